This is an optimization exercise on Yosys and OpenROAD, whose aim is a short achievable clock period and few clock cycles per item, not a production implementation.
RTL that was checked went through simulation tests only; none was proved equivalent to the original.
Runs are listed by start time; runs that overlapped did not see each other's results, and the first one shown may already differ from the original design.
Not every run is shown, and edits may drop behaviour that the tests do not exercise.
No functional check of the RTL was part of runs 3 and 5.
Power is estimated from default activity; no workload was simulated.

### design/flow/config.mk
export PLATFORM = sky130hd
export DESIGN_NAME = aes_round_core
export DESIGN_NICKNAME = aes_round_core
export VERILOG_FILES = /design/flow/design.v
export SDC_FILE = /design/flow/constraint.sdc
export NUM_CORES = 4
export LEC_CHECK = 0
export CAP_MARGIN = 20
export CORE_MARGIN = 2
export CORE_UTILIZATION = 40
export SLEW_MARGIN = 20
### design/flow/constraint.sdc
create_clock -name core_clock -period 12.0 [get_ports {i_clk}]
set_input_delay 2.4000 -clock core_clock [delete_from_list [all_inputs] [get_ports {i_clk}]]
set_output_delay 2.4000 -clock core_clock [all_outputs]
set_load 0.01 [all_outputs]
### design/flow/design.v
package aes_gf_pkg;
	typedef logic [8-1:0] gf_byte_t;
	typedef logic [3:0] gf_nibble_t;
	typedef logic [1:0] gf_pair_t;
	typedef logic [(16/4)*8-1:0] aes_column_t;
	typedef logic [16*8-1:0] aes_state_t;
	typedef struct packed {
		gf_nibble_t val;
		gf_pair_t sum;
		logic hi;
		logic lo;
		logic all;
	} gf_nibble_sf_t;
	function automatic gf_pair_t gf2_sq(gf_pair_t a);
		gf2_sq = {a[0], a[1]};
	endfunction
	function automatic gf_pair_t gf2_muls(gf_pair_t a, logic ab, gf_pair_t b, logic cd);
		logic abcd;
		abcd = ~(ab & cd);
		gf2_muls = {~(a[1] & b[1]) ^ abcd, ~(a[0] & b[0]) ^ abcd};
	endfunction
	function automatic gf_pair_t gf2_muls_scl(gf_pair_t a, logic ab, gf_pair_t b, logic cd);
		logic t;
		t = ~(a[0] & b[0]);
		gf2_muls_scl = {~(ab & cd) ^ t, ~(a[1] & b[1]) ^ t};
	endfunction
	function automatic gf_nibble_sf_t gf4_factors(gf_nibble_t x);
		gf_nibble_sf_t f;
		f.val = x;
		f.sum = x[3:2] ^ x[1:0];
		f.hi = x[3] ^ x[2];
		f.lo = x[1] ^ x[0];
		f.all = f.sum[1] ^ f.sum[0];
		gf4_factors = f;
	endfunction
	function automatic gf_nibble_t gf4_muls(gf_nibble_sf_t x, gf_nibble_sf_t y);
		gf_pair_t ph;
		gf_pair_t pl;
		gf_pair_t p;
		ph = gf2_muls(x.val[3:2], x.hi, y.val[3:2], y.hi);
		pl = gf2_muls(x.val[1:0], x.lo, y.val[1:0], y.lo);
		p = gf2_muls_scl(x.sum, x.all, y.sum, y.all);
		gf4_muls = {ph ^ p, pl ^ p};
	endfunction
	function automatic gf_nibble_t gf4_inv(gf_nibble_t x);
		gf_pair_t a;
		gf_pair_t b;
		gf_pair_t c;
		gf_pair_t d;
		logic sa;
		logic sb;
		logic sd;
		a = x[3:2];
		b = x[1:0];
		sa = a[1] ^ a[0];
		sb = b[1] ^ b[0];
		c = {~(a[1] | b[1]) ^ ~(sa & sb), ~(sa | sb) ^ ~(a[0] & b[0])};
		d = gf2_sq(c);
		sd = d[1] ^ d[0];
		gf4_inv = {gf2_muls(d, sd, b, sb), gf2_muls(d, sd, a, sa)};
	endfunction
	function automatic gf_byte_t gf_select_not(gf_byte_t a, gf_byte_t b, logic s);
		gf_select_not = ~(s ? a : b);
	endfunction
	function automatic gf_byte_t xtime(gf_byte_t b);
		xtime = {b[8-2:0], 1'b0} ^ (8'h1b & {8{b[8-1]}});
	endfunction
endpackage
package aes_round_pkg;
	typedef struct packed {
		logic valid;
		logic decrypt;
		logic skip_mix;
	} round_ctrl_t;
	typedef struct packed {
		round_ctrl_t ctrl;
		logic [16*8-1:0] state;
	} round_stage_t;
endpackage
module aes_row_shifter (
	input logic i_clk,
	input logic i_rst,
	input logic i_valid,
	input logic i_decrypt,
	input logic i_skip_mix,
	input aes_gf_pkg::aes_state_t i_state,
	output aes_round_pkg::round_stage_t o_stage
);
	localparam int ROWS = 16 / 4;
	localparam int COLS = 4;
	localparam int BW = 8;
	aes_gf_pkg::aes_state_t shifted;
	always_comb
	begin
		for (int c = 0; c < COLS; c++)
		begin
			for (int r = 0; r < ROWS; r++)
			begin
				if (i_decrypt)
					shifted[(16-1-(c*ROWS+r))*BW +: BW] =
						i_state[(16-1-(((c+COLS-r)%COLS)*ROWS+r))*BW +: BW];
				else
					shifted[(16-1-(c*ROWS+r))*BW +: BW] =
						i_state[(16-1-(((c+r)%COLS)*ROWS+r))*BW +: BW];
			end
		end
	end
	always_ff @(posedge i_clk)
	begin
		o_stage.state <= shifted;
		o_stage.ctrl.decrypt <= i_decrypt;
		o_stage.ctrl.skip_mix <= i_skip_mix;
		if (i_rst)
			o_stage.ctrl.valid <= 1'b0;
		else
			o_stage.ctrl.valid <= i_valid;
	end
endmodule
module aes_gf256_inverter (
	input logic i_clk,
	input aes_gf_pkg::gf_byte_t i_elem,
	output aes_gf_pkg::gf_byte_t o_inv
);
	aes_gf_pkg::gf_nibble_sf_t a;
	aes_gf_pkg::gf_nibble_sf_t b;
	aes_gf_pkg::gf_nibble_t c;
	logic c1;
	logic c2;
	logic c3;
	aes_gf_pkg::gf_nibble_t d;
	aes_gf_pkg::gf_nibble_sf_t a_q;
	aes_gf_pkg::gf_nibble_sf_t b_q;
	aes_gf_pkg::gf_nibble_t d_q;
	aes_gf_pkg::gf_nibble_sf_t d_sf;
	aes_gf_pkg::gf_nibble_t p;
	aes_gf_pkg::gf_nibble_t q;
	assign a = aes_gf_pkg::gf4_factors(i_elem[7:4]);
	assign b = aes_gf_pkg::gf4_factors(i_elem[3:0]);
	assign c1 = ~(a.hi & b.hi);
	assign c2 = ~(a.sum[0] & b.sum[0]);
	assign c3 = ~(a.all & b.all);
	assign c[3] = ~(a.sum[0] | b.sum[0]) ^ ~(a.val[3] & b.val[3]) ^ c1 ^ c3;
	assign c[2] = ~(a.sum[1] | b.sum[1]) ^ ~(a.val[2] & b.val[2]) ^ c1 ^ c2;
	assign c[1] = ~(a.lo | b.lo) ^ ~(a.val[1] & b.val[1]) ^ c2 ^ c3;
	assign c[0] = ~(a.val[0] | b.val[0]) ^ ~(a.lo & b.lo) ^ ~(a.sum[1] & b.sum[1]) ^ c2;
	assign d = aes_gf_pkg::gf4_inv(c);
	always_ff @(posedge i_clk)
	begin
		a_q <= a;
		b_q <= b;
		d_q <= d;
	end
	assign d_sf = aes_gf_pkg::gf4_factors(d_q);
	assign p = aes_gf_pkg::gf4_muls(d_sf, b_q);
	assign q = aes_gf_pkg::gf4_muls(d_sf, a_q);
	assign o_inv = {p, q};
endmodule
module aes_sbox_lane (
	input logic i_clk,
	input logic i_decrypt,
	input aes_gf_pkg::gf_byte_t i_byte,
	output aes_gf_pkg::gf_byte_t o_byte
);
	logic [9:1] r;
	logic [10:1] t;
	aes_gf_pkg::gf_byte_t in_enc;
	aes_gf_pkg::gf_byte_t in_dec;
	aes_gf_pkg::gf_byte_t in_sel;
	aes_gf_pkg::gf_byte_t inv;
	aes_gf_pkg::gf_byte_t out_enc;
	aes_gf_pkg::gf_byte_t out_dec;
	logic decrypt_q;
	assign r[1] = i_byte[7] ^ i_byte[5];
	assign r[2] = i_byte[7] ~^ i_byte[4];
	assign r[3] = i_byte[6] ^ i_byte[0];
	assign r[4] = i_byte[5] ~^ r[3];
	assign r[5] = i_byte[4] ^ r[4];
	assign r[6] = i_byte[3] ^ i_byte[0];
	assign r[7] = i_byte[2] ^ r[1];
	assign r[8] = i_byte[1] ^ r[3];
	assign r[9] = i_byte[3] ^ r[8];
	assign in_enc = {r[7] ~^ r[8], r[5], i_byte[1] ^ r[4], r[1] ~^ r[3],
		i_byte[1] ^ r[2] ^ r[6], ~i_byte[0], r[4], i_byte[2] ~^ r[9]};
	assign in_dec = {r[2], i_byte[4] ^ r[8], i_byte[6] ^ i_byte[4], r[9],
		i_byte[6] ~^ r[2], r[7], i_byte[4] ^ r[6], i_byte[1] ^ r[5]};
	assign in_sel = aes_gf_pkg::gf_select_not(in_enc, in_dec, ~i_decrypt);
	aes_gf256_inverter u_inverter (
		.i_clk(i_clk),
		.i_elem(in_sel),
		.o_inv(inv)
	);
	always_ff @(posedge i_clk)
		decrypt_q <= i_decrypt;
	assign t[1] = inv[7] ^ inv[3];
	assign t[2] = inv[6] ^ inv[4];
	assign t[3] = inv[6] ^ inv[0];
	assign t[4] = inv[5] ~^ inv[3];
	assign t[5] = inv[5] ~^ t[1];
	assign t[6] = inv[5] ~^ inv[1];
	assign t[7] = inv[4] ~^ t[6];
	assign t[8] = inv[2] ^ t[4];
	assign t[9] = inv[1] ^ t[2];
	assign t[10] = t[3] ^ t[5];
	assign out_enc = {t[4], t[1], t[3], t[5], t[2] ^ t[5], t[3] ^ t[8], t[7], t[9]};
	assign out_dec = {inv[4] ~^ inv[1], inv[1] ^ t[10], inv[2] ^ t[10], inv[6] ~^ inv[1],
		t[8] ^ t[9], inv[7] ~^ t[7], t[6], ~inv[2]};
	assign o_byte = aes_gf_pkg::gf_select_not(out_enc, out_dec, ~decrypt_q);
endmodule
module aes_column_mixer (
	input logic i_clk,
	input logic i_rst,
	input aes_round_pkg::round_ctrl_t i_ctrl,
	input aes_gf_pkg::aes_state_t i_bytes,
	output logic o_valid,
	output aes_gf_pkg::aes_state_t o_state
);
	localparam int ROWS = 16 / 4;
	localparam int BW = 8;
	localparam int COL_W = ROWS * BW;
	aes_round_pkg::round_ctrl_t ctrl_q;
	aes_gf_pkg::aes_state_t mixed;
	always_ff @(posedge i_clk)
	begin
		if (i_rst)
			ctrl_q <= '0;
		else
			ctrl_q <= i_ctrl;
	end
	always_comb
	begin
		aes_gf_pkg::aes_column_t col;
		aes_gf_pkg::aes_column_t col_out;
		aes_gf_pkg::gf_byte_t s [ROWS];
		aes_gf_pkg::gf_byte_t x2 [ROWS];
		aes_gf_pkg::gf_byte_t x4 [ROWS];
		aes_gf_pkg::gf_byte_t x8 [ROWS];
		aes_gf_pkg::gf_byte_t fwd;
		aes_gf_pkg::gf_byte_t inv;
		int r1;
		int r2;
		int r3;
		for (int c = 0; c < 4; c++)
		begin
			col = i_bytes[(4-1-c)*COL_W +: COL_W];
			for (int r = 0; r < ROWS; r++)
			begin
				s[r] = col[(ROWS-1-r)*BW +: BW];
				x2[r] = aes_gf_pkg::xtime(s[r]);
				x4[r] = aes_gf_pkg::xtime(x2[r]);
				x8[r] = aes_gf_pkg::xtime(x4[r]);
			end
			for (int r = 0; r < ROWS; r++)
			begin
				r1 = (r + 1) % ROWS;
				r2 = (r + 2) % ROWS;
				r3 = (r + 3) % ROWS;
				fwd = x2[r] ^ x2[r1] ^ s[r1] ^ s[r2] ^ s[r3];
				inv = (x8[r] ^ x4[r] ^ x2[r]) ^ (x8[r1] ^ x2[r1] ^ s[r1])
					^ (x8[r2] ^ x4[r2] ^ s[r2]) ^ (x8[r3] ^ s[r3]);
				if (ctrl_q.skip_mix)
					col_out[(ROWS-1-r)*BW +: BW] = s[r];
				else if (ctrl_q.decrypt)
					col_out[(ROWS-1-r)*BW +: BW] = inv;
				else
					col_out[(ROWS-1-r)*BW +: BW] = fwd;
			end
			mixed[(4-1-c)*COL_W +: COL_W] = col_out;
		end
	end
	always_ff @(posedge i_clk)
	begin
		o_state <= mixed;
		if (i_rst)
			o_valid <= 1'b0;
		else
			o_valid <= ctrl_q.valid;
	end
endmodule
module aes_round_core (
	input logic i_clk,
	input logic i_rst,
	input logic i_valid,
	input logic i_decrypt,
	input logic i_skip_mix,
	input aes_gf_pkg::aes_state_t i_state,
	output logic o_valid,
	output aes_gf_pkg::aes_state_t o_state
);
	localparam int BW = 8;
	aes_round_pkg::round_stage_t stage1;
	aes_gf_pkg::aes_state_t lane_bytes;
	aes_row_shifter u_shifter (
		.i_clk(i_clk),
		.i_rst(i_rst),
		.i_valid(i_valid),
		.i_decrypt(i_decrypt),
		.i_skip_mix(i_skip_mix),
		.i_state(i_state),
		.o_stage(stage1)
	);
	for (genvar k = 0; k < 16; k++)
	begin : g_lane
		aes_sbox_lane u_lane (
			.i_clk(i_clk),
			.i_decrypt(stage1.ctrl.decrypt),
			.i_byte(stage1.state[(16-1-k)*BW +: BW]),
			.o_byte(lane_bytes[(16-1-k)*BW +: BW])
		);
	end
	aes_column_mixer u_mixer (
		.i_clk(i_clk),
		.i_rst(i_rst),
		.i_ctrl(stage1.ctrl),
		.i_bytes(lane_bytes),
		.o_valid(o_valid),
		.o_state(o_state)
	);
endmodule
### design/flow/run.sh
#!/bin/bash
# synth_recipe.tcl (not shown) runs the flow's synth.tcl, then flattens the netlist and writes it again
# the make line also repeats each setting of config.mk as NAME=value (left out here)
make -C /OpenROAD-flow-scripts/flow DESIGN_CONFIG=/design/flow/config.mk WORK_HOME=/design/flow/orfs CLKGATE_MAP_FILE= SYNTH_SCRIPT=/design/flow/synth_recipe.tcl finish
==> results.yml, run 1 <==
clock_tree:
  htreeDepth: 3
  cts.path.max_buffers: 3
  clk_latency_ns: 0.68
  cts_buffers: 74
  path_clk_slew_ns: 0.07
  post-cts-setup-buffer-count: 0
  cts-root-buf: "clkbuf_16"
  cts_tree: "built"
  clock_sinks: 616
  cts_hold_buf: 0
  cts_resized: 0
setup_path:
  crit_chain: "clkinv_2 -> buf_4 -> mux2i_1 -> xor2_1 -> xnor2_1 -> xnor2_1 -> xor2_1 -> xnor2_1 -> xnor2_1 -> nand2_1 -> xnor2_1 -> mux2i_1"
  cp-start-kind: "flop"
  crit_start: "g_lane[15].u_lane.decrypt_q$_DFF_P_"
  rr_startpoint: "g_lane[15].u_lane.decrypt_q$_DFF_P_"
  path_buf_inv: 2
  cpMostUsedCell: "xnor2_1"
  crit_family: "XOR/XNOR gates"
  reg2reg_setup_slack_ns: 6.81
  cp_slowest_cell: "xor2_1"
  worstPathRequired_ns: 12.57
  timing.critical_path.arrival_ns: 5.76
  path_class: "reg -> reg"
  cpPeakStageDelay_ns: 0.91
  cp_max_fo: 41
  worst_setup_path_end_kind: "flop"
floorplan:
  dieArea_mm2: 0.1320
  fp.dieH_um: 363.3
  start_util_pct: 40.39
  chipWidth_um: 363.3
  num_rows: 131
  core-area_mm2: 0.1278
  boundaryPins: 262
yosys:
  ys_warn_count: 8
  netlist_area_mm2: 0.05164
  synth.avg_cell_area_um2: 8.513
  yosys_register_bits: 616
  synthXorXnorAreaFrac_pct: 38.32
  synth_ff_type: "dfxtp_1"
  yosysSeqAreaShare_pct: 23.88
  synth-compound-area-share_pct: 14.70
  yosys.area_share.adder_pct: 0.01938
  synth_cells: 6066
  synthMuxAreaShare_pct: 7.991
  synth_comb_area_leader: "XOR/XNOR gates"
  synth_edf_count: 0
  async_flop_share_pct: 0
  yosys.cell_types.count: 90
  yosys.area_share.simple_pct: 11.16
  synth_nets: 6199
global_route:
  antenna_found_initial: 2
  grt_use_total_pct: 20.39
  grt_pass1_wl_mm: 216.3
  grt_max_degree: 97
  grt_pass1_vias: 38700
  grt.overflow.total: 0
routing:
  antenna_left: 0
  wl_per_cell_um: 17.52
  routed_wl_mm: 138.0
  vias: 40940
  dr.pass1.iters: 7
  drt_iter0_drc: 2769
  viasPerCell: 5.197
  route.detailed.drc: 0
timing:
  worstMarginPinSlew_ns: 1.160
  final.min_clock_period_ns: 5.189
  fmax_ghz: 0.1927
  slew_headroom_pct: 22.08
  setup_viol: 0
  tns_ns: 0
  finClkSkew_ns: 0.03006
  fin_crit_sh_pct: 43.24
  drv_slew: 0
  rsz0062_at_grt: "false"
  finalHoldViolations: 0
placement:
  routabilityCongestion: 0.9461
  portBuffers: 261
  dp_hpwl_mm: 106.5
  placed_cell_area_mm2: 0.05560
min_path:
  min_path_type: "reg -> reg"
  hold_start: "u_mixer.ctrl_q[2]$_SDFF_PP0_"
layout:
  num_antenna_cells: 0
  regArea_mm2: 0.01235
  fin_area_mm2: 0.05823
  drive_above_1_share_pct: 8.364
  final_common_cell: "xnor2_1"
  areaGrowthSynthToFinish_pct: 12.77
  nets: 6291
  most-common-layout-cells: "xnor2_1 (1,251), xor2_1 (675), dfxtp_1 (612)"
  n_fill_cell: 12390
  multiInputGateArea_mm2: 0.03737
run_status:
  status: "no timing/DRC/antenna violations"
run:
  drv_cap: 0
## final timing paths
path / to / depth (start not counted)
max reg2reg: u_mixer.o_state[126]$_DFF_P_ / 12
min reg2reg: u_mixer.o_valid$_SDFF_PP0_ / 1
min: u_mixer.o_valid$_SDFF_PP0_ / 1
max: u_mixer.o_state[126]$_DFF_P_ / 12
## cell families (layout without fill, tap and decap cells)
kind of cell	count (synthesis)	count (layout)
mux	368	368
flops	616	616
fa+ha+maj	1	1
simple gates	1288	1288
buf+inv	496	647
xor+xnor	2077	2077
compound gates	1220	1220
## metal layers
| metal | part of all wire [%] | global-route usage (%) |
|---|---|---|
| met1 | 47 | 28.20 |
| met2 | 44 | 31.86 |
| met3 | 6.9 | 4.188 |
| met4 | 2.2 | 5.923 |
| met5 | 0 | 0 |
## area by class of cell
class	count	share of cell area (%)
Timing Repair Buffer	349	5.617
Clock inverter	36	0.7091
Inverter	163	1.057
Multi-Input combinational cell	4954	64.17
Tap cell	1662	3.571
Clock buffer	99	3.674
Sequential cell	616	21.20
## Yosys cell counts (all sizes together) (95+ instances only)
cell       n  share of area, %
mux2i    191               3.8
buf       96              0.94
xnor2   1298                23
clkbuf   236               1.8
xor2     704                12
mux2     163               3.6
nor2     401               2.9
o22ai     99               1.3
nor2b     95               1.2
o21ai    344               3.3
dfxtp    616                24
a21oi    347               3.4
inv      159               1.2
nand2    512               3.7
## sequential cells by signal, indices dropped and copies added (netlist names)
name                          count
g_lane.u_lane.u_inverter.b_q    144
g_lane.u_lane.decrypt_q           1
g_lane.u_lane.u_inverter.a_q    144
u_shifter.o_stage               131
u_mixer.ctrl_q                    3
u_mixer.o_valid                   1
u_mixer.o_state                 128
g_lane.u_lane.u_inverter.d_q     64
## per-stage QoR
stage	setup WS (ns)	hold WS, ns	std cells	utilization, %
floorplan	7.677	0.3834	6066	-
global placement	6.994	0.4168	7742	43.47
global route	6.538	0.4623	7879	45.55
detailed placement	6.877	0.4271	7743	43.49
CTS	6.855	0.4453	7878	45.48
finish	6.811	0.4391	7879	45.55
Testbench counts, summed over its fixed seeds: cycles 48,000, items 16,000.
Power of run 1 is not shown: default switching activity piles up to over one toggle a cycle in this logic, so the estimate is an artifact.
--- run 2: outline of the changes from run 1 ---
design/flow/design.v: 318 -> 2255 lines; modules unchanged: 0
  aes_round_core: edited, 40 -> 2255 lines, shown in part
  removed: aes_row_shifter, aes_gf256_inverter, aes_sbox_lane, aes_column_mixer
  code outside the modules changed too, not shown
==> module aes_round_core, changes in run 2, first 67 of 2283 lines <==
@@ -4,37 +4,2252 @@
 	input logic i_valid,
 	input logic i_decrypt,
 	input logic i_skip_mix,
-	input aes_gf_pkg::aes_state_t i_state,
+	input logic [127:0] i_state,
 	output logic o_valid,
-	output aes_gf_pkg::aes_state_t o_state
+	output logic [127:0] o_state
 );
-	localparam int BW = 8;
-	aes_round_pkg::round_stage_t stage1;
-	aes_gf_pkg::aes_state_t lane_bytes;
-	aes_row_shifter u_shifter (
-		.i_clk(i_clk),
-		.i_rst(i_rst),
-		.i_valid(i_valid),
-		.i_decrypt(i_decrypt),
-		.i_skip_mix(i_skip_mix),
-		.i_state(i_state),
-		.o_stage(stage1)
-	);
-	for (genvar k = 0; k < 16; k++)
-	begin : g_lane
-		aes_sbox_lane u_lane (
-			.i_clk(i_clk),
-			.i_decrypt(stage1.ctrl.decrypt),
-			.i_byte(stage1.state[(16-1-k)*BW +: BW]),
-			.o_byte(lane_bytes[(16-1-k)*BW +: BW])
-		);
+	function automatic [7:0] enc_m1(input [7:0] x);
+		case (x)
+			8'h00: enc_m1 = 8'h63;
+			8'h01: enc_m1 = 8'h7c;
+			8'h02: enc_m1 = 8'h77;
+			8'h03: enc_m1 = 8'h7b;
+			8'h04: enc_m1 = 8'hf2;
+			8'h05: enc_m1 = 8'h6b;
+			8'h06: enc_m1 = 8'h6f;
+			8'h07: enc_m1 = 8'hc5;
+			8'h08: enc_m1 = 8'h30;
+			8'h09: enc_m1 = 8'h01;
+			8'h0a: enc_m1 = 8'h67;
+			8'h0b: enc_m1 = 8'h2b;
+			8'h0c: enc_m1 = 8'hfe;
+			8'h0d: enc_m1 = 8'hd7;
+			8'h0e: enc_m1 = 8'hab;
+			8'h0f: enc_m1 = 8'h76;
+			8'h10: enc_m1 = 8'hca;
+			8'h11: enc_m1 = 8'h82;
+			8'h12: enc_m1 = 8'hc9;
+			8'h13: enc_m1 = 8'h7d;
+			8'h14: enc_m1 = 8'hfa;
+			8'h15: enc_m1 = 8'h59;
+			8'h16: enc_m1 = 8'h47;
+			8'h17: enc_m1 = 8'hf0;
+			8'h18: enc_m1 = 8'had;
+			8'h19: enc_m1 = 8'hd4;
+			8'h1a: enc_m1 = 8'ha2;
+			8'h1b: enc_m1 = 8'haf;
+			8'h1c: enc_m1 = 8'h9c;
+			8'h1d: enc_m1 = 8'ha4;
+			8'h1e: enc_m1 = 8'h72;
+			8'h1f: enc_m1 = 8'hc0;
+			8'h20: enc_m1 = 8'hb7;
+			8'h21: enc_m1 = 8'hfd;
+			8'h22: enc_m1 = 8'h93;
==> run 2 against run 1 <==
Net effect:
- the flow now stops in global routing
- synthesized area grew to 5.3 times the previous value
- synthesized cell count grew to 7.5 times the previous value
==> results.yml, run 2 <==
run_status:
  status: "stopped before the end"
  haltStage: "global routing"
  firstError: "[ERROR GRT-0116] Global routing finished with congestion. Check the congestion regions in the DRC Viewer."
yosys:
  synth_edf_count: 0
  ys_warn_count: 1
  async_flop_share_pct: 0
  synthTopCellsByArea: "a21oi_1 (8.9%), o21ai_0 (8.3%), nand2_1 (6.4%), nor2_1 (5.8%), clkbuf_1 (4.5%)"
  yosys.cell_types.count: 118
  yosysSeqAreaShare_pct: 3.748
  synth_cells: 45290
  synth_ff_type: "dfxtp_1"
  synthTopCellsByCount: "a21oi_1 (4,878), nand2_1 (4,685), o21ai_0 (4,518), nor2_1 (4,240), clkbuf_1 (3,308)"
  yosysMostFrequentCell: "a21oi_1"
  synth.avg_cell_area_um2: 6.050
  yosys_register_bits: 513
  netlist_area_mm2: 0.2740
  synth_top_area_share_pct: 8.910
  synth_nets: 45810
  yosysTopAreaCell: "a21oi_1"
floorplan:
  start_util_pct: 40.07
  boundaryPins: 262
  chipWidth_um: 831.7
  fp.dieH_um: 831.7
  num_rows: 304
placement:
  dp_hpwl_mm: 2251
  portBuffers: 261
  routabilityCongestion: 1.600
clock_tree:
  htreeDepth: 3
  cts-root-buf: "clkbuf_16"
  cts_hold_buf: 0
  cts.path.max_buffers: 4
  post-cts-setup-buffer-count: 0
  cts_buffers: 92
  cts_resized: 0
  clock_sinks: 513
global_route:
  grt_use_total_pct: 99.47
  grt.overflow.total: 35420
  grt_pass1_wl_mm: 5093
  grt_max_degree: 196
  grt_pass1_vias: 543400
==> run 2: stage by stage <==
step / hold WS [ns] / area, um2 / worst slack, ns / instances
after CTS: 1.822 / 287600 / 4.476 / 51320
after detailed placement: 2.865 / 284400 / 3.527 / 51160
after global placement: 2.850 / 283800 / 3.363 / 51130
after floorplan: 2.472 / 274000 / 6.284 / 45290
==> run 2: cells by family after synthesis <==
kind of cell / Yosys count / synth area share (%)
DFF: 513 / 3.748
xor gates and xnor gates: 439 / 1.409
AOI/OAI and AO/OA: 21660 / 53.06
buffers and inverters: 6397 / 10.01
adders and majority gates: 386 / 1.761
muxes: 740 / 4.813
and+or+nand+nor: 15160 / 25.20
==> run 2: per-layer routing <==
layer,GRT overflow,GRT usage [%]
met1,5007,96.56
met2,15940,107.4
met3,5507,95.64
met4,8176,99.35
met5,793,85.92
==> run 2: worst max path at each step <==
stage | end | slack (ns) | cells after the start
floorplan | t_q[213]$_DFF_P_ | 6.28 | 13
global placement | t_q[86]$_DFF_P_ | 3.36 | 13
detailed placement | t_q[108]$_SDFF_PP0_ | 3.53 | 12
CTS | t_q[108]$_SDFF_PP0_ | 4.48 | 12
Testbench counts for the RTL of run 2, summed over its fixed seeds: cycles 16,000, items 16,000.
==> run 3: changes to the inputs <==
==> design/flow/design.v (replaced) <==
module aes_round_core (
	input logic i_clk,
	input logic i_rst,
	input logic i_valid,
	input logic i_decrypt,
	input logic i_skip_mix,
	input logic [127:0] i_state,
	output logic o_valid,
	output logic [127:0] o_state
);
	function automatic [7:0] sbox_0(input [7:0] x);
		case (x)
			8'h0: sbox_0 = 8'h63;
			8'h1: sbox_0 = 8'h7c;
			8'h2: sbox_0 = 8'h77;
			8'h3: sbox_0 = 8'h7b;
			8'h4: sbox_0 = 8'hf2;
			8'h5: sbox_0 = 8'h6b;
			8'h6: sbox_0 = 8'h6f;
			8'h7: sbox_0 = 8'hc5;
			8'h8: sbox_0 = 8'h30;
			8'h9: sbox_0 = 8'h01;
			8'ha: sbox_0 = 8'h67;
			8'hb: sbox_0 = 8'h2b;
			8'hc: sbox_0 = 8'hfe;
			8'hd: sbox_0 = 8'hd7;
			8'he: sbox_0 = 8'hab;
			8'hf: sbox_0 = 8'h76;
			8'h10: sbox_0 = 8'hca;
			8'h11: sbox_0 = 8'h82;
			8'h12: sbox_0 = 8'hc9;
			8'h13: sbox_0 = 8'h7d;
			8'h14: sbox_0 = 8'hfa;
			8'h15: sbox_0 = 8'h59;
			8'h16: sbox_0 = 8'h47;
			8'h17: sbox_0 = 8'hf0;
			8'h18: sbox_0 = 8'had;
			8'h19: sbox_0 = 8'hd4;
			8'h1a: sbox_0 = 8'ha2;
			8'h1b: sbox_0 = 8'haf;
			8'h1c: sbox_0 = 8'h9c;
			8'h1d: sbox_0 = 8'ha4;
			8'h1e: sbox_0 = 8'h72;
			8'h1f: sbox_0 = 8'hc0;
			8'h20: sbox_0 = 8'hb7;
			8'h21: sbox_0 = 8'hfd;
			8'h22: sbox_0 = 8'h93;
			8'h23: sbox_0 = 8'h26;
			8'h24: sbox_0 = 8'h36;
			8'h25: sbox_0 = 8'h3f;
			8'h26: sbox_0 = 8'hf7;
			8'h27: sbox_0 = 8'hcc;
			8'h28: sbox_0 = 8'h34;
			8'h29: sbox_0 = 8'ha5;
			8'h2a: sbox_0 = 8'he5;
			8'h2b: sbox_0 = 8'hf1;
			8'h2c: sbox_0 = 8'h71;
			8'h2d: sbox_0 = 8'hd8;
			8'h2e: sbox_0 = 8'h31;
			8'h2f: sbox_0 = 8'h15;
			8'h30: sbox_0 = 8'h04;
			8'h31: sbox_0 = 8'hc7;
			8'h32: sbox_0 = 8'h23;
			8'h33: sbox_0 = 8'hc3;
			8'h34: sbox_0 = 8'h18;
			8'h35: sbox_0 = 8'h96;
			8'h36: sbox_0 = 8'h05;
			8'h37: sbox_0 = 8'h9a;
			8'h38: sbox_0 = 8'h07;
			8'h39: sbox_0 = 8'h12;
			8'h3a: sbox_0 = 8'h80;
			8'h3b: sbox_0 = 8'he2;
			8'h3c: sbox_0 = 8'heb;
			8'h3d: sbox_0 = 8'h27;
			8'h3e: sbox_0 = 8'hb2;
			8'h3f: sbox_0 = 8'h75;
			8'h40: sbox_0 = 8'h09;
			8'h41: sbox_0 = 8'h83;
			8'h42: sbox_0 = 8'h2c;
			8'h43: sbox_0 = 8'h1a;
			8'h44: sbox_0 = 8'h1b;
			8'h45: sbox_0 = 8'h6e;
			8'h46: sbox_0 = 8'h5a;
			8'h47: sbox_0 = 8'ha0;
			8'h48: sbox_0 = 8'h52;
			8'h49: sbox_0 = 8'h3b;
			8'h4a: sbox_0 = 8'hd6;
			8'h4b: sbox_0 = 8'hb3;
			8'h4c: sbox_0 = 8'h29;
			8'h4d: sbox_0 = 8'he3;
			8'h4e: sbox_0 = 8'h2f;
			8'h4f: sbox_0 = 8'h84;
			8'h50: sbox_0 = 8'h53;
			8'h51: sbox_0 = 8'hd1;
			8'h52: sbox_0 = 8'h00;
			8'h53: sbox_0 = 8'hed;
			8'h54: sbox_0 = 8'h20;
			8'h55: sbox_0 = 8'hfc;
			8'h56: sbox_0 = 8'hb1;
			8'h57: sbox_0 = 8'h5b;
			8'h58: sbox_0 = 8'h6a;
			8'h59: sbox_0 = 8'hcb;
			8'h5a: sbox_0 = 8'hbe;
			8'h5b: sbox_0 = 8'h39;
			8'h5c: sbox_0 = 8'h4a;
			8'h5d: sbox_0 = 8'h4c;
			8'h5e: sbox_0 = 8'h58;
			8'h5f: sbox_0 = 8'hcf;
			8'h60: sbox_0 = 8'hd0;
			8'h61: sbox_0 = 8'hef;
			8'h62: sbox_0 = 8'haa;
			8'h63: sbox_0 = 8'hfb;
			8'h64: sbox_0 = 8'h43;
			8'h65: sbox_0 = 8'h4d;
			8'h66: sbox_0 = 8'h33;
			8'h67: sbox_0 = 8'h85;
			8'h68: sbox_0 = 8'h45;
			8'h69: sbox_0 = 8'hf9;
			8'h6a: sbox_0 = 8'h02;
			8'h6b: sbox_0 = 8'h7f;
			8'h6c: sbox_0 = 8'h50;
			8'h6d: sbox_0 = 8'h3c;
			8'h6e: sbox_0 = 8'h9f;
			8'h6f: sbox_0 = 8'ha8;
			8'h70: sbox_0 = 8'h51;
			8'h71: sbox_0 = 8'ha3;
			8'h72: sbox_0 = 8'h40;
			8'h73: sbox_0 = 8'h8f;
			8'h74: sbox_0 = 8'h92;
			8'h75: sbox_0 = 8'h9d;
			8'h76: sbox_0 = 8'h38;
			8'h77: sbox_0 = 8'hf5;
			8'h78: sbox_0 = 8'hbc;
			8'h79: sbox_0 = 8'hb6;
			8'h7a: sbox_0 = 8'hda;
			8'h7b: sbox_0 = 8'h21;
			8'h7c: sbox_0 = 8'h10;
			8'h7d: sbox_0 = 8'hff;
			8'h7e: sbox_0 = 8'hf3;
			8'h7f: sbox_0 = 8'hd2;
			8'h80: sbox_0 = 8'hcd;
			8'h81: sbox_0 = 8'h0c;
			8'h82: sbox_0 = 8'h13;
			8'h83: sbox_0 = 8'hec;
			8'h84: sbox_0 = 8'h5f;
			8'h85: sbox_0 = 8'h97;
			8'h86: sbox_0 = 8'h44;
			8'h87: sbox_0 = 8'h17;
			8'h88: sbox_0 = 8'hc4;
			8'h89: sbox_0 = 8'ha7;
			8'h8a: sbox_0 = 8'h7e;
			8'h8b: sbox_0 = 8'h3d;
			8'h8c: sbox_0 = 8'h64;
			8'h8d: sbox_0 = 8'h5d;
			8'h8e: sbox_0 = 8'h19;
			8'h8f: sbox_0 = 8'h73;
			8'h90: sbox_0 = 8'h60;
			8'h91: sbox_0 = 8'h81;
			8'h92: sbox_0 = 8'h4f;
			8'h93: sbox_0 = 8'hdc;
			8'h94: sbox_0 = 8'h22;
			8'h95: sbox_0 = 8'h2a;
			8'h96: sbox_0 = 8'h90;
			8'h97: sbox_0 = 8'h88;
			8'h98: sbox_0 = 8'h46;
			8'h99: sbox_0 = 8'hee;
			8'h9a: sbox_0 = 8'hb8;
			8'h9b: sbox_0 = 8'h14;
			8'h9c: sbox_0 = 8'hde;
			8'h9d: sbox_0 = 8'h5e;
			8'h9e: sbox_0 = 8'h0b;
			8'h9f: sbox_0 = 8'hdb;
			8'ha0: sbox_0 = 8'he0;
			8'ha1: sbox_0 = 8'h32;
			8'ha2: sbox_0 = 8'h3a;
			8'ha3: sbox_0 = 8'h0a;
			8'ha4: sbox_0 = 8'h49;
			8'ha5: sbox_0 = 8'h06;
			8'ha6: sbox_0 = 8'h24;
			8'ha7: sbox_0 = 8'h5c;
			8'ha8: sbox_0 = 8'hc2;
			8'ha9: sbox_0 = 8'hd3;
			8'haa: sbox_0 = 8'hac;
			8'hab: sbox_0 = 8'h62;
			8'hac: sbox_0 = 8'h91;
			8'had: sbox_0 = 8'h95;
			8'hae: sbox_0 = 8'he4;
			8'haf: sbox_0 = 8'h79;
			8'hb0: sbox_0 = 8'he7;
			8'hb1: sbox_0 = 8'hc8;
			8'hb2: sbox_0 = 8'h37;
			8'hb3: sbox_0 = 8'h6d;
			8'hb4: sbox_0 = 8'h8d;
			8'hb5: sbox_0 = 8'hd5;
			8'hb6: sbox_0 = 8'h4e;
			8'hb7: sbox_0 = 8'ha9;
			8'hb8: sbox_0 = 8'h6c;
			8'hb9: sbox_0 = 8'h56;
			8'hba: sbox_0 = 8'hf4;
			8'hbb: sbox_0 = 8'hea;
			8'hbc: sbox_0 = 8'h65;
			8'hbd: sbox_0 = 8'h7a;
			8'hbe: sbox_0 = 8'hae;
			8'hbf: sbox_0 = 8'h08;
			8'hc0: sbox_0 = 8'hba;
			8'hc1: sbox_0 = 8'h78;
			8'hc2: sbox_0 = 8'h25;
			8'hc3: sbox_0 = 8'h2e;
			8'hc4: sbox_0 = 8'h1c;
			8'hc5: sbox_0 = 8'ha6;
			8'hc6: sbox_0 = 8'hb4;
			8'hc7: sbox_0 = 8'hc6;
			8'hc8: sbox_0 = 8'he8;
			8'hc9: sbox_0 = 8'hdd;
			8'hca: sbox_0 = 8'h74;
			8'hcb: sbox_0 = 8'h1f;
			8'hcc: sbox_0 = 8'h4b;
			8'hcd: sbox_0 = 8'hbd;
			8'hce: sbox_0 = 8'h8b;
			8'hcf: sbox_0 = 8'h8a;
			8'hd0: sbox_0 = 8'h70;
			8'hd1: sbox_0 = 8'h3e;
			8'hd2: sbox_0 = 8'hb5;
			8'hd3: sbox_0 = 8'h66;
			8'hd4: sbox_0 = 8'h48;
			8'hd5: sbox_0 = 8'h03;
			8'hd6: sbox_0 = 8'hf6;
			8'hd7: sbox_0 = 8'h0e;
			8'hd8: sbox_0 = 8'h61;
			8'hd9: sbox_0 = 8'h35;
			8'hda: sbox_0 = 8'h57;
			8'hdb: sbox_0 = 8'hb9;
			8'hdc: sbox_0 = 8'h86;
			8'hdd: sbox_0 = 8'hc1;
			8'hde: sbox_0 = 8'h1d;
			8'hdf: sbox_0 = 8'h9e;
			8'he0: sbox_0 = 8'he1;
			8'he1: sbox_0 = 8'hf8;
			8'he2: sbox_0 = 8'h98;
			8'he3: sbox_0 = 8'h11;
			8'he4: sbox_0 = 8'h69;
			8'he5: sbox_0 = 8'hd9;
			8'he6: sbox_0 = 8'h8e;
			8'he7: sbox_0 = 8'h94;
			8'he8: sbox_0 = 8'h9b;
			8'he9: sbox_0 = 8'h1e;
			8'hea: sbox_0 = 8'h87;
			8'heb: sbox_0 = 8'he9;
			8'hec: sbox_0 = 8'hce;
			8'hed: sbox_0 = 8'h55;
			8'hee: sbox_0 = 8'h28;
			8'hef: sbox_0 = 8'hdf;
			8'hf0: sbox_0 = 8'h8c;
			8'hf1: sbox_0 = 8'ha1;
			8'hf2: sbox_0 = 8'h89;
			8'hf3: sbox_0 = 8'h0d;
			8'hf4: sbox_0 = 8'hbf;
			8'hf5: sbox_0 = 8'he6;
			8'hf6: sbox_0 = 8'h42;
			8'hf7: sbox_0 = 8'h68;
			8'hf8: sbox_0 = 8'h41;
			8'hf9: sbox_0 = 8'h99;
			8'hfa: sbox_0 = 8'h2d;
			8'hfb: sbox_0 = 8'h0f;
			8'hfc: sbox_0 = 8'hb0;
			8'hfd: sbox_0 = 8'h54;
			8'hfe: sbox_0 = 8'hbb;
			8'hff: sbox_0 = 8'h16;
			default: sbox_0 = 8'h00;
		endcase
	endfunction
	function automatic [7:0] isbox_0(input [7:0] x);
		case (x)
			8'h0: isbox_0 = 8'h52;
			8'h1: isbox_0 = 8'h09;
			8'h2: isbox_0 = 8'h6a;
			8'h3: isbox_0 = 8'hd5;
			8'h4: isbox_0 = 8'h30;
			8'h5: isbox_0 = 8'h36;
			8'h6: isbox_0 = 8'ha5;
			8'h7: isbox_0 = 8'h38;
			8'h8: isbox_0 = 8'hbf;
			8'h9: isbox_0 = 8'h40;
			8'ha: isbox_0 = 8'ha3;
			8'hb: isbox_0 = 8'h9e;
			8'hc: isbox_0 = 8'h81;
			8'hd: isbox_0 = 8'hf3;
			8'he: isbox_0 = 8'hd7;
			8'hf: isbox_0 = 8'hfb;
			8'h10: isbox_0 = 8'h7c;
			8'h11: isbox_0 = 8'he3;
			8'h12: isbox_0 = 8'h39;
			8'h13: isbox_0 = 8'h82;
			8'h14: isbox_0 = 8'h9b;
			8'h15: isbox_0 = 8'h2f;
			8'h16: isbox_0 = 8'hff;
			8'h17: isbox_0 = 8'h87;
			8'h18: isbox_0 = 8'h34;
			8'h19: isbox_0 = 8'h8e;
			8'h1a: isbox_0 = 8'h43;
			8'h1b: isbox_0 = 8'h44;
			8'h1c: isbox_0 = 8'hc4;
			8'h1d: isbox_0 = 8'hde;
			8'h1e: isbox_0 = 8'he9;
			8'h1f: isbox_0 = 8'hcb;
			8'h20: isbox_0 = 8'h54;
			8'h21: isbox_0 = 8'h7b;
			8'h22: isbox_0 = 8'h94;
			8'h23: isbox_0 = 8'h32;
			8'h24: isbox_0 = 8'ha6;
			8'h25: isbox_0 = 8'hc2;
			8'h26: isbox_0 = 8'h23;
			8'h27: isbox_0 = 8'h3d;
			8'h28: isbox_0 = 8'hee;
			8'h29: isbox_0 = 8'h4c;
			8'h2a: isbox_0 = 8'h95;
			8'h2b: isbox_0 = 8'h0b;
			8'h2c: isbox_0 = 8'h42;
			8'h2d: isbox_0 = 8'hfa;
			8'h2e: isbox_0 = 8'hc3;
			8'h2f: isbox_0 = 8'h4e;
			8'h30: isbox_0 = 8'h08;
			8'h31: isbox_0 = 8'h2e;
			8'h32: isbox_0 = 8'ha1;
			8'h33: isbox_0 = 8'h66;
			8'h34: isbox_0 = 8'h28;
			8'h35: isbox_0 = 8'hd9;
			8'h36: isbox_0 = 8'h24;
			8'h37: isbox_0 = 8'hb2;
			8'h38: isbox_0 = 8'h76;
			8'h39: isbox_0 = 8'h5b;
			8'h3a: isbox_0 = 8'ha2;
			8'h3b: isbox_0 = 8'h49;
			8'h3c: isbox_0 = 8'h6d;
			8'h3d: isbox_0 = 8'h8b;
			8'h3e: isbox_0 = 8'hd1;
			8'h3f: isbox_0 = 8'h25;
			8'h40: isbox_0 = 8'h72;
			8'h41: isbox_0 = 8'hf8;
			8'h42: isbox_0 = 8'hf6;
			8'h43: isbox_0 = 8'h64;
			8'h44: isbox_0 = 8'h86;
			8'h45: isbox_0 = 8'h68;
			8'h46: isbox_0 = 8'h98;
			8'h47: isbox_0 = 8'h16;
			8'h48: isbox_0 = 8'hd4;
			8'h49: isbox_0 = 8'ha4;
			8'h4a: isbox_0 = 8'h5c;
			8'h4b: isbox_0 = 8'hcc;
			8'h4c: isbox_0 = 8'h5d;
			8'h4d: isbox_0 = 8'h65;
			8'h4e: isbox_0 = 8'hb6;
			8'h4f: isbox_0 = 8'h92;
			8'h50: isbox_0 = 8'h6c;
			8'h51: isbox_0 = 8'h70;
			8'h52: isbox_0 = 8'h48;
			8'h53: isbox_0 = 8'h50;
			8'h54: isbox_0 = 8'hfd;
			8'h55: isbox_0 = 8'hed;
			8'h56: isbox_0 = 8'hb9;
			8'h57: isbox_0 = 8'hda;
			8'h58: isbox_0 = 8'h5e;
			8'h59: isbox_0 = 8'h15;
			8'h5a: isbox_0 = 8'h46;
			8'h5b: isbox_0 = 8'h57;
			8'h5c: isbox_0 = 8'ha7;
			8'h5d: isbox_0 = 8'h8d;
			8'h5e: isbox_0 = 8'h9d;
			8'h5f: isbox_0 = 8'h84;
			8'h60: isbox_0 = 8'h90;
			8'h61: isbox_0 = 8'hd8;
			8'h62: isbox_0 = 8'hab;
			8'h63: isbox_0 = 8'h00;
			8'h64: isbox_0 = 8'h8c;
			8'h65: isbox_0 = 8'hbc;
			8'h66: isbox_0 = 8'hd3;
			8'h67: isbox_0 = 8'h0a;
			8'h68: isbox_0 = 8'hf7;
			8'h69: isbox_0 = 8'he4;
			8'h6a: isbox_0 = 8'h58;
			8'h6b: isbox_0 = 8'h05;
			8'h6c: isbox_0 = 8'hb8;
			8'h6d: isbox_0 = 8'hb3;
			8'h6e: isbox_0 = 8'h45;
			8'h6f: isbox_0 = 8'h06;
			8'h70: isbox_0 = 8'hd0;
			8'h71: isbox_0 = 8'h2c;
			8'h72: isbox_0 = 8'h1e;
			8'h73: isbox_0 = 8'h8f;
			8'h74: isbox_0 = 8'hca;
			8'h75: isbox_0 = 8'h3f;
			8'h76: isbox_0 = 8'h0f;
			8'h77: isbox_0 = 8'h02;
			8'h78: isbox_0 = 8'hc1;
			8'h79: isbox_0 = 8'haf;
			8'h7a: isbox_0 = 8'hbd;
			8'h7b: isbox_0 = 8'h03;
			8'h7c: isbox_0 = 8'h01;
			8'h7d: isbox_0 = 8'h13;
			8'h7e: isbox_0 = 8'h8a;
			8'h7f: isbox_0 = 8'h6b;
			8'h80: isbox_0 = 8'h3a;
			8'h81: isbox_0 = 8'h91;
			8'h82: isbox_0 = 8'h11;
			8'h83: isbox_0 = 8'h41;
			8'h84: isbox_0 = 8'h4f;
			8'h85: isbox_0 = 8'h67;
			8'h86: isbox_0 = 8'hdc;
			8'h87: isbox_0 = 8'hea;
			8'h88: isbox_0 = 8'h97;
			8'h89: isbox_0 = 8'hf2;
			8'h8a: isbox_0 = 8'hcf;
			8'h8b: isbox_0 = 8'hce;
			8'h8c: isbox_0 = 8'hf0;
			8'h8d: isbox_0 = 8'hb4;
			8'h8e: isbox_0 = 8'he6;
			8'h8f: isbox_0 = 8'h73;
			8'h90: isbox_0 = 8'h96;
			8'h91: isbox_0 = 8'hac;
			8'h92: isbox_0 = 8'h74;
			8'h93: isbox_0 = 8'h22;
			8'h94: isbox_0 = 8'he7;
			8'h95: isbox_0 = 8'had;
			8'h96: isbox_0 = 8'h35;
			8'h97: isbox_0 = 8'h85;
			8'h98: isbox_0 = 8'he2;
			8'h99: isbox_0 = 8'hf9;
			8'h9a: isbox_0 = 8'h37;
			8'h9b: isbox_0 = 8'he8;
			8'h9c: isbox_0 = 8'h1c;
			8'h9d: isbox_0 = 8'h75;
			8'h9e: isbox_0 = 8'hdf;
			8'h9f: isbox_0 = 8'h6e;
			8'ha0: isbox_0 = 8'h47;
			8'ha1: isbox_0 = 8'hf1;
			8'ha2: isbox_0 = 8'h1a;
			8'ha3: isbox_0 = 8'h71;
			8'ha4: isbox_0 = 8'h1d;
			8'ha5: isbox_0 = 8'h29;
			8'ha6: isbox_0 = 8'hc5;
			8'ha7: isbox_0 = 8'h89;
			8'ha8: isbox_0 = 8'h6f;
			8'ha9: isbox_0 = 8'hb7;
			8'haa: isbox_0 = 8'h62;
			8'hab: isbox_0 = 8'h0e;
			8'hac: isbox_0 = 8'haa;
			8'had: isbox_0 = 8'h18;
			8'hae: isbox_0 = 8'hbe;
			8'haf: isbox_0 = 8'h1b;
			8'hb0: isbox_0 = 8'hfc;
			8'hb1: isbox_0 = 8'h56;
			8'hb2: isbox_0 = 8'h3e;
			8'hb3: isbox_0 = 8'h4b;
			8'hb4: isbox_0 = 8'hc6;
			8'hb5: isbox_0 = 8'hd2;
			8'hb6: isbox_0 = 8'h79;
			8'hb7: isbox_0 = 8'h20;
			8'hb8: isbox_0 = 8'h9a;
			8'hb9: isbox_0 = 8'hdb;
			8'hba: isbox_0 = 8'hc0;
			8'hbb: isbox_0 = 8'hfe;
			8'hbc: isbox_0 = 8'h78;
			8'hbd: isbox_0 = 8'hcd;
			8'hbe: isbox_0 = 8'h5a;
			8'hbf: isbox_0 = 8'hf4;
			8'hc0: isbox_0 = 8'h1f;
			8'hc1: isbox_0 = 8'hdd;
			8'hc2: isbox_0 = 8'ha8;
			8'hc3: isbox_0 = 8'h33;
			8'hc4: isbox_0 = 8'h88;
			8'hc5: isbox_0 = 8'h07;
			8'hc6: isbox_0 = 8'hc7;
			8'hc7: isbox_0 = 8'h31;
			8'hc8: isbox_0 = 8'hb1;
			8'hc9: isbox_0 = 8'h12;
			8'hca: isbox_0 = 8'h10;
			8'hcb: isbox_0 = 8'h59;
			8'hcc: isbox_0 = 8'h27;
			8'hcd: isbox_0 = 8'h80;
			8'hce: isbox_0 = 8'hec;
			8'hcf: isbox_0 = 8'h5f;
			8'hd0: isbox_0 = 8'h60;
			8'hd1: isbox_0 = 8'h51;
			8'hd2: isbox_0 = 8'h7f;
			8'hd3: isbox_0 = 8'ha9;
			8'hd4: isbox_0 = 8'h19;
			8'hd5: isbox_0 = 8'hb5;
			8'hd6: isbox_0 = 8'h4a;
			8'hd7: isbox_0 = 8'h0d;
			8'hd8: isbox_0 = 8'h2d;
			8'hd9: isbox_0 = 8'he5;
			8'hda: isbox_0 = 8'h7a;
			8'hdb: isbox_0 = 8'h9f;
			8'hdc: isbox_0 = 8'h93;
			8'hdd: isbox_0 = 8'hc9;
			8'hde: isbox_0 = 8'h9c;
			8'hdf: isbox_0 = 8'hef;
			8'he0: isbox_0 = 8'ha0;
			8'he1: isbox_0 = 8'he0;
			8'he2: isbox_0 = 8'h3b;
			8'he3: isbox_0 = 8'h4d;
			8'he4: isbox_0 = 8'hae;
			8'he5: isbox_0 = 8'h2a;
			8'he6: isbox_0 = 8'hf5;
			8'he7: isbox_0 = 8'hb0;
			8'he8: isbox_0 = 8'hc8;
			8'he9: isbox_0 = 8'heb;
			8'hea: isbox_0 = 8'hbb;
			8'heb: isbox_0 = 8'h3c;
			8'hec: isbox_0 = 8'h83;
			8'hed: isbox_0 = 8'h53;
			8'hee: isbox_0 = 8'h99;
			8'hef: isbox_0 = 8'h61;
			8'hf0: isbox_0 = 8'h17;
			8'hf1: isbox_0 = 8'h2b;
			8'hf2: isbox_0 = 8'h04;
			8'hf3: isbox_0 = 8'h7e;
			8'hf4: isbox_0 = 8'hba;
			8'hf5: isbox_0 = 8'h77;
			8'hf6: isbox_0 = 8'hd6;
			8'hf7: isbox_0 = 8'h26;
			8'hf8: isbox_0 = 8'he1;
			8'hf9: isbox_0 = 8'h69;
			8'hfa: isbox_0 = 8'h14;
			8'hfb: isbox_0 = 8'h63;
			8'hfc: isbox_0 = 8'h55;
			8'hfd: isbox_0 = 8'h21;
			8'hfe: isbox_0 = 8'h0c;
			8'hff: isbox_0 = 8'h7d;
			default: isbox_0 = 8'h00;
		endcase
	endfunction
	function automatic [7:0] gf_mul1(input [7:0] x);
		gf_mul1[0] = x[0];
		gf_mul1[1] = x[1];
		gf_mul1[2] = x[2];
		gf_mul1[3] = x[3];
		gf_mul1[4] = x[4];
		gf_mul1[5] = x[5];
		gf_mul1[6] = x[6];
		gf_mul1[7] = x[7];
	endfunction
	function automatic [7:0] gf_mul2(input [7:0] x);
		gf_mul2[0] = x[7];
		gf_mul2[1] = x[0] ^ x[7];
		gf_mul2[2] = x[1];
		gf_mul2[3] = x[2] ^ x[7];
		gf_mul2[4] = x[3] ^ x[7];
		gf_mul2[5] = x[4];
		gf_mul2[6] = x[5];
		gf_mul2[7] = x[6];
	endfunction
	function automatic [7:0] gf_mul3(input [7:0] x);
		gf_mul3[0] = x[0] ^ x[7];
		gf_mul3[1] = x[0] ^ x[1] ^ x[7];
		gf_mul3[2] = x[1] ^ x[2];
		gf_mul3[3] = x[2] ^ x[3] ^ x[7];
		gf_mul3[4] = x[3] ^ x[4] ^ x[7];
		gf_mul3[5] = x[4] ^ x[5];
		gf_mul3[6] = x[5] ^ x[6];
		gf_mul3[7] = x[6] ^ x[7];
	endfunction
	function automatic [7:0] gf_mul9(input [7:0] x);
		gf_mul9[0] = x[0] ^ x[5];
		gf_mul9[1] = x[1] ^ x[5] ^ x[6];
		gf_mul9[2] = x[2] ^ x[6] ^ x[7];
		gf_mul9[3] = x[0] ^ x[3] ^ x[5] ^ x[7];
		gf_mul9[4] = x[1] ^ x[4] ^ x[5] ^ x[6];
		gf_mul9[5] = x[2] ^ x[5] ^ x[6] ^ x[7];
		gf_mul9[6] = x[3] ^ x[6] ^ x[7];
		gf_mul9[7] = x[4] ^ x[7];
	endfunction
	function automatic [7:0] gf_mulb(input [7:0] x);
		gf_mulb[0] = x[0] ^ x[5] ^ x[7];
		gf_mulb[1] = x[0] ^ x[1] ^ x[5] ^ x[6] ^ x[7];
		gf_mulb[2] = x[1] ^ x[2] ^ x[6] ^ x[7];
		gf_mulb[3] = x[0] ^ x[2] ^ x[3] ^ x[5];
		gf_mulb[4] = x[1] ^ x[3] ^ x[4] ^ x[5] ^ x[6] ^ x[7];
		gf_mulb[5] = x[2] ^ x[4] ^ x[5] ^ x[6] ^ x[7];
		gf_mulb[6] = x[3] ^ x[5] ^ x[6] ^ x[7];
		gf_mulb[7] = x[4] ^ x[6] ^ x[7];
	endfunction
	function automatic [7:0] gf_muld(input [7:0] x);
		gf_muld[0] = x[0] ^ x[5] ^ x[6];
		gf_muld[1] = x[1] ^ x[5] ^ x[7];
		gf_muld[2] = x[0] ^ x[2] ^ x[6];
		gf_muld[3] = x[0] ^ x[1] ^ x[3] ^ x[5] ^ x[6] ^ x[7];
		gf_muld[4] = x[1] ^ x[2] ^ x[4] ^ x[5] ^ x[7];
		gf_muld[5] = x[2] ^ x[3] ^ x[5] ^ x[6];
		gf_muld[6] = x[3] ^ x[4] ^ x[6] ^ x[7];
		gf_muld[7] = x[4] ^ x[5] ^ x[7];
	endfunction
	function automatic [7:0] gf_mule(input [7:0] x);
		gf_mule[0] = x[5] ^ x[6] ^ x[7];
		gf_mule[1] = x[0] ^ x[5];
		gf_mule[2] = x[0] ^ x[1] ^ x[6];
		gf_mule[3] = x[0] ^ x[1] ^ x[2] ^ x[5] ^ x[6];
		gf_mule[4] = x[1] ^ x[2] ^ x[3] ^ x[5];
		gf_mule[5] = x[2] ^ x[3] ^ x[4] ^ x[6];
		gf_mule[6] = x[3] ^ x[4] ^ x[5] ^ x[7];
		gf_mule[7] = x[4] ^ x[5] ^ x[6];
	endfunction
	logic [7:0] s [16];
	logic [7:0] si [16];
	logic [511:0] t_d;
	logic [511:0] t_q;
	logic valid_q;
	assign s[0] = sbox_0(i_state[127:120]);
	assign si[0] = isbox_0(i_state[127:120]);
	assign s[1] = sbox_0(i_state[119:112]);
	assign si[1] = isbox_0(i_state[119:112]);
	assign s[2] = sbox_0(i_state[111:104]);
	assign si[2] = isbox_0(i_state[111:104]);
	assign s[3] = sbox_0(i_state[103:96]);
	assign si[3] = isbox_0(i_state[103:96]);
	assign s[4] = sbox_0(i_state[95:88]);
	assign si[4] = isbox_0(i_state[95:88]);
	assign s[5] = sbox_0(i_state[87:80]);
	assign si[5] = isbox_0(i_state[87:80]);
	assign s[6] = sbox_0(i_state[79:72]);
	assign si[6] = isbox_0(i_state[79:72]);
	assign s[7] = sbox_0(i_state[71:64]);
	assign si[7] = isbox_0(i_state[71:64]);
	assign s[8] = sbox_0(i_state[63:56]);
	assign si[8] = isbox_0(i_state[63:56]);
	assign s[9] = sbox_0(i_state[55:48]);
	assign si[9] = isbox_0(i_state[55:48]);
	assign s[10] = sbox_0(i_state[47:40]);
	assign si[10] = isbox_0(i_state[47:40]);
	assign s[11] = sbox_0(i_state[39:32]);
	assign si[11] = isbox_0(i_state[39:32]);
	assign s[12] = sbox_0(i_state[31:24]);
	assign si[12] = isbox_0(i_state[31:24]);
	assign s[13] = sbox_0(i_state[23:16]);
	assign si[13] = isbox_0(i_state[23:16]);
	assign s[14] = sbox_0(i_state[15:8]);
	assign si[14] = isbox_0(i_state[15:8]);
	assign s[15] = sbox_0(i_state[7:0]);
	assign si[15] = isbox_0(i_state[7:0]);
	assign t_d[7:0] = i_skip_mix ? (i_decrypt ? si[0] : s[0])
		: (i_decrypt ? gf_mule(si[0]) : gf_mul2(s[0]));
	assign t_d[15:8] = i_skip_mix ? (i_decrypt ? 8'h00 : 8'h00)
		: (i_decrypt ? gf_mulb(si[13]) : gf_mul3(s[5]));
	assign t_d[23:16] = i_skip_mix ? (i_decrypt ? 8'h00 : 8'h00)
		: (i_decrypt ? gf_muld(si[10]) : gf_mul1(s[10]));
	assign t_d[31:24] = i_skip_mix ? (i_decrypt ? 8'h00 : 8'h00)
		: (i_decrypt ? gf_mul9(si[7]) : gf_mul1(s[15]));
	assign t_d[39:32] = i_skip_mix ? (i_decrypt ? 8'h00 : 8'h00)
		: (i_decrypt ? gf_mul9(si[0]) : gf_mul1(s[0]));
	assign t_d[47:40] = i_skip_mix ? (i_decrypt ? si[13] : s[5])
		: (i_decrypt ? gf_mule(si[13]) : gf_mul2(s[5]));
	assign t_d[55:48] = i_skip_mix ? (i_decrypt ? 8'h00 : 8'h00)
		: (i_decrypt ? gf_mulb(si[10]) : gf_mul3(s[10]));
	assign t_d[63:56] = i_skip_mix ? (i_decrypt ? 8'h00 : 8'h00)
		: (i_decrypt ? gf_muld(si[7]) : gf_mul1(s[15]));
	assign t_d[71:64] = i_skip_mix ? (i_decrypt ? 8'h00 : 8'h00)
		: (i_decrypt ? gf_muld(si[0]) : gf_mul1(s[0]));
	assign t_d[79:72] = i_skip_mix ? (i_decrypt ? 8'h00 : 8'h00)
		: (i_decrypt ? gf_mul9(si[13]) : gf_mul1(s[5]));
	assign t_d[87:80] = i_skip_mix ? (i_decrypt ? si[10] : s[10])
		: (i_decrypt ? gf_mule(si[10]) : gf_mul2(s[10]));
	assign t_d[95:88] = i_skip_mix ? (i_decrypt ? 8'h00 : 8'h00)
		: (i_decrypt ? gf_mulb(si[7]) : gf_mul3(s[15]));
	assign t_d[103:96] = i_skip_mix ? (i_decrypt ? 8'h00 : 8'h00)
		: (i_decrypt ? gf_mulb(si[0]) : gf_mul3(s[0]));
	assign t_d[111:104] = i_skip_mix ? (i_decrypt ? 8'h00 : 8'h00)
		: (i_decrypt ? gf_muld(si[13]) : gf_mul1(s[5]));
	assign t_d[119:112] = i_skip_mix ? (i_decrypt ? 8'h00 : 8'h00)
		: (i_decrypt ? gf_mul9(si[10]) : gf_mul1(s[10]));
	assign t_d[127:120] = i_skip_mix ? (i_decrypt ? si[7] : s[15])
		: (i_decrypt ? gf_mule(si[7]) : gf_mul2(s[15]));
	assign t_d[135:128] = i_skip_mix ? (i_decrypt ? si[4] : s[4])
		: (i_decrypt ? gf_mule(si[4]) : gf_mul2(s[4]));
	assign t_d[143:136] = i_skip_mix ? (i_decrypt ? 8'h00 : 8'h00)
		: (i_decrypt ? gf_mulb(si[1]) : gf_mul3(s[9]));
	assign t_d[151:144] = i_skip_mix ? (i_decrypt ? 8'h00 : 8'h00)
		: (i_decrypt ? gf_muld(si[14]) : gf_mul1(s[14]));
	assign t_d[159:152] = i_skip_mix ? (i_decrypt ? 8'h00 : 8'h00)
		: (i_decrypt ? gf_mul9(si[11]) : gf_mul1(s[3]));
	assign t_d[167:160] = i_skip_mix ? (i_decrypt ? 8'h00 : 8'h00)
		: (i_decrypt ? gf_mul9(si[4]) : gf_mul1(s[4]));
	assign t_d[175:168] = i_skip_mix ? (i_decrypt ? si[1] : s[9])
		: (i_decrypt ? gf_mule(si[1]) : gf_mul2(s[9]));
	assign t_d[183:176] = i_skip_mix ? (i_decrypt ? 8'h00 : 8'h00)
		: (i_decrypt ? gf_mulb(si[14]) : gf_mul3(s[14]));
	assign t_d[191:184] = i_skip_mix ? (i_decrypt ? 8'h00 : 8'h00)
		: (i_decrypt ? gf_muld(si[11]) : gf_mul1(s[3]));
	assign t_d[199:192] = i_skip_mix ? (i_decrypt ? 8'h00 : 8'h00)
		: (i_decrypt ? gf_muld(si[4]) : gf_mul1(s[4]));
	assign t_d[207:200] = i_skip_mix ? (i_decrypt ? 8'h00 : 8'h00)
		: (i_decrypt ? gf_mul9(si[1]) : gf_mul1(s[9]));
	assign t_d[215:208] = i_skip_mix ? (i_decrypt ? si[14] : s[14])
		: (i_decrypt ? gf_mule(si[14]) : gf_mul2(s[14]));
	assign t_d[223:216] = i_skip_mix ? (i_decrypt ? 8'h00 : 8'h00)
		: (i_decrypt ? gf_mulb(si[11]) : gf_mul3(s[3]));
	assign t_d[231:224] = i_skip_mix ? (i_decrypt ? 8'h00 : 8'h00)
		: (i_decrypt ? gf_mulb(si[4]) : gf_mul3(s[4]));
	assign t_d[239:232] = i_skip_mix ? (i_decrypt ? 8'h00 : 8'h00)
		: (i_decrypt ? gf_muld(si[1]) : gf_mul1(s[9]));
	assign t_d[247:240] = i_skip_mix ? (i_decrypt ? 8'h00 : 8'h00)
		: (i_decrypt ? gf_mul9(si[14]) : gf_mul1(s[14]));
	assign t_d[255:248] = i_skip_mix ? (i_decrypt ? si[11] : s[3])
		: (i_decrypt ? gf_mule(si[11]) : gf_mul2(s[3]));
	assign t_d[263:256] = i_skip_mix ? (i_decrypt ? si[8] : s[8])
		: (i_decrypt ? gf_mule(si[8]) : gf_mul2(s[8]));
	assign t_d[271:264] = i_skip_mix ? (i_decrypt ? 8'h00 : 8'h00)
		: (i_decrypt ? gf_mulb(si[5]) : gf_mul3(s[13]));
	assign t_d[279:272] = i_skip_mix ? (i_decrypt ? 8'h00 : 8'h00)
		: (i_decrypt ? gf_muld(si[2]) : gf_mul1(s[2]));
	assign t_d[287:280] = i_skip_mix ? (i_decrypt ? 8'h00 : 8'h00)
		: (i_decrypt ? gf_mul9(si[15]) : gf_mul1(s[7]));
	assign t_d[295:288] = i_skip_mix ? (i_decrypt ? 8'h00 : 8'h00)
		: (i_decrypt ? gf_mul9(si[8]) : gf_mul1(s[8]));
	assign t_d[303:296] = i_skip_mix ? (i_decrypt ? si[5] : s[13])
		: (i_decrypt ? gf_mule(si[5]) : gf_mul2(s[13]));
	assign t_d[311:304] = i_skip_mix ? (i_decrypt ? 8'h00 : 8'h00)
		: (i_decrypt ? gf_mulb(si[2]) : gf_mul3(s[2]));
	assign t_d[319:312] = i_skip_mix ? (i_decrypt ? 8'h00 : 8'h00)
		: (i_decrypt ? gf_muld(si[15]) : gf_mul1(s[7]));
	assign t_d[327:320] = i_skip_mix ? (i_decrypt ? 8'h00 : 8'h00)
		: (i_decrypt ? gf_muld(si[8]) : gf_mul1(s[8]));
	assign t_d[335:328] = i_skip_mix ? (i_decrypt ? 8'h00 : 8'h00)
		: (i_decrypt ? gf_mul9(si[5]) : gf_mul1(s[13]));
	assign t_d[343:336] = i_skip_mix ? (i_decrypt ? si[2] : s[2])
		: (i_decrypt ? gf_mule(si[2]) : gf_mul2(s[2]));
	assign t_d[351:344] = i_skip_mix ? (i_decrypt ? 8'h00 : 8'h00)
		: (i_decrypt ? gf_mulb(si[15]) : gf_mul3(s[7]));
	assign t_d[359:352] = i_skip_mix ? (i_decrypt ? 8'h00 : 8'h00)
		: (i_decrypt ? gf_mulb(si[8]) : gf_mul3(s[8]));
	assign t_d[367:360] = i_skip_mix ? (i_decrypt ? 8'h00 : 8'h00)
		: (i_decrypt ? gf_muld(si[5]) : gf_mul1(s[13]));
	assign t_d[375:368] = i_skip_mix ? (i_decrypt ? 8'h00 : 8'h00)
		: (i_decrypt ? gf_mul9(si[2]) : gf_mul1(s[2]));
	assign t_d[383:376] = i_skip_mix ? (i_decrypt ? si[15] : s[7])
		: (i_decrypt ? gf_mule(si[15]) : gf_mul2(s[7]));
	assign t_d[391:384] = i_skip_mix ? (i_decrypt ? si[12] : s[12])
		: (i_decrypt ? gf_mule(si[12]) : gf_mul2(s[12]));
	assign t_d[399:392] = i_skip_mix ? (i_decrypt ? 8'h00 : 8'h00)
		: (i_decrypt ? gf_mulb(si[9]) : gf_mul3(s[1]));
	assign t_d[407:400] = i_skip_mix ? (i_decrypt ? 8'h00 : 8'h00)
		: (i_decrypt ? gf_muld(si[6]) : gf_mul1(s[6]));
	assign t_d[415:408] = i_skip_mix ? (i_decrypt ? 8'h00 : 8'h00)
		: (i_decrypt ? gf_mul9(si[3]) : gf_mul1(s[11]));
	assign t_d[423:416] = i_skip_mix ? (i_decrypt ? 8'h00 : 8'h00)
		: (i_decrypt ? gf_mul9(si[12]) : gf_mul1(s[12]));
	assign t_d[431:424] = i_skip_mix ? (i_decrypt ? si[9] : s[1])
		: (i_decrypt ? gf_mule(si[9]) : gf_mul2(s[1]));
	assign t_d[439:432] = i_skip_mix ? (i_decrypt ? 8'h00 : 8'h00)
		: (i_decrypt ? gf_mulb(si[6]) : gf_mul3(s[6]));
	assign t_d[447:440] = i_skip_mix ? (i_decrypt ? 8'h00 : 8'h00)
		: (i_decrypt ? gf_muld(si[3]) : gf_mul1(s[11]));
	assign t_d[455:448] = i_skip_mix ? (i_decrypt ? 8'h00 : 8'h00)
		: (i_decrypt ? gf_muld(si[12]) : gf_mul1(s[12]));
	assign t_d[463:456] = i_skip_mix ? (i_decrypt ? 8'h00 : 8'h00)
		: (i_decrypt ? gf_mul9(si[9]) : gf_mul1(s[1]));
	assign t_d[471:464] = i_skip_mix ? (i_decrypt ? si[6] : s[6])
		: (i_decrypt ? gf_mule(si[6]) : gf_mul2(s[6]));
	assign t_d[479:472] = i_skip_mix ? (i_decrypt ? 8'h00 : 8'h00)
		: (i_decrypt ? gf_mulb(si[3]) : gf_mul3(s[11]));
	assign t_d[487:480] = i_skip_mix ? (i_decrypt ? 8'h00 : 8'h00)
		: (i_decrypt ? gf_mulb(si[12]) : gf_mul3(s[12]));
	assign t_d[495:488] = i_skip_mix ? (i_decrypt ? 8'h00 : 8'h00)
		: (i_decrypt ? gf_muld(si[9]) : gf_mul1(s[1]));
	assign t_d[503:496] = i_skip_mix ? (i_decrypt ? 8'h00 : 8'h00)
		: (i_decrypt ? gf_mul9(si[6]) : gf_mul1(s[6]));
	assign t_d[511:504] = i_skip_mix ? (i_decrypt ? si[3] : s[11])
		: (i_decrypt ? gf_mule(si[3]) : gf_mul2(s[11]));
	always_ff @(posedge i_clk)
	begin
		if (i_rst)
			valid_q <= 1'b0;
		else
			valid_q <= i_valid;
		t_q <= t_d;
	end
	assign o_valid = valid_q;
	assign o_state[127:120] = t_q[7:0] ^ t_q[15:8] ^ t_q[23:16] ^ t_q[31:24];
	assign o_state[119:112] = t_q[39:32] ^ t_q[47:40] ^ t_q[55:48] ^ t_q[63:56];
	assign o_state[111:104] = t_q[71:64] ^ t_q[79:72] ^ t_q[87:80] ^ t_q[95:88];
	assign o_state[103:96] = t_q[103:96] ^ t_q[111:104] ^ t_q[119:112] ^ t_q[127:120];
	assign o_state[95:88] = t_q[135:128] ^ t_q[143:136] ^ t_q[151:144] ^ t_q[159:152];
	assign o_state[87:80] = t_q[167:160] ^ t_q[175:168] ^ t_q[183:176] ^ t_q[191:184];
	assign o_state[79:72] = t_q[199:192] ^ t_q[207:200] ^ t_q[215:208] ^ t_q[223:216];
	assign o_state[71:64] = t_q[231:224] ^ t_q[239:232] ^ t_q[247:240] ^ t_q[255:248];
	assign o_state[63:56] = t_q[263:256] ^ t_q[271:264] ^ t_q[279:272] ^ t_q[287:280];
	assign o_state[55:48] = t_q[295:288] ^ t_q[303:296] ^ t_q[311:304] ^ t_q[319:312];
	assign o_state[47:40] = t_q[327:320] ^ t_q[335:328] ^ t_q[343:336] ^ t_q[351:344];
	assign o_state[39:32] = t_q[359:352] ^ t_q[367:360] ^ t_q[375:368] ^ t_q[383:376];
	assign o_state[31:24] = t_q[391:384] ^ t_q[399:392] ^ t_q[407:400] ^ t_q[415:408];
	assign o_state[23:16] = t_q[423:416] ^ t_q[431:424] ^ t_q[439:432] ^ t_q[447:440];
	assign o_state[15:8] = t_q[455:448] ^ t_q[463:456] ^ t_q[471:464] ^ t_q[479:472];
	assign o_state[7:0] = t_q[487:480] ^ t_q[495:488] ^ t_q[503:496] ^ t_q[511:504];
endmodule
==> design/flow/flow/run.sh (new file) <==
#!/bin/bash
# Standard ORFS layout (standard.sh) with stronger timing repair:
# a larger setup repair margin, sizing not tied to the cell footprint, and a
# setup repair right after global placement (post_resize.tcl). The
# constraints (constraint.sdc) are untouched. The ORFS logs stay under
# orfs/logs; standard.log here holds the make output.
set -euo pipefail
here=$(pwd)
source flow/settings.sh
bash standard.sh "${SETTINGS[@]}" POST_RESIZE_TCL=$here/flow/post_resize.tcl finish > standard.log 2>&1
==> design/flow/flow/post_resize.tcl (new file) <==
# setup repair right after global placement, before detailed placement
estimate_parasitics -placement
repair_timing -setup -setup_margin $::env(SETUP_SLACK_MARGIN) -repair_tns 100 -verbose
==> design/flow/flow/settings.sh (new file) <==
SETTINGS=(SETUP_SLACK_MARGIN=8.5 MATCH_CELL_FOOTPRINT=0)
==> design/flow/standard.sh (new file) <==
#!/bin/bash
# synth_recipe.tcl (not shown) runs the flow's synth.tcl, then flattens the netlist and writes it again
# the make line also repeats each setting of config.mk as NAME=value (left out here)
make -C /OpenROAD-flow-scripts/flow DESIGN_CONFIG=/design/flow/config.mk WORK_HOME=/design/flow/orfs CLKGATE_MAP_FILE= SYNTH_SCRIPT=/design/flow/synth_recipe.tcl "${@:-finish}"
--- a/design/flow/config.mk
+++ b/design/flow/config.mk
@@ -7,5 +7,6 @@
 export LEC_CHECK = 0
 export CAP_MARGIN = 20
 export CORE_MARGIN = 2
-export CORE_UTILIZATION = 40
+export CORE_UTILIZATION = 35
 export SLEW_MARGIN = 20
+export TNS_END_PERCENT = 100
removed: design/flow/run.sh
==> run 3 against run 2 <==
Net effect:
- synthesized area down 56%
- synthesized cell count down 60%
- the flow stops in placement repair
==> results.yml, run 3 <==
yosys:
  synth_edf_count: 0
  synthTopCellsByArea: "dfxtp_1 (8.5%), a21oi_1 (6.9%), o21ai_0 (6.7%), mux4_2 (6.3%), xnor2_1 (5.2%)"
  yosys.cell_types.count: 136
  async_flop_share_pct: 0
  synth_cells: 17910
  yosys_register_bits: 513
  synth_top_area_share_pct: 8.458
  netlist_area_mm2: 0.1214
  yosysSeqAreaShare_pct: 8.458
  synth_nets: 18340
  synth_ff_type: "dfxtp_1"
  synth.avg_cell_area_um2: 6.781
  synthTopCellsByCount: "a21oi_1 (1,680), o21ai_0 (1,626), nand2_1 (1,463), nor2_1 (1,348), clkbuf_1 (1,163)"
  ys_warn_count: 3
  yosysMostFrequentCell: "a21oi_1"
  yosysTopAreaCell: "dfxtp_1"
run_status:
  firstError: "Error: resize.tcl, 39 can't read \"::env(SETUP_SLACK_MARGIN)\": no such variable"
  haltStage: "placement repair"
  status: "stopped before the end"
floorplan:
  chipWidth_um: 593.0
  start_util_pct: 35.13
  num_rows: 216
  boundaryPins: 262
  fp.dieH_um: 593.0
placement:
  portBuffers: 261
  routabilityCongestion: 1.076
-- run 3: cell types whose count changed after synthesis, moves of 640 or more --
cell | previous run | this run
a21oi_1 | 4878 | 1680
a211oi_1 | 1250 | 420
nor2_1 | 4240 | 1348
a221oi_1 | 817 | 177
o211ai_1 | 1162 | 319
nor3_1 | 1572 | 611
buf_2 | 1882 | 743
o21ai_0 | 4518 | 1626
nand3_1 | 1650 | 620
clkbuf_1 | 3308 | 1163
a31oi_1 | 1393 | 420
nand2_1 | 4685 | 1463
-- run 3: worst max path at each step --
stage	cells past startpoint	slack [ns]	end
2_1_floorplan	15	6.50	t_q[211]$_DFF_P_
3_3_place_gp	13	4.36	t_q[303]$_DFF_P_
-- run 3: cell families after synthesis --
group                    synth area share, %
AO/OA/AOI/OAI                          39.88
AND/OR/NAND/NOR                        22.47
buffers and inverters                  8.667
XOR/XNOR                               9.467
multiplexers                           7.951
flip-flops                             8.458
adder cells (fa/ha/maj)                3.110
-- run 3: metrics by stage --
stage                   hold slack [ns]  instance area [um2]
after global placement            2.787               128800
after floorplan                   2.472               129200
==> run 4: changes to the inputs <==
==> design/flow/design.v (replaced) <==
module aes_round_core (
	input logic i_clk,
	input logic i_rst,
	input logic i_valid,
	input logic i_decrypt,
	input logic i_skip_mix,
	input logic [127:0] i_state,
	output logic o_valid,
	output logic [127:0] o_state
);
	function automatic [7:0] sbox_g0(input [6:0] x);
		case (x)
			7'h0: sbox_g0 = 8'h63;
			7'h1: sbox_g0 = 8'h7c;
			7'h2: sbox_g0 = 8'h77;
			7'h3: sbox_g0 = 8'h7b;
			7'h4: sbox_g0 = 8'hf2;
			7'h5: sbox_g0 = 8'h6b;
			7'h6: sbox_g0 = 8'h6f;
			7'h7: sbox_g0 = 8'hc5;
			7'h8: sbox_g0 = 8'h30;
			7'h9: sbox_g0 = 8'h01;
			7'ha: sbox_g0 = 8'h67;
			7'hb: sbox_g0 = 8'h2b;
			7'hc: sbox_g0 = 8'hfe;
			7'hd: sbox_g0 = 8'hd7;
			7'he: sbox_g0 = 8'hab;
			7'hf: sbox_g0 = 8'h76;
			7'h10: sbox_g0 = 8'hca;
			7'h11: sbox_g0 = 8'h82;
			7'h12: sbox_g0 = 8'hc9;
			7'h13: sbox_g0 = 8'h7d;
			7'h14: sbox_g0 = 8'hfa;
			7'h15: sbox_g0 = 8'h59;
			7'h16: sbox_g0 = 8'h47;
			7'h17: sbox_g0 = 8'hf0;
			7'h18: sbox_g0 = 8'had;
			7'h19: sbox_g0 = 8'hd4;
			7'h1a: sbox_g0 = 8'ha2;
			7'h1b: sbox_g0 = 8'haf;
			7'h1c: sbox_g0 = 8'h9c;
			7'h1d: sbox_g0 = 8'ha4;
			7'h1e: sbox_g0 = 8'h72;
			7'h1f: sbox_g0 = 8'hc0;
			7'h20: sbox_g0 = 8'hb7;
			7'h21: sbox_g0 = 8'hfd;
			7'h22: sbox_g0 = 8'h93;
			7'h23: sbox_g0 = 8'h26;
			7'h24: sbox_g0 = 8'h36;
			7'h25: sbox_g0 = 8'h3f;
			7'h26: sbox_g0 = 8'hf7;
			7'h27: sbox_g0 = 8'hcc;
			7'h28: sbox_g0 = 8'h34;
			7'h29: sbox_g0 = 8'ha5;
			7'h2a: sbox_g0 = 8'he5;
			7'h2b: sbox_g0 = 8'hf1;
			7'h2c: sbox_g0 = 8'h71;
			7'h2d: sbox_g0 = 8'hd8;
			7'h2e: sbox_g0 = 8'h31;
			7'h2f: sbox_g0 = 8'h15;
			7'h30: sbox_g0 = 8'h04;
			7'h31: sbox_g0 = 8'hc7;
			7'h32: sbox_g0 = 8'h23;
			7'h33: sbox_g0 = 8'hc3;
			7'h34: sbox_g0 = 8'h18;
			7'h35: sbox_g0 = 8'h96;
			7'h36: sbox_g0 = 8'h05;
			7'h37: sbox_g0 = 8'h9a;
			7'h38: sbox_g0 = 8'h07;
			7'h39: sbox_g0 = 8'h12;
			7'h3a: sbox_g0 = 8'h80;
			7'h3b: sbox_g0 = 8'he2;
			7'h3c: sbox_g0 = 8'heb;
			7'h3d: sbox_g0 = 8'h27;
			7'h3e: sbox_g0 = 8'hb2;
			7'h3f: sbox_g0 = 8'h75;
			7'h40: sbox_g0 = 8'h09;
			7'h41: sbox_g0 = 8'h83;
			7'h42: sbox_g0 = 8'h2c;
			7'h43: sbox_g0 = 8'h1a;
			7'h44: sbox_g0 = 8'h1b;
			7'h45: sbox_g0 = 8'h6e;
			7'h46: sbox_g0 = 8'h5a;
			7'h47: sbox_g0 = 8'ha0;
			7'h48: sbox_g0 = 8'h52;
			7'h49: sbox_g0 = 8'h3b;
			7'h4a: sbox_g0 = 8'hd6;
			7'h4b: sbox_g0 = 8'hb3;
			7'h4c: sbox_g0 = 8'h29;
			7'h4d: sbox_g0 = 8'he3;
			7'h4e: sbox_g0 = 8'h2f;
			7'h4f: sbox_g0 = 8'h84;
			7'h50: sbox_g0 = 8'h53;
			7'h51: sbox_g0 = 8'hd1;
			7'h52: sbox_g0 = 8'h00;
			7'h53: sbox_g0 = 8'hed;
			7'h54: sbox_g0 = 8'h20;
			7'h55: sbox_g0 = 8'hfc;
			7'h56: sbox_g0 = 8'hb1;
			7'h57: sbox_g0 = 8'h5b;
			7'h58: sbox_g0 = 8'h6a;
			7'h59: sbox_g0 = 8'hcb;
			7'h5a: sbox_g0 = 8'hbe;
			7'h5b: sbox_g0 = 8'h39;
			7'h5c: sbox_g0 = 8'h4a;
			7'h5d: sbox_g0 = 8'h4c;
			7'h5e: sbox_g0 = 8'h58;
			7'h5f: sbox_g0 = 8'hcf;
			7'h60: sbox_g0 = 8'hd0;
			7'h61: sbox_g0 = 8'hef;
			7'h62: sbox_g0 = 8'haa;
			7'h63: sbox_g0 = 8'hfb;
			7'h64: sbox_g0 = 8'h43;
			7'h65: sbox_g0 = 8'h4d;
			7'h66: sbox_g0 = 8'h33;
			7'h67: sbox_g0 = 8'h85;
			7'h68: sbox_g0 = 8'h45;
			7'h69: sbox_g0 = 8'hf9;
			7'h6a: sbox_g0 = 8'h02;
			7'h6b: sbox_g0 = 8'h7f;
			7'h6c: sbox_g0 = 8'h50;
			7'h6d: sbox_g0 = 8'h3c;
			7'h6e: sbox_g0 = 8'h9f;
			7'h6f: sbox_g0 = 8'ha8;
			7'h70: sbox_g0 = 8'h51;
			7'h71: sbox_g0 = 8'ha3;
			7'h72: sbox_g0 = 8'h40;
			7'h73: sbox_g0 = 8'h8f;
			7'h74: sbox_g0 = 8'h92;
			7'h75: sbox_g0 = 8'h9d;
			7'h76: sbox_g0 = 8'h38;
			7'h77: sbox_g0 = 8'hf5;
			7'h78: sbox_g0 = 8'hbc;
			7'h79: sbox_g0 = 8'hb6;
			7'h7a: sbox_g0 = 8'hda;
			7'h7b: sbox_g0 = 8'h21;
			7'h7c: sbox_g0 = 8'h10;
			7'h7d: sbox_g0 = 8'hff;
			7'h7e: sbox_g0 = 8'hf3;
			7'h7f: sbox_g0 = 8'hd2;
			default: sbox_g0 = 8'h00;
		endcase
	endfunction
	function automatic [7:0] sbox_g1(input [6:0] x);
		case (x)
			7'h0: sbox_g1 = 8'hae;
			7'h1: sbox_g1 = 8'h70;
			7'h2: sbox_g1 = 8'h64;
			7'h3: sbox_g1 = 8'h97;
			7'h4: sbox_g1 = 8'had;
			7'h5: sbox_g1 = 8'hfc;
			7'h6: sbox_g1 = 8'h2b;
			7'h7: sbox_g1 = 8'hd2;
			7'h8: sbox_g1 = 8'hf4;
			7'h9: sbox_g1 = 8'ha6;
			7'ha: sbox_g1 = 8'h19;
			7'hb: sbox_g1 = 8'h16;
			7'hc: sbox_g1 = 8'h9a;
			7'hd: sbox_g1 = 8'h8a;
			7'he: sbox_g1 = 8'hb2;
			7'hf: sbox_g1 = 8'h05;
			7'h10: sbox_g1 = 8'haa;
			7'h11: sbox_g1 = 8'h03;
			7'h12: sbox_g1 = 8'h86;
			7'h13: sbox_g1 = 8'ha1;
			7'h14: sbox_g1 = 8'hd8;
			7'h15: sbox_g1 = 8'h73;
			7'h16: sbox_g1 = 8'hd7;
			7'h17: sbox_g1 = 8'h78;
			7'h18: sbox_g1 = 8'heb;
			7'h19: sbox_g1 = 8'h3a;
			7'h1a: sbox_g1 = 8'h1a;
			7'h1b: sbox_g1 = 8'hbb;
			7'h1c: sbox_g1 = 8'h42;
			7'h1d: sbox_g1 = 8'hfa;
			7'h1e: sbox_g1 = 8'h79;
			7'h1f: sbox_g1 = 8'h1b;
			7'h20: sbox_g1 = 8'h57;
			7'h21: sbox_g1 = 8'hcf;
			7'h22: sbox_g1 = 8'ha9;
			7'h23: sbox_g1 = 8'h2c;
			7'h24: sbox_g1 = 8'h7f;
			7'h25: sbox_g1 = 8'h39;
			7'h26: sbox_g1 = 8'hd3;
			7'h27: sbox_g1 = 8'h90;
			7'h28: sbox_g1 = 8'hf6;
			7'h29: sbox_g1 = 8'h76;
			7'h2a: sbox_g1 = 8'h49;
			7'h2b: sbox_g1 = 8'h93;
			7'h2c: sbox_g1 = 8'he0;
			7'h2d: sbox_g1 = 8'h4d;
			7'h2e: sbox_g1 = 8'hd5;
			7'h2f: sbox_g1 = 8'h6c;
			7'h30: sbox_g1 = 8'he3;
			7'h31: sbox_g1 = 8'h0f;
			7'h32: sbox_g1 = 8'h14;
			7'h33: sbox_g1 = 8'hae;
			7'h34: sbox_g1 = 8'h95;
			7'h35: sbox_g1 = 8'h43;
			7'h36: sbox_g1 = 8'h4b;
			7'h37: sbox_g1 = 8'h33;
			7'h38: sbox_g1 = 8'h6b;
			7'h39: sbox_g1 = 8'h44;
			7'h3a: sbox_g1 = 8'h74;
			7'h3b: sbox_g1 = 8'h08;
			7'h3c: sbox_g1 = 8'h8e;
			7'h3d: sbox_g1 = 8'h5d;
			7'h3e: sbox_g1 = 8'h1c;
			7'h3f: sbox_g1 = 8'h7d;
			7'h40: sbox_g1 = 8'hb3;
			7'h41: sbox_g1 = 8'hfb;
			7'h42: sbox_g1 = 8'h09;
			7'h43: sbox_g1 = 8'h34;
			7'h44: sbox_g1 = 8'h07;
			7'h45: sbox_g1 = 8'hc8;
			7'h46: sbox_g1 = 8'hee;
			7'h47: sbox_g1 = 8'h66;
			7'h48: sbox_g1 = 8'hba;
			7'h49: sbox_g1 = 8'he6;
			7'h4a: sbox_g1 = 8'ha2;
			7'h4b: sbox_g1 = 8'hac;
			7'h4c: sbox_g1 = 8'h62;
			7'h4d: sbox_g1 = 8'h5e;
			7'h4e: sbox_g1 = 8'ha4;
			7'h4f: sbox_g1 = 8'h0e;
			7'h50: sbox_g1 = 8'h23;
			7'h51: sbox_g1 = 8'hef;
			7'h52: sbox_g1 = 8'hb5;
			7'h53: sbox_g1 = 8'h8b;
			7'h54: sbox_g1 = 8'h68;
			7'h55: sbox_g1 = 8'hff;
			7'h56: sbox_g1 = 8'h47;
			7'h57: sbox_g1 = 8'h55;
			7'h58: sbox_g1 = 8'h0b;
			7'h59: sbox_g1 = 8'hfe;
			7'h5a: sbox_g1 = 8'he9;
			7'h5b: sbox_g1 = 8'h80;
			7'h5c: sbox_g1 = 8'hcc;
			7'h5d: sbox_g1 = 8'h8d;
			7'h5e: sbox_g1 = 8'h45;
			7'h5f: sbox_g1 = 8'h51;
			7'h60: sbox_g1 = 8'h31;
			7'h61: sbox_g1 = 8'h17;
			7'h62: sbox_g1 = 8'h32;
			7'h63: sbox_g1 = 8'hea;
			7'h64: sbox_g1 = 8'h2a;
			7'h65: sbox_g1 = 8'h94;
			7'h66: sbox_g1 = 8'hbd;
			7'h67: sbox_g1 = 8'h11;
			7'h68: sbox_g1 = 8'hde;
			7'h69: sbox_g1 = 8'he7;
			7'h6a: sbox_g1 = 8'h85;
			7'h6b: sbox_g1 = 8'h96;
			7'h6c: sbox_g1 = 8'h9e;
			7'h6d: sbox_g1 = 8'h69;
			7'h6e: sbox_g1 = 8'hb7;
			7'h6f: sbox_g1 = 8'h77;
			7'h70: sbox_g1 = 8'hdd;
			7'h71: sbox_g1 = 8'h02;
			7'h72: sbox_g1 = 8'hc9;
			7'h73: sbox_g1 = 8'h82;
			7'h74: sbox_g1 = 8'h2d;
			7'h75: sbox_g1 = 8'h7b;
			7'h76: sbox_g1 = 8'h7a;
			7'h77: sbox_g1 = 8'h9d;
			7'h78: sbox_g1 = 8'hfd;
			7'h79: sbox_g1 = 8'h2f;
			7'h7a: sbox_g1 = 8'hf7;
			7'h7b: sbox_g1 = 8'h2e;
			7'h7c: sbox_g1 = 8'ha0;
			7'h7d: sbox_g1 = 8'hab;
			7'h7e: sbox_g1 = 8'h48;
			7'h7f: sbox_g1 = 8'hc4;
			default: sbox_g1 = 8'h00;
		endcase
	endfunction
	function automatic [7:0] isbox_g0(input [6:0] x);
		case (x)
			7'h0: isbox_g0 = 8'h52;
			7'h1: isbox_g0 = 8'h09;
			7'h2: isbox_g0 = 8'h6a;
			7'h3: isbox_g0 = 8'hd5;
			7'h4: isbox_g0 = 8'h30;
			7'h5: isbox_g0 = 8'h36;
			7'h6: isbox_g0 = 8'ha5;
			7'h7: isbox_g0 = 8'h38;
			7'h8: isbox_g0 = 8'hbf;
			7'h9: isbox_g0 = 8'h40;
			7'ha: isbox_g0 = 8'ha3;
			7'hb: isbox_g0 = 8'h9e;
			7'hc: isbox_g0 = 8'h81;
			7'hd: isbox_g0 = 8'hf3;
			7'he: isbox_g0 = 8'hd7;
			7'hf: isbox_g0 = 8'hfb;
			7'h10: isbox_g0 = 8'h7c;
			7'h11: isbox_g0 = 8'he3;
			7'h12: isbox_g0 = 8'h39;
			7'h13: isbox_g0 = 8'h82;
			7'h14: isbox_g0 = 8'h9b;
			7'h15: isbox_g0 = 8'h2f;
			7'h16: isbox_g0 = 8'hff;
			7'h17: isbox_g0 = 8'h87;
			7'h18: isbox_g0 = 8'h34;
			7'h19: isbox_g0 = 8'h8e;
			7'h1a: isbox_g0 = 8'h43;
			7'h1b: isbox_g0 = 8'h44;
			7'h1c: isbox_g0 = 8'hc4;
			7'h1d: isbox_g0 = 8'hde;
			7'h1e: isbox_g0 = 8'he9;
			7'h1f: isbox_g0 = 8'hcb;
			7'h20: isbox_g0 = 8'h54;
			7'h21: isbox_g0 = 8'h7b;
			7'h22: isbox_g0 = 8'h94;
			7'h23: isbox_g0 = 8'h32;
			7'h24: isbox_g0 = 8'ha6;
			7'h25: isbox_g0 = 8'hc2;
			7'h26: isbox_g0 = 8'h23;
			7'h27: isbox_g0 = 8'h3d;
			7'h28: isbox_g0 = 8'hee;
			7'h29: isbox_g0 = 8'h4c;
			7'h2a: isbox_g0 = 8'h95;
			7'h2b: isbox_g0 = 8'h0b;
			7'h2c: isbox_g0 = 8'h42;
			7'h2d: isbox_g0 = 8'hfa;
			7'h2e: isbox_g0 = 8'hc3;
			7'h2f: isbox_g0 = 8'h4e;
			7'h30: isbox_g0 = 8'h08;
			7'h31: isbox_g0 = 8'h2e;
			7'h32: isbox_g0 = 8'ha1;
			7'h33: isbox_g0 = 8'h66;
			7'h34: isbox_g0 = 8'h28;
			7'h35: isbox_g0 = 8'hd9;
			7'h36: isbox_g0 = 8'h24;
			7'h37: isbox_g0 = 8'hb2;
			7'h38: isbox_g0 = 8'h76;
			7'h39: isbox_g0 = 8'h5b;
			7'h3a: isbox_g0 = 8'ha2;
			7'h3b: isbox_g0 = 8'h49;
			7'h3c: isbox_g0 = 8'h6d;
			7'h3d: isbox_g0 = 8'h8b;
			7'h3e: isbox_g0 = 8'hd1;
			7'h3f: isbox_g0 = 8'h25;
			7'h40: isbox_g0 = 8'h72;
			7'h41: isbox_g0 = 8'hf8;
			7'h42: isbox_g0 = 8'hf6;
			7'h43: isbox_g0 = 8'h64;
			7'h44: isbox_g0 = 8'h86;
			7'h45: isbox_g0 = 8'h68;
			7'h46: isbox_g0 = 8'h98;
			7'h47: isbox_g0 = 8'h16;
			7'h48: isbox_g0 = 8'hd4;
			7'h49: isbox_g0 = 8'ha4;
			7'h4a: isbox_g0 = 8'h5c;
			7'h4b: isbox_g0 = 8'hcc;
			7'h4c: isbox_g0 = 8'h5d;
			7'h4d: isbox_g0 = 8'h65;
			7'h4e: isbox_g0 = 8'hb6;
			7'h4f: isbox_g0 = 8'h92;
			7'h50: isbox_g0 = 8'h6c;
			7'h51: isbox_g0 = 8'h70;
			7'h52: isbox_g0 = 8'h48;
			7'h53: isbox_g0 = 8'h50;
			7'h54: isbox_g0 = 8'hfd;
			7'h55: isbox_g0 = 8'hed;
			7'h56: isbox_g0 = 8'hb9;
			7'h57: isbox_g0 = 8'hda;
			7'h58: isbox_g0 = 8'h5e;
			7'h59: isbox_g0 = 8'h15;
			7'h5a: isbox_g0 = 8'h46;
			7'h5b: isbox_g0 = 8'h57;
			7'h5c: isbox_g0 = 8'ha7;
			7'h5d: isbox_g0 = 8'h8d;
			7'h5e: isbox_g0 = 8'h9d;
			7'h5f: isbox_g0 = 8'h84;
			7'h60: isbox_g0 = 8'h90;
			7'h61: isbox_g0 = 8'hd8;
			7'h62: isbox_g0 = 8'hab;
			7'h63: isbox_g0 = 8'h00;
			7'h64: isbox_g0 = 8'h8c;
			7'h65: isbox_g0 = 8'hbc;
			7'h66: isbox_g0 = 8'hd3;
			7'h67: isbox_g0 = 8'h0a;
			7'h68: isbox_g0 = 8'hf7;
			7'h69: isbox_g0 = 8'he4;
			7'h6a: isbox_g0 = 8'h58;
			7'h6b: isbox_g0 = 8'h05;
			7'h6c: isbox_g0 = 8'hb8;
			7'h6d: isbox_g0 = 8'hb3;
			7'h6e: isbox_g0 = 8'h45;
			7'h6f: isbox_g0 = 8'h06;
			7'h70: isbox_g0 = 8'hd0;
			7'h71: isbox_g0 = 8'h2c;
			7'h72: isbox_g0 = 8'h1e;
			7'h73: isbox_g0 = 8'h8f;
			7'h74: isbox_g0 = 8'hca;
			7'h75: isbox_g0 = 8'h3f;
			7'h76: isbox_g0 = 8'h0f;
			7'h77: isbox_g0 = 8'h02;
			7'h78: isbox_g0 = 8'hc1;
			7'h79: isbox_g0 = 8'haf;
			7'h7a: isbox_g0 = 8'hbd;
			7'h7b: isbox_g0 = 8'h03;
			7'h7c: isbox_g0 = 8'h01;
			7'h7d: isbox_g0 = 8'h13;
			7'h7e: isbox_g0 = 8'h8a;
			7'h7f: isbox_g0 = 8'h6b;
			default: isbox_g0 = 8'h00;
		endcase
	endfunction
	function automatic [7:0] isbox_g1(input [6:0] x);
		case (x)
			7'h0: isbox_g1 = 8'h68;
			7'h1: isbox_g1 = 8'h98;
			7'h2: isbox_g1 = 8'h7b;
			7'h3: isbox_g1 = 8'h94;
			7'h4: isbox_g1 = 8'h7f;
			7'h5: isbox_g1 = 8'h51;
			7'h6: isbox_g1 = 8'h79;
			7'h7: isbox_g1 = 8'hd2;
			7'h8: isbox_g1 = 8'h28;
			7'h9: isbox_g1 = 8'hb2;
			7'ha: isbox_g1 = 8'h6c;
			7'hb: isbox_g1 = 8'h50;
			7'hc: isbox_g1 = 8'h71;
			7'hd: isbox_g1 = 8'h47;
			7'he: isbox_g1 = 8'h31;
			7'hf: isbox_g1 = 8'h88;
			7'h10: isbox_g1 = 8'hea;
			7'h11: isbox_g1 = 8'h4f;
			7'h12: isbox_g1 = 8'h4d;
			7'h13: isbox_g1 = 8'ha0;
			7'h14: isbox_g1 = 8'h7c;
			7'h15: isbox_g1 = 8'h82;
			7'h16: isbox_g1 = 8'hca;
			7'h17: isbox_g1 = 8'h02;
			7'h18: isbox_g1 = 8'hd6;
			7'h19: isbox_g1 = 8'h77;
			7'h1a: isbox_g1 = 8'h74;
			7'h1b: isbox_g1 = 8'hac;
			7'h1c: isbox_g1 = 8'hd8;
			7'h1d: isbox_g1 = 8'hab;
			7'h1e: isbox_g1 = 8'h36;
			7'h1f: isbox_g1 = 8'ha5;
			7'h20: isbox_g1 = 8'h13;
			7'h21: isbox_g1 = 8'h8a;
			7'h22: isbox_g1 = 8'h8e;
			7'h23: isbox_g1 = 8'h43;
			7'h24: isbox_g1 = 8'hbb;
			7'h25: isbox_g1 = 8'heb;
			7'h26: isbox_g1 = 8'he6;
			7'h27: isbox_g1 = 8'hb4;
			7'h28: isbox_g1 = 8'h81;
			7'h29: isbox_g1 = 8'hfb;
			7'h2a: isbox_g1 = 8'hf7;
			7'h2b: isbox_g1 = 8'h05;
			7'h2c: isbox_g1 = 8'he8;
			7'h2d: isbox_g1 = 8'he2;
			7'h2e: isbox_g1 = 8'h7d;
			7'h2f: isbox_g1 = 8'h55;
			7'h30: isbox_g1 = 8'hf4;
			7'h31: isbox_g1 = 8'h78;
			7'h32: isbox_g1 = 8'h9f;
			7'h33: isbox_g1 = 8'h2d;
			7'h34: isbox_g1 = 8'hee;
			7'h35: isbox_g1 = 8'h0b;
			7'h36: isbox_g1 = 8'h5d;
			7'h37: isbox_g1 = 8'h92;
			7'h38: isbox_g1 = 8'hec;
			7'h39: isbox_g1 = 8'h80;
			7'h3a: isbox_g1 = 8'h62;
			7'h3b: isbox_g1 = 8'hb7;
			7'h3c: isbox_g1 = 8'h15;
			7'h3d: isbox_g1 = 8'h46;
			7'h3e: isbox_g1 = 8'h8b;
			7'h3f: isbox_g1 = 8'hd1;
			7'h40: isbox_g1 = 8'h6d;
			7'h41: isbox_g1 = 8'h25;
			7'h42: isbox_g1 = 8'h5e;
			7'h43: isbox_g1 = 8'h57;
			7'h44: isbox_g1 = 8'h0e;
			7'h45: isbox_g1 = 8'h6f;
			7'h46: isbox_g1 = 8'h5f;
			7'h47: isbox_g1 = 8'h27;
			7'h48: isbox_g1 = 8'h65;
			7'h49: isbox_g1 = 8'hb6;
			7'h4a: isbox_g1 = 8'h4c;
			7'h4b: isbox_g1 = 8'h95;
			7'h4c: isbox_g1 = 8'h7a;
			7'h4d: isbox_g1 = 8'he5;
			7'h4e: isbox_g1 = 8'h5a;
			7'h4f: isbox_g1 = 8'hcd;
			7'h50: isbox_g1 = 8'h0c;
			7'h51: isbox_g1 = 8'h21;
			7'h52: isbox_g1 = 8'h37;
			7'h53: isbox_g1 = 8'hf9;
			7'h54: isbox_g1 = 8'he4;
			7'h55: isbox_g1 = 8'h58;
			7'h56: isbox_g1 = 8'hf3;
			7'h57: isbox_g1 = 8'hd7;
			7'h58: isbox_g1 = 8'h73;
			7'h59: isbox_g1 = 8'hf0;
			7'h5a: isbox_g1 = 8'h3c;
			7'h5b: isbox_g1 = 8'hc8;
			7'h5c: isbox_g1 = 8'h34;
			7'h5d: isbox_g1 = 8'h44;
			7'h5e: isbox_g1 = 8'h01;
			7'h5f: isbox_g1 = 8'h6b;
			7'h60: isbox_g1 = 8'h30;
			7'h61: isbox_g1 = 8'h38;
			7'h62: isbox_g1 = 8'h90;
			7'h63: isbox_g1 = 8'h4d;
			7'h64: isbox_g1 = 8'h22;
			7'h65: isbox_g1 = 8'h96;
			7'h66: isbox_g1 = 8'h26;
			7'h67: isbox_g1 = 8'hba;
			7'h68: isbox_g1 = 8'h3f;
			7'h69: isbox_g1 = 8'h0f;
			7'h6a: isbox_g1 = 8'he3;
			7'h6b: isbox_g1 = 8'h39;
			7'h6c: isbox_g1 = 8'h3b;
			7'h6d: isbox_g1 = 8'he0;
			7'h6e: isbox_g1 = 8'hdc;
			7'h6f: isbox_g1 = 8'h67;
			7'h70: isbox_g1 = 8'hc7;
			7'h71: isbox_g1 = 8'h07;
			7'h72: isbox_g1 = 8'h1a;
			7'h73: isbox_g1 = 8'hf1;
			7'h74: isbox_g1 = 8'h70;
			7'h75: isbox_g1 = 8'h48;
			7'h76: isbox_g1 = 8'hd9;
			7'h77: isbox_g1 = 8'h24;
			7'h78: isbox_g1 = 8'h20;
			7'h79: isbox_g1 = 8'hc6;
			7'h7a: isbox_g1 = 8'ha9;
			7'h7b: isbox_g1 = 8'h60;
			7'h7c: isbox_g1 = 8'h54;
			7'h7d: isbox_g1 = 8'h32;
			7'h7e: isbox_g1 = 8'h86;
			7'h7f: isbox_g1 = 8'h16;
			default: isbox_g1 = 8'h00;
		endcase
	endfunction
	function automatic [7:0] gf_mul1(input [7:0] x);
		gf_mul1[0] = x[0];
		gf_mul1[1] = x[1];
		gf_mul1[2] = x[2];
		gf_mul1[3] = x[3];
		gf_mul1[4] = x[4];
		gf_mul1[5] = x[5];
		gf_mul1[6] = x[6];
		gf_mul1[7] = x[7];
	endfunction
	function automatic [7:0] gf_mul2(input [7:0] x);
		gf_mul2[0] = x[7];
		gf_mul2[1] = x[0] ^ x[7];
		gf_mul2[2] = x[1];
		gf_mul2[3] = x[2] ^ x[7];
		gf_mul2[4] = x[3] ^ x[7];
		gf_mul2[5] = x[4];
		gf_mul2[6] = x[5];
		gf_mul2[7] = x[6];
	endfunction
	function automatic [7:0] gf_mul3(input [7:0] x);
		gf_mul3[0] = x[0] ^ x[7];
		gf_mul3[1] = x[0] ^ x[1] ^ x[7];
		gf_mul3[2] = x[1] ^ x[2];
		gf_mul3[3] = x[2] ^ x[3] ^ x[7];
		gf_mul3[4] = x[3] ^ x[4] ^ x[7];
		gf_mul3[5] = x[4] ^ x[5];
		gf_mul3[6] = x[5] ^ x[6];
		gf_mul3[7] = x[6] ^ x[7];
	endfunction
	function automatic [7:0] gf_mul9(input [7:0] x);
		gf_mul9[0] = x[0] ^ x[5];
		gf_mul9[1] = x[1] ^ x[5] ^ x[6];
		gf_mul9[2] = x[2] ^ x[6] ^ x[7];
		gf_mul9[3] = x[0] ^ x[3] ^ x[5] ^ x[7];
		gf_mul9[4] = x[1] ^ x[4] ^ x[5] ^ x[6];
		gf_mul9[5] = x[2] ^ x[5] ^ x[6] ^ x[7];
		gf_mul9[6] = x[3] ^ x[6] ^ x[7];
		gf_mul9[7] = x[4] ^ x[7];
	endfunction
	function automatic [7:0] gf_mulb(input [7:0] x);
		gf_mulb[0] = x[0] ^ x[5] ^ x[7];
		gf_mulb[1] = x[0] ^ x[1] ^ x[5] ^ x[6] ^ x[7];
		gf_mulb[2] = x[1] ^ x[2] ^ x[6] ^ x[7];
		gf_mulb[3] = x[0] ^ x[2] ^ x[3] ^ x[5];
		gf_mulb[4] = x[1] ^ x[3] ^ x[4] ^ x[5] ^ x[6] ^ x[7];
		gf_mulb[5] = x[2] ^ x[4] ^ x[5] ^ x[6] ^ x[7];
		gf_mulb[6] = x[3] ^ x[5] ^ x[6] ^ x[7];
		gf_mulb[7] = x[4] ^ x[6] ^ x[7];
	endfunction
	function automatic [7:0] gf_muld(input [7:0] x);
		gf_muld[0] = x[0] ^ x[5] ^ x[6];
		gf_muld[1] = x[1] ^ x[5] ^ x[7];
		gf_muld[2] = x[0] ^ x[2] ^ x[6];
		gf_muld[3] = x[0] ^ x[1] ^ x[3] ^ x[5] ^ x[6] ^ x[7];
		gf_muld[4] = x[1] ^ x[2] ^ x[4] ^ x[5] ^ x[7];
		gf_muld[5] = x[2] ^ x[3] ^ x[5] ^ x[6];
		gf_muld[6] = x[3] ^ x[4] ^ x[6] ^ x[7];
		gf_muld[7] = x[4] ^ x[5] ^ x[7];
	endfunction
	function automatic [7:0] gf_mule(input [7:0] x);
		gf_mule[0] = x[5] ^ x[6] ^ x[7];
		gf_mule[1] = x[0] ^ x[5];
		gf_mule[2] = x[0] ^ x[1] ^ x[6];
		gf_mule[3] = x[0] ^ x[1] ^ x[2] ^ x[5] ^ x[6];
		gf_mule[4] = x[1] ^ x[2] ^ x[3] ^ x[5];
		gf_mule[5] = x[2] ^ x[3] ^ x[4] ^ x[6];
		gf_mule[6] = x[3] ^ x[4] ^ x[5] ^ x[7];
		gf_mule[7] = x[4] ^ x[5] ^ x[6];
	endfunction
	logic [7:0] s [16][2];
	logic [7:0] si [16][2];
	logic [1023:0] t_d;
	logic [1023:0] t_q;
	logic valid_q;
	assign s[0][0] = sbox_g0(i_state[126:120]);
	assign si[0][0] = isbox_g0(i_state[126:120]);
	assign s[0][1] = sbox_g1(i_state[126:120]);
	assign si[0][1] = isbox_g1(i_state[126:120]);
	assign s[1][0] = sbox_g0(i_state[118:112]);
	assign si[1][0] = isbox_g0(i_state[118:112]);
	assign s[1][1] = sbox_g1(i_state[118:112]);
	assign si[1][1] = isbox_g1(i_state[118:112]);
	assign s[2][0] = sbox_g0(i_state[110:104]);
	assign si[2][0] = isbox_g0(i_state[110:104]);
	assign s[2][1] = sbox_g1(i_state[110:104]);
	assign si[2][1] = isbox_g1(i_state[110:104]);
	assign s[3][0] = sbox_g0(i_state[102:96]);
	assign si[3][0] = isbox_g0(i_state[102:96]);
	assign s[3][1] = sbox_g1(i_state[102:96]);
	assign si[3][1] = isbox_g1(i_state[102:96]);
	assign s[4][0] = sbox_g0(i_state[94:88]);
	assign si[4][0] = isbox_g0(i_state[94:88]);
	assign s[4][1] = sbox_g1(i_state[94:88]);
	assign si[4][1] = isbox_g1(i_state[94:88]);
	assign s[5][0] = sbox_g0(i_state[86:80]);
	assign si[5][0] = isbox_g0(i_state[86:80]);
	assign s[5][1] = sbox_g1(i_state[86:80]);
	assign si[5][1] = isbox_g1(i_state[86:80]);
	assign s[6][0] = sbox_g0(i_state[78:72]);
	assign si[6][0] = isbox_g0(i_state[78:72]);
	assign s[6][1] = sbox_g1(i_state[78:72]);
	assign si[6][1] = isbox_g1(i_state[78:72]);
	assign s[7][0] = sbox_g0(i_state[70:64]);
	assign si[7][0] = isbox_g0(i_state[70:64]);
	assign s[7][1] = sbox_g1(i_state[70:64]);
	assign si[7][1] = isbox_g1(i_state[70:64]);
	assign s[8][0] = sbox_g0(i_state[62:56]);
	assign si[8][0] = isbox_g0(i_state[62:56]);
	assign s[8][1] = sbox_g1(i_state[62:56]);
	assign si[8][1] = isbox_g1(i_state[62:56]);
	assign s[9][0] = sbox_g0(i_state[54:48]);
	assign si[9][0] = isbox_g0(i_state[54:48]);
	assign s[9][1] = sbox_g1(i_state[54:48]);
	assign si[9][1] = isbox_g1(i_state[54:48]);
	assign s[10][0] = sbox_g0(i_state[46:40]);
	assign si[10][0] = isbox_g0(i_state[46:40]);
	assign s[10][1] = sbox_g1(i_state[46:40]);
	assign si[10][1] = isbox_g1(i_state[46:40]);
	assign s[11][0] = sbox_g0(i_state[38:32]);
	assign si[11][0] = isbox_g0(i_state[38:32]);
	assign s[11][1] = sbox_g1(i_state[38:32]);
	assign si[11][1] = isbox_g1(i_state[38:32]);
	assign s[12][0] = sbox_g0(i_state[30:24]);
	assign si[12][0] = isbox_g0(i_state[30:24]);
	assign s[12][1] = sbox_g1(i_state[30:24]);
	assign si[12][1] = isbox_g1(i_state[30:24]);
	assign s[13][0] = sbox_g0(i_state[22:16]);
	assign si[13][0] = isbox_g0(i_state[22:16]);
	assign s[13][1] = sbox_g1(i_state[22:16]);
	assign si[13][1] = isbox_g1(i_state[22:16]);
	assign s[14][0] = sbox_g0(i_state[14:8]);
	assign si[14][0] = isbox_g0(i_state[14:8]);
	assign s[14][1] = sbox_g1(i_state[14:8]);
	assign si[14][1] = isbox_g1(i_state[14:8]);
	assign s[15][0] = sbox_g0(i_state[6:0]);
	assign si[15][0] = isbox_g0(i_state[6:0]);
	assign s[15][1] = sbox_g1(i_state[6:0]);
	assign si[15][1] = isbox_g1(i_state[6:0]);
	assign t_d[7:0] = i_skip_mix ? (i_decrypt ? si[0][0] : s[0][0])
		: (i_decrypt ? gf_mule(si[0][0]) : gf_mul2(s[0][0]));
	assign t_d[15:8] = i_skip_mix ? (i_decrypt ? (si[0][1] & {8{(i_state[127])}}) : (s[0][1] & {8{(i_state[127])}}))
		: (i_decrypt ? (gf_mule(si[0][1]) & {8{(i_state[127])}}) : (gf_mul2(s[0][1]) & {8{(i_state[127])}}));
	assign t_d[23:16] = i_skip_mix ? (i_decrypt ? 8'h00 : 8'h00)
		: (i_decrypt ? gf_mulb(si[13][0]) : gf_mul3(s[5][0]));
	assign t_d[31:24] = i_skip_mix ? (i_decrypt ? 8'h00 : 8'h00)
		: (i_decrypt ? (gf_mulb(si[13][1]) & {8{(i_state[23])}}) : (gf_mul3(s[5][1]) & {8{(i_state[87])}}));
	assign t_d[39:32] = i_skip_mix ? (i_decrypt ? 8'h00 : 8'h00)
		: (i_decrypt ? gf_muld(si[10][0]) : gf_mul1(s[10][0]));
	assign t_d[47:40] = i_skip_mix ? (i_decrypt ? 8'h00 : 8'h00)
		: (i_decrypt ? (gf_muld(si[10][1]) & {8{(i_state[47])}}) : (gf_mul1(s[10][1]) & {8{(i_state[47])}}));
	assign t_d[55:48] = i_skip_mix ? (i_decrypt ? 8'h00 : 8'h00)
		: (i_decrypt ? gf_mul9(si[7][0]) : gf_mul1(s[15][0]));
	assign t_d[63:56] = i_skip_mix ? (i_decrypt ? 8'h00 : 8'h00)
		: (i_decrypt ? (gf_mul9(si[7][1]) & {8{(i_state[71])}}) : (gf_mul1(s[15][1]) & {8{(i_state[7])}}));
	assign t_d[71:64] = i_skip_mix ? (i_decrypt ? 8'h00 : 8'h00)
		: (i_decrypt ? gf_mul9(si[0][0]) : gf_mul1(s[0][0]));
	assign t_d[79:72] = i_skip_mix ? (i_decrypt ? 8'h00 : 8'h00)
		: (i_decrypt ? (gf_mul9(si[0][1]) & {8{(i_state[127])}}) : (gf_mul1(s[0][1]) & {8{(i_state[127])}}));
	assign t_d[87:80] = i_skip_mix ? (i_decrypt ? si[13][0] : s[5][0])
		: (i_decrypt ? gf_mule(si[13][0]) : gf_mul2(s[5][0]));
	assign t_d[95:88] = i_skip_mix ? (i_decrypt ? (si[13][1] & {8{(i_state[23])}}) : (s[5][1] & {8{(i_state[87])}}))
		: (i_decrypt ? (gf_mule(si[13][1]) & {8{(i_state[23])}}) : (gf_mul2(s[5][1]) & {8{(i_state[87])}}));
	assign t_d[103:96] = i_skip_mix ? (i_decrypt ? 8'h00 : 8'h00)
		: (i_decrypt ? gf_mulb(si[10][0]) : gf_mul3(s[10][0]));
	assign t_d[111:104] = i_skip_mix ? (i_decrypt ? 8'h00 : 8'h00)
		: (i_decrypt ? (gf_mulb(si[10][1]) & {8{(i_state[47])}}) : (gf_mul3(s[10][1]) & {8{(i_state[47])}}));
	assign t_d[119:112] = i_skip_mix ? (i_decrypt ? 8'h00 : 8'h00)
		: (i_decrypt ? gf_muld(si[7][0]) : gf_mul1(s[15][0]));
	assign t_d[127:120] = i_skip_mix ? (i_decrypt ? 8'h00 : 8'h00)
		: (i_decrypt ? (gf_muld(si[7][1]) & {8{(i_state[71])}}) : (gf_mul1(s[15][1]) & {8{(i_state[7])}}));
	assign t_d[135:128] = i_skip_mix ? (i_decrypt ? 8'h00 : 8'h00)
		: (i_decrypt ? gf_muld(si[0][0]) : gf_mul1(s[0][0]));
	assign t_d[143:136] = i_skip_mix ? (i_decrypt ? 8'h00 : 8'h00)
		: (i_decrypt ? (gf_muld(si[0][1]) & {8{(i_state[127])}}) : (gf_mul1(s[0][1]) & {8{(i_state[127])}}));
	assign t_d[151:144] = i_skip_mix ? (i_decrypt ? 8'h00 : 8'h00)
		: (i_decrypt ? gf_mul9(si[13][0]) : gf_mul1(s[5][0]));
	assign t_d[159:152] = i_skip_mix ? (i_decrypt ? 8'h00 : 8'h00)
		: (i_decrypt ? (gf_mul9(si[13][1]) & {8{(i_state[23])}}) : (gf_mul1(s[5][1]) & {8{(i_state[87])}}));
	assign t_d[167:160] = i_skip_mix ? (i_decrypt ? si[10][0] : s[10][0])
		: (i_decrypt ? gf_mule(si[10][0]) : gf_mul2(s[10][0]));
	assign t_d[175:168] = i_skip_mix ? (i_decrypt ? (si[10][1] & {8{(i_state[47])}}) : (s[10][1] & {8{(i_state[47])}}))
		: (i_decrypt ? (gf_mule(si[10][1]) & {8{(i_state[47])}}) : (gf_mul2(s[10][1]) & {8{(i_state[47])}}));
	assign t_d[183:176] = i_skip_mix ? (i_decrypt ? 8'h00 : 8'h00)
		: (i_decrypt ? gf_mulb(si[7][0]) : gf_mul3(s[15][0]));
	assign t_d[191:184] = i_skip_mix ? (i_decrypt ? 8'h00 : 8'h00)
		: (i_decrypt ? (gf_mulb(si[7][1]) & {8{(i_state[71])}}) : (gf_mul3(s[15][1]) & {8{(i_state[7])}}));
	assign t_d[199:192] = i_skip_mix ? (i_decrypt ? 8'h00 : 8'h00)
		: (i_decrypt ? gf_mulb(si[0][0]) : gf_mul3(s[0][0]));
	assign t_d[207:200] = i_skip_mix ? (i_decrypt ? 8'h00 : 8'h00)
		: (i_decrypt ? (gf_mulb(si[0][1]) & {8{(i_state[127])}}) : (gf_mul3(s[0][1]) & {8{(i_state[127])}}));
	assign t_d[215:208] = i_skip_mix ? (i_decrypt ? 8'h00 : 8'h00)
		: (i_decrypt ? gf_muld(si[13][0]) : gf_mul1(s[5][0]));
	assign t_d[223:216] = i_skip_mix ? (i_decrypt ? 8'h00 : 8'h00)
		: (i_decrypt ? (gf_muld(si[13][1]) & {8{(i_state[23])}}) : (gf_mul1(s[5][1]) & {8{(i_state[87])}}));
	assign t_d[231:224] = i_skip_mix ? (i_decrypt ? 8'h00 : 8'h00)
		: (i_decrypt ? gf_mul9(si[10][0]) : gf_mul1(s[10][0]));
	assign t_d[239:232] = i_skip_mix ? (i_decrypt ? 8'h00 : 8'h00)
		: (i_decrypt ? (gf_mul9(si[10][1]) & {8{(i_state[47])}}) : (gf_mul1(s[10][1]) & {8{(i_state[47])}}));
	assign t_d[247:240] = i_skip_mix ? (i_decrypt ? si[7][0] : s[15][0])
		: (i_decrypt ? gf_mule(si[7][0]) : gf_mul2(s[15][0]));
	assign t_d[255:248] = i_skip_mix ? (i_decrypt ? (si[7][1] & {8{(i_state[71])}}) : (s[15][1] & {8{(i_state[7])}}))
		: (i_decrypt ? (gf_mule(si[7][1]) & {8{(i_state[71])}}) : (gf_mul2(s[15][1]) & {8{(i_state[7])}}));
	assign t_d[263:256] = i_skip_mix ? (i_decrypt ? si[4][0] : s[4][0])
		: (i_decrypt ? gf_mule(si[4][0]) : gf_mul2(s[4][0]));
	assign t_d[271:264] = i_skip_mix ? (i_decrypt ? (si[4][1] & {8{(i_state[95])}}) : (s[4][1] & {8{(i_state[95])}}))
		: (i_decrypt ? (gf_mule(si[4][1]) & {8{(i_state[95])}}) : (gf_mul2(s[4][1]) & {8{(i_state[95])}}));
	assign t_d[279:272] = i_skip_mix ? (i_decrypt ? 8'h00 : 8'h00)
		: (i_decrypt ? gf_mulb(si[1][0]) : gf_mul3(s[9][0]));
	assign t_d[287:280] = i_skip_mix ? (i_decrypt ? 8'h00 : 8'h00)
		: (i_decrypt ? (gf_mulb(si[1][1]) & {8{(i_state[119])}}) : (gf_mul3(s[9][1]) & {8{(i_state[55])}}));
	assign t_d[295:288] = i_skip_mix ? (i_decrypt ? 8'h00 : 8'h00)
		: (i_decrypt ? gf_muld(si[14][0]) : gf_mul1(s[14][0]));
	assign t_d[303:296] = i_skip_mix ? (i_decrypt ? 8'h00 : 8'h00)
		: (i_decrypt ? (gf_muld(si[14][1]) & {8{(i_state[15])}}) : (gf_mul1(s[14][1]) & {8{(i_state[15])}}));
	assign t_d[311:304] = i_skip_mix ? (i_decrypt ? 8'h00 : 8'h00)
		: (i_decrypt ? gf_mul9(si[11][0]) : gf_mul1(s[3][0]));
	assign t_d[319:312] = i_skip_mix ? (i_decrypt ? 8'h00 : 8'h00)
		: (i_decrypt ? (gf_mul9(si[11][1]) & {8{(i_state[39])}}) : (gf_mul1(s[3][1]) & {8{(i_state[103])}}));
	assign t_d[327:320] = i_skip_mix ? (i_decrypt ? 8'h00 : 8'h00)
		: (i_decrypt ? gf_mul9(si[4][0]) : gf_mul1(s[4][0]));
	assign t_d[335:328] = i_skip_mix ? (i_decrypt ? 8'h00 : 8'h00)
		: (i_decrypt ? (gf_mul9(si[4][1]) & {8{(i_state[95])}}) : (gf_mul1(s[4][1]) & {8{(i_state[95])}}));
	assign t_d[343:336] = i_skip_mix ? (i_decrypt ? si[1][0] : s[9][0])
		: (i_decrypt ? gf_mule(si[1][0]) : gf_mul2(s[9][0]));
	assign t_d[351:344] = i_skip_mix ? (i_decrypt ? (si[1][1] & {8{(i_state[119])}}) : (s[9][1] & {8{(i_state[55])}}))
		: (i_decrypt ? (gf_mule(si[1][1]) & {8{(i_state[119])}}) : (gf_mul2(s[9][1]) & {8{(i_state[55])}}));
	assign t_d[359:352] = i_skip_mix ? (i_decrypt ? 8'h00 : 8'h00)
		: (i_decrypt ? gf_mulb(si[14][0]) : gf_mul3(s[14][0]));
	assign t_d[367:360] = i_skip_mix ? (i_decrypt ? 8'h00 : 8'h00)
		: (i_decrypt ? (gf_mulb(si[14][1]) & {8{(i_state[15])}}) : (gf_mul3(s[14][1]) & {8{(i_state[15])}}));
	assign t_d[375:368] = i_skip_mix ? (i_decrypt ? 8'h00 : 8'h00)
		: (i_decrypt ? gf_muld(si[11][0]) : gf_mul1(s[3][0]));
	assign t_d[383:376] = i_skip_mix ? (i_decrypt ? 8'h00 : 8'h00)
		: (i_decrypt ? (gf_muld(si[11][1]) & {8{(i_state[39])}}) : (gf_mul1(s[3][1]) & {8{(i_state[103])}}));
	assign t_d[391:384] = i_skip_mix ? (i_decrypt ? 8'h00 : 8'h00)
		: (i_decrypt ? gf_muld(si[4][0]) : gf_mul1(s[4][0]));
	assign t_d[399:392] = i_skip_mix ? (i_decrypt ? 8'h00 : 8'h00)
		: (i_decrypt ? (gf_muld(si[4][1]) & {8{(i_state[95])}}) : (gf_mul1(s[4][1]) & {8{(i_state[95])}}));
	assign t_d[407:400] = i_skip_mix ? (i_decrypt ? 8'h00 : 8'h00)
		: (i_decrypt ? gf_mul9(si[1][0]) : gf_mul1(s[9][0]));
	assign t_d[415:408] = i_skip_mix ? (i_decrypt ? 8'h00 : 8'h00)
		: (i_decrypt ? (gf_mul9(si[1][1]) & {8{(i_state[119])}}) : (gf_mul1(s[9][1]) & {8{(i_state[55])}}));
	assign t_d[423:416] = i_skip_mix ? (i_decrypt ? si[14][0] : s[14][0])
		: (i_decrypt ? gf_mule(si[14][0]) : gf_mul2(s[14][0]));
	assign t_d[431:424] = i_skip_mix ? (i_decrypt ? (si[14][1] & {8{(i_state[15])}}) : (s[14][1] & {8{(i_state[15])}}))
		: (i_decrypt ? (gf_mule(si[14][1]) & {8{(i_state[15])}}) : (gf_mul2(s[14][1]) & {8{(i_state[15])}}));
	assign t_d[439:432] = i_skip_mix ? (i_decrypt ? 8'h00 : 8'h00)
		: (i_decrypt ? gf_mulb(si[11][0]) : gf_mul3(s[3][0]));
	assign t_d[447:440] = i_skip_mix ? (i_decrypt ? 8'h00 : 8'h00)
		: (i_decrypt ? (gf_mulb(si[11][1]) & {8{(i_state[39])}}) : (gf_mul3(s[3][1]) & {8{(i_state[103])}}));
	assign t_d[455:448] = i_skip_mix ? (i_decrypt ? 8'h00 : 8'h00)
		: (i_decrypt ? gf_mulb(si[4][0]) : gf_mul3(s[4][0]));
	assign t_d[463:456] = i_skip_mix ? (i_decrypt ? 8'h00 : 8'h00)
		: (i_decrypt ? (gf_mulb(si[4][1]) & {8{(i_state[95])}}) : (gf_mul3(s[4][1]) & {8{(i_state[95])}}));
	assign t_d[471:464] = i_skip_mix ? (i_decrypt ? 8'h00 : 8'h00)
		: (i_decrypt ? gf_muld(si[1][0]) : gf_mul1(s[9][0]));
	assign t_d[479:472] = i_skip_mix ? (i_decrypt ? 8'h00 : 8'h00)
		: (i_decrypt ? (gf_muld(si[1][1]) & {8{(i_state[119])}}) : (gf_mul1(s[9][1]) & {8{(i_state[55])}}));
	assign t_d[487:480] = i_skip_mix ? (i_decrypt ? 8'h00 : 8'h00)
		: (i_decrypt ? gf_mul9(si[14][0]) : gf_mul1(s[14][0]));
	assign t_d[495:488] = i_skip_mix ? (i_decrypt ? 8'h00 : 8'h00)
		: (i_decrypt ? (gf_mul9(si[14][1]) & {8{(i_state[15])}}) : (gf_mul1(s[14][1]) & {8{(i_state[15])}}));
	assign t_d[503:496] = i_skip_mix ? (i_decrypt ? si[11][0] : s[3][0])
		: (i_decrypt ? gf_mule(si[11][0]) : gf_mul2(s[3][0]));
	assign t_d[511:504] = i_skip_mix ? (i_decrypt ? (si[11][1] & {8{(i_state[39])}}) : (s[3][1] & {8{(i_state[103])}}))
		: (i_decrypt ? (gf_mule(si[11][1]) & {8{(i_state[39])}}) : (gf_mul2(s[3][1]) & {8{(i_state[103])}}));
	assign t_d[519:512] = i_skip_mix ? (i_decrypt ? si[8][0] : s[8][0])
		: (i_decrypt ? gf_mule(si[8][0]) : gf_mul2(s[8][0]));
	assign t_d[527:520] = i_skip_mix ? (i_decrypt ? (si[8][1] & {8{(i_state[63])}}) : (s[8][1] & {8{(i_state[63])}}))
		: (i_decrypt ? (gf_mule(si[8][1]) & {8{(i_state[63])}}) : (gf_mul2(s[8][1]) & {8{(i_state[63])}}));
	assign t_d[535:528] = i_skip_mix ? (i_decrypt ? 8'h00 : 8'h00)
		: (i_decrypt ? gf_mulb(si[5][0]) : gf_mul3(s[13][0]));
	assign t_d[543:536] = i_skip_mix ? (i_decrypt ? 8'h00 : 8'h00)
		: (i_decrypt ? (gf_mulb(si[5][1]) & {8{(i_state[87])}}) : (gf_mul3(s[13][1]) & {8{(i_state[23])}}));
	assign t_d[551:544] = i_skip_mix ? (i_decrypt ? 8'h00 : 8'h00)
		: (i_decrypt ? gf_muld(si[2][0]) : gf_mul1(s[2][0]));
	assign t_d[559:552] = i_skip_mix ? (i_decrypt ? 8'h00 : 8'h00)
		: (i_decrypt ? (gf_muld(si[2][1]) & {8{(i_state[111])}}) : (gf_mul1(s[2][1]) & {8{(i_state[111])}}));
	assign t_d[567:560] = i_skip_mix ? (i_decrypt ? 8'h00 : 8'h00)
		: (i_decrypt ? gf_mul9(si[15][0]) : gf_mul1(s[7][0]));
	assign t_d[575:568] = i_skip_mix ? (i_decrypt ? 8'h00 : 8'h00)
		: (i_decrypt ? (gf_mul9(si[15][1]) & {8{(i_state[7])}}) : (gf_mul1(s[7][1]) & {8{(i_state[71])}}));
	assign t_d[583:576] = i_skip_mix ? (i_decrypt ? 8'h00 : 8'h00)
		: (i_decrypt ? gf_mul9(si[8][0]) : gf_mul1(s[8][0]));
	assign t_d[591:584] = i_skip_mix ? (i_decrypt ? 8'h00 : 8'h00)
		: (i_decrypt ? (gf_mul9(si[8][1]) & {8{(i_state[63])}}) : (gf_mul1(s[8][1]) & {8{(i_state[63])}}));
	assign t_d[599:592] = i_skip_mix ? (i_decrypt ? si[5][0] : s[13][0])
		: (i_decrypt ? gf_mule(si[5][0]) : gf_mul2(s[13][0]));
	assign t_d[607:600] = i_skip_mix ? (i_decrypt ? (si[5][1] & {8{(i_state[87])}}) : (s[13][1] & {8{(i_state[23])}}))
		: (i_decrypt ? (gf_mule(si[5][1]) & {8{(i_state[87])}}) : (gf_mul2(s[13][1]) & {8{(i_state[23])}}));
	assign t_d[615:608] = i_skip_mix ? (i_decrypt ? 8'h00 : 8'h00)
		: (i_decrypt ? gf_mulb(si[2][0]) : gf_mul3(s[2][0]));
	assign t_d[623:616] = i_skip_mix ? (i_decrypt ? 8'h00 : 8'h00)
		: (i_decrypt ? (gf_mulb(si[2][1]) & {8{(i_state[111])}}) : (gf_mul3(s[2][1]) & {8{(i_state[111])}}));
	assign t_d[631:624] = i_skip_mix ? (i_decrypt ? 8'h00 : 8'h00)
		: (i_decrypt ? gf_muld(si[15][0]) : gf_mul1(s[7][0]));
	assign t_d[639:632] = i_skip_mix ? (i_decrypt ? 8'h00 : 8'h00)
		: (i_decrypt ? (gf_muld(si[15][1]) & {8{(i_state[7])}}) : (gf_mul1(s[7][1]) & {8{(i_state[71])}}));
	assign t_d[647:640] = i_skip_mix ? (i_decrypt ? 8'h00 : 8'h00)
		: (i_decrypt ? gf_muld(si[8][0]) : gf_mul1(s[8][0]));
	assign t_d[655:648] = i_skip_mix ? (i_decrypt ? 8'h00 : 8'h00)
		: (i_decrypt ? (gf_muld(si[8][1]) & {8{(i_state[63])}}) : (gf_mul1(s[8][1]) & {8{(i_state[63])}}));
	assign t_d[663:656] = i_skip_mix ? (i_decrypt ? 8'h00 : 8'h00)
		: (i_decrypt ? gf_mul9(si[5][0]) : gf_mul1(s[13][0]));
	assign t_d[671:664] = i_skip_mix ? (i_decrypt ? 8'h00 : 8'h00)
		: (i_decrypt ? (gf_mul9(si[5][1]) & {8{(i_state[87])}}) : (gf_mul1(s[13][1]) & {8{(i_state[23])}}));
	assign t_d[679:672] = i_skip_mix ? (i_decrypt ? si[2][0] : s[2][0])
		: (i_decrypt ? gf_mule(si[2][0]) : gf_mul2(s[2][0]));
	assign t_d[687:680] = i_skip_mix ? (i_decrypt ? (si[2][1] & {8{(i_state[111])}}) : (s[2][1] & {8{(i_state[111])}}))
		: (i_decrypt ? (gf_mule(si[2][1]) & {8{(i_state[111])}}) : (gf_mul2(s[2][1]) & {8{(i_state[111])}}));
	assign t_d[695:688] = i_skip_mix ? (i_decrypt ? 8'h00 : 8'h00)
		: (i_decrypt ? gf_mulb(si[15][0]) : gf_mul3(s[7][0]));
	assign t_d[703:696] = i_skip_mix ? (i_decrypt ? 8'h00 : 8'h00)
		: (i_decrypt ? (gf_mulb(si[15][1]) & {8{(i_state[7])}}) : (gf_mul3(s[7][1]) & {8{(i_state[71])}}));
	assign t_d[711:704] = i_skip_mix ? (i_decrypt ? 8'h00 : 8'h00)
		: (i_decrypt ? gf_mulb(si[8][0]) : gf_mul3(s[8][0]));
	assign t_d[719:712] = i_skip_mix ? (i_decrypt ? 8'h00 : 8'h00)
		: (i_decrypt ? (gf_mulb(si[8][1]) & {8{(i_state[63])}}) : (gf_mul3(s[8][1]) & {8{(i_state[63])}}));
	assign t_d[727:720] = i_skip_mix ? (i_decrypt ? 8'h00 : 8'h00)
		: (i_decrypt ? gf_muld(si[5][0]) : gf_mul1(s[13][0]));
	assign t_d[735:728] = i_skip_mix ? (i_decrypt ? 8'h00 : 8'h00)
		: (i_decrypt ? (gf_muld(si[5][1]) & {8{(i_state[87])}}) : (gf_mul1(s[13][1]) & {8{(i_state[23])}}));
	assign t_d[743:736] = i_skip_mix ? (i_decrypt ? 8'h00 : 8'h00)
		: (i_decrypt ? gf_mul9(si[2][0]) : gf_mul1(s[2][0]));
	assign t_d[751:744] = i_skip_mix ? (i_decrypt ? 8'h00 : 8'h00)
		: (i_decrypt ? (gf_mul9(si[2][1]) & {8{(i_state[111])}}) : (gf_mul1(s[2][1]) & {8{(i_state[111])}}));
	assign t_d[759:752] = i_skip_mix ? (i_decrypt ? si[15][0] : s[7][0])
		: (i_decrypt ? gf_mule(si[15][0]) : gf_mul2(s[7][0]));
	assign t_d[767:760] = i_skip_mix ? (i_decrypt ? (si[15][1] & {8{(i_state[7])}}) : (s[7][1] & {8{(i_state[71])}}))
		: (i_decrypt ? (gf_mule(si[15][1]) & {8{(i_state[7])}}) : (gf_mul2(s[7][1]) & {8{(i_state[71])}}));
	assign t_d[775:768] = i_skip_mix ? (i_decrypt ? si[12][0] : s[12][0])
		: (i_decrypt ? gf_mule(si[12][0]) : gf_mul2(s[12][0]));
	assign t_d[783:776] = i_skip_mix ? (i_decrypt ? (si[12][1] & {8{(i_state[31])}}) : (s[12][1] & {8{(i_state[31])}}))
		: (i_decrypt ? (gf_mule(si[12][1]) & {8{(i_state[31])}}) : (gf_mul2(s[12][1]) & {8{(i_state[31])}}));
	assign t_d[791:784] = i_skip_mix ? (i_decrypt ? 8'h00 : 8'h00)
		: (i_decrypt ? gf_mulb(si[9][0]) : gf_mul3(s[1][0]));
	assign t_d[799:792] = i_skip_mix ? (i_decrypt ? 8'h00 : 8'h00)
		: (i_decrypt ? (gf_mulb(si[9][1]) & {8{(i_state[55])}}) : (gf_mul3(s[1][1]) & {8{(i_state[119])}}));
	assign t_d[807:800] = i_skip_mix ? (i_decrypt ? 8'h00 : 8'h00)
		: (i_decrypt ? gf_muld(si[6][0]) : gf_mul1(s[6][0]));
	assign t_d[815:808] = i_skip_mix ? (i_decrypt ? 8'h00 : 8'h00)
		: (i_decrypt ? (gf_muld(si[6][1]) & {8{(i_state[79])}}) : (gf_mul1(s[6][1]) & {8{(i_state[79])}}));
	assign t_d[823:816] = i_skip_mix ? (i_decrypt ? 8'h00 : 8'h00)
		: (i_decrypt ? gf_mul9(si[3][0]) : gf_mul1(s[11][0]));
	assign t_d[831:824] = i_skip_mix ? (i_decrypt ? 8'h00 : 8'h00)
		: (i_decrypt ? (gf_mul9(si[3][1]) & {8{(i_state[103])}}) : (gf_mul1(s[11][1]) & {8{(i_state[39])}}));
	assign t_d[839:832] = i_skip_mix ? (i_decrypt ? 8'h00 : 8'h00)
		: (i_decrypt ? gf_mul9(si[12][0]) : gf_mul1(s[12][0]));
	assign t_d[847:840] = i_skip_mix ? (i_decrypt ? 8'h00 : 8'h00)
		: (i_decrypt ? (gf_mul9(si[12][1]) & {8{(i_state[31])}}) : (gf_mul1(s[12][1]) & {8{(i_state[31])}}));
	assign t_d[855:848] = i_skip_mix ? (i_decrypt ? si[9][0] : s[1][0])
		: (i_decrypt ? gf_mule(si[9][0]) : gf_mul2(s[1][0]));
	assign t_d[863:856] = i_skip_mix ? (i_decrypt ? (si[9][1] & {8{(i_state[55])}}) : (s[1][1] & {8{(i_state[119])}}))
		: (i_decrypt ? (gf_mule(si[9][1]) & {8{(i_state[55])}}) : (gf_mul2(s[1][1]) & {8{(i_state[119])}}));
	assign t_d[871:864] = i_skip_mix ? (i_decrypt ? 8'h00 : 8'h00)
		: (i_decrypt ? gf_mulb(si[6][0]) : gf_mul3(s[6][0]));
	assign t_d[879:872] = i_skip_mix ? (i_decrypt ? 8'h00 : 8'h00)
		: (i_decrypt ? (gf_mulb(si[6][1]) & {8{(i_state[79])}}) : (gf_mul3(s[6][1]) & {8{(i_state[79])}}));
	assign t_d[887:880] = i_skip_mix ? (i_decrypt ? 8'h00 : 8'h00)
		: (i_decrypt ? gf_muld(si[3][0]) : gf_mul1(s[11][0]));
	assign t_d[895:888] = i_skip_mix ? (i_decrypt ? 8'h00 : 8'h00)
		: (i_decrypt ? (gf_muld(si[3][1]) & {8{(i_state[103])}}) : (gf_mul1(s[11][1]) & {8{(i_state[39])}}));
	assign t_d[903:896] = i_skip_mix ? (i_decrypt ? 8'h00 : 8'h00)
		: (i_decrypt ? gf_muld(si[12][0]) : gf_mul1(s[12][0]));
	assign t_d[911:904] = i_skip_mix ? (i_decrypt ? 8'h00 : 8'h00)
		: (i_decrypt ? (gf_muld(si[12][1]) & {8{(i_state[31])}}) : (gf_mul1(s[12][1]) & {8{(i_state[31])}}));
	assign t_d[919:912] = i_skip_mix ? (i_decrypt ? 8'h00 : 8'h00)
		: (i_decrypt ? gf_mul9(si[9][0]) : gf_mul1(s[1][0]));
	assign t_d[927:920] = i_skip_mix ? (i_decrypt ? 8'h00 : 8'h00)
		: (i_decrypt ? (gf_mul9(si[9][1]) & {8{(i_state[55])}}) : (gf_mul1(s[1][1]) & {8{(i_state[119])}}));
	assign t_d[935:928] = i_skip_mix ? (i_decrypt ? si[6][0] : s[6][0])
		: (i_decrypt ? gf_mule(si[6][0]) : gf_mul2(s[6][0]));
	assign t_d[943:936] = i_skip_mix ? (i_decrypt ? (si[6][1] & {8{(i_state[79])}}) : (s[6][1] & {8{(i_state[79])}}))
		: (i_decrypt ? (gf_mule(si[6][1]) & {8{(i_state[79])}}) : (gf_mul2(s[6][1]) & {8{(i_state[79])}}));
	assign t_d[951:944] = i_skip_mix ? (i_decrypt ? 8'h00 : 8'h00)
		: (i_decrypt ? gf_mulb(si[3][0]) : gf_mul3(s[11][0]));
	assign t_d[959:952] = i_skip_mix ? (i_decrypt ? 8'h00 : 8'h00)
		: (i_decrypt ? (gf_mulb(si[3][1]) & {8{(i_state[103])}}) : (gf_mul3(s[11][1]) & {8{(i_state[39])}}));
	assign t_d[967:960] = i_skip_mix ? (i_decrypt ? 8'h00 : 8'h00)
		: (i_decrypt ? gf_mulb(si[12][0]) : gf_mul3(s[12][0]));
	assign t_d[975:968] = i_skip_mix ? (i_decrypt ? 8'h00 : 8'h00)
		: (i_decrypt ? (gf_mulb(si[12][1]) & {8{(i_state[31])}}) : (gf_mul3(s[12][1]) & {8{(i_state[31])}}));
	assign t_d[983:976] = i_skip_mix ? (i_decrypt ? 8'h00 : 8'h00)
		: (i_decrypt ? gf_muld(si[9][0]) : gf_mul1(s[1][0]));
	assign t_d[991:984] = i_skip_mix ? (i_decrypt ? 8'h00 : 8'h00)
		: (i_decrypt ? (gf_muld(si[9][1]) & {8{(i_state[55])}}) : (gf_mul1(s[1][1]) & {8{(i_state[119])}}));
	assign t_d[999:992] = i_skip_mix ? (i_decrypt ? 8'h00 : 8'h00)
		: (i_decrypt ? gf_mul9(si[6][0]) : gf_mul1(s[6][0]));
	assign t_d[1007:1000] = i_skip_mix ? (i_decrypt ? 8'h00 : 8'h00)
		: (i_decrypt ? (gf_mul9(si[6][1]) & {8{(i_state[79])}}) : (gf_mul1(s[6][1]) & {8{(i_state[79])}}));
	assign t_d[1015:1008] = i_skip_mix ? (i_decrypt ? si[3][0] : s[11][0])
		: (i_decrypt ? gf_mule(si[3][0]) : gf_mul2(s[11][0]));
	assign t_d[1023:1016] = i_skip_mix ? (i_decrypt ? (si[3][1] & {8{(i_state[103])}}) : (s[11][1] & {8{(i_state[39])}}))
		: (i_decrypt ? (gf_mule(si[3][1]) & {8{(i_state[103])}}) : (gf_mul2(s[11][1]) & {8{(i_state[39])}}));
	always_ff @(posedge i_clk)
	begin
		if (i_rst)
			valid_q <= 1'b0;
		else
			valid_q <= i_valid;
		t_q <= t_d;
	end
	assign o_valid = valid_q;
	assign o_state[127:120] =
		t_q[7:0] ^ t_q[15:8] ^ t_q[23:16] ^ t_q[31:24] ^ t_q[39:32] ^ t_q[47:40] ^ t_q[55:48] ^ t_q[63:56];
	assign o_state[119:112] =
		t_q[71:64] ^ t_q[79:72] ^ t_q[87:80] ^ t_q[95:88] ^ t_q[103:96] ^ t_q[111:104] ^ t_q[119:112] ^ t_q[127:120];
	assign o_state[111:104] =
		t_q[135:128] ^ t_q[143:136] ^ t_q[151:144] ^ t_q[159:152] ^ t_q[167:160] ^ t_q[175:168] ^ t_q[183:176] ^ t_q[191:184];
	assign o_state[103:96] =
		t_q[199:192] ^ t_q[207:200] ^ t_q[215:208] ^ t_q[223:216] ^ t_q[231:224] ^ t_q[239:232] ^ t_q[247:240] ^ t_q[255:248];
	assign o_state[95:88] =
		t_q[263:256] ^ t_q[271:264] ^ t_q[279:272] ^ t_q[287:280] ^ t_q[295:288] ^ t_q[303:296] ^ t_q[311:304] ^ t_q[319:312];
	assign o_state[87:80] =
		t_q[327:320] ^ t_q[335:328] ^ t_q[343:336] ^ t_q[351:344] ^ t_q[359:352] ^ t_q[367:360] ^ t_q[375:368] ^ t_q[383:376];
	assign o_state[79:72] =
		t_q[391:384] ^ t_q[399:392] ^ t_q[407:400] ^ t_q[415:408] ^ t_q[423:416] ^ t_q[431:424] ^ t_q[439:432] ^ t_q[447:440];
	assign o_state[71:64] =
		t_q[455:448] ^ t_q[463:456] ^ t_q[471:464] ^ t_q[479:472] ^ t_q[487:480] ^ t_q[495:488] ^ t_q[503:496] ^ t_q[511:504];
	assign o_state[63:56] =
		t_q[519:512] ^ t_q[527:520] ^ t_q[535:528] ^ t_q[543:536] ^ t_q[551:544] ^ t_q[559:552] ^ t_q[567:560] ^ t_q[575:568];
	assign o_state[55:48] =
		t_q[583:576] ^ t_q[591:584] ^ t_q[599:592] ^ t_q[607:600] ^ t_q[615:608] ^ t_q[623:616] ^ t_q[631:624] ^ t_q[639:632];
	assign o_state[47:40] =
		t_q[647:640] ^ t_q[655:648] ^ t_q[663:656] ^ t_q[671:664] ^ t_q[679:672] ^ t_q[687:680] ^ t_q[695:688] ^ t_q[703:696];
	assign o_state[39:32] =
		t_q[711:704] ^ t_q[719:712] ^ t_q[727:720] ^ t_q[735:728] ^ t_q[743:736] ^ t_q[751:744] ^ t_q[759:752] ^ t_q[767:760];
	assign o_state[31:24] =
		t_q[775:768] ^ t_q[783:776] ^ t_q[791:784] ^ t_q[799:792] ^ t_q[807:800] ^ t_q[815:808] ^ t_q[823:816] ^ t_q[831:824];
	assign o_state[23:16] =
		t_q[839:832] ^ t_q[847:840] ^ t_q[855:848] ^ t_q[863:856] ^ t_q[871:864] ^ t_q[879:872] ^ t_q[887:880] ^ t_q[895:888];
	assign o_state[15:8] =
		t_q[903:896] ^ t_q[911:904] ^ t_q[919:912] ^ t_q[927:920] ^ t_q[935:928] ^ t_q[943:936] ^ t_q[951:944] ^ t_q[959:952];
	assign o_state[7:0] =
		t_q[967:960] ^ t_q[975:968] ^ t_q[983:976] ^ t_q[991:984] ^ t_q[999:992] ^ t_q[1007:1000] ^ t_q[1015:1008] ^ t_q[1023:1016];
endmodule
==> design/flow/flow/post_resize.tcl (replaced) <==
# setup repair right after global placement, before detailed placement
estimate_parasitics -placement
repair_timing -setup -setup_margin 8.5 -repair_tns 100 -verbose
--- a/design/flow/config.mk
+++ b/design/flow/config.mk
@@ -6,7 +6,10 @@
 export NUM_CORES = 4
 export LEC_CHECK = 0
 export CAP_MARGIN = 20
+export CELL_PAD_IN_SITES_DETAIL_PLACEMENT = 1
+export CELL_PAD_IN_SITES_GLOBAL_PLACEMENT = 2
 export CORE_MARGIN = 2
-export CORE_UTILIZATION = 35
+export CORE_UTILIZATION = 30
+export PLACE_DENSITY = 0.5
 export SLEW_MARGIN = 20
 export TNS_END_PERCENT = 100
==> run 4 against run 3 <==
Net effect:
- the run now finishes clean
- synthesized area up 25%
- synthesized cell count rose by 18%
==> results.yml, run 4 <==
yosys:
  synth.avg_cell_area_um2: 7.238
  synth_edf_count: 0
  ys_warn_count: 3
  synth-compound-area-share_pct: 34.61
  synth_top_area_share_pct: 13.47
  yosys.area_share.adder_pct: 2.604
  yosysTopAreaCell: "dfxtp_1"
  synth_ff_type: "dfxtp_1"
  yosys_register_bits: 1025
  synthXorXnorAreaFrac_pct: 15.72
  yosysSeqAreaShare_pct: 13.47
  netlist_area_mm2: 0.1523
  async_flop_share_pct: 0
  yosys.area_share.simple_pct: 20.31
  synthTopCellsByArea: "dfxtp_1 (13%), xnor2_1 (9.4%), a21oi_1 (6.4%), o21ai_0 (5.2%), xor2_1 (4.8%)"
  synth_nets: 21490
  synth_cells: 21040
  synthMuxAreaShare_pct: 5.422
  synthTopCellsByCount: "a21oi_1 (1,958), xnor2_1 (1,630), nand2_1 (1,604), o21ai_0 (1,597), nor2_1 (1,481)"
  synth_comb_area_leader: "compound AO/OA/AOI/OAI gates"
  yosys.cell_types.count: 154
  yosysMostFrequentCell: "a21oi_1"
timing:
  drv_slew: 0
  final.min_clock_period_ns: 4.878
  finalHoldViolations: 0
  setup_viol: 0
  rsz0062_at_grt: "true"
  worst_hold_slack_ns: 1.956
  tns_ns: 0
  fmax_ghz: 0.2050
  fin_crit_sh_pct: 40.65
  setup_ws_ns: 7.122
  worstMarginPinSlew_ns: 1.112
  slew_headroom_pct: 25.74
routing:
  antenna_left: 0
  vias: 203300
  drt_iter0_drc: 25950
  viasPerCell: 6.681
  dr.pass1.iters: 8
  wl_per_cell_um: 39.35
  route.detailed.drc: 0
  routed_wl_mm: 1197
power_and_ir_drop:
  cellPowerDensity_mw_per_mm2: 130.3
  ir_drop_uv: 189.5
  p_leak_uw: 0.09488
placement:
  portBuffers: 261
  dp_slack_ns: 6.371
  routabilityCongestion: 1.009
  dp_cells: 29030
  dp_hpwl_mm: 880.4
global_route:
  met3_usage_pct: 11.39
  grt_pass1_wl_mm: 1631
  antenna_found_initial: 63
  grt_max_degree: 123
  grt.overflow.total: 0
  grt_pass1_vias: 197400
  globalRouteMet1Util_pct: 58.90
  busiest_layer: "met2"
  met2_usage_pct: 64.71
  grt_use_total_pct: 43.81
clock_tree:
  htreeDepth: 4
  clock_sinks: 1025
  cts_tree: "built"
  cts.path.max_buffers: 4
  cts-root-buf: "clkbuf_16"
  cts_buffers: 140
  path_clk_slew_ns: 0.06
layout:
  reg_top3: "t_q (1024), valid_q (1)"
  fin_cells: 30430
  largest_reg_flops: 1024
  areaGrowthSynthToFinish_pct: 70.22
  drive_above_1_share_pct: 49.52
  most-common-layout-cells: "buf_4 (2,110), a21oi_1 (1,367), nand2_1 (1,300)"
  final_util_pct: 51.28
  registers.top_by_ff_count: "t_q"
  final_common_cell: "buf_4"
  nets: 24030
  n_fill_cell: 54810
floorplan:
  chipWidth_um: 716.5
  fp.dieH_um: 716.5
  start_util_pct: 30.13
  boundaryPins: 262
  dieArea_mm2: 0.5134
  core-area_mm2: 0.5055
  num_rows: 261
setup_path:
  path_class: "reg -> out"
  worst_setup_path_end_kind: "primary output"
  cp-start-kind: "flop"
  worstPathRequired_ns: 9.60
  cp_max_fo: 1
  timing.critical_path.arrival_ns: 2.48
run:
  drv_cap: 0
run_status:
  status: "no timing/DRC/antenna violations"
min_path:
  min_path_type: "in -> reg"
## run 4: layer usage
| metal | routed length [um] | vias up |
|---|---|---|
| li1 | - | 82960 |
| met2 | 502600 | 13350 |
| met1 | 486300 | 103200 |
| met5 | 603 | - |
| met4 | 77980 | 42 |
| met3 | 129800 | 3696 |
## run 4: cell families after synthesis
| group | after synthesis |
|---|---|
| XOR/XNOR | 2598 |
| multiplexers | 461 |
| flip-flops | 1025 |
| buffers and inverters | 2545 |
| AND/OR/NAND/NOR | 6323 |
| AO/OA/AOI/OAI | 7773 |
| adder cells (fa/ha/maj) | 317 |
## run 4: final timing paths
check	startpoint	cells after the start	endpoint	slack [ns]
max	t_q[789]$_SDFF_PP0_	4	o_state[29]	7.12
min	i_decrypt	3	t_q[50]$_SDFF_PP0_	1.96
## run 4: stage by stage
step	instance area [um2]	power [uW]
2_1_floorplan	163900	13630
3_3_place_gp	164600	19830
3_5_place_dp	230400	25990
4_1_cts	246100	31720
5_1_grt	259100	34630
6_report	259200	33780
## run 4: final cells by class
| type | count | area (um2) | area share, % |
|---|---|---|---|
| clock buffer | 186 | 3933 | 1.517 |
| antenna | 42 | 105.1 | 0.04054 |
| inverter | 208 | 1554 | 0.5995 |
| timing repair buffer | 4721 | 56240 | 21.70 |
| timing repair inverter | 1 | 7.507 | 0.002896 |
| sequential | 1025 | 21060 | 8.125 |
| clock inverter | 57 | 656.9 | 0.2534 |
| multi-input combinational | 17480 | 167300 | 64.53 |
| tap | 6706 | 8391 | 3.237 |
## run 4: power breakdown
group,total [uW],switching (uW),internal (uW)
clock,4390,1880,2500
combinational,24700,13300,11400
sequential,4690,632,4050
total,33800,15900,17900
## run 4: repair_timing
action	4_1_cts	5_1_grt
setup endpoints to repair	1153	1153
hold buffers	0	0
setup buffers	554	538
gates resized for setup	1254	1544
endpoints found under the hold margin	0	0
pin swaps	1522	1259
gates cloned	6	14
## run 4: worst max-delay path: stages, from the launching register on
cell and delay, ns:
dfxtp_4 0.37, xnor2_4 0.43, xnor2_4 0.24, xnor2_4 0.38, buf_6 0.16
Testbench counts for the RTL of run 4, summed over its fixed seeds: cycles 16,000, items 16,000.
--- run 5: outline of the changes from run 4 ---
design/flow/design.v: 979 -> 2439 lines; modules unchanged: 0
  aes_round_core: edited, 979 -> 2439 lines, shown in part
==> module aes_round_core as of run 5, first 63 of 2439 lines <==
module aes_round_core (
	input logic i_clk,
	input logic i_rst,
	input logic i_valid,
	input logic i_decrypt,
	input logic i_skip_mix,
	input logic [127:0] i_state,
	output logic o_valid,
	output logic [127:0] o_state
);
	function automatic [7:0] sbox_m1_g0(input [6:0] x);
		case (x)
			7'h0: sbox_m1_g0 = 8'h63;
			7'h1: sbox_m1_g0 = 8'h7c;
			7'h2: sbox_m1_g0 = 8'h77;
			7'h3: sbox_m1_g0 = 8'h7b;
			7'h4: sbox_m1_g0 = 8'hf2;
			7'h5: sbox_m1_g0 = 8'h6b;
			7'h6: sbox_m1_g0 = 8'h6f;
			7'h7: sbox_m1_g0 = 8'hc5;
			7'h8: sbox_m1_g0 = 8'h30;
			7'h9: sbox_m1_g0 = 8'h01;
			7'ha: sbox_m1_g0 = 8'h67;
			7'hb: sbox_m1_g0 = 8'h2b;
			7'hc: sbox_m1_g0 = 8'hfe;
			7'hd: sbox_m1_g0 = 8'hd7;
			7'he: sbox_m1_g0 = 8'hab;
			7'hf: sbox_m1_g0 = 8'h76;
			7'h10: sbox_m1_g0 = 8'hca;
			7'h11: sbox_m1_g0 = 8'h82;
			7'h12: sbox_m1_g0 = 8'hc9;
			7'h13: sbox_m1_g0 = 8'h7d;
			7'h14: sbox_m1_g0 = 8'hfa;
			7'h15: sbox_m1_g0 = 8'h59;
			7'h16: sbox_m1_g0 = 8'h47;
			7'h17: sbox_m1_g0 = 8'hf0;
			7'h18: sbox_m1_g0 = 8'had;
			7'h19: sbox_m1_g0 = 8'hd4;
			7'h1a: sbox_m1_g0 = 8'ha2;
			7'h1b: sbox_m1_g0 = 8'haf;
			7'h1c: sbox_m1_g0 = 8'h9c;
			7'h1d: sbox_m1_g0 = 8'ha4;
			7'h1e: sbox_m1_g0 = 8'h72;
			7'h1f: sbox_m1_g0 = 8'hc0;
			7'h20: sbox_m1_g0 = 8'hb7;
			7'h21: sbox_m1_g0 = 8'hfd;
			7'h22: sbox_m1_g0 = 8'h93;
			7'h23: sbox_m1_g0 = 8'h26;
			7'h24: sbox_m1_g0 = 8'h36;
			7'h25: sbox_m1_g0 = 8'h3f;
			7'h26: sbox_m1_g0 = 8'hf7;
			7'h27: sbox_m1_g0 = 8'hcc;
			7'h28: sbox_m1_g0 = 8'h34;
			7'h29: sbox_m1_g0 = 8'ha5;
			7'h2a: sbox_m1_g0 = 8'he5;
			7'h2b: sbox_m1_g0 = 8'hf1;
			7'h2c: sbox_m1_g0 = 8'h71;
			7'h2d: sbox_m1_g0 = 8'hd8;
			7'h2e: sbox_m1_g0 = 8'h31;
			7'h2f: sbox_m1_g0 = 8'h15;
			7'h30: sbox_m1_g0 = 8'h04;
			7'h31: sbox_m1_g0 = 8'hc7;
			7'h32: sbox_m1_g0 = 8'h23;
==> run 5 against run 4 <==
Net effect:
- the flow now stops in global routing
- synthesized area rose by 100%
- synthesized cell count rose by 130%
==> results.yml, run 5 <==
floorplan:
  start_util_pct: 30.06
  chipWidth_mm: 1.015
  num_rows: 371
  fp.dieH_mm: 1.015
  boundaryPins: 262
yosys:
  synth_top_area_share_pct: 7.997
  yosys.area_share.simple_pct: 24.78
  synthMuxAreaShare_pct: 5.657
  netlist_area_mm2: 0.3064
  yosys.area_share.adder_pct: 1.347
  synthXorXnorAreaFrac_pct: 2.749
  yosys.cell_types.count: 123
  synth-compound-area-share_pct: 48.60
  ys_warn_count: 1
  synthTopCellsByArea: "a21oi_1 (8.0%), o21ai_0 (7.9%), dfxtp_1 (6.7%), nand2_1 (5.8%), nor2_1 (5.4%)"
  yosysMostFrequentCell: "a21oi_1"
  synth_cells: 49030
  async_flop_share_pct: 0
  synth_comb_area_leader: "compound AO/OA/AOI/OAI gates"
  synth.avg_cell_area_um2: 6.249
  yosysTopAreaCell: "a21oi_1"
  synth_ff_type: "dfxtp_1"
  synth_edf_count: 0
  synthTopCellsByCount: "a21oi_1 (4,896), o21ai_0 (4,820), nand2_1 (4,750), nor2_1 (4,426), clkbuf_1 (3,279)"
  synth_nets: 49490
  yosysSeqAreaShare_pct: 6.697
  yosys_register_bits: 1025
run_status:
  haltStage: "global routing"
  status: "stopped before the end"
  firstError: "[ERROR GRT-0116] Global routing finished with congestion. Check the congestion regions in the DRC Viewer."
clock_tree:
  cts_buffers: 175
  cts.path.max_buffers: 4
  clock_sinks: 1025
  htreeDepth: 4
  cts-root-buf: "clkbuf_16"
placement:
  portBuffers: 261
  routabilityCongestion: 1.326
  dp_hpwl_mm: 3396
global_route:
  grt_max_degree: 127
  grt.overflow.total: 31940
  grt_use_total_pct: 96.07
  grt_pass1_vias: 693300
  grt_pass1_wl_mm: 7168
## run 5: worst min path at each step
stage / startpoint / depth (start not counted) / slack (ns) / end
4_1_cts: i_decrypt / 2 / 1.70 / t_q[705]$_SDFF_PP0_
3_3_place_gp: i_skip_mix / 2 / 2.78 / t_q[482]$_SDFF_PP0_
2_1_floorplan: i_rst / 1 / 2.47 / valid_q$_SDFF_PP0_
3_5_place_dp: i_decrypt / 2 / 2.75 / t_q[705]$_SDFF_PP0_
## run 5: kinds of logic after synthesis
kind of cell    Yosys count
compound gates        22230
xor+xnor                959
fa+ha+maj               330
buf+inv                7103
flops                  1025
mux                     960
simple gates          16430
## run 5: per-stage QoR
| stage | utilization [%] | hold WS (ns) | worst slack (ns) | cells | cell area, um2 |
|---|---|---|---|---|---|
| after CTS | 51.37 | 1.698 | 6.983 | 66740 | 523600 |
| after detailed placement | 47.38 | 2.746 | 6.434 | 64780 | 482900 |
| after global placement | 32.36 | 2.783 | 3.724 | 58760 | 329900 |
| after floorplan | - | 2.472 | 7.012 | 49030 | 322300 |
## run 5: routing by layer
layer / GRT usage (%) / GRT overflow
met3: 91.18 / 3774
met1: 94.86 / 3361
met5: 80.99 / 498
met2: 103.6 / 15810
met4: 94.42 / 8506
## run 5: timing repair
item / 4_1_cts
pin swaps: 3032
endpoints found under the hold margin: 0
setup endpoints to repair: 1153
hold buffers: 0
resized for setup: 3978
cloned: 47
setup buffers: 1587

## port drivers added, routing unchanged
No port has a modelled driver above. Below, the same layouts with a new extraction and two added sets of constraints. Step 1: set_driving_cell puts a clkbuf_16 on i_clk and a buf_2 on each other input, an assumption about the parent block. Step 2, shift: input delay + t, output delay - t, t = (earliest + latest rising clock arrival at the registers) / 2. This alone moves slack from input paths to output paths. Three values: ideal ports, drivers, drivers and shift; two values: the first two.
run	t, ns	setup WS [ns]	pins driven straight from the clock port
run 1	0.734	6.811 / 6.811 / 6.811	1
run 4	0.988	7.122 / 6.811 / 5.822	1
After both steps setup and hold are still met in every run listed. For run 4, which loses most, drivers alone change the setup slack by -0.311 ns; drivers and shift together by -1.300 ns.
